What follows belongs to an exercise in optimizing a design on an open flow for small area, a short achievable clock period and few clock cycles per item; a production flow would make more cautious choices. Where RTL was checked, it was by simulation tests only, not by an equivalence proof against the original. Runs are listed by start time; runs that overlapped did not see each other's results, and the first one shown may already differ from the original design. Not every run is shown, and edits may drop behaviour that the tests do not exercise. Function not checked in runs 7, 29 and 30: the RTL went through the layout flow alone.

<file path="design/flow/config.mk">
export PLATFORM = sky130hd
export DESIGN_NAME = epoch_seconds_to_date
export DESIGN_NICKNAME = epoch_seconds_to_date
export VERILOG_FILES = /design/flow/design.v
export SDC_FILE = /design/flow/constraint.sdc
export NUM_CORES = 4
export LEC_CHECK = 0
export CAP_MARGIN = 20
export CORE_MARGIN = 2
export CORE_UTILIZATION = 40
export SLEW_MARGIN = 20
</file>
<file path="design/flow/constraint.sdc">
create_clock -name core_clock -period 7.0 [get_ports {i_clk}]
set_input_delay 1.4000 -clock core_clock [delete_from_list [all_inputs] [get_ports {i_clk}]]
set_output_delay 1.4000 -clock core_clock [all_outputs]
set_load 0.01 [all_outputs]
</file>
<file path="design/flow/design.v">
`timescale 1ns / 1ps
module epoch_seconds_to_date (
    input  logic        i_clk,
    input  logic        i_rst_n,
    input  logic        start,
    output logic        busy,
    input  logic [31:0] i_epoch_seconds,
    output logic        o_done,
    output logic [11:0] o_year,
    output logic [3:0]  o_month,
    output logic [4:0]  o_day,
    output logic [4:0]  o_hour,
    output logic [5:0]  o_minute,
    output logic [5:0]  o_second
);
    localparam logic [22:0] DAY_RECIP     = 23'd6362914;   
    localparam logic [16:0] SECS_PER_DAY  = 17'd86400;
    localparam logic [17:0] YEAR_RECIP    = 18'd183734;    
    localparam logic [10:0] HOUR_RECIP    = 11'd1165;      
    localparam logic [11:0] SECS_PER_HOUR = 12'd3600;
    localparam logic [10:0] MIN_RECIP     = 11'd1092;      
    localparam logic [5:0]  SECS_PER_MIN  = 6'd60;
    localparam logic [11:0] FIRST_YEAR    = 12'd1970;
    localparam logic [7:0]  CENTURY_SKIP  = 8'd130;        
    localparam logic [7:0]  AFTER_SKIP    = 8'd131;
    localparam logic [3:0]  LAST_MONTH    = 4'd11;
    localparam logic [3:0]  FEBRUARY      = 4'd1;
    function automatic logic is_leap_idx(input logic [7:0] idx);
        is_leap_idx = (idx[1:0] == 2'd2) && (idx != CENTURY_SKIP);
    endfunction
    function automatic logic [15:0] year_start(input logic [7:0] idx);
        logic [16:0] acc;
        logic [8:0]  plus1;
        plus1 = 9'(idx) + 9'd1;
        acc = 17'(idx) * 17'd365 + 17'(plus1 >> 2) - 17'(idx >= AFTER_SKIP);
        year_start = acc[15:0];
    endfunction
    function automatic logic [8:0] month_start(input logic [3:0] mon, input logic leap);
        logic [8:0]  base;
        case (mon)
            4'd0:    base = 9'd0;
            4'd1:    base = 9'd31;
            4'd2:    base = 9'd59;
            4'd3:    base = 9'd90;
            4'd4:    base = 9'd120;
            4'd5:    base = 9'd151;
            4'd6:    base = 9'd181;
            4'd7:    base = 9'd212;
            4'd8:    base = 9'd243;
            4'd9:    base = 9'd273;
            4'd10:   base = 9'd304;
            4'd11:   base = 9'd334;
            default: base = '0;
        endcase
        month_start = base + 9'(leap && (mon > FEBRUARY));
    endfunction
    logic [9:0]  r_vld;
    logic [31:0] r1_secs;
    logic [47:0] n2_prod;
    logic [15:0] r2_q0;
    logic [31:0] r2_secs;
    logic [32:0] n3_prod;
    logic [32:0] n3_rem;
    logic [17:0] r3_rem;
    logic [15:0] r3_q0;
    logic [15:0] n4_days;
    logic [16:0] n4_tod;
    logic [15:0] r4_days;
    logic [16:0] r4_tod;
    logic [34:0] n5_yprod;
    logic [27:0] n5_hprod;
    logic [7:0]  r5_est;
    logic [15:0] r5_days;
    logic [4:0]  r5_h0;
    logic [16:0] r5_tod;
    logic [16:0] n6_hrem;
    logic [15:0] r6_ystart;
    logic [7:0]  r6_est;
    logic [15:0] r6_days;
    logic [4:0]  r6_h0;
    logic [12:0] r6_hrem;
    logic [17:0] n7_diff;
    logic [17:0] n7_wrap;
    logic [7:0]  n7_idx;
    logic        n7_leap;
    logic [8:0]  n7_doy;
    logic [4:0]  n7_hour;
    logic [11:0] n7_msec;
    logic [7:0]  r7_idx;
    logic        r7_leap;
    logic [8:0]  r7_doy;
    logic [4:0]  r7_hour;
    logic [11:0] r7_msec;
    logic [3:0]  n8_mon;
    logic [22:0] n8_mprod;
    logic [3:0]  r8_mon;
    logic [7:0]  r8_idx;
    logic        r8_leap;
    logic [8:0]  r8_doy;
    logic [4:0]  r8_hour;
    logic [11:0] r8_msec;
    logic [5:0]  r8_m0;
    logic [8:0]  n9_dom;
    logic [11:0] n9_srem;
    logic [3:0]  r9_mon;
    logic [7:0]  r9_idx;
    logic [4:0]  r9_day;
    logic [4:0]  r9_hour;
    logic [5:0]  r9_m0;
    logic [6:0]  r9_srem;
    logic [11:0] r10_year;
    logic [3:0]  r10_month;
    logic [4:0]  r10_day;
    logic [4:0]  r10_hour;
    logic [5:0]  r10_minute;
    logic [5:0]  r10_second;
    assign busy = 1'b0;
    always_ff @(posedge i_clk) begin
        if (!i_rst_n) begin
            r_vld <= '0;
        end else begin
            r_vld <= {r_vld[8:0], start};
        end
    end
    always_comb begin
        n2_prod = 48'(r1_secs[31:7]) * 48'(DAY_RECIP);
        n3_prod = 33'(r2_q0) * 33'(SECS_PER_DAY);
        n3_rem  = 33'(r2_secs) - n3_prod;
        if (r3_rem >= 18'(SECS_PER_DAY)) begin
            n4_days = r3_q0 + 16'd1;
            n4_tod  = 17'(r3_rem - 18'(SECS_PER_DAY));
        end else begin
            n4_days = r3_q0;
            n4_tod  = r3_rem[16:0];
        end
        n5_yprod = 35'(17'(r4_days) + 17'd2) * 35'(YEAR_RECIP);
        n5_hprod = 28'(r4_tod) * 28'(HOUR_RECIP);
        n6_hrem = r5_tod - 17'(r5_h0) * 17'(SECS_PER_HOUR);
        n7_diff = 18'(r6_days) - 18'(r6_ystart);
        if (n7_diff[17]) begin
            n7_idx  = r6_est - 8'd1;
            n7_leap = is_leap_idx(n7_idx);
            n7_wrap = n7_diff + 18'd365 + 18'(n7_leap);
            n7_doy  = n7_wrap[8:0];
        end else begin
            n7_idx  = r6_est;
            n7_leap = is_leap_idx(r6_est);
            n7_wrap = n7_diff;
            n7_doy  = n7_diff[8:0];
        end
        if (r6_hrem >= 13'(SECS_PER_HOUR)) begin
            n7_hour = r6_h0 + 5'd1;
            n7_msec = 12'(r6_hrem - 13'(SECS_PER_HOUR));
        end else begin
            n7_hour = r6_h0;
            n7_msec = r6_hrem[11:0];
        end
        n8_mon = '0;
        for (int m = 1; m < 12; m++) begin
            n8_mon = n8_mon + 4'(r7_doy >= month_start(4'(m), r7_leap));
        end
        n8_mprod = 23'(r7_msec) * 23'(MIN_RECIP);
        n9_dom  = r8_doy - month_start(r8_mon, r8_leap) + 9'd1;
        n9_srem = r8_msec - 12'(r8_m0) * 12'(SECS_PER_MIN);
    end
    always_ff @(posedge i_clk) begin
        r1_secs <= i_epoch_seconds;
        r2_q0   <= n2_prod[47:32];
        r2_secs <= r1_secs;
        r3_rem <= n3_rem[17:0];
        r3_q0  <= r2_q0;
        r4_days <= n4_days;
        r4_tod  <= n4_tod;
        r5_est  <= n5_yprod[33:26];
        r5_days <= r4_days;
        r5_h0   <= n5_hprod[26:22];
        r5_tod  <= r4_tod;
        r6_ystart <= year_start(r5_est);
        r6_est    <= r5_est;
        r6_days   <= r5_days;
        r6_h0     <= r5_h0;
        r6_hrem   <= n6_hrem[12:0];
        r7_idx  <= n7_idx;
        r7_leap <= n7_leap;
        r7_doy  <= n7_doy;
        r7_hour <= n7_hour;
        r7_msec <= n7_msec;
        r8_mon  <= n8_mon;
        r8_idx  <= r7_idx;
        r8_leap <= r7_leap;
        r8_doy  <= r7_doy;
        r8_hour <= r7_hour;
        r8_msec <= r7_msec;
        r8_m0   <= n8_mprod[21:16];
        r9_mon  <= r8_mon;
        r9_idx  <= r8_idx;
        r9_day  <= n9_dom[4:0];
        r9_hour <= r8_hour;
        r9_m0   <= r8_m0;
        r9_srem <= n9_srem[6:0];
        r10_year  <= FIRST_YEAR + 12'(r9_idx);
        r10_month <= r9_mon + 4'd1;
        r10_day   <= r9_day;
        r10_hour  <= r9_hour;
        if (r9_srem >= 7'(SECS_PER_MIN)) begin
            r10_minute <= r9_m0 + 6'd1;
            r10_second <= 6'(r9_srem - 7'(SECS_PER_MIN));
        end else begin
            r10_minute <= r9_m0;
            r10_second <= r9_srem[5:0];
        end
    end
    assign o_done   = r_vld[9];
    assign o_year   = r10_year;
    assign o_month  = r10_month;
    assign o_day    = r10_day;
    assign o_hour   = r10_hour;
    assign o_minute = r10_minute;
    assign o_second = r10_second;
endmodule
</file>
<file path="design/flow/run.sh">
#!/bin/bash
# synth_recipe.tcl (not shown) runs the flow's synth.tcl, then flattens the netlist and writes it again
# the make line also repeats each setting of config.mk as NAME=value (left out here)
make -C /OpenROAD-flow-scripts/flow DESIGN_CONFIG=/design/flow/config.mk WORK_HOME=/design/flow/orfs CLKGATE_MAP_FILE= SYNTH_SCRIPT=/design/flow/synth_recipe.tcl finish
</file>
==> notes.md, run 1 <==
first-pass GRT wire length 97100 um; share of layout cells above drive strength 1 5.26%; total congestion overflow 0; R2R Path Start r4_days[5]; # DRC 0; Setup WS pre-CTS 189 ps; setup TNS 0 ps; first drt pass iteration count 5; FMAX 155 MHz; Async SR Flop Fraction 0%; nets@finish 4119; xor-xnor portion of the synthesized cell area 6.60%; reg2reg end r5_est[7]; IO Port Bufs 73; die height 283 um; start point of the worst min-delay path r5_days[15]; row count 102; final setup margin 536 ps; clk buf depth 3; Initial Util 40.3%; synthesized-area fraction occupied by adder cells 49.4%; met2 WL post-DR 28500 um; RSZ-0062 raised after global routing false; post-CTS setup repair buffer count 0; Tot GR Track Use 14.9%; R2R depth 26; CP Launch Type flop; H-tree levels 2; worst-path maximum fanout 5; DRT iter0 DRCs 550; simple-gate share of the synthesized area 5.11%; clk_skew 25.7 ps; instance count of the mapped netlist 2889; die width 283 um; Mapped Avg Cell Area 10.8 um2; via count 18900; final wirelength 57400 um; number of max-cap violations 0; TritonCTS Sinks 392; initial antenna violation count 4; Tightest Pin Transition 761 ps; final hold vios 0; Slew Limit Headroom 48.6%; register area share after synthesis 25.1%; fin cells 4119; Post-Syn Area 31200 um2; Synth area leader ha_1; post-route ant nets 0; complex-gate fraction of the synthesized area 6.25%; Area Overhead vs Synth 12.6%; number of antenna diodes 0; largest net degree at the start of global routing 17; Worst Path Required 7520 ps; largest cells by area after synthesis ha_1 (29%), dfxtp_1 (25%), fa_1 (20%), inv_1 (7.1%), xnor2_1 (4.5%); full die area 80300 um2; Fill cells 7244; worst skew pair latency 590 ps; Worst-path clk slew 60 ps; vias in the first global route 19700; Util after Layout 45.4%; M1 wire length 26100 um; drt wl/cell 13.9 um; Netlist cell types 72; post-DR vias/cell 4.59; mux contribution to synthesized area 0.305%; share of the synthesized area in the top cell type 29.0%; Worst Path Arrival 6980 ps; leading cell type in the layout, fill and taps excluded ha_1; RePlAce Congestion 0.878; largest family of logic cells by synthesized area adder cells; Ports 75; # hold bufs at CTS 0; post-DP HPWL 48700 um; hold path cells 0; EDFF count, synth 0; Main synth FF type dfxtp_1; TritonCTS clock tree done; Top Layer Used met5; minimum clock period after layout 6460 ps; syn nets 3965; Yosys warnings 1; Tcrit/Tclk final 92.3%; Critical Path End Type flop; most frequent cells in the layout ha_1 (724), inv_1 (587), dfxtp_1 (390); worst reg2reg setup slack 540 ps; hold crit path type flop to flop; DP Cell Count 4036; Core ar. 77300 um2; Slew Limit Fails 0; status timing/DRC/antenna clean; setup violators final 0; kind of critical path flop to flop; total CTS buffers 45; met3 WL 1640 um; Hold EP r6_days[15]; #FFs+latches synth 392; clk root buf clkbuf_16
==> per-stage QoR <==
step / hold WS [ps] / cell area [um2]
3_3_place_gp: 310 / 33500
3_5_place_dp: 312 / 33500
5_1_grt: 320 / 35100
6_report: 303 / 35100
4_1_cts: 308 / 35100
2_1_floorplan: 310 / 31200
==> worst max-delay path, cell delays in order, from the launching register on <==
cell and delay, ps:
dfxtp_1 330, nand3_1 160, nor2_1 230, nand2_1 200, xnor2_2 310, ha_1 320
xor2_1 160, ha_1 190, or2_2 300, fa_1 480, inv_1 50, fa_1 470
inv_1 50, fa_1 520, inv_1 50, fa_1 530, inv_1 40, ha_1 300
a21o_1 160, a21o_1 170, a21oi_1 190, o221ai_1 190, o2111ai_1 310, a31oi_2 170
a21o_1 230, a21oi_1 170, xnor2_1 130
==> area by class of cell <==
cell class	count	area, um2	area share (%)
clock buffer	56	1230	3.49
clock inverter	27	340	0.968
inverter	588	2210	6.28
multi-input combinational	1899	21200	60.2
sequential	392	7850	22.3
tap	1040	1300	3.70
timing repair buffer	117	1060	3.02
==> cell usage after synthesis, drive strengths merged (19+ instances only) <==
master    n
inv     587
fa      317
ha      724
nor2     62
a21oi    99
dfxtp   392
nand3    30
xor2     74
nand2    79
nor3     32
o21ai    42
a21o     53
xnor2   161
nand4    19
and2     19
==> routing by layer <==
| layer | vias to the layer above | track usage, % |
|---|---|---|
| met1 | 8917 | 18.6 |
| met3 | 75 | 2.01 |
| met5 | - | 0 |
| li1 | 9723 | - |
| met4 | 2 | 3.84 |
| met2 | 177 | 26.9 |
==> worst max-delay path by stage <==
stage	depth (start not counted)	from	slack [ps]	endpoint
3_3_place_gp	27	r4_days[1]	310	r5_est[7]
4_1_cts	27	r4_days[1]	170	r5_est[7]
6_report	26	r4_days[5]	540	r5_est[7]
5_1_grt	27	r4_days[1]	50	r5_est[7]
2_1_floorplan	24	r4_days[4]	400	r5_est[7]
3_5_place_dp	27	r4_days[1]	190	r5_est[7]
==> flip-flops by register name (all words and copies together) (netlist names), 9 cells and up, named ones only <==
name,cells
r5_days,16
r3_rem,18
r10_year,12
r7_doy,9
r2_q0,16
r4_days,16
r1_secs,32
r6_hrem,13
r_vld,10
r4_tod,17
r2_secs,18
r6_ystart,16
r7_msec,12
r3_q0,16
r6_days,16
r5_tod,13
==> logic make-up (layout without fill, tap and decap cells) <==
logic type / after synthesis / count (layout)
fa+ha+maj: 1041 / 1041
compound gates: 296 / 296
xor+xnor: 235 / 235
buf+inv: 598 / 788
mux: 9 / 9
simple gates: 317 / 317
flops: 392 / 392
other cells: 1 / 1
==> repair_timing <==
item | in CTS | in global routing
hold endpoints to repair | 0 | 0
resized for setup | 0 | 11
setup endpoints to repair | 0 | 4
Testbench counts, summed over its fixed seeds: cycles 16,080, items 16,000.
Power of run 1 is not shown: default switching activity piles up to over one toggle a cycle in this logic, so the estimate is an artifact.
## Run 2: large edit since run 1, in outline
design/flow/design.v: 220 -> 3592 lines; modules unchanged: 0
  esd_fa: new, 10 lines
  esd_ha: new, 9 lines
  epoch_seconds_to_date: edited, 219 -> 3572 lines, shown in part
==> module esd_fa as of run 2 <==
module esd_fa (
    input  logic a,
    input  logic b,
    input  logic c,
    output logic s,
    output logic co
);
    assign s  = a ^ b ^ c;
    assign co = (a & b) | (c & (a ^ b));
endmodule
==> module esd_ha as of run 2 <==
module esd_ha (
    input  logic a,
    input  logic b,
    output logic s,
    output logic co
);
    assign s  = a ^ b;
    assign co = a & b;
endmodule
==> module epoch_seconds_to_date as of run 2, first 74 of 3572 lines <==
module epoch_seconds_to_date (
    input  logic        i_clk,
    input  logic        i_rst_n,
    input  logic        start,
    output logic        busy,
    input  logic [31:0] i_epoch_seconds,
    output logic        o_done,
    output logic [11:0] o_year,
    output logic [3:0]  o_month,
    output logic [4:0]  o_day,
    output logic [4:0]  o_hour,
    output logic [5:0]  o_minute,
    output logic [5:0]  o_second
);
    assign busy = 1'b0;
    logic fs_1, fc_1;
    logic fs_2, fc_2;
    logic fs_3, fc_3;
    logic fs_4, fc_4;
    logic fs_5, fc_5;
    logic fs_6, fc_6;
    logic fs_7, fc_7;
    logic fs_8, fc_8;
    logic fs_9, fc_9;
    logic fs_10, fc_10;
    logic fs_11, fc_11;
    logic fs_12, fc_12;
    logic fs_13, fc_13;
    logic fs_14, fc_14;
    logic fs_15, fc_15;
    logic fs_16, fc_16;
    logic fs_17, fc_17;
    logic fs_18, fc_18;
    logic fs_19, fc_19;
    logic fs_20, fc_20;
    logic fs_21, fc_21;
    logic r1_22;
    logic r1_23;
    logic r1_24;
    logic fs_25, fc_25;
    logic fs_26, fc_26;
    logic fs_27, fc_27;
    logic fs_28, fc_28;
    logic fs_29, fc_29;
    logic fs_30, fc_30;
    logic fs_31, fc_31;
    logic fs_32, fc_32;
    logic fs_33, fc_33;
    logic fs_34, fc_34;
    logic hs_35, hc_35;
    logic fs_36, fc_36;
    logic fs_37, fc_37;
    logic fs_38, fc_38;
    logic hs_39, hc_39;
    logic fs_40, fc_40;
    logic fs_41, fc_41;
    logic fs_42, fc_42;
    logic hs_43, hc_43;
    logic fs_44, fc_44;
    logic hs_45, hc_45;
    logic fs_46, fc_46;
    logic hs_47, hc_47;
    logic fs_48, fc_48;
    logic hs_49, hc_49;
    logic r1_50;
    logic r1_51;
    logic hs_52, hc_52;
    logic r1_53;
    logic hs_54, hc_54;
    logic r1_55;
    logic r1_56;
    logic hs_57, hc_57;
    logic r1_58;
    logic r1_59;
--- a/design/flow/config.mk
+++ b/design/flow/config.mk
@@ -9,3 +9,5 @@
 export CORE_MARGIN = 2
 export CORE_UTILIZATION = 40
+export SETUP_SLACK_MARGIN = 3.2
 export SLEW_MARGIN = 20
+export SYNTH_HIERARCHICAL = 1
==> notes.md, run 2 <==
status timing/DRC/antenna clean (unchanged); share of the synthesized area in the top cell type 41.6% (was 29.0%); multi-input logic area 6880 um2 (was 21200 um2); IO Port Bufs 73 (unchanged); post-route ant nets 0 (unchanged); Mapped Avg Cell Area 12.2 um2 (was 10.8 um2); register area share after synthesis 41.6% (was 25.1%); Post-Syn Area 12800 um2 (was 31200 um2); via count 7177 (was 18900); setup TNS 0 ps (unchanged); Util after Layout 47.4% (was 45.4%); Slew Limit Headroom 44.3% (was 48.6%); EDFF count, synth 0 (unchanged); number of max-cap violations 0 (unchanged); Core ar. 31500 um2 (was 77300 um2); number of antenna diodes 0 (unchanged); hold crit path type flop to flop (unchanged); Main synth FF type dfxtp_1 (unchanged); full die area 33300 um2 (was 80300 um2); Area Overhead vs Synth 16.9% (was 12.6%); Async SR Flop Fraction 0% (unchanged); minimum clock period after layout 3730 ps (was 6460 ps); row count 65 (was 102); Initial Util 40.5% (was 40.3%); TritonCTS Sinks 265 (was 392); share of layout cells above drive strength 1 10.8% (was 5.26%); Synth area leader dfxtp_1 (was ha_1); Worst Path Arrival 4150 ps (was 6980 ps); nets@finish 1415 (was 4119); first-pass GRT wire length 35800 um (was 97100 um); Ports 75 (unchanged); RePlAce Congestion 0.831 (was 0.878); final hold vios 0 (unchanged); register area 5340 um2 (was 7850 um2); Slew Limit Fails 0 (unchanged); # DRC 0 (unchanged); TritonCTS clock tree done (unchanged); worst skew pair latency 540 ps (was 590 ps); most common library cells after synthesis dfxtp_1 (265), fa_1 (131), ha_1 (127) (was ha_1 (724), inv_1 (587), dfxtp_1 (392)); kind of critical path flop to flop (unchanged); initial antenna violation count 0 (was 4); worst-path maximum fanout 3 (was 5); Top reg by flops r_vld (was r1_secs); clk_skew 9.45 ps (was 25.7 ps); design area 14900 um2 (was 35100 um2); largest cells by area after synthesis dfxtp_1 (42%), fa_1 (21%), ha_1 (12%), xnor2_1 (2.8%), inv_1 (2.6%) (was ha_1 (29%), dfxtp_1 (25%), fa_1 (20%), inv_1 (7.1%), xnor2_1 (4.5%)); largest net degree at the start of global routing 17 (unchanged); vias in the first global route 7582 (was 19700); Worst-path clk slew 60 ps (about the same); total congestion overflow 0 (unchanged); Yosys warnings 7 (was 1); RSZ-0062 raised after global routing true (was false); Critical Path End Type flop (unchanged); first drt pass iteration count 5 (unchanged); max reg flops 6 (was 32); clk root buf clkbuf_16 (unchanged); Worst Path Required 7420 ps (was 7520 ps); Tightest Pin Transition 836 ps (was 761 ps); Tot GR Track Use 13.1% (was 14.9%); leading cell type in the layout, fill and taps excluded dfxtp_1 (was ha_1); FMAX 268 MHz (was 155 MHz); final wirelength 20700 um (was 57400 um); CP Launch Type flop (unchanged); drt wl/cell 13.4 um (was 13.9 um); total CTS buffers 28 (was 45); #FFs+latches synth 265 (was 392); Netlist cell types 68 (was 72); setup violators final 0 (unchanged); worst hold slack 324 ps (was 303 ps); Placed Area 13700 um2 (was 33500 um2); die width 183 um (was 283 um); post-DR vias/cell 4.65 (was 4.59); post-DP HPWL 15800 um (was 48700 um); Tcrit/Tclk final 53.2% (was 92.3%); most common cell in the synthesized netlist dfxtp_1 (was ha_1); H-tree levels 1 (was 2); most frequent cells in the layout dfxtp_1 (253), fa_1 (131), ha_1 (122) (was ha_1 (724), inv_1 (587), dfxtp_1 (390)); clk buf depth 3 (unchanged); instance count of the mapped netlist 1048 (was 2889); DRT iter0 DRCs 207 (was 550); Fill cells 2839 (was 7244); syn nets 1341 (was 3965); die height 183 um (was 283 um)
==> run 2: cell count changes in the layout (fill, tap and decap cells not counted), sizes merged, moves of 31 or more <==
cell / previous run / this run
ha: 724 / 127
xor2: 74 / 20
a21o: 53 / 22
nand2: 79 / 25
xnor2: 161 / 41
fa: 317 / 131
a21oi: 99 / 30
dfxtp: 392 / 265
inv: 597 / 93
==> run 2: cells by family (layout without fill, tap and decap cells) <==
group,after synthesis,in the layout,synth area share (%)
compound gates,139,139,7.61
xor+xnor,61,61,4.19
fa+ha+maj,258,258,33.0
buf+inv,138,233,5.27
flops,265,265,41.6
mux,3,3,0.235
other cells,1,1,0.0294
simple gates,183,183,8.04
==> run 2: metrics by stage <==
stage	worst slack, ps	instances
detailed placement	2830	1472
global placement	2860	1472
CTS	3150	1541
finish	3270	1545
global route	3150	1545
floorplan	3210	1048
==> run 2: what timing repair did <==
action                     4_1_cts  5_1_grt
resized for setup               17        9
setup endpoints to repair        2        7
setup buffers                   18        4
hold buffers                     0        0
pin swaps                       13       10
==> run 2: cell type report <==
type | instances | area share [%]
flip-flops and latches | 265 | 35.8
well taps | 402 | 3.37
repair buffers | 95 | 6.01
clock buffers | 36 | 5.24
multi-input cells | 645 | 46.1
inverters | 87 | 2.21
clock inverters | 15 | 1.25
==> run 2: critical path, stage by stage, from the launching register on <==
cell and delay, ps:
dfxtp_4 360, fa_1 560, fa_1 420, ha_1 280, or2_4 260, a21oi_4 150, nor2_1 70, and2_4 180
ha_4 210, ha_1 290, ha_2 160, or2_4 230, ha_2 160, or2_2 280
==> run 2: per-module statistics from Yosys (local to each module, per instance) <==
| module | cells inside | area (um2) | copies in the design | flops+latches |
|---|---|---|---|---|
| epoch_seconds_to_date | 830 | 9040 | 1 | 265 |
| esd_fa | 1 | 20.0 | 131 | 0 |
| esd_ha | 1 | 12.5 | 87 | 0 |
==> run 2: worst paths after layout <==
kind | startpoint | end | slack (ps) | cells after the start
worst min register to register | r5_1733 | r6_1734 | 320 | 0
worst max register to register | r3_640 | r4_986 | 3270 | 13
worst min-delay path | r5_1733 | r6_1734 | 320 | 0
worst max-delay path | r3_640 | r4_986 | 3270 | 13
==> run 2: routing by layer <==
metal	vias to the layer above	global-route usage, %	part of all wire (%)	wire [um]
met2	117	23.0	48	10000
met5	-	0	0	0
met3	45	2.02	4.0	831
li1	3615	-	-	-
met1	3400	16.6	45	9330
met4	0	4.23	2.6	532
Testbench counts for the RTL of run 2, summed over its fixed seeds: cycles 16,048, items 16,000.
Power of run 2 is left out for the same reason.
==> inputs of run 3 (changes only) <==
--- a/design/flow/config.mk
+++ b/design/flow/config.mk
@@ -8,5 +8,5 @@
 export CAP_MARGIN = 20
 export CORE_MARGIN = 2
-export CORE_UTILIZATION = 40
+export CORE_UTILIZATION = 60
 export SETUP_SLACK_MARGIN = 3.2
 export SLEW_MARGIN = 20
==> notes.md, run 3 <==
TritonCTS clock tree done (unchanged); post-route ant nets 0 (unchanged); Worst Path Arrival 4200 ps (was 4150 ps); worst skew pair latency 540 ps (about the same); clk_skew 9.15 ps (was 9.45 ps); Critical Path End Type flop (unchanged); xor-xnor portion of the synthesized cell area 4.19% (unchanged); Worst-path clk slew 60 ps (about the same); max reg flops 6 (unchanged); FMAX 265 MHz (was 268 MHz); setup violators final 0 (unchanged); initial antenna violation count 0 (unchanged); largest family of logic cells by synthesized area adder cells (unchanged); instance count of the mapped netlist 1048 (unchanged); most frequent cells in the layout dfxtp_1 (253), fa_1 (129), ha_1 (123) (was dfxtp_1 (253), fa_1 (131), ha_1 (122)); syn nets 1341 (unchanged); Tcrit/Tclk final 53.9% (was 53.2%); minimum clock period after layout 3770 ps (was 3730 ps); Slew Limit Headroom 61.6% (was 44.3%); number of max-cap violations 0 (unchanged); Main synth FF type dfxtp_1 (unchanged); number of antenna diodes 0 (unchanged); Core ar. 21000 um2 (was 31500 um2); RePlAce Congestion 0.875 (was 0.831); Tightest Pin Transition 576 ps (was 836 ps); kind of critical path flop to flop (unchanged); Netlist cell types 68 (unchanged); drt wl/cell 14.7 um (was 13.4 um); Yosys warnings 7 (unchanged); # hold bufs at CTS 0 (unchanged); most common library cells after synthesis dfxtp_1 (265), fa_1 (131), ha_1 (127) (unchanged); row count 53 (was 65); final hold vios 0 (unchanged); Mapped Avg Cell Area 12.2 um2 (unchanged); Initial Util 60.9% (was 40.5%); Fill cells 1576 (was 2839); share of layout cells above drive strength 1 10.8% (about the same); Worst Path Required 7430 ps (was 7420 ps); register area share after synthesis 41.6% (unchanged); status timing/DRC/antenna clean (unchanged); Ports 75 (unchanged); mux contribution to synthesized area 0.235% (unchanged); #FFs+latches synth 265 (unchanged); most common cell in the synthesized netlist dfxtp_1 (unchanged); leading cell type in the layout, fill and taps excluded dfxtp_1 (unchanged); worst-path maximum fanout 2 (was 3); DRT iter0 DRCs 190 (was 207); die width 150 um (was 183 um); IO Port Bufs 73 (unchanged); die height 150 um (was 183 um); clk root buf clkbuf_16 (unchanged); CP cell instances fa_1, fa_1, ha_4, a2111oi_4, nor2_1, and2_1, ha_1, ha_1, ha_2, or2_4, ha_2, or2_4 (was fa_1, fa_1, ha_1, or2_4, a21oi_4, nor2_1, and2_4, ha_4, ha_1, ha_2, or2_4, ha_2, or2_2); fin cells 1413 (was 1545); nets@finish 1411 (was 1415); total congestion overflow 0 (unchanged); largest cells by area after synthesis dfxtp_1 (42%), fa_1 (21%), ha_1 (12%), xnor2_1 (2.8%), inv_1 (2.6%) (unchanged); Slew Limit Fails 0 (unchanged); Area Overhead vs Synth 15.5% (was 16.9%); vias in the first global route 7455 (was 7582); multi-input logic area 6870 um2 (was 6880 um2); Top reg by flops r_vld (unchanged); register area 5340 um2 (unchanged); CP Launch Type flop (unchanged); CP max stage delay 560 ps (about the same); share of the synthesized area in the top cell type 41.6% (unchanged); first-pass GRT wire length 35300 um (was 35800 um); Post-Syn Area 12800 um2 (unchanged); synthesized-area fraction occupied by adder cells 33.0% (unchanged); critical path's slowest cell fa_1 (unchanged); full die area 22400 um2 (was 33300 um2); first drt pass iteration count 4 (was 5); total CTS buffers 27 (was 28); final wirelength 20800 um (was 20700 um); H-tree levels 1 (unchanged); Tot GR Track Use 19.8% (was 13.1%); Async SR Flop Fraction 0% (unchanged); RSZ-0062 raised after global routing true (unchanged); simple-gate share of the synthesized area 8.04% (unchanged); # DRC 0 (unchanged); setup TNS 0 ps (unchanged); post-DR vias/cell 5.13 (was 4.65); largest net degree at the start of global routing 16 (was 17); Synth area leader dfxtp_1 (unchanged); complex-gate fraction of the synthesized area 7.61% (unchanged); clk buf depth 3 (unchanged); EDFF count, synth 0 (unchanged); TritonCTS Sinks 265 (unchanged); via count 7245 (was 7177); DP Cell Count 1345 (was 1472); post-DP HPWL 16200 um (was 15800 um); hold crit path type flop to flop (unchanged)
[run 3: final timing paths]
check          start  endpoint  slack, ps  cells after the start
min reg2reg  r2_1750   r3_1751        320                      0
max           r3_639    r4_986       3230                     12
min          r2_1750   r3_1751        320                      0
max reg2reg   r3_639    r4_986       3230                     12
[run 3: modules after synthesis, one instance, submodules excluded]
| module | cells | flip-flops and latches |
|---|---|---|
| esd_ha | 1 | 0 |
| epoch_seconds_to_date | 830 | 265 |
| esd_fa | 1 | 0 |
[run 3: cells by family after synthesis]
family                   Yosys count
adder cells (fa/ha/maj)          258
XOR/XNOR                          61
buffers and inverters            138
AND/OR/NAND/NOR                  183
flip-flops                       265
multiplexers                       3
AO/OA/AOI/OAI                    139
other                              1
[run 3: per-layer routing]
metal / part of all wire [%] / wire (um) / track usage [%] / up-vias
li1: - / - / - / 3601
met1: 42 / 8700 / 24.0 / 3499
met2: 52 / 10800 / 36.7 / 116
met3: 4.1 / 843 / 3.23 / 29
met4: 1.8 / 374 / 4.81 / 0
met5: 0 / 0 / 0 / -
[run 3: cell type report]
cell class,count,area share [%]
Inverter,87,2.23
Sequential cell,265,36.3
Clock buffer,31,4.96
Tap cell,275,2.34
Multi-Input combinational cell,645,46.6
Clock inverter,18,1.56
Timing Repair Buffer,92,6.02
[run 3: timing repair]
| action | CTS | global route |
|---|---|---|
| gates cloned | 0 | 0 |
| setup endpoints to repair | 3 | 15 |
| setup buffers | 14 | 5 |
| resized for setup | 17 | 9 |
| pin swaps | 16 | 7 |
[run 3: per-stage QoR]
step | hold slack [ps] | utilization, % | worst slack [ps] | area, um2
after CTS | 325 | 70.0 | 3180 | 14700
after global routing | 323 | 70.3 | 3090 | 14700
final | 321 | 70.3 | 3230 | 14700
after global placement | 310 | 64.5 | 2870 | 13500
after floorplan | 310 | - | 3210 | 12800
after detailed placement | 312 | 64.5 | 2800 | 13500
[run 3: critical path, delay by kind of cell (launching register included)]
kind | cells | cell delay, ps
AO/OA/AOI/OAI | 1 | 370
adder cells (fa/ha/maj) | 7 | 2210
flip-flops | 1 | 350
AND/OR/NAND/NOR | 4 | 730
Power of run 3 is left out for the same reason.
--- run 4: outline of the changes from run 3 ---
design/flow/design.v: 3592 -> 4048 lines; modules unchanged: 2
  epoch_seconds_to_date: edited, 3572 -> 4028 lines, shown in part
==> module epoch_seconds_to_date as of run 4, first 95 of 4028 lines <==
module epoch_seconds_to_date (
    input  logic        i_clk,
    input  logic        i_rst_n,
    input  logic        start,
    output logic        busy,
    input  logic [31:0] i_epoch_seconds,
    output logic        o_done,
    output logic [11:0] o_year,
    output logic [3:0]  o_month,
    output logic [4:0]  o_day,
    output logic [4:0]  o_hour,
    output logic [5:0]  o_minute,
    output logic [5:0]  o_second
);
    assign busy = 1'b0;
    logic fs_1;
    logic fc_1;
    logic r1_1;
    logic r1_2;
    logic r1_3;
    logic fs_2;
    logic fc_2;
    logic r1_4;
    logic r1_5;
    logic r1_6;
    logic fs_3;
    logic fc_3;
    logic r1_7;
    logic fs_4;
    logic fc_4;
    logic r1_8;
    logic fs_5;
    logic fc_5;
    logic r1_9;
    logic r1_10;
    logic r1_11;
    logic fs_6;
    logic fc_6;
    logic fs_7;
    logic fc_7;
    logic fs_8;
    logic fc_8;
    logic r1_12;
    logic fs_9;
    logic fc_9;
    logic r1_13;
    logic r1_14;
    logic fs_10;
    logic fc_10;
    logic fs_11;
    logic fc_11;
    logic fs_12;
    logic fc_12;
    logic fs_13;
    logic fc_13;
    logic r1_15;
    logic fs_14;
    logic fc_14;
    logic r1_16;
    logic r1_17;
    logic fs_15;
    logic fc_15;
    logic fs_16;
    logic fc_16;
    logic fs_17;
    logic fc_17;
    logic fs_18;
    logic fc_18;
    logic fs_19;
    logic fc_19;
    logic r1_18;
    logic fs_20;
    logic fc_20;
    logic fs_21;
    logic fc_21;
    logic fs_22;
    logic fc_22;
    logic r2_19;
    logic r2_20;
    logic r2_21;
    logic fs_23;
    logic fc_23;
    logic fs_24;
    logic fc_24;
    logic fs_25;
    logic fc_25;
    logic fs_26;
    logic fc_26;
    logic fs_27;
    logic fc_27;
    logic fs_28;
    logic fc_28;
    logic fs_29;
    logic fc_29;
    logic fs_30;
--- a/design/flow/config.mk
+++ b/design/flow/config.mk
@@ -8,6 +8,6 @@
 export CAP_MARGIN = 20
 export CORE_MARGIN = 2
-export CORE_UTILIZATION = 60
-export SETUP_SLACK_MARGIN = 3.2
+export CORE_UTILIZATION = 40
+export SETUP_SLACK_MARGIN = 4.45
 export SLEW_MARGIN = 20
 export SYNTH_HIERARCHICAL = 1
==> notes.md, run 4 <==
clk buf depth 3 (unchanged); Post-Syn Area 15000 um2 (was 12800 um2); H-tree levels 2 (was 1); share of the synthesized area in the top cell type 50.6% (was 41.6%); RePlAce Congestion 0.792 (was 0.875); RSZ-0062 raised after global routing true (unchanged); final hold vios 0 (unchanged); via count 7417 (was 7245); FMAX 400 MHz (was 265 MHz); Synth area leader dfxtp_1 (unchanged); die width 197 um (was 150 um); clk root buf clkbuf_16 (unchanged); final wirelength 22200 um (was 20800 um); row count 70 (was 53); most frequent cells in the layout dfxtp_1 (353), fa_1 (149), ha_1 (122) (was dfxtp_1 (253), fa_1 (129), ha_1 (123)); most common library cells after synthesis dfxtp_1 (378), fa_1 (153), ha_1 (123) (was dfxtp_1 (265), fa_1 (131), ha_1 (127)); DRT iter0 DRCs 285 (was 190); total congestion overflow 0 (unchanged); TritonCTS Sinks 378 (was 265); number of antenna diodes 0 (unchanged); post-route ant nets 0 (unchanged); Placed Area 15900 um2 (was 13500 um2); Initial Util 40.8% (was 60.9%); largest net degree at the start of global routing 26 (was 16); EDFF count, synth 0 (unchanged); Slew Limit Headroom 44.2% (was 61.6%); CP bufs+invs 1 (was 0); Top Usage Layer GRT met2 (unchanged); drt wl/cell 13.1 um (was 14.7 um); number of max-cap violations 0 (unchanged); most common cell in the synthesized netlist dfxtp_1 (unchanged); IO Port Bufs 73 (unchanged); largest cells by area after synthesis dfxtp_1 (51%), fa_1 (20%), ha_1 (10%), xnor2_1 (3.3%), buf_4 (2.0%) (was dfxtp_1 (42%), fa_1 (21%), ha_1 (12%), xnor2_1 (2.8%), inv_1 (2.6%)); post-DP HPWL 16700 um (was 16200 um); #FFs+latches synth 378 (was 265); Worst Path Required 5600 ps (was 7430 ps); hold crit path type flop to flop (unchanged); setup TNS 0 ps (unchanged); Async SR Flop Fraction 0% (unchanged); Main synth FF type dfxtp_1 (unchanged); Mapped Avg Cell Area 13.5 um2 (was 12.2 um2); Util after Layout 48.1% (was 70.3%); met3 Use GR 3.30% (was 3.23%); CP cell instances dlygate4sd2_1 (was fa_1, fa_1, ha_4, a2111oi_4, nor2_1, and2_1, ha_1, ha_1, ha_2, or2_4, ha_2, or2_4); final setup margin 4500 ps (was 3230 ps); Critical Path End Type output port (was flop); Area Overhead vs Synth 18.1% (was 15.5%); share of layout cells above drive strength 1 12.8% (was 10.8%); TritonCTS clock tree done (unchanged); CP max stage delay 290 ps (was 560 ps); critical path's slowest cell dfxtp_1 (was fa_1); setup violators final 0 (unchanged); status timing/DRC/antenna clean (unchanged); Top reg by flops r_vld (unchanged); total CTS buffers 41 (was 27); Worst-path clk slew 60 ps (about the same); clk_skew 15.5 ps (was 9.15 ps); nets@finish 1505 (was 1411); Crit path max-delay family flip-flops (was adder cells); syn nets 1420 (was 1341); CP Launch Type flop (unchanged); full die area 39000 um2 (was 22400 um2); max reg flops 8 (was 6); Worst Path Arrival 1100 ps (was 4200 ps); GR Layer Usage met1 14.9% (was 24.0%); first-pass GRT wire length 38300 um (was 35300 um); # hold bufs at CTS 0 (unchanged); Tot GR Track Use 12.3% (was 19.8%); Tightest Pin Transition 837 ps (was 576 ps); initial antenna violation count 0 (unchanged); Core ar. 36700 um2 (was 21000 um2); Fill cells 3213 (was 1576); Yosys warnings 7 (unchanged); met2 usage in global routing 20.8% (was 36.7%); minimum clock period after layout 2500 ps (was 3770 ps); worst-path maximum fanout 1 (was 2); vias in the first global route 7965 (was 7455); Slew Limit Fails 0 (unchanged); design area 17700 um2 (was 14700 um2); Netlist cell types 54 (was 68); register area share after synthesis 50.6% (was 41.6%); Setup WS pre-CTS 4060 ps (was 2800 ps); instance count of the mapped netlist 1109 (was 1048); worst skew pair latency 550 ps (was 540 ps); # DRC 0 (unchanged); post-DR vias/cell 4.38 (was 5.13); die height 197 um (was 150 um); Tcrit/Tclk final 35.7% (was 53.9%); Ports 75 (unchanged); kind of critical path flop to output port (was flop to flop); first drt pass iteration count 4 (unchanged); leading cell type in the layout, fill and taps excluded dfxtp_1 (unchanged)
run 4: path summary, 6_finish.rpt:
check | from | endpoint | slack [ps] | cells past startpoint
worst max-delay path | r8_334 | o_year[11] | 4500 | 1
worst min-delay path | r2_140 | r3_141 | 320 | 0
worst max register to register | r1_15 | r2_111 | 4530 | 8
worst min register to register | r2_140 | r3_141 | 320 | 0
run 4: area by class of cell:
class                   count  area, um2  share of cell area (%)
flip-flops and latches    378       7630                    43.2
multi-input cells         607       6840                    38.7
clock buffers              56       1200                    6.82
repair buffers             90        822                    4.65
well taps                 468        586                    3.31
inverters                  76        304                    1.72
clock inverters            18        282                    1.59
run 4: cell families (layout without fill, tap and decap cells):
kind of cell | count (synthesis) | after routing | synth area share, %
AOI/OAI and AO/OA | 109 | 109 | 4.84
DFF | 378 | 378 | 50.6
xor gates and xnor gates | 77 | 77 | 4.51
adders and majority gates | 277 | 277 | 30.8
other | 1 | 1 | 0.0251
and+or+nand+nor | 136 | 136 | 4.56
muxes | 7 | 7 | 0.510
buffers and inverters | 124 | 240 | 4.12
run 4: metrics by stage:
stage,hold slack [ps],std cells
3_5_place_dp,312,1602
2_1_floorplan,310,1109
6_report,321,1693
5_1_grt,328,1693
3_3_place_gp,310,1602
4_1_cts,316,1677
run 4: repair_timing:
item	4_1_cts	5_1_grt
endpoints found under the setup margin	60	23
gates resized for setup	97	48
setup buffers	1	16
pin swaps	1	7
run 4: Yosys stat by module, one instance, submodules excluded:
module | area, um2 | flip-flops and latches
esd_fa | 20.0 | 0
epoch_seconds_to_date | 10900 | 378
esd_ha | 12.5 | 0
run 4: worst reg2reg max path, cell delays in order, from the launching register on:
cell and delay [ps]:
dfxtp_4 390, ha_1 300, ha_1 170, or2_2 310
ha_1 320, fa_1 410, xor2_1 180, xnor2_1 180
xnor2_1 140
run 4: per-layer routing:
layer / up-vias / wire (um)
li1: 3753 / -
met4: 0 / 601
met2: 108 / 10700
met1: 3502 / 9850
met3: 54 / 983
met5: - / 0
Testbench counts for the RTL of run 4, summed over its fixed seeds: cycles 16,064, items 16,000.
Power of run 4 is not shown: the default activity estimate is doubtful for this run.
==> inputs of run 5 (changes only) <==
--- a/design/flow/config.mk
+++ b/design/flow/config.mk
@@ -9,4 +9,5 @@
 export CORE_MARGIN = 2
 export CORE_UTILIZATION = 40
+export CTS_BUF_LIST = sky130_fd_sc_hd__clkbuf_4 sky130_fd_sc_hd__clkbuf_8
 export SETUP_SLACK_MARGIN = 4.45
 export SLEW_MARGIN = 20
==> notes.md, run 5 <==
status timing/DRC/antenna clean (unchanged); critical path's slowest cell fa_1 (was dfxtp_1); Netlist cell types 54 (unchanged); hold crit path type flop to flop (unchanged); share of the synthesized area in the top cell type 50.6% (unchanged); start point of the worst min-delay path r2_188 (was r2_140); minimum clock period after layout 2470 ps (was 2500 ps); Area Overhead vs Synth 16.1% (was 18.1%); drt wl/cell 13.1 um (about the same); most common cell in the synthesized netlist dfxtp_1 (unchanged); instance count of the mapped netlist 1109 (unchanged); CP cell instances inv_4, fa_1, fa_1, fa_2, xor2_1, xnor2_1, xnor2_1, xnor2_1 (was dlygate4sd2_1); syn nets 1420 (unchanged); worst hold slack 310 ps (was 321 ps); #FFs+latches synth 378 (unchanged); RePlAce Congestion 0.792 (unchanged); first drt pass iteration count 4 (unchanged); vias in the first global route 8208 (was 7965); # DRC 0 (unchanged); die height 197 um (unchanged); via count 7544 (was 7417); Top reg by flops r_vld (unchanged); Slew Limit Headroom 42.1% (was 44.2%); multi-input logic area 6840 um2 (about the same); Slew Limit Fails 0 (unchanged); Ports 75 (unchanged); R2R Path Start r2_28 (was r1_15); FMAX 405 MHz (was 400 MHz); nets@finish 1520 (was 1505); most frequent cells in the layout dfxtp_1 (351), fa_1 (149), ha_1 (121) (was dfxtp_1 (353), fa_1 (149), ha_1 (122)); share of layout cells above drive strength 1 17.9% (was 12.8%); TritonCTS clock tree done (unchanged); reg2reg end r3_79 (was r2_111); TritonCTS Sinks 378 (unchanged); Async SR Flop Fraction 0% (unchanged); final setup margin 4530 ps (was 4500 ps); clk root buf clkbuf_8 (was clkbuf_16); max reg flops 8 (unchanged); Worst Path Required 7560 ps (was 5600 ps); total CTS buffers 60 (was 41); post-DR vias/cell 4.38 (about the same); final wirelength 22600 um (was 22200 um); Main synth FF type dfxtp_1 (unchanged); number of max-cap violations 0 (unchanged); DRT iter0 DRCs 272 (was 285); CP max stage delay 550 ps (was 290 ps); setup violators final 0 (unchanged); full die area 39000 um2 (unchanged); Yosys warnings 7 (unchanged); worst-path maximum fanout 5 (was 1); initial antenna violation count 0 (unchanged); Tot GR Track Use 12.4% (was 12.3%); IO Port Bufs 73 (unchanged); Fill cells 3245 (was 3213); Critical Path End Type flop (was output port); register area 7620 um2 (was 7630 um2); register area share after synthesis 50.6% (unchanged); first-pass GRT wire length 38900 um (was 38300 um); final hold vios 0 (unchanged); kind of critical path flop to flop (was flop to output port); Post-Syn Area 15000 um2 (unchanged); worst reg2reg setup slack 4530 ps (about the same); RSZ-0062 raised after global routing true (unchanged); Hold EP r3_189 (was r3_141); clk buf depth 3 (unchanged); Mapped Avg Cell Area 13.5 um2 (unchanged); number of antenna diodes 0 (unchanged); post-DP HPWL 16700 um (unchanged); die width 197 um (unchanged); Setup WS pre-CTS 4060 ps (unchanged); row count 70 (unchanged); largest cells by area after synthesis dfxtp_1 (51%), fa_1 (20%), ha_1 (10%), xnor2_1 (3.3%), buf_4 (2.0%) (unchanged); clk_skew 22.6 ps (was 15.5 ps); Tightest Pin Transition 869 ps (was 837 ps); Tcrit/Tclk final 35.3% (was 35.7%); R2R depth 8 (unchanged); Worst-path clk slew 60 ps (about the same); CP Launch Type flop (unchanged); EDFF count, synth 0 (unchanged); setup TNS 0 ps (unchanged); crit-path most repeated cell xnor2_1; Worst Path Arrival 3030 ps (was 1100 ps); worst skew pair latency 640 ps (was 550 ps); Synth area leader dfxtp_1 (unchanged); total congestion overflow 0 (unchanged); leading cell type in the layout, fill and taps excluded dfxtp_1 (unchanged); hold path cells 0 (unchanged); Initial Util 40.8% (unchanged); Core ar. 36700 um2 (unchanged); most common library cells after synthesis dfxtp_1 (378), fa_1 (153), ha_1 (123) (unchanged); largest net degree at the start of global routing 26 (unchanged); post-route ant nets 0 (unchanged); H-tree levels 2 (unchanged)
run 5: changes by cell type in the layout (fill, tap and decap cells not counted), sizes merged:
cell           before  now
clkinvlp            3    2
clkinv              6    9
clkdlybuf4s15      27    0
buf                17   52
clkbuf             62   90
inv                78   76
dlygate4sd2         6    0
bufinv              7    6
run 5: worst max-delay path, delay by kind of cell, from the launching register on:
family / cells / cell delay (ps)
xor+xnor: 4 / 630
fa+ha+maj: 3 / 1330
buf+inv: 1 / 70
flops: 1 / 360
run 5: cells by family after synthesis:
| kind of cell | after synthesis | synth area share (%) |
|---|---|---|
| mux | 7 | 0.510 |
| compound gates | 109 | 4.84 |
| simple gates | 136 | 4.56 |
| xor+xnor | 77 | 4.51 |
| flops | 378 | 50.6 |
| buf+inv | 124 | 4.12 |
| other cells | 1 | 0.0251 |
| fa+ha+maj | 277 | 30.8 |
run 5: timing repair:
action	in CTS	in global routing
pin swaps	2	6
hold buffers	0	0
setup buffers	1	12
hold endpoints to repair	0	0
endpoints found under the setup margin	60	10
resized for setup	189	25
run 5: layer usage:
metal	track usage [%]	up-vias	part of all wire [%]
met4	5.01	0	2.9
met1	14.9	3577	44
li1	-	3796	-
met2	21.0	116	49
met5	0	-	0
met3	3.60	55	4.6
run 5: cell type report:
class	instances	share of cell area [%]
Multi-Input combinational cell	607	39.4
Inverter	76	1.68
Timing Repair Buffer	86	3.65
Clock buffer	90	6.60
Tap cell	468	3.37
Clock inverter	17	1.41
Sequential cell	378	43.9
run 5: how the worst max path moves through the flow:
| stage | start | endpoint | slack [ps] |
|---|---|---|---|
| after global placement | r7_283 | r8_343 | 4220 |
| after detailed placement | r7_283 | r8_343 | 4060 |
| after floorplan | r1_2 | r2_111 | 4450 |
| after global routing | r7_283 | r8_343 | 4350 |
| final | r2_28 | r3_79 | 4530 |
| after CTS | r8_354 | o_minute[3] | 4360 |
run 5: stage by stage:
step / cells / instance area, um2 / util, %
6_report: 1722 / 17400 / 47.3
5_1_grt: 1722 / 17400 / 47.3
4_1_cts: 1710 / 17200 / 46.9
3_5_place_dp: 1602 / 15900 / 43.4
3_3_place_gp: 1602 / 15900 / 43.4
2_1_floorplan: 1109 / 15000 / -
run 5: per-module statistics from Yosys (local to each module, per instance):
module                 cells inside  times used  cell area [um2]
esd_fa                            1         153             20.0
esd_ha                            1          82             12.5
epoch_seconds_to_date           874           1            10900
Power of run 5 is not shown: the default activity estimate is doubtful for this run.
==> run 6: too many edits to list; what changed since run 5 <==
design/flow/design.v: 4048 -> 3860 lines; modules unchanged: 2
  epoch_seconds_to_date: edited, 4028 -> 3840 lines, shown in part
==> module epoch_seconds_to_date, changes in run 6, first 97 of 5454 lines <==
@@ -366,4 +366,5 @@
     logic x_182;
     logic n_183;
+    logic r4_81;
     logic x_184;
     logic n_185;
@@ -380,5 +381,4 @@
     logic x_193;
     logic n_194;
-    logic r4_81;
     logic o_195;
     logic fs_196;
@@ -392,27 +392,28 @@
     logic x_201;
     logic n_202;
+    logic r4_83;
     logic o_203;
     logic x_204;
     logic hs_205;
     logic hc_205;
-    logic r4_83;
-    logic r4_84;
     logic hs_206;
     logic hc_206;
     logic a_207;
+    logic r4_84;
     logic r4_85;
-    logic r4_86;
     logic a_208;
+    logic r4_86;
     logic r4_87;
-    logic r4_88;
     logic a_209;
-    logic a_210;
-    logic a_211;
+    logic r4_88;
     logic r4_89;
-    logic a_212;
+    logic a_210;
     logic r4_90;
+    logic a_211;
     logic r4_91;
-    logic a_213;
+    logic a_212;
     logic r4_92;
+    logic a_213;
+    logic r4_93;
     logic a_214;
     logic a_215;
@@ -437,5 +438,5 @@
     logic x_234;
     logic x_235;
-    logic r4_93;
+    logic r4_94;
     logic hs_236;
     logic hc_236;
@@ -521,21 +522,21 @@
     logic fs_315;
     logic fc_315;
-    logic r2_94;
     logic r2_95;
+    logic r2_96;
     logic fs_316;
     logic fc_316;
     logic fs_317;
     logic fc_317;
-    logic r2_96;
+    logic r2_97;
     logic fs_318;
     logic fc_318;
     logic fs_319;
     logic fc_319;
-    logic r2_97;
+    logic r2_98;
     logic fs_320;
     logic fc_320;
     logic fs_321;
     logic fc_321;
-    logic r2_98;
+    logic r2_99;
     logic fs_322;
     logic fc_322;
@@ -544,17 +545,17 @@
     logic fs_324;
     logic fc_324;
-    logic r2_99;
+    logic r2_100;
     logic fs_325;
     logic fc_325;
-    logic r2_100;
+    logic r2_101;
     logic fs_326;
     logic fc_326;
     logic x_327;
-    logic r2_101;
+    logic r2_102;
     logic n_328;
==> notes.md, run 6 <==
worst skew pair latency 630 ps (was 640 ps); Initial Util 40.6% (was 40.8%); die height 194 um (was 197 um); share of layout cells above drive strength 1 17.6% (was 17.9%); share of the synthesized area in the top cell type 50.3% (was 50.6%); Netlist cell types 59 (was 54); final wirelength 22200 um (was 22600 um); Area Overhead vs Synth 16.4% (was 16.1%); RePlAce Congestion 0.845 (was 0.792); DRT iter0 DRCs 287 (was 272); Setup WS pre-CTS 4150 ps (was 4060 ps); #FFs+latches synth 363 (was 378); CP max stage delay 520 ps (was 550 ps); die width 194 um (was 197 um); post-DP HPWL 16200 um (was 16700 um); EDFF count, synth 0 (unchanged); most common library cells after synthesis dfxtp_1 (363), fa_1 (132), ha_1 (122) (was dfxtp_1 (378), fa_1 (153), ha_1 (123)); RSZ-0062 raised after global routing true (unchanged); first-pass GRT wire length 38200 um (was 38900 um); Tot GR Track Use 12.3% (was 12.4%); fin cells 1711 (was 1722); final hold vios 0 (unchanged); Slew Limit Headroom 49.9% (was 42.1%); instance count of the mapped netlist 1108 (was 1109); total CTS buffers 58 (was 60); critical path's slowest cell fa_1 (unchanged); setup TNS 0 ps (unchanged); clk_skew 16.4 ps (was 22.6 ps); Async SR Flop Fraction 0% (unchanged); via count 7595 (was 7544); most frequent cells in the layout dfxtp_1 (338), fa_1 (128), ha_1 (121) (was dfxtp_1 (351), fa_1 (149), ha_1 (121)); leading cell type in the layout, fill and taps excluded dfxtp_1 (unchanged); # hold bufs at CTS 0 (unchanged); H-tree levels 2 (unchanged); Tightest Pin Transition 751 ps (was 869 ps); register area share after synthesis 50.3% (was 50.6%); DP Cell Count 1594 (was 1602); post-DR vias/cell 4.44 (was 4.38); status timing/DRC/antenna clean (unchanged); nets@finish 1494 (was 1520); Top reg by flops r_vld (unchanged); first drt pass iteration count 4 (unchanged); row count 69 (was 70); Core ar. 35600 um2 (was 36700 um2); setup violators final 0 (unchanged); hold crit path type flop to flop (unchanged); Ports 75 (unchanged); Mapped Avg Cell Area 13.0 um2 (was 13.5 um2); Worst-path clk slew 70 ps (was 60 ps); full die area 37700 um2 (was 39000 um2); kind of critical path flop to flop (unchanged); clk root buf clkbuf_8 (unchanged); largest cells by area after synthesis dfxtp_1 (50%), fa_1 (18%), ha_1 (11%), xnor2_1 (3.3%), buf_4 (2.1%) (was dfxtp_1 (51%), fa_1 (20%), ha_1 (10%), xnor2_1 (3.3%), buf_4 (2.0%)); Synth area leader dfxtp_1 (unchanged); Critical Path End Type flop (unchanged); number of max-cap violations 0 (unchanged); post-route ant nets 0 (unchanged); minimum clock period after layout 2500 ps (was 2470 ps); number of antenna diodes 0 (unchanged); Slew Limit Fails 0 (unchanged); clk buf depth 3 (unchanged); total congestion overflow 0 (unchanged); Yosys warnings 7 (unchanged); FMAX 400 MHz (was 405 MHz); Main synth FF type dfxtp_1 (unchanged); final setup margin 4500 ps (was 4530 ps); crit-path most repeated cell fa_1 (was xnor2_1); Worst Path Arrival 3020 ps (was 3030 ps); largest net degree at the start of global routing 25 (was 26); worst-path maximum fanout 7 (was 5); syn nets 1397 (was 1420); CP Launch Type flop (unchanged); drt wl/cell 13.0 um (was 13.1 um); Worst Path Required 7520 ps (was 7560 ps); most common cell in the synthesized netlist dfxtp_1 (unchanged); Tcrit/Tclk final 35.8% (was 35.3%); IO Port Bufs 73 (unchanged); vias in the first global route 7996 (was 8208); # DRC 0 (unchanged); Post-Syn Area 14500 um2 (was 15000 um2); worst hold slack 324 ps (was 310 ps); initial antenna violation count 0 (unchanged); TritonCTS Sinks 363 (was 378); CP cell instances buf_4, fa_1, fa_1, fa_1, fa_1 (was inv_4, fa_1, fa_1, fa_2, xor2_1, xnor2_1, xnor2_1, xnor2_1); max reg flops 8 (unchanged); TritonCTS clock tree done (unchanged)
## run 6: Yosys stat by module (local to each module, per instance)
module | cell area [um2] | times used | flops+latches | cells
esd_ha | 12.5 | 80 | 0 | 1
esd_fa | 20.0 | 132 | 0 | 1
epoch_seconds_to_date | 10800 | 1 | 363 | 896
## run 6: kinds of logic after synthesis
| family | Yosys count | synth area share (%) |
|---|---|---|
| buffers and inverters | 125 | 4.36 |
| AO/OA/AOI/OAI | 117 | 5.45 |
| adder cells (fa/ha/maj) | 255 | 28.9 |
| flip-flops | 363 | 50.3 |
| AND/OR/NAND/NOR | 162 | 5.71 |
| other | 1 | 0.0259 |
| XOR/XNOR | 79 | 4.79 |
| multiplexers | 6 | 0.450 |
## run 6: critical path: cells and delay by family, from the launching register on
kind	cells	cell delay [ps]
buffers and inverters	1	160
DFF	1	380
adders and majority gates	4	1840
## run 6: worst paths after layout
path / start / to / slack, ps / depth (start not counted)
worst max-delay path: r1_15 / r2_29 / 4500 / 5
worst min-delay path: r4_277 / r5_278 / 320 / 0
worst max register to register: r1_15 / r2_29 / 4500 / 5
worst min register to register: r4_277 / r5_278 / 320 / 0
## run 6: routing by layer
metal	wire length, um	vias to the layer above	part of all wire [%]	global-route usage, %
li1	-	3814	-	-
met1	9790	3584	44	15.0
met2	10700	146	48	20.4
met3	1120	51	5.0	3.81
met4	650	0	2.9	5.05
met5	0	-	0	0
## run 6: repair_timing
action	in CTS	in global routing
gates resized for setup	180	33
endpoints found under the setup margin	52	14
setup buffers	1	11
pin swaps	2	4
## run 6: final cells by class
cell class	instances	area, um2
Clock buffer	85	1080
Clock inverter	20	284
Fill cell	3253	18700
Inverter	77	295
Multi-Input combinational cell	620	6620
Sequential cell	363	7320
Tap cell	461	577
Timing Repair Buffer	85	651
## run 6: per-stage QoR
stage,utilization [%],cell area [um2]
3_3_place_gp,43.3,15400
5_1_grt,47.3,16800
4_1_cts,46.8,16600
6_report,47.3,16800
2_1_floorplan,-,14500
3_5_place_dp,43.3,15400
Testbench counts for the RTL of run 6, summed over its fixed seeds: cycles 16,064, items 16,000.
Power of run 6 is not shown: the default activity estimate is doubtful for this run.
==> run 7: too many edits to list; what changed since run 6 <==
design/flow/design.v: 3860 -> 3816 lines; modules unchanged: 2
  epoch_seconds_to_date: edited, 3840 -> 3796 lines, shown in part
==> module epoch_seconds_to_date, changes in run 7, first 100 of 3858 lines <==
@@ -137,30 +137,35 @@
     logic r2_27;
     logic n_53;
+    logic r2_28;
     logic n_54;
+    logic r2_29;
     logic n_55;
+    logic r2_30;
     logic n_56;
+    logic r2_31;
     logic n_57;
     logic n_58;
     logic n_59;
-    logic r2_28;
+    logic r2_32;
     logic n_60;
-    logic r2_29;
+    logic r2_33;
     logic n_61;
-    logic r2_30;
+    logic r2_34;
     logic n_62;
     logic n_63;
-    logic r2_31;
+    logic r2_35;
     logic n_64;
     logic n_65;
     logic n_66;
+    logic r2_36;
     logic n_67;
     logic n_68;
     logic fs_69;
     logic fc_69;
-    logic r1_32;
-    logic r2_33;
+    logic r1_37;
+    logic r2_38;
     logic x_70;
-    logic r1_34;
-    logic r2_35;
+    logic r1_39;
+    logic r2_40;
     logic n_71;
     logic o_72;
@@ -170,6 +175,6 @@
     logic fc_74;
     logic x_75;
-    logic r1_36;
-    logic r2_37;
+    logic r1_41;
+    logic r2_42;
     logic n_76;
     logic o_77;
@@ -180,6 +185,6 @@
     logic fs_80;
     logic fc_80;
-    logic r1_38;
-    logic r2_39;
+    logic r1_43;
+    logic r2_44;
     logic fs_81;
     logic fc_81;
@@ -188,7 +193,7 @@
     logic fs_83;
     logic fc_83;
-    logic r1_40;
-    logic r2_41;
-    logic r2_42;
+    logic r1_45;
+    logic r2_46;
+    logic r2_47;
     logic fs_84;
     logic fc_84;
@@ -197,7 +202,6 @@
     logic fs_86;
     logic fc_86;
-    logic r1_43;
-    logic r2_44;
-    logic r2_45;
+    logic r1_48;
+    logic r2_49;
     logic fs_87;
     logic fc_87;
@@ -208,15 +212,11 @@
     logic fs_90;
     logic fc_90;
-    logic r3_46;
-    logic r3_47;
-    logic r3_48;
     logic x_91;
-    logic r1_49;
+    logic r1_50;
     logic n_92;
+    logic r2_51;
     logic o_93;
     logic fs_94;
     logic fc_94;
-    logic r2_50;
-    logic r2_51;
     logic fs_95;
--- a/design/flow/config.mk
+++ b/design/flow/config.mk
@@ -10,5 +10,5 @@
 export CORE_UTILIZATION = 40
 export CTS_BUF_LIST = sky130_fd_sc_hd__clkbuf_4 sky130_fd_sc_hd__clkbuf_8
-export SETUP_SLACK_MARGIN = 4.45
+export SETUP_SLACK_MARGIN = 4.35
 export SLEW_MARGIN = 20
 export SYNTH_HIERARCHICAL = 1
==> notes.md, run 7 <==
RSZ-0062 raised after global routing true (unchanged); Slew Limit Fails 0 (unchanged); IO Port Bufs 73 (unchanged); worst-path maximum fanout 8 (was 7); post-DP HPWL 16900 um (was 16200 um); Tcrit/Tclk final 40.0% (was 35.8%); # hold bufs at CTS 0 (unchanged); RePlAce Congestion 0.832 (was 0.845); Core ar. 34600 um2 (was 35600 um2); nets@finish 1491 (was 1494); Synth area leader dfxtp_1 (unchanged); DP Cell Count 1578 (was 1594); syn nets 1391 (was 1397); minimum clock period after layout 2800 ps (was 2500 ps); # DRC 0 (unchanged); first-pass GRT wire length 38000 um (was 38200 um); total CTS buffers 55 (was 58); Top reg by flops r_vld (unchanged); hold crit path type flop to flop (unchanged); most frequent cells in the layout dfxtp_1 (319), fa_1 (131), ha_1 (119) (was dfxtp_1 (338), fa_1 (128), ha_1 (121)); Tightest Pin Transition 908 ps (was 751 ps); Mapped Avg Cell Area 12.8 um2 (was 13.0 um2); vias in the first global route 8132 (was 7996); Async SR Flop Fraction 0% (unchanged); fin cells 1699 (was 1711); #FFs+latches synth 338 (was 363); worst skew pair latency 620 ps (was 630 ps); largest cells by area after synthesis dfxtp_1 (48%), fa_1 (19%), ha_1 (11%), xnor2_1 (3.2%), buf_4 (2.2%) (was dfxtp_1 (50%), fa_1 (18%), ha_1 (11%), xnor2_1 (3.3%), buf_4 (2.1%)); most common cell in the synthesized netlist dfxtp_1 (unchanged); clk buf depth 3 (unchanged); largest net degree at the start of global routing 31 (was 25); initial antenna violation count 0 (unchanged); max reg flops 7 (was 8); Ports 75 (unchanged); Worst Path Arrival 3300 ps (was 3020 ps); register area 6810 um2 (was 7320 um2); drt wl/cell 13.3 um (was 13.0 um); TritonCTS Sinks 338 (was 363); Worst Path Required 7500 ps (was 7520 ps); CP Launch Type flop (unchanged); final wirelength 22600 um (was 22200 um); kind of critical path flop to flop (unchanged); Netlist cell types 72 (was 59); EDFF count, synth 0 (unchanged); Worst-path clk slew 60 ps (was 70 ps); TritonCTS clock tree done (unchanged); number of antenna diodes 0 (unchanged); Main synth FF type dfxtp_1 (unchanged); post-route ant nets 0 (unchanged); register area share after synthesis 47.9% (was 50.3%); final hold vios 0 (unchanged); Tot GR Track Use 13.0% (was 12.3%); via count 7650 (was 7595); Slew Limit Headroom 39.1% (was 49.9%); most common library cells after synthesis dfxtp_1 (338), fa_1 (132), ha_1 (121) (was dfxtp_1 (363), fa_1 (132), ha_1 (122)); FMAX 357 MHz (was 400 MHz); Area Overhead vs Synth 17.1% (was 16.4%); die height 192 um (was 194 um); setup violators final 0 (unchanged); share of layout cells above drive strength 1 15.0% (was 17.6%); share of the synthesized area in the top cell type 47.9% (was 50.3%); first drt pass iteration count 5 (was 4); instance count of the mapped netlist 1103 (was 1108); row count 68 (was 69); multi-input logic area 6810 um2 (was 6620 um2); die width 192 um (was 194 um); post-DR vias/cell 4.50 (was 4.44); full die area 36800 um2 (was 37700 um2); Initial Util 40.8% (was 40.6%); Critical Path End Type flop (unchanged); clk root buf clkbuf_8 (unchanged); leading cell type in the layout, fill and taps excluded dfxtp_1 (unchanged); number of max-cap violations 0 (unchanged); H-tree levels 2 (unchanged); clk_skew 24.7 ps (was 16.4 ps); Yosys warnings 7 (unchanged); DRT iter0 DRCs 271 (was 287); Fill cells 3090 (was 3253); Post-Syn Area 14100 um2 (was 14500 um2); total congestion overflow 0 (unchanged); status timing/DRC/antenna clean (unchanged); setup TNS 0 ps (unchanged)
[run 7: per-stage QoR]
stage | hold WS [ps] | util, % | worst slack, ps | instance area [um2]
after floorplan | 310 | - | 4350 | 14200
after global placement | 310 | 43.6 | 3840 | 15100
after detailed placement | 312 | 43.6 | 3680 | 15100
after CTS | 325 | 47.1 | 4090 | 16300
after global routing | 328 | 47.8 | 4090 | 16500
final | 324 | 47.8 | 4200 | 16500
[run 7: final timing paths]
check	cells past startpoint	start	slack [ps]	end
min reg2reg	0	r1_133	320	r2_134
min	0	r1_133	320	r2_134
max reg2reg	12	r6_249	4200	r7_303
max	12	r6_249	4200	r7_303
[run 7: area by class of cell]
cell class	instances	area share (%)
clock buffers	86	6.62
clock inverters	12	0.658
inverters	75	1.72
multi-input cells	637	41.1
flip-flops and latches	338	41.2
well taps	455	3.44
repair buffers	96	5.26
[run 7: timing repair]
item | 4_1_cts | 5_1_grt
setup buffers | 3 | 20
endpoints found under the setup margin | 48 | 34
cloned | 0 | 0
resized for setup | 72 | 36
pin swaps | 1 | 5
[run 7: cell families (layout without fill, tap and decap cells)]
group | after synthesis | after routing | share of synthesized area (%)
AO/OA/AOI/OAI | 114 | 114 | 5.75
XOR/XNOR | 83 | 83 | 5.15
adder cells (fa/ha/maj) | 254 | 254 | 29.5
buffers and inverters | 128 | 269 | 4.61
flip-flops | 338 | 338 | 47.9
multiplexers | 6 | 6 | 0.469
other | 1 | 1 | 0.0265
AND/OR/NAND/NOR | 179 | 179 | 6.62
[run 7: per-layer routing]
| layer | wire (um) | vias to the layer above | global-route usage (%) |
|---|---|---|---|
| li1 | - | 3819 | - |
| met1 | 9570 | 3600 | 14.9 |
| met2 | 11100 | 175 | 22.7 |
| met3 | 1080 | 56 | 3.16 |
| met4 | 816 | 0 | 6.51 |
| met5 | 0 | - | 0 |
[run 7: Yosys stat by module (local to each module, per instance)]
module / cells / copies in the design / flip-flops and latches / area, um2
epoch_seconds_to_date: 891 / 1 / 338 / 10500
esd_ha: 1 / 80 / 0 / 12.5
esd_fa: 1 / 132 / 0 / 20.0
[run 7: worst max-delay path: stages (launching register included)]
cell and delay [ps]:
dfxtp_4 410, nand2b_4 170, nor2_4 50, nor3_2 150
a21oi_1 60, ha_1 290, ha_1 170, or2_1 230
a21o_1 190, a21oi_4 200, nor4b_2 70, o41a_1 430
nor4_1 280
Power of run 7 is not shown: the default activity estimate is doubtful for this run.
==> run 8: too many edits to list; what changed since run 7 <==
design/flow/design.v: 3816 -> 3816 lines; modules unchanged: 2
  epoch_seconds_to_date: edited, 3796 -> 3796 lines, shown in part
==> module epoch_seconds_to_date, changes in run 8, first 101 of 4671 lines <==
@@ -16,36 +16,39 @@
     logic fs_1;
     logic fc_1;
-    logic r1_1;
-    logic r1_2;
-    logic r1_3;
     logic fs_2;
     logic fc_2;
-    logic r1_4;
-    logic r1_5;
-    logic r1_6;
     logic fs_3;
     logic fc_3;
-    logic r1_7;
+    logic r1_1;
+    logic r1_2;
+    logic r1_3;
     logic fs_4;
     logic fc_4;
-    logic r1_8;
     logic fs_5;
     logic fc_5;
-    logic r1_9;
-    logic r1_10;
-    logic r1_11;
     logic fs_6;
     logic fc_6;
+    logic r1_4;
+    logic r1_5;
+    logic r1_6;
     logic fs_7;
     logic fc_7;
+    logic r1_7;
+    logic r1_8;
     logic fs_8;
     logic fc_8;
-    logic r1_12;
+    logic r1_9;
+    logic r1_10;
+    logic r1_11;
     logic fs_9;
     logic fc_9;
+    logic r1_12;
     logic r1_13;
     logic r1_14;
     logic fs_10;
     logic fc_10;
+    logic r1_15;
+    logic r1_16;
+    logic r1_17;
     logic fs_11;
     logic fc_11;
@@ -54,9 +57,10 @@
     logic fs_13;
     logic fc_13;
-    logic r1_15;
+    logic r1_18;
     logic fs_14;
     logic fc_14;
-    logic r1_16;
-    logic r1_17;
+    logic r1_19;
+    logic r1_20;
+    logic r1_21;
     logic fs_15;
     logic fc_15;
@@ -69,5 +73,6 @@
     logic fs_19;
     logic fc_19;
-    logic r1_18;
+    logic r1_22;
+    logic r1_23;
     logic fs_20;
     logic fc_20;
@@ -76,11 +81,10 @@
     logic fs_22;
     logic fc_22;
-    logic r2_19;
-    logic r2_20;
-    logic r2_21;
     logic fs_23;
     logic fc_23;
+    logic r1_24;
     logic fs_24;
     logic fc_24;
+    logic r1_25;
     logic fs_25;
     logic fc_25;
@@ -89,4 +93,5 @@
     logic fs_27;
     logic fc_27;
+    logic r1_26;
     logic fs_28;
     logic fc_28;
@@ -124,24 +129,19 @@
     logic a_45;
     logic a_46;
-    logic r2_22;
-    logic r2_23;
     logic a_47;
-    logic r2_24;
--- a/design/flow/config.mk
+++ b/design/flow/config.mk
@@ -10,5 +10,5 @@
 export CORE_UTILIZATION = 40
 export CTS_BUF_LIST = sky130_fd_sc_hd__clkbuf_4 sky130_fd_sc_hd__clkbuf_8
-export SETUP_SLACK_MARGIN = 4.35
+export SETUP_SLACK_MARGIN = 4.45
 export SLEW_MARGIN = 20
 export SYNTH_HIERARCHICAL = 1
==> notes.md, run 8 <==
final hold vios 0 (unchanged); largest net degree at the start of global routing 21 (was 31); share of layout cells above drive strength 1 18.7% (was 15.0%); Synth area leader dfxtp_1 (unchanged); die height 191 um (was 192 um); post-DR vias/cell 4.36 (was 4.50); first drt pass iteration count 4 (was 5); full die area 36300 um2 (was 36800 um2); row count 68 (unchanged); initial antenna violation count 0 (unchanged); design area 16300 um2 (was 16500 um2); setup violators final 0 (unchanged); most common library cells after synthesis dfxtp_1 (344), fa_1 (130), ha_1 (118) (was dfxtp_1 (338), fa_1 (132), ha_1 (121)); leading cell type in the layout, fill and taps excluded dfxtp_1 (unchanged); Yosys warnings 7 (unchanged); Initial Util 40.4% (was 40.8%); Tcrit/Tclk final 35.0% (was 40.0%); clk buf depth 3 (unchanged); H-tree levels 2 (unchanged); Tot GR Track Use 12.5% (was 13.0%); Fill cells 3138 (was 3090); EDFF count, synth 0 (unchanged); Netlist cell types 61 (was 72); Slew Limit Fails 0 (unchanged); TritonCTS Sinks 344 (was 338); Post-Syn Area 13900 um2 (was 14100 um2); die width 191 um (was 192 um); #FFs+latches synth 344 (was 338); Main synth FF type dfxtp_1 (unchanged); Worst Path Arrival 2940 ps (was 3300 ps); syn nets 1348 (was 1391); worst hold slack 317 ps (was 324 ps); clk root buf clkbuf_8 (unchanged); total CTS buffers 56 (was 55); Slew Limit Headroom 60.5% (was 39.1%); share of the synthesized area in the top cell type 49.4% (was 47.9%); most common cell in the synthesized netlist dfxtp_1 (unchanged); Tightest Pin Transition 589 ps (was 908 ps); number of max-cap violations 0 (unchanged); Worst Setup EP r3_87 (was r7_303); minimum clock period after layout 2450 ps (was 2800 ps); drt wl/cell 13.0 um (was 13.3 um); final wirelength 21500 um (was 22600 um); instance count of the mapped netlist 1065 (was 1103); post-DP HPWL 15800 um (was 16900 um); post-route ant nets 0 (unchanged); most frequent cells in the layout dfxtp_1 (320), fa_1 (128), ha_1 (112) (was dfxtp_1 (319), fa_1 (131), ha_1 (119)); CP Launch Type flop (unchanged); Mapped Avg Cell Area 13.1 um2 (was 12.8 um2); max reg flops 7 (unchanged); TritonCTS clock tree done (unchanged); crit path launch r2_27 (was r6_249); kind of critical path flop to flop (unchanged); worst-path maximum fanout 3 (was 8); vias in the first global route 7643 (was 8132); Top reg by flops r_vld (unchanged); number of antenna diodes 0 (unchanged); via count 7219 (was 7650); R2R depth 8 (was 12); register area share after synthesis 49.4% (was 47.9%); # DRC 0 (unchanged); hold crit path type flop to flop (unchanged); register area 6940 um2 (was 6810 um2); total congestion overflow 0 (unchanged); Critical Path End Type flop (unchanged); Async SR Flop Fraction 0% (unchanged); clk_skew 15.7 ps (was 24.7 ps); first-pass GRT wire length 36100 um (was 38000 um); Ports 75 (unchanged); worst skew pair latency 610 ps (was 620 ps); R2R Path Start r2_27 (was r6_249); Worst Path Required 7480 ps (was 7500 ps); RSZ-0062 raised after global routing true (unchanged); reg2reg end r3_87 (was r7_303); # hold bufs at CTS 0 (unchanged); DRT iter0 DRCs 184 (was 271); Util after Layout 47.2% (was 47.8%); IO Port Bufs 73 (unchanged); setup TNS 0 ps (unchanged); multi-input logic area 6550 um2 (was 6810 um2); worst reg2reg setup slack 4550 ps (was 4200 ps); Placed Area 14900 um2 (was 15100 um2); largest cells by area after synthesis dfxtp_1 (49%), fa_1 (19%), ha_1 (11%), xnor2_1 (3.5%), buf_4 (2.2%) (was dfxtp_1 (48%), fa_1 (19%), ha_1 (11%), xnor2_1 (3.2%), buf_4 (2.2%)); status timing/DRC/antenna clean (unchanged); nets@finish 1442 (was 1491); Core ar. 34500 um2 (was 34600 um2); Worst-path clk slew 60 ps (about the same); FMAX 408 MHz (was 357 MHz); RePlAce Congestion 0.821 (was 0.832); Area Overhead vs Synth 16.8% (was 17.1%)
-- run 8: cell count changes after synthesis, moves of 5 or more --
| cell | change |
|---|---|
| xnor2_1 | +5 |
| dfxtp_1 | +6 |
| nand2_1 | -6 |
| o21ai_1 | -6 |
| and3_1 | -7 |
| nor2_1 | -17 |
| nand4_1 | +5 |
| inv_1 | +6 |
| o21ai_0 | +13 |
| o2111ai_1 | +5 |
| nand3_1 | -5 |
-- run 8: cells by family after synthesis --
kind of cell | Yosys count | share of synthesized area (%)
XOR/XNOR | 85 | 5.34
AND/OR/NAND/NOR | 140 | 5.40
multiplexers | 5 | 0.386
AO/OA/AOI/OAI | 113 | 5.48
buffers and inverters | 128 | 4.60
adder cells (fa/ha/maj) | 249 | 29.3
other | 1 | 0.0269
flip-flops | 344 | 49.4
-- run 8: how the worst min path moves through the flow --
stage / start / to / depth (start not counted) / slack, ps
floorplan: r1_133 / r2_134 / 0 / 310
global placement: r3_328 / r4_329 / 0 / 310
detailed placement: r1_133 / r2_134 / 0 / 310
CTS: r6_318 / r7_319 / 0 / 320
global route: r6_318 / r7_319 / 0 / 330
finish: r4_272 / r5_273 / 0 / 320
-- run 8: cell type report --
class	count	share of cell area [%]
multi-input cells	593	40.2
inverters	79	1.85
clock inverters	18	1.35
clock buffers	83	6.52
flip-flops and latches	344	42.7
repair buffers	85	3.92
well taps	455	3.50
-- run 8: Yosys stat by module (local to each module, per instance) --
module | flops+latches | area, um2 | copies in the design | cells
esd_fa | 0 | 20.0 | 130 | 1
esd_ha | 0 | 12.5 | 76 | 1
epoch_seconds_to_date | 344 | 10400 | 1 | 859
-- run 8: per-stage QoR --
step	worst slack [ps]	std cells
after floorplan	4470	1065
final	4550	1657
after global routing	4410	1657
after detailed placement	3920	1544
after CTS	4410	1649
after global placement	4030	1544
-- run 8: what timing repair did --
action                                  CTS  global route
endpoints found under the setup margin   55            23
setup buffers                             4             8
pin swaps                                 7            18
resized for setup                       187            34
-- run 8: critical path, stage by stage (launching register included) --
cell	delay (ps)
dfxtp_2	350
ha_1	290
inv_1	70
fa_1	420
fa_1	520
inv_1	50
ha_1	180
inv_1	60
fa_1	390
-- run 8: per-layer routing --
| metal | vias to the layer above | share of wire, % | GRT usage [%] |
|---|---|---|---|
| li1 | 3649 | - | - |
| met1 | 3382 | 44 | 14.8 |
| met2 | 143 | 48 | 21.1 |
| met3 | 45 | 5.4 | 3.86 |
| met4 | 0 | 2.7 | 5.16 |
| met5 | - | 0 | 0 |
Testbench counts for the RTL of run 8, summed over its fixed seeds: cycles 16,056, items 16,000.
Power of run 8 is not shown: the default activity estimate is doubtful for this run.
==> inputs of run 9 (changes only) <==
--- a/design/flow/config.mk
+++ b/design/flow/config.mk
@@ -9,5 +9,6 @@
 export CORE_MARGIN = 2
 export CORE_UTILIZATION = 40
-export CTS_BUF_LIST = sky130_fd_sc_hd__clkbuf_4 sky130_fd_sc_hd__clkbuf_8
+export CTS_BUF_LIST = sky130_fd_sc_hd__clkbuf_2 sky130_fd_sc_hd__clkbuf_4
+export CTS_CLUSTER_SIZE = 20
 export SETUP_SLACK_MARGIN = 4.45
 export SLEW_MARGIN = 20
==> notes.md, run 9 <==
Area Overhead vs Synth 15.6% (was 16.8%); largest net degree at the start of global routing 21 (unchanged); nets@finish 1472 (was 1442); worst hold slack 321 ps (was 317 ps); Initial Util 40.4% (unchanged); Yosys warnings 7 (unchanged); Mapped Avg Cell Area 13.1 um2 (unchanged); Placed Area 14900 um2 (unchanged); Worst Path Required 5600 ps (was 7480 ps); critical path's slowest cell dfxtp_1 (was fa_1); total CTS buffers 89 (was 56); drt wl/cell 12.6 um (was 13.0 um); setup violators final 0 (unchanged); RSZ-0062 raised after global routing true (unchanged); post-DP HPWL 15800 um (unchanged); kind of critical path flop to output port (was flop to flop); RePlAce Congestion 0.821 (unchanged); Post-Syn Area 13900 um2 (unchanged); FMAX 388 MHz (was 408 MHz); DRT iter0 DRCs 192 (was 184); via count 7443 (was 7219); Critical Path End Type output port (was flop); die height 191 um (unchanged); full die area 36300 um2 (unchanged); #FFs+latches synth 344 (unchanged); most common library cells after synthesis dfxtp_1 (344), fa_1 (130), ha_1 (118) (unchanged); Slew Limit Headroom 60.5% (about the same); Tightest Pin Transition 588 ps (was 589 ps); Crit path max-delay family flip-flops (was adder cells); Top reg by flops r_vld (unchanged); share of the synthesized area in the top cell type 49.4% (unchanged); first-pass GRT wire length 36500 um (was 36100 um); CP bufs+invs 1 (was 3); largest cells by area after synthesis dfxtp_1 (49%), fa_1 (19%), ha_1 (11%), xnor2_1 (3.5%), buf_4 (2.2%) (unchanged); TritonCTS Sinks 344 (unchanged); syn nets 1348 (unchanged); worst-path maximum fanout 1 (was 3); most common cell in the synthesized netlist dfxtp_1 (unchanged); Tcrit/Tclk final 36.8% (was 35.0%); Slew Limit Fails 0 (unchanged); post-DR vias/cell 4.36 (about the same); design area 16100 um2 (was 16300 um2); number of max-cap violations 0 (unchanged); status timing/DRC/antenna clean (unchanged); R2R depth 10 (was 8); Tot GR Track Use 12.6% (was 12.5%); clk buf depth 3 (unchanged); reg2reg end r7_325 (was r3_87); start point of the worst min-delay path r4_269 (was r4_272); Worst Path Arrival 1180 ps (was 2940 ps); final hold vios 0 (unchanged); EDFF count, synth 0 (unchanged); Core ar. 34500 um2 (unchanged); die width 191 um (unchanged); final wirelength 21600 um (was 21500 um); TritonCTS clock tree done (unchanged); Setup WS pre-CTS 3920 ps (unchanged); vias in the first global route 7980 (was 7643); hold crit path type flop to flop (unchanged); Main synth FF type dfxtp_1 (unchanged); H-tree levels 3 (was 2); CP cell instances buf_2 (was ha_1, inv_1, fa_1, fa_1, inv_1, ha_1, inv_1, fa_1); Fill cells 3179 (was 3138); Worst-path clk slew 70 ps (was 60 ps); Synth area leader dfxtp_1 (unchanged); total congestion overflow 0 (unchanged); Async SR Flop Fraction 0% (unchanged); leading cell type in the layout, fill and taps excluded dfxtp_1 (unchanged); CP max stage delay 310 ps (was 520 ps); worst reg2reg setup slack 4540 ps (was 4550 ps); clk_skew 42.6 ps (was 15.7 ps); setup TNS 0 ps (unchanged); Hold EP r5_270 (was r5_273); clk root buf clkbuf_4 (was clkbuf_8); # hold bufs at CTS 0 (unchanged); row count 68 (unchanged); hold path cells 0 (unchanged); CP Launch Type flop (unchanged); first drt pass iteration count 4 (unchanged); Ports 75 (unchanged); final setup margin 4420 ps (was 4550 ps); R2R Path Start r6_205 (was r2_27); most frequent cells in the layout dfxtp_1 (310), fa_1 (129), clkbuf_4 (126) (was dfxtp_1 (320), fa_1 (128), ha_1 (112)); Netlist cell types 61 (unchanged); minimum clock period after layout 2580 ps (was 2450 ps); initial antenna violation count 2 (was 0); max reg flops 7 (unchanged); post-route ant nets 0 (unchanged); register area share after synthesis 49.4% (unchanged); worst skew pair latency 750 ps (was 610 ps); instance count of the mapped netlist 1065 (unchanged); # DRC 0 (unchanged); IO Port Bufs 73 (unchanged); share of layout cells above drive strength 1 20.9% (was 18.7%)
==> run 9: area by class of cell <==
class                      instances  area, um2  share of cell area (%)
clock inverter                    22       86.3                   0.536
antenna                            5       12.5                  0.0777
tap                              455        569                    3.54
clock buffer                     126        946                    5.87
timing repair buffer              82        697                    4.33
inverter                          79        303                    1.88
multi-input combinational        593       6540                    40.6
sequential                       344       6950                    43.1
==> run 9: how the worst max path moves through the flow <==
| stage | startpoint | to | cells after the start |
|---|---|---|---|
| global route | r7_310 | o_day[2] | 1 |
| detailed placement | r6_252 | r7_312 | 12 |
| global placement | r6_252 | r7_312 | 12 |
| floorplan | r6_204 | r7_325 | 10 |
| CTS | r7_306 | o_month[2] | 1 |
| finish | r7_306 | o_month[2] | 1 |
==> run 9: logic make-up (layout without fill, tap and decap cells) <==
family,Yosys count,count (layout),synth area share [%]
AO/OA/AOI/OAI,113,113,5.48
XOR/XNOR,85,85,5.34
adder cells (fa/ha/maj),249,249,29.3
buffers and inverters,128,309,4.60
flip-flops,344,344,49.4
multiplexers,5,5,0.386
other,1,6,0.0269
AND/OR/NAND/NOR,140,140,5.40
==> run 9: worst reg2reg max path: cells and delay by family, from the launching register on <==
| kind | cells | cell delay (ps) |
|---|---|---|
| xor gates and xnor gates | 2 | 250 |
| AOI/OAI and AO/OA | 2 | 630 |
| and+or+nand+nor | 2 | 330 |
| adders and majority gates | 4 | 830 |
| DFF | 1 | 300 |
==> run 9: repair_timing <==
action,4_1_cts,5_1_grt
setup buffers,3,6
gates cloned,0,0
resized for setup,190,51
pin swaps,7,18
setup endpoints to repair,54,60
==> run 9: modules after synthesis (local to each module, per instance) <==
module | flip-flops and latches | times used
epoch_seconds_to_date | 344 | 1
esd_fa | 0 | 130
esd_ha | 0 | 76
==> run 9: metal layers <==
metal | share of wire [%] | up-vias | wire length [um] | track usage (%)
li1 | - | 3759 | - | -
met1 | 44 | 3463 | 9410 | 14.4
met2 | 47 | 155 | 10200 | 20.8
met3 | 5.9 | 66 | 1270 | 4.53
met4 | 3.0 | 0 | 646 | 6.29
met5 | 0 | - | 0 | 0
==> run 9: through the flow <==
stage | std cells | util, %
floorplan | 1065 | -
detailed placement | 1544 | 43.2
finish | 1706 | 46.7
CTS | 1695 | 46.0
global route | 1706 | 46.7
global placement | 1544 | 43.2
Power of run 9 is not shown: the default activity estimate is doubtful for this run.
==> inputs of run 10 (changes only) <==
--- a/design/flow/config.mk
+++ b/design/flow/config.mk
@@ -6,9 +6,9 @@
 export NUM_CORES = 4
 export LEC_CHECK = 0
+export ABC_AREA = 1
 export CAP_MARGIN = 20
 export CORE_MARGIN = 2
 export CORE_UTILIZATION = 40
-export CTS_BUF_LIST = sky130_fd_sc_hd__clkbuf_2 sky130_fd_sc_hd__clkbuf_4
-export CTS_CLUSTER_SIZE = 20
+export CTS_BUF_LIST = sky130_fd_sc_hd__clkbuf_4 sky130_fd_sc_hd__clkbuf_8
 export SETUP_SLACK_MARGIN = 4.45
 export SLEW_MARGIN = 20
==> notes.md, run 10 <==
Main synth FF type dfxtp_1 (unchanged); initial antenna violation count 0 (was 2); clk_skew 32.6 ps (was 42.6 ps); row count 69 (was 68); Top reg by flops r_vld (unchanged); minimum clock period after layout 2510 ps (was 2580 ps); Tightest Pin Transition 648 ps (was 588 ps); syn nets 1569 (was 1348); number of max-cap violations 0 (unchanged); Worst-path clk slew 60 ps (was 70 ps); Netlist cell types 41 (was 61); leading cell type in the layout, fill and taps excluded dfxtp_1 (unchanged); Worst Path Required 7500 ps (was 5600 ps); Tcrit/Tclk final 35.9% (was 36.8%); Initial Util 40.6% (was 40.4%); Slew Limit Headroom 56.5% (was 60.5%); Slew Limit Fails 0 (unchanged); start point of the worst min-delay path r4_219 (was r4_269); instance count of the mapped netlist 1286 (was 1065); clk buf depth 3 (unchanged); Fill cells 3247 (was 3179); Worst Path Arrival 3020 ps (was 1180 ps); kind of critical path flop to flop (was flop to output port); full die area 37600 um2 (was 36300 um2); RSZ-0062 raised after global routing true (unchanged); die width 194 um (was 191 um); Post-Syn Area 14400 um2 (was 13900 um2); H-tree levels 2 (was 3); total CTS buffers 57 (was 89); Ports 75 (unchanged); RePlAce Congestion 0.843 (was 0.821); most common library cells after synthesis dfxtp_1 (344), nand2_1 (179), inv_1 (162) (was dfxtp_1 (344), fa_1 (130), ha_1 (118)); first-pass GRT wire length 40800 um (was 36500 um); via count 8310 (was 7443); status timing/DRC/antenna clean (unchanged); share of layout cells above drive strength 1 18.4% (was 20.9%); largest cells by area after synthesis dfxtp_1 (48%), fa_1 (18%), ha_1 (10%), nand2_1 (4.7%), inv_1 (4.2%) (was dfxtp_1 (49%), fa_1 (19%), ha_1 (11%), xnor2_1 (3.5%), buf_4 (2.2%)); worst reg2reg setup slack 4490 ps (was 4540 ps); total congestion overflow 0 (unchanged); most frequent cells in the layout dfxtp_1 (314), nand2_1 (172), inv_1 (152) (was dfxtp_1 (310), fa_1 (129), clkbuf_4 (126)); final wirelength 24200 um (was 21600 um); largest net degree at the start of global routing 16 (was 21); reg2reg end r3_78 (was r7_325); setup TNS 0 ps (unchanged); max reg flops 7 (unchanged); R2R Path Start r2_27 (was r6_205); first drt pass iteration count 4 (unchanged); drt wl/cell 12.7 um (was 12.6 um); Yosys warnings 7 (unchanged); Mapped Avg Cell Area 11.2 um2 (was 13.1 um2); DRT iter0 DRCs 268 (was 192); post-DP HPWL 18600 um (was 15800 um); FMAX 398 MHz (was 388 MHz); hold path cells 0 (unchanged); most common cell in the synthesized netlist dfxtp_1 (unchanged); TritonCTS clock tree done (unchanged); nets@finish 1679 (was 1472); die height 194 um (was 191 um); Tot GR Track Use 13.4% (was 12.6%); Critical Path End Type flop (was output port); worst-path maximum fanout 4 (was 1); #FFs+latches synth 344 (unchanged); Core ar. 35600 um2 (was 34500 um2); IO Port Bufs 73 (unchanged); # hold bufs at CTS 0 (unchanged); CP Launch Type flop (unchanged); post-DR vias/cell 4.37 (was 4.36); Area Overhead vs Synth 17.0% (was 15.6%); worst skew pair latency 640 ps (was 750 ps); hold crit path type flop to flop (unchanged); clk root buf clkbuf_8 (was clkbuf_4); register area share after synthesis 47.7% (was 49.4%); vias in the first global route 8763 (was 7980); setup violators final 0 (unchanged); Hold EP r5_220 (was r5_270); # DRC 0 (unchanged); share of the synthesized area in the top cell type 47.7% (was 49.4%); Synth area leader dfxtp_1 (unchanged); R2R depth 10 (unchanged); post-route ant nets 0 (unchanged); TritonCTS Sinks 344 (unchanged); Async SR Flop Fraction 0% (unchanged); final hold vios 0 (unchanged); EDFF count, synth 0 (unchanged); number of antenna diodes 0 (was 5)
[run 10: logic make-up (layout without fill, tap and decap cells)]
group | Yosys count | count (layout) | synth area share, %
XOR/XNOR | 57 | 57 | 3.46
other | 1 | 1 | 0.0260
AO/OA/AOI/OAI | 77 | 77 | 3.22
buffers and inverters | 208 | 364 | 6.42
adder cells (fa/ha/maj) | 248 | 248 | 28.2
AND/OR/NAND/NOR | 351 | 351 | 11.0
flip-flops | 344 | 344 | 47.7
[run 10: how the worst max path moves through the flow]
stage                       from     endpoint  slack (ps)
final                      r2_27        r3_78        4490
after global routing       r2_27        r3_78        4410
after CTS                 r7_339  o_second[1]        4440
after detailed placement   r2_32        r3_78        4300
after global placement     r2_27        r3_78        4370
after floorplan            r2_32        r3_78        4470
[run 10: cell type report]
class | count | area (um2) | area share, %
clock buffer | 89 | 1120 | 6.66
clock inverter | 16 | 125 | 0.740
inverter | 169 | 649 | 3.84
multi-input combinational | 734 | 6760 | 40.0
sequential | 344 | 6950 | 41.1
tap | 461 | 577 | 3.41
timing repair buffer | 90 | 719 | 4.26
[run 10: worst max-delay path: stages (launching register included)]
cell	delay, ps
dfxtp_4	380
inv_6	40
fa_1	520
fa_1	450
fa_2	390
xor2_2	190
xnor2_2	140
nand2b_4	160
nand2_2	40
nand2_1	50
nand2_1	40
[run 10: layer usage]
layer,up-vias,wire length (um),track usage (%)
li1,4252,-,-
met1,3859,10500,15.5
met2,141,12000,23.5
met3,58,1050,3.30
met4,0,675,6.03
met5,-,0,0
[run 10: per-module statistics from Yosys, one instance, submodules excluded]
module	cells	flip-flops and latches	times used
esd_ha	1	0	76
epoch_seconds_to_date	1080	344	1
esd_fa	1	0	130
[run 10: timing repair]
item,in CTS,in global routing
setup buffers,6,11
pin swaps,10,17
gates resized for setup,183,63
setup endpoints to repair,45,23
cloned,0,0
[run 10: stage by stage]
step	hold WS (ps)	instances	setup slack (ps)	instance area [um2]	util, %
finish	312	1903	4490	16900	47.5
global placement	310	1781	4370	15500	43.5
detailed placement	312	1781	4300	15500	43.5
floorplan	310	1286	4470	14400	-
global route	326	1903	4410	16900	47.5
CTS	307	1892	4440	16600	46.7
Power of run 10 is not shown: the default activity estimate is doubtful for this run.
==> inputs of run 11 (changes only) <==
--- a/design/flow/config.mk
+++ b/design/flow/config.mk
@@ -6,10 +6,9 @@
 export NUM_CORES = 4
 export LEC_CHECK = 0
-export ABC_AREA = 1
 export CAP_MARGIN = 20
 export CORE_MARGIN = 2
 export CORE_UTILIZATION = 40
 export CTS_BUF_LIST = sky130_fd_sc_hd__clkbuf_4 sky130_fd_sc_hd__clkbuf_8
-export SETUP_SLACK_MARGIN = 4.45
+export SETUP_SLACK_MARGIN = 4.7
 export SLEW_MARGIN = 20
 export SYNTH_HIERARCHICAL = 1
==> notes.md, run 11 <==
Worst Path Required 7520 ps (was 7500 ps); most common cell in the synthesized netlist dfxtp_1 (unchanged); Tightest Pin Transition 519 ps (was 648 ps); crit path launch r1_9 (was r2_27); clk root buf clkbuf_8 (unchanged); nets@finish 1485 (was 1679); via count 7451 (was 8310); Crit path max-delay family adder cells (unchanged); Crit path depth 4 (was 10); setup TNS 0 ps (unchanged); Initial Util 40.4% (was 40.6%); leading cell type in the layout, fill and taps excluded dfxtp_1 (unchanged); total CTS buffers 59 (was 57); Worst Path Arrival 3000 ps (was 3020 ps); TritonCTS Sinks 344 (unchanged); CP max stage delay 550 ps (was 520 ps); number of antenna diodes 0 (unchanged); Slew Limit Headroom 65.1% (was 56.5%); full die area 36300 um2 (was 37600 um2); minimum clock period after layout 2480 ps (was 2510 ps); Yosys warnings 7 (unchanged); Tot GR Track Use 13.1% (was 13.4%); first drt pass iteration count 4 (unchanged); DRT iter0 DRCs 176 (was 268); hold path cells 0 (unchanged); RSZ-0062 raised after global routing true (unchanged); status timing/DRC/antenna clean (unchanged); post-DR vias/cell 4.38 (was 4.37); number of max-cap violations 0 (unchanged); Area Overhead vs Synth 23.6% (was 17.0%); Ports 75 (unchanged); #FFs+latches synth 344 (unchanged); hold crit path type flop to flop (unchanged); Critical Path End Type flop (unchanged); Top reg by flops r_vld (unchanged); largest cells by area after synthesis dfxtp_1 (49%), fa_1 (19%), ha_1 (11%), xnor2_1 (3.5%), buf_4 (2.2%) (was dfxtp_1 (48%), fa_1 (18%), ha_1 (10%), nand2_1 (4.7%), inv_1 (4.2%)); H-tree levels 2 (unchanged); setup violators final 0 (unchanged); final hold vios 0 (unchanged); share of layout cells above drive strength 1 28.1% (was 18.4%); R2R Path Start r1_9 (was r2_27); most frequent cells in the layout dfxtp_1 (300), fa_1 (112), ha_1 (96) (was dfxtp_1 (314), nand2_1 (172), inv_1 (152)); Slew Limit Fails 0 (unchanged); final wirelength 22400 um (was 24200 um); Tcrit/Tclk final 35.4% (was 35.9%); Async SR Flop Fraction 0% (unchanged); # hold bufs at CTS 0 (unchanged); Setup WS pre-CTS 4050 ps (was 4300 ps); final setup margin 4520 ps (was 4490 ps); die width 191 um (was 194 um); clk buf depth 3 (unchanged); initial antenna violation count 0 (unchanged); R2R depth 4 (was 10); Post-Syn Area 13900 um2 (was 14400 um2); Fill cells 3028 (was 3247); Synth area leader dfxtp_1 (unchanged); IO Port Bufs 73 (unchanged); vias in the first global route 8012 (was 8763); total congestion overflow 0 (unchanged); most common library cells after synthesis dfxtp_1 (344), fa_1 (130), ha_1 (118) (was dfxtp_1 (344), nand2_1 (179), inv_1 (162)); DP Cell Count 1544 (was 1781); syn nets 1348 (was 1569); fin cells 1702 (was 1903); post-route ant nets 0 (unchanged); Main synth FF type dfxtp_1 (unchanged); EDFF count, synth 0 (unchanged); post-DP HPWL 15800 um (was 18600 um); start point of the worst min-delay path r4_216 (was r4_219); max reg flops 7 (unchanged); kind of critical path flop to flop (unchanged); TritonCTS clock tree done (unchanged); CP bufs+invs 0 (was 1); RePlAce Congestion 0.817 (was 0.843); worst skew pair latency 640 ps (about the same); die height 191 um (was 194 um); drt wl/cell 13.2 um (was 12.7 um); instance count of the mapped netlist 1065 (was 1286); share of the synthesized area in the top cell type 49.4% (was 47.7%); design area 17200 um2 (was 16900 um2); worst-path maximum fanout 6 (was 4); CP Launch Type flop (unchanged); crit-path most repeated cell fa_2; register area share after synthesis 49.4% (was 47.7%); FMAX 403 MHz (was 398 MHz); # DRC 0 (unchanged); row count 68 (was 69); Core ar. 34500 um2 (was 35600 um2); Mapped Avg Cell Area 13.1 um2 (was 11.2 um2); CP cell instances fa_1, fa_2, fa_2, fa_2 (was inv_6, fa_1, fa_1, fa_2, xor2_2, xnor2_2, nand2b_4, nand2_2, nand2_1, nand2_1); Netlist cell types 61 (was 41); critical path's slowest cell fa_2 (was fa_1); Placed Area 15000 um2 (was 15500 um2); clk_skew 30.7 ps (was 32.6 ps); Worst-path clk slew 60 ps (about the same); first-pass GRT wire length 37600 um (was 40800 um); largest net degree at the start of global routing 21 (was 16)
run 11: what timing repair did:
item | CTS | global route
pin swaps | 56 | 47
endpoints found under the hold margin | 0 | 0
setup buffers | 40 | 12
endpoints found under the setup margin | 84 | 72
resized for setup | 268 | 50
run 11: layout make-up:
| cell class | count | area, um2 | area share (%) |
|---|---|---|---|
| tap | 455 | 569 | 3.30 |
| clock inverter | 28 | 378 | 2.19 |
| inverter | 79 | 307 | 1.78 |
| clock buffer | 78 | 1010 | 5.87 |
| timing repair buffer | 125 | 1040 | 6.05 |
| sequential | 344 | 7000 | 40.6 |
| multi-input combinational | 593 | 6920 | 40.2 |
run 11: per-module statistics from Yosys, one instance, submodules excluded:
module / flip-flops and latches / area, um2 / cells
esd_fa: 0 / 20.0 / 1
epoch_seconds_to_date: 344 / 10400 / 859
esd_ha: 0 / 12.5 / 1
run 11: final timing paths:
check / to / slack [ps]
hold reg to reg: r5_217 / 310
setup / recovery: r2_28 / 4520
setup reg to reg: r2_28 / 4520
hold / removal: r5_217 / 310
run 11: cells by family (layout without fill, tap and decap cells):
kind of cell,after synthesis,in the layout,synth area share (%)
and+or+nand+nor,140,140,5.40
muxes,5,5,0.386
DFF,344,344,49.4
other,1,1,0.0269
buffers and inverters,128,310,4.60
xor gates and xnor gates,85,85,5.34
AOI/OAI and AO/OA,113,113,5.48
adders and majority gates,249,249,29.3
run 11: routing by layer:
metal	vias up	track usage, %	part of all wire (%)	routed length, um
met2	138	22.4	49	11000
met4	0	5.28	2.8	619
met3	49	4.10	5.2	1160
met5	-	0	0	0
li1	3746	-	-	-
met1	3518	15.2	43	9560
run 11: metrics by stage:
stage                     hold slack, ps  util [%]
after CTS                            310      49.1
after detailed placement             312      43.5
final                                313      50.0
after floorplan                      310         -
after global placement               310      43.5
after global routing                 326      50.0
Power of run 11 is not shown: the default activity estimate is doubtful for this run.
==> inputs of run 12 (changes only) <==
--- a/design/flow/config.mk
+++ b/design/flow/config.mk
@@ -10,5 +10,5 @@
 export CORE_UTILIZATION = 40
 export CTS_BUF_LIST = sky130_fd_sc_hd__clkbuf_4 sky130_fd_sc_hd__clkbuf_8
-export SETUP_SLACK_MARGIN = 4.7
+export SETUP_SLACK_MARGIN = 3.5
 export SLEW_MARGIN = 20
 export SYNTH_HIERARCHICAL = 1
==> notes.md, run 12 <==
status timing/DRC/antenna clean (unchanged); Ports 75 (unchanged); post-CTS setup repair buffer count 0 (was 40); Hold EP r5_220 (was r5_217); IO Port Bufs 73 (unchanged); Util after Layout 47.0% (was 50.0%); minimum clock period after layout 3030 ps (was 2480 ps); instance count of the mapped netlist 1065 (unchanged); number of max-cap violations 0 (unchanged); row count 68 (unchanged); multi-input logic area 6410 um2 (was 6920 um2); Worst-path clk slew 60 ps (about the same); full die area 36300 um2 (unchanged); Top Usage Layer GRT met2 (unchanged); total CTS buffers 58 (was 59); Tot GR Track Use 12.3% (was 13.1%); FMAX 330 MHz (was 403 MHz); met3 Use GR 3.37% (was 4.10%); worst hold slack 318 ps (was 313 ps); clk buf depth 3 (unchanged); Async SR Flop Fraction 0% (unchanged); Top reg by flops r_vld (unchanged); Fill cells 3134 (was 3028); total congestion overflow 0 (unchanged); Initial Util 40.4% (unchanged); reg2reg end r7_312 (was r2_28); worst skew pair latency 610 ps (was 640 ps); largest cells by area after synthesis dfxtp_1 (49%), fa_1 (19%), ha_1 (11%), xnor2_1 (3.5%), buf_4 (2.2%) (unchanged); R2R Path Start r6_252 (was r1_9); Yosys warnings 7 (unchanged); Area Overhead vs Synth 16.1% (was 23.6%); Core ar. 34500 um2 (unchanged); #FFs+latches synth 344 (unchanged); Synth area leader dfxtp_1 (unchanged); R2R depth 12 (was 4); drt wl/cell 12.7 um (was 13.2 um); kind of critical path flop to flop (unchanged); Slew Limit Headroom 40.1% (was 65.1%); Worst Path Required 7490 ps (was 7520 ps); TritonCTS clock tree done (unchanged); Slew Limit Fails 0 (unchanged); Post-Syn Area 13900 um2 (unchanged); most frequent cells in the layout dfxtp_1 (344), fa_1 (130), ha_1 (118) (was dfxtp_1 (300), fa_1 (112), ha_1 (96)); most common cell in the synthesized netlist dfxtp_1 (unchanged); DRT iter0 DRCs 187 (was 176); H-tree levels 2 (unchanged); share of layout cells above drive strength 1 10.6% (was 28.1%); initial antenna violation count 0 (unchanged); post-DR vias/cell 4.36 (was 4.38); leading cell type in the layout, fill and taps excluded dfxtp_1 (unchanged); # hold bufs at CTS 0 (unchanged); met2 usage in global routing 20.6% (was 22.4%); die height 191 um (unchanged); post-cts resize count 0 (was 268); max reg flops 7 (unchanged); hold crit path type flop to flop (unchanged); worst-path maximum fanout 12 (was 6); first-pass GRT wire length 35600 um (was 37600 um); first drt pass iteration count 4 (unchanged); share of the synthesized area in the top cell type 49.4% (unchanged); Mapped Avg Cell Area 13.1 um2 (unchanged); nets@finish 1432 (was 1485); die width 191 um (unchanged); syn nets 1348 (unchanged); most common library cells after synthesis dfxtp_1 (344), fa_1 (130), ha_1 (118) (unchanged); post-route ant nets 0 (unchanged); Worst Path Arrival 3520 ps (was 3000 ps); vias in the first global route 7599 (was 8012); Main synth FF type dfxtp_1 (unchanged); EDFF count, synth 0 (unchanged); TritonCTS Sinks 344 (unchanged); number of antenna diodes 0 (unchanged); setup TNS 0 ps (unchanged); clk root buf clkbuf_8 (unchanged); setup violators final 0 (unchanged); register area share after synthesis 49.4% (unchanged); hold path cells 0 (unchanged); RePlAce Congestion 0.830 (was 0.817); GR Layer Usage met1 14.5% (was 15.2%); # DRC 0 (unchanged); largest net degree at the start of global routing 21 (unchanged); Tightest Pin Transition 892 ps (was 519 ps); via count 7173 (was 7451); Critical Path End Type flop (unchanged); worst reg2reg setup slack 3970 ps (was 4520 ps); post-DP HPWL 15900 um (was 15800 um); final wirelength 20900 um (was 22400 um); Netlist cell types 61 (unchanged); clk_skew 19.8 ps (was 30.7 ps); RSZ-0062 raised after global routing false (was true); CP Launch Type flop (unchanged); register area 6890 um2 (was 7000 um2); start point of the worst min-delay path r4_219 (was r4_216); Tcrit/Tclk final 43.3% (was 35.4%); final hold vios 0 (unchanged)
-- run 12: area by class of cell --
cell class,instances,area share (%)
clock buffers,87,6.86
clock inverters,15,1.14
well taps,455,3.52
multi-input cells,593,39.6
repair buffers,73,4.52
inverters,79,1.83
flip-flops and latches,344,42.6
-- run 12: through the flow --
| stage | setup WS [ps] | instances | cell area, um2 |
|---|---|---|---|
| 2_1_floorplan | 4400 | 1065 | 13900 |
| 3_3_place_gp | 4030 | 1544 | 14900 |
| 3_5_place_dp | 3990 | 1544 | 14900 |
| 4_1_cts | 3980 | 1646 | 16200 |
| 5_1_grt | 3690 | 1646 | 16200 |
| 6_report | 3970 | 1646 | 16200 |
-- run 12: logic make-up after synthesis --
kind of cell / count (synthesis) / synth area share, %
multiplexers: 5 / 0.386
other: 1 / 0.0269
AND/OR/NAND/NOR: 140 / 5.40
flip-flops: 344 / 49.4
buffers and inverters: 128 / 4.60
adder cells (fa/ha/maj): 249 / 29.3
XOR/XNOR: 85 / 5.34
AO/OA/AOI/OAI: 113 / 5.48
-- run 12: metal layers --
layer	share of wire, %	vias to the layer above
met5	0	-
met3	4.9	43
met1	45	3370
li1	-	3627
met4	3.2	0
met2	47	133
-- run 12: worst max path at each step --
stage / start / to / slack, ps / cells past startpoint
4_1_cts: r6_252 / r7_312 / 3980 / 12
6_report: r6_252 / r7_312 / 3970 / 12
3_3_place_gp: r6_252 / r7_312 / 4030 / 12
2_1_floorplan: r6_252 / r7_312 / 4400 / 13
5_1_grt: r6_252 / r7_312 / 3690 / 12
3_5_place_dp: r6_252 / r7_312 / 3990 / 12
-- run 12: critical path: stages, from the launching register on --
cell,delay (ps)
dfxtp_1,320
xnor2_1,720
nand2_1,240
nand2_1,110
o21ai_0,90
a21oi_1,180
ha_1,240
ha_1,170
or2_2,310
a31oi_1,200
xnor2_1,130
mux2i_1,90
xnor2_1,120
-- run 12: Yosys stat by module (local to each module, per instance) --
module	times used	cell area [um2]	flip-flops and latches
epoch_seconds_to_date	1	10400	344
esd_ha	76	12.5	0
esd_fa	130	20.0	0
Power of run 12 is not shown: the default activity estimate is doubtful for this run.
==> inputs of run 13 (changes only) <==
--- a/design/flow/config.mk
+++ b/design/flow/config.mk
@@ -9,6 +9,8 @@
 export CORE_MARGIN = 2
 export CORE_UTILIZATION = 40
-export CTS_BUF_LIST = sky130_fd_sc_hd__clkbuf_4 sky130_fd_sc_hd__clkbuf_8
-export SETUP_SLACK_MARGIN = 3.5
+export CTS_BUF_LIST = sky130_fd_sc_hd__clkbuf_8 sky130_fd_sc_hd__clkbuf_16
+export CTS_CLUSTER_DIAMETER = 120
+export CTS_CLUSTER_SIZE = 24
+export SETUP_SLACK_MARGIN = 4.45
 export SLEW_MARGIN = 20
 export SYNTH_HIERARCHICAL = 1
==> notes.md, run 13 <==
hold crit path type flop to flop (unchanged); clk buf depth 3 (unchanged); Crit path max-delay family flip-flops (was XOR/XNOR gates); share of layout cells above drive strength 1 10.1% (was 10.6%); Top reg by flops r_vld (unchanged); FMAX 402 MHz (was 330 MHz); RSZ-0062 raised after global routing true (was false); setup TNS 0 ps (unchanged); DP Cell Count 1544 (unchanged); H-tree levels 1 (was 2); die width 191 um (unchanged); Worst Path Required 5600 ps (was 7490 ps); IO Port Bufs 73 (unchanged); number of antenna diodes 0 (unchanged); Mapped Avg Cell Area 13.1 um2 (unchanged); CP bufs+invs 1 (was 0); vias in the first global route 7253 (was 7599); die height 191 um (unchanged); EDFF count, synth 0 (unchanged); Worst-path clk slew 100 ps (was 60 ps); row count 68 (unchanged); kind of critical path flop to output port (was flop to flop); setup violators final 0 (unchanged); number of max-cap violations 0 (unchanged); syn nets 1348 (unchanged); max reg flops 7 (unchanged); drt wl/cell 13.0 um (was 12.7 um); post-DR vias/cell 4.40 (was 4.36); largest cells by area after synthesis dfxtp_1 (49%), fa_1 (19%), ha_1 (11%), xnor2_1 (3.5%), buf_4 (2.2%) (unchanged); Tcrit/Tclk final 35.5% (was 43.3%); CP cell instances dlygate4sd2_1 (was xnor2_1, nand2_1, nand2_1, o21ai_0, a21oi_1, ha_1, ha_1, or2_2, a31oi_1, xnor2_1, mux2i_1, xnor2_1); largest net degree at the start of global routing 25 (was 21); worst-path maximum fanout 1 (was 12); final setup margin 4510 ps (was 3970 ps); worst skew pair latency 500 ps (was 610 ps); via count 6953 (was 7173); Setup WS pre-CTS 3920 ps (was 3990 ps); CP max stage delay 310 ps (was 720 ps); leading cell type in the layout, fill and taps excluded dfxtp_1 (unchanged); register area share after synthesis 49.4% (unchanged); Worst Path Arrival 1090 ps (was 3520 ps); DRT iter0 DRCs 140 (was 187); post-route ant nets 0 (unchanged); CP Launch Type flop (unchanged); clk_skew 16.3 ps (was 19.8 ps); total CTS buffers 18 (was 58); crit path launch r7_308 (was r6_252); post-DP HPWL 15800 um (was 15900 um); final wirelength 20500 um (was 20900 um); Tightest Pin Transition 590 ps (was 892 ps); clk root buf clkbuf_16 (was clkbuf_8); full die area 36300 um2 (unchanged); Crit path depth 1 (was 12); # DRC 0 (unchanged); fin cells 1579 (was 1646); Core ar. 34500 um2 (unchanged); initial antenna violation count 0 (unchanged); Initial Util 40.4% (unchanged); reg2reg end r2_68 (was r7_312); most common library cells after synthesis dfxtp_1 (344), fa_1 (130), ha_1 (118) (unchanged); start point of the worst min-delay path r3_277 (was r4_219); critical path's slowest cell dfxtp_1 (was xnor2_1); Yosys warnings 7 (unchanged); Main synth FF type dfxtp_1 (unchanged); RePlAce Congestion 0.821 (was 0.830); instance count of the mapped netlist 1065 (unchanged); Synth area leader dfxtp_1 (unchanged); Critical Path End Type output port (was flop); Netlist cell types 61 (unchanged); hold path cells 0 (unchanged); minimum clock period after layout 2490 ps (was 3030 ps); Area Overhead vs Synth 13.0% (was 16.1%); # hold bufs at CTS 0 (unchanged); final hold vios 0 (unchanged); Post-Syn Area 13900 um2 (unchanged); Slew Limit Headroom 60.4% (was 40.1%); share of the synthesized area in the top cell type 49.4% (unchanged); worst reg2reg setup slack 4520 ps (was 3970 ps); R2R Path Start r1_18 (was r6_252); nets@finish 1407 (was 1432); first-pass GRT wire length 34500 um (was 35600 um); Tot GR Track Use 11.6% (was 12.3%); Async SR Flop Fraction 0% (unchanged); #FFs+latches synth 344 (unchanged); most frequent cells in the layout dfxtp_1 (320), fa_1 (128), ha_1 (110) (was dfxtp_1 (344), fa_1 (130), ha_1 (118)); most common cell in the synthesized netlist dfxtp_1 (unchanged); Slew Limit Fails 0 (unchanged); Worst Setup EP o_day[0] (was r7_312); TritonCTS Sinks 344 (unchanged); status timing/DRC/antenna clean (unchanged); Ports 75 (unchanged); total congestion overflow 0 (unchanged); first drt pass iteration count 4 (unchanged); R2R depth 6 (was 12); TritonCTS clock tree done (unchanged)
## run 13: layout make-up
cell class / instances / area (um2)
clock buffer: 19 / 475
clock inverter: 1 / 16.3
fill: 3142 / 18700
inverter: 79 / 305
multi-input combinational: 593 / 6610
sequential: 344 / 6950
tap: 455 / 569
timing repair buffer: 88 / 822
## run 13: logic make-up (layout without fill, tap and decap cells)
group	after synthesis	in the layout	synth area share (%)
flops	344	344	49.4
fa+ha+maj	249	249	29.3
compound gates	113	113	5.48
other cells	1	1	0.0269
xor+xnor	85	85	5.34
buf+inv	128	187	4.60
simple gates	140	140	5.40
mux	5	5	0.386
## run 13: metal layers
layer / track usage, % / part of all wire [%]
met5: 0 / 0
met4: 2.71 / 1.3
met3: 1.90 / 3.4
met2: 20.9 / 50
met1: 14.6 / 46
## run 13: repair_timing
item,CTS,global route
endpoints found under the setup margin,55,34
setup buffers,4,11
gates cloned,0,0
gates resized for setup,68,60
pin swaps,7,20
## run 13: worst min-delay path by stage
stage                   to
detailed placement  r2_134
floorplan           r2_134
global route        r4_278
CTS                 r3_141
finish              r4_278
global placement    r4_329
## run 13: metrics by stage
| step | util (%) | instance area (um2) | hold slack, ps |
|---|---|---|---|
| 2_1_floorplan | - | 13900 | 310 |
| 3_3_place_gp | 43.2 | 14900 | 310 |
| 3_5_place_dp | 43.2 | 14900 | 312 |
| 4_1_cts | 44.9 | 15500 | 331 |
| 5_1_grt | 45.7 | 15700 | 338 |
| 6_report | 45.7 | 15700 | 328 |
## run 13: per-module statistics from Yosys (local to each module, per instance)
| module | cells inside | flip-flops and latches | area [um2] | times used |
|---|---|---|---|---|
| esd_fa | 1 | 0 | 20.0 | 130 |
| epoch_seconds_to_date | 859 | 344 | 10400 | 1 |
| esd_ha | 1 | 0 | 12.5 | 76 |
Power of run 13 is not shown: the default activity estimate is doubtful for this run.
--- run 14: outline of the changes from run 13 ---
design/flow/design.v: 3816 -> 3772 lines; modules unchanged: 2
  epoch_seconds_to_date: edited, 3796 -> 3752 lines, shown in part
==> module epoch_seconds_to_date, changes in run 14, first 101 of 4038 lines <==
@@ -16,39 +16,36 @@
     logic fs_1;
     logic fc_1;
+    logic r1_1;
+    logic r1_2;
+    logic r1_3;
     logic fs_2;
     logic fc_2;
+    logic r1_4;
+    logic r1_5;
+    logic r1_6;
     logic fs_3;
     logic fc_3;
-    logic r1_1;
-    logic r1_2;
-    logic r1_3;
+    logic r1_7;
     logic fs_4;
     logic fc_4;
+    logic r1_8;
     logic fs_5;
     logic fc_5;
+    logic r1_9;
+    logic r1_10;
+    logic r1_11;
     logic fs_6;
     logic fc_6;
-    logic r1_4;
-    logic r1_5;
-    logic r1_6;
     logic fs_7;
     logic fc_7;
-    logic r1_7;
-    logic r1_8;
     logic fs_8;
     logic fc_8;
-    logic r1_9;
-    logic r1_10;
-    logic r1_11;
+    logic r1_12;
     logic fs_9;
     logic fc_9;
-    logic r1_12;
     logic r1_13;
     logic r1_14;
     logic fs_10;
     logic fc_10;
-    logic r1_15;
-    logic r1_16;
-    logic r1_17;
     logic fs_11;
     logic fc_11;
@@ -57,10 +54,9 @@
     logic fs_13;
     logic fc_13;
-    logic r1_18;
+    logic r1_15;
     logic fs_14;
     logic fc_14;
-    logic r1_19;
-    logic r1_20;
-    logic r1_21;
+    logic r1_16;
+    logic r1_17;
     logic fs_15;
     logic fc_15;
@@ -73,6 +69,5 @@
     logic fs_19;
     logic fc_19;
-    logic r1_22;
-    logic r1_23;
+    logic r1_18;
     logic fs_20;
     logic fc_20;
@@ -81,10 +76,11 @@
     logic fs_22;
     logic fc_22;
+    logic r2_19;
+    logic r2_20;
+    logic r2_21;
     logic fs_23;
     logic fc_23;
-    logic r1_24;
     logic fs_24;
     logic fc_24;
-    logic r1_25;
     logic fs_25;
     logic fc_25;
@@ -93,5 +89,4 @@
     logic fs_27;
     logic fc_27;
-    logic r1_26;
     logic fs_28;
     logic fc_28;
@@ -131,13 +126,10 @@
     logic a_47;
     logic n_48;
-    logic r2_27;
     logic n_49;
-    logic r2_28;
     logic n_50;
==> notes.md, run 14 <==
status timing/DRC/antenna clean (unchanged); drt wl/cell 12.9 um (was 13.0 um); CP cell instances fa_2, inv_4, fa_2, fa_2, xor2_1, xnor2_1, xnor2_1, xnor2_1 (was dlygate4sd2_1); H-tree levels 1 (unchanged); Tightest Pin Transition 569 ps (was 590 ps); Tcrit/Tclk final 35.8% (was 35.5%); worst reg2reg setup slack 4490 ps (was 4520 ps); DRT iter0 DRCs 189 (was 140); first-pass GRT wire length 34700 um (was 34500 um); Critical Path End Type flop (was output port); Area Overhead vs Synth 13.2% (was 13.0%); Tot GR Track Use 11.9% (was 11.6%); clk_skew 13.1 ps (was 16.3 ps); leading cell type in the layout, fill and taps excluded dfxtp_1 (unchanged); final hold vios 0 (unchanged); RSZ-0062 raised after global routing true (unchanged); FMAX 399 MHz (was 402 MHz); most frequent cells in the layout dfxtp_1 (294), fa_1 (122), ha_1 (114) (was dfxtp_1 (320), fa_1 (128), ha_1 (110)); Initial Util 40.5% (was 40.4%); Top reg by flops r_vld (unchanged); nets@finish 1404 (was 1407); critical path's slowest cell fa_2 (was dfxtp_1); Mapped Avg Cell Area 12.9 um2 (was 13.1 um2); kind of critical path flop to flop (was flop to output port); instance count of the mapped netlist 1051 (was 1065); full die area 35400 um2 (was 36300 um2); clk buf depth 3 (unchanged); EDFF count, synth 0 (unchanged); Slew Limit Fails 0 (unchanged); RePlAce Congestion 0.853 (was 0.821); post-route ant nets 0 (unchanged); Core ar. 33400 um2 (was 34500 um2); Post-Syn Area 13600 um2 (was 13900 um2); setup TNS 0 ps (unchanged); # hold bufs at CTS 0 (unchanged); Async SR Flop Fraction 0% (unchanged); final wirelength 20200 um (was 20500 um); Worst-path clk slew 100 ps (about the same); die width 188 um (was 191 um); most common library cells after synthesis dfxtp_1 (326), fa_1 (130), ha_1 (119) (was dfxtp_1 (344), fa_1 (130), ha_1 (118)); Worst Path Arrival 2940 ps (was 1090 ps); reg2reg end r3_68 (was r2_68); largest cells by area after synthesis dfxtp_1 (48%), fa_1 (19%), ha_1 (11%), xnor2_1 (3.3%), xor2_1 (2.2%) (was dfxtp_1 (49%), fa_1 (19%), ha_1 (11%), xnor2_1 (3.5%), buf_4 (2.2%)); Slew Limit Headroom 61.5% (was 60.4%); Main synth FF type dfxtp_1 (unchanged); number of max-cap violations 0 (unchanged); IO Port Bufs 73 (unchanged); vias in the first global route 7267 (was 7253); initial antenna violation count 0 (unchanged); worst skew pair latency 500 ps (about the same); post-DR vias/cell 4.45 (was 4.40); CP max stage delay 610 ps (was 310 ps); TritonCTS Sinks 326 (was 344); post-DP HPWL 15500 um (was 15800 um); die height 188 um (was 191 um); Worst Path Required 7430 ps (was 5600 ps); share of the synthesized area in the top cell type 48.1% (was 49.4%); CP Launch Type flop (unchanged); R2R depth 8 (was 6); hold path cells 0 (unchanged); hold crit path type flop to flop (unchanged); via count 6972 (was 6953); fin cells 1567 (was 1579); worst-path maximum fanout 4 (was 1); minimum clock period after layout 2510 ps (was 2490 ps); Synth area leader dfxtp_1 (unchanged); first drt pass iteration count 4 (unchanged); number of antenna diodes 0 (unchanged); #FFs+latches synth 326 (was 344); total congestion overflow 0 (unchanged); row count 67 (was 68); TritonCTS clock tree done (unchanged); max reg flops 7 (unchanged); start point of the worst min-delay path r1_132 (was r3_277); register area share after synthesis 48.1% (was 49.4%); Yosys warnings 7 (unchanged); syn nets 1335 (was 1348); crit path launch r2_20 (was r7_308); Ports 75 (unchanged); setup violators final 0 (unchanged); share of layout cells above drive strength 1 11.3% (was 10.1%); R2R Path Start r2_20 (was r1_18); clk root buf clkbuf_16 (unchanged); most common cell in the synthesized netlist dfxtp_1 (unchanged); total CTS buffers 17 (was 18); DP Cell Count 1523 (was 1544); largest net degree at the start of global routing 25 (unchanged); Netlist cell types 62 (was 61); Hold EP r2_133 (was r4_278); # DRC 0 (unchanged)
[run 14: cell count changes after synthesis, moves of 4 or more]
cell	previous run	this run
a21oi_1	21	27
a31oi_1	8	4
and2_1	21	16
dfxtp_1	344	326
nor2_1	27	31
o211ai_1	2	6
o21ai_0	28	23
xnor2_1	56	51
xor2_1	29	34
[run 14: Yosys stat by module (local to each module, per instance)]
module                 cells inside  copies in the design
esd_fa                            1                   130
esd_ha                            1                    76
epoch_seconds_to_date           845                     1
[run 14: metal layers]
metal,routed length [um],GRT usage (%)
met4,482,3.39
met2,9850,21.0
met5,0,0
met3,759,1.87
met1,9100,14.9
[run 14: per-stage QoR]
stage                     setup WS (ps)  hold slack, ps  util (%)  area, um2
after floorplan                    4400             310         -      13600
after global placement             4130             310      43.4      14500
after detailed placement           4040             312      43.4      14500
after CTS                          4260             331      45.1      15100
after global routing               4360             339      45.9      15300
final                              4490             325      45.9      15300
[run 14: how the worst max path moves through the flow]
stage	endpoint	slack, ps	depth (start not counted)
floorplan	r7_290	4400	14
global placement	r7_290	4130	12
detailed placement	r7_290	4040	13
CTS	r7_290	4260	12
global route	r7_290	4360	13
finish	r3_68	4490	8
[run 14: worst max-delay path, delay by kind of cell (launching register included)]
| kind | cells | cell delay, ps |
|---|---|---|
| fa+ha+maj | 3 | 1370 |
| flops | 1 | 340 |
| xor+xnor | 4 | 660 |
| buf+inv | 1 | 70 |
[run 14: cell families (layout without fill, tap and decap cells)]
kind of cell	Yosys count	in the layout	share of synthesized area [%]
AO/OA/AOI/OAI	115	115	5.57
XOR/XNOR	85	85	5.49
adder cells (fa/ha/maj)	251	251	30.3
buffers and inverters	126	194	4.69
flip-flops	326	326	48.1
multiplexers	5	5	0.397
other	1	1	0.0277
AND/OR/NAND/NOR	142	142	5.35
[run 14: cell type report]
type	count	area, um2
repair buffers	99	896
clock buffers	17	425
clock inverters	1	11.3
multi-input cells	599	6560
inverters	77	294
well taps	448	561
flip-flops and latches	326	6600
fillers	3066	18100
[run 14: repair_timing]
action,CTS,global route
pin swaps,7,22
gates resized for setup,78,47
setup buffers,12,14
setup endpoints to repair,67,20
hold endpoints to repair,0,0
Testbench counts for the RTL of run 14, summed over its fixed seeds: cycles 16,056, items 16,000.
Power of run 14 is not shown: the default activity estimate is doubtful for this run.
==> inputs of run 15 (changes only) <==
--- a/design/flow/config.mk
+++ b/design/flow/config.mk
@@ -11,5 +11,5 @@
 export CTS_BUF_LIST = sky130_fd_sc_hd__clkbuf_8 sky130_fd_sc_hd__clkbuf_16
 export CTS_CLUSTER_DIAMETER = 120
-export CTS_CLUSTER_SIZE = 24
+export CTS_CLUSTER_SIZE = 30
 export SETUP_SLACK_MARGIN = 4.45
 export SLEW_MARGIN = 20
==> notes.md, run 15 <==
Worst-path clk slew 110 ps (was 100 ps); largest cells by area after synthesis dfxtp_1 (48%), fa_1 (19%), ha_1 (11%), xnor2_1 (3.3%), xor2_1 (2.2%) (unchanged); Worst Path Arrival 2930 ps (was 2940 ps); Fill cells 3061 (was 3066); CP max stage delay 540 ps (was 610 ps); vias in the first global route 7215 (was 7267); CP cell instances inv_2, fa_1, fa_1, fa_2, xor2_1, xnor2_1, xnor2_1, xnor2_1 (was fa_2, inv_4, fa_2, fa_2, xor2_1, xnor2_1, xnor2_1, xnor2_1); number of antenna diodes 0 (unchanged); Yosys warnings 7 (unchanged); total congestion overflow 0 (unchanged); register area share after synthesis 48.1% (unchanged); most common cell in the synthesized netlist dfxtp_1 (unchanged); first-pass GRT wire length 34300 um (was 34700 um); number of max-cap violations 0 (unchanged); Mapped Avg Cell Area 12.9 um2 (unchanged); Slew Limit Headroom 62.2% (was 61.5%); syn nets 1335 (unchanged); status timing/DRC/antenna clean (unchanged); initial antenna violation count 0 (unchanged); Top reg by flops r_vld (unchanged); IO Port Bufs 73 (unchanged); final hold vios 0 (unchanged); fin cells 1565 (was 1567); kind of critical path flop to flop (unchanged); total CTS buffers 14 (was 17); max reg flops 7 (unchanged); Tcrit/Tclk final 35.8% (about the same); TritonCTS Sinks 326 (unchanged); multi-input logic area 6550 um2 (was 6560 um2); setup violators final 0 (unchanged); setup TNS 0 ps (unchanged); clk root buf clkbuf_16 (unchanged); critical path's slowest cell fa_1 (was fa_2); minimum clock period after layout 2510 ps (about the same); nets@finish 1400 (was 1404); CP bufs+invs 1 (unchanged); Area Overhead vs Synth 12.6% (was 13.2%); Netlist cell types 62 (unchanged); die height 188 um (unchanged); Post-Syn Area 13600 um2 (unchanged); DRT iter0 DRCs 203 (was 189); post-route ant nets 0 (unchanged); #FFs+latches synth 326 (unchanged); Core ar. 33400 um2 (unchanged); Crit path max-delay family adder cells (unchanged); Initial Util 40.5% (unchanged); Tot GR Track Use 11.7% (was 11.9%); leading cell type in the layout, fill and taps excluded dfxtp_1 (unchanged); Async SR Flop Fraction 0% (unchanged); Tightest Pin Transition 558 ps (was 569 ps); Worst Path Required 7420 ps (was 7430 ps); largest net degree at the start of global routing 31 (was 25); EDFF count, synth 0 (unchanged); register area 6610 um2 (was 6600 um2); first drt pass iteration count 4 (unchanged); TritonCTS clock tree done (unchanged); CP Launch Type flop (unchanged); share of layout cells above drive strength 1 10.8% (was 11.3%); # hold bufs at CTS 0 (unchanged); hold crit path type flop to flop (unchanged); Critical Path End Type flop (unchanged); DP Cell Count 1523 (unchanged); Ports 75 (unchanged); Main synth FF type dfxtp_1 (unchanged); die width 188 um (unchanged); full die area 35400 um2 (unchanged); most common library cells after synthesis dfxtp_1 (326), fa_1 (130), ha_1 (119) (unchanged); most frequent cells in the layout dfxtp_1 (294), fa_1 (123), ha_1 (115) (was dfxtp_1 (294), fa_1 (122), ha_1 (114)); H-tree levels 1 (unchanged); worst-path maximum fanout 3 (was 4); # DRC 0 (unchanged); Slew Limit Fails 0 (unchanged); worst skew pair latency 510 ps (was 500 ps); RSZ-0062 raised after global routing true (unchanged); instance count of the mapped netlist 1051 (unchanged); final wirelength 19900 um (was 20200 um); share of the synthesized area in the top cell type 48.1% (unchanged); RePlAce Congestion 0.853 (unchanged); drt wl/cell 12.7 um (was 12.9 um); post-DP HPWL 15500 um (unchanged); clk buf depth 3 (unchanged); via count 6958 (was 6972); clk_skew 29.3 ps (was 13.1 ps); row count 67 (unchanged); FMAX 399 MHz (about the same); crit-path most repeated cell xnor2_1; post-DR vias/cell 4.45 (about the same); Synth area leader dfxtp_1 (unchanged)
==> run 15: cell families (layout without fill, tap and decap cells) <==
group / Yosys count / in the layout / synth area share (%)
adders and majority gates: 251 / 251 / 30.3
AOI/OAI and AO/OA: 115 / 115 / 5.57
other: 1 / 1 / 0.0277
xor gates and xnor gates: 85 / 85 / 5.49
buffers and inverters: 126 / 192 / 4.69
muxes: 5 / 5 / 0.397
DFF: 326 / 326 / 48.1
and+or+nand+nor: 142 / 142 / 5.35
==> run 15: layout make-up <==
cell class / count / area share (%)
sequential: 326 / 43.3
multi-input combinational: 599 / 42.9
timing repair buffer: 98 / 5.71
tap: 448 / 3.67
clock buffer: 15 / 2.46
inverter: 77 / 1.91
clock inverter: 2 / 0.0574
==> run 15: metrics by stage <==
step           cell area [um2]  hold slack, ps  setup slack [ps]  utilization, %
2_1_floorplan            13600             310              4400               -
3_3_place_gp             14500             310              4130            43.4
3_5_place_dp             14500             312              4040            43.4
4_1_cts                  15000             324              4250            44.8
5_1_grt                  15300             330              4390            45.6
6_report                 15300             320              4490            45.6
==> run 15: final timing paths <==
| kind | from | endpoint | slack, ps | cells after the start |
|---|---|---|---|---|
| min reg2reg | r3_107 | r4_213 | 320 | 0 |
| max | r2_23 | r3_68 | 4490 | 8 |
| min | r3_107 | r4_213 | 320 | 0 |
| max reg2reg | r2_23 | r3_68 | 4490 | 8 |
==> run 15: per-module statistics from Yosys, one instance, submodules excluded <==
module,copies in the design,cells inside,flip-flops and latches
esd_fa,130,1,0
epoch_seconds_to_date,1,845,326
esd_ha,76,1,0
==> run 15: what timing repair did <==
action / CTS / global route
setup buffers: 7 / 18
setup endpoints to repair: 70 / 23
pin swaps: 5 / 16
gates resized for setup: 78 / 48
==> run 15: per-layer routing <==
| metal | routed length (um) | vias to the layer above | global-route usage (%) |
|---|---|---|---|
| met5 | 0 | - | 0 |
| met4 | 487 | 0 | 3.39 |
| met3 | 672 | 31 | 1.67 |
| met2 | 9560 | 101 | 20.5 |
| met1 | 9150 | 3316 | 15.1 |
| li1 | - | 3510 | - |
Power of run 15 is not shown: the default activity estimate is doubtful for this run.
--- run 16: outline of the changes from run 15 ---
design/flow/design.v: 3772 -> 3763 lines; modules unchanged: 2
  epoch_seconds_to_date: edited, 3752 -> 3743 lines, shown in part
==> module epoch_seconds_to_date, changes in run 16, first 102 of 6429 lines <==
@@ -125,313 +125,318 @@
     logic a_46;
     logic a_47;
-    logic n_48;
-    logic n_49;
-    logic n_50;
-    logic n_51;
+    logic hs_48;
+    logic hc_48;
     logic r2_22;
-    logic n_52;
     logic r2_23;
-    logic n_53;
-    logic n_54;
-    logic n_55;
-    logic n_56;
-    logic n_57;
-    logic n_58;
-    logic n_59;
+    logic hs_49;
+    logic hc_49;
     logic r2_24;
-    logic n_60;
+    logic hs_50;
+    logic hc_50;
     logic r2_25;
-    logic n_61;
     logic r2_26;
-    logic n_62;
-    logic n_63;
+    logic hs_51;
+    logic hc_51;
     logic r2_27;
-    logic n_64;
-    logic n_65;
-    logic n_66;
-    logic n_67;
-    logic n_68;
     logic r2_28;
-    logic fs_69;
-    logic fc_69;
-    logic r1_29;
+    logic hs_52;
+    logic hc_52;
+    logic hs_53;
+    logic hc_53;
+    logic hs_54;
+    logic hc_54;
+    logic hs_55;
+    logic hc_55;
+    logic hs_56;
+    logic hc_56;
+    logic a_57;
+    logic r2_29;
+    logic o_58;
+    logic a_59;
+    logic a_60;
+    logic o_61;
+    logic a_62;
+    logic a_63;
     logic r2_30;
     logic r2_31;
-    logic x_70;
-    logic r1_32;
-    logic n_71;
+    logic o_64;
+    logic r2_32;
+    logic a_65;
     logic r2_33;
-    logic o_72;
-    logic fs_73;
-    logic fc_73;
-    logic fs_74;
-    logic fc_74;
-    logic x_75;
-    logic r1_34;
+    logic a_66;
+    logic r2_34;
     logic r2_35;
-    logic n_76;
-    logic o_77;
-    logic fs_78;
-    logic fc_78;
+    logic a_67;
+    logic o_68;
+    logic a_69;
     logic r2_36;
-    logic fs_79;
-    logic fc_79;
-    logic fs_80;
-    logic fc_80;
-    logic r1_37;
+    logic r2_37;
+    logic a_70;
+    logic a_71;
+    logic o_72;
+    logic a_73;
+    logic o_74;
+    logic a_75;
+    logic a_76;
+    logic o_77;
+    logic a_78;
--- a/design/flow/config.mk
+++ b/design/flow/config.mk
@@ -11,5 +11,5 @@
 export CTS_BUF_LIST = sky130_fd_sc_hd__clkbuf_8 sky130_fd_sc_hd__clkbuf_16
 export CTS_CLUSTER_DIAMETER = 120
-export CTS_CLUSTER_SIZE = 30
+export CTS_CLUSTER_SIZE = 24
 export SETUP_SLACK_MARGIN = 4.45
 export SLEW_MARGIN = 20
==> notes.md, run 16 <==
# DRC 0 (unchanged); critical path's slowest cell dfxtp_4 (was fa_1); post-DR vias/cell 4.52 (was 4.45); Tcrit/Tclk final 36.0% (was 35.8%); CP bufs+invs 1 (unchanged); Worst Path Required 7400 ps (was 7420 ps); share of the synthesized area in the top cell type 50.2% (was 48.1%); IO Port Bufs 73 (unchanged); number of antenna diodes 0 (unchanged); register area 6680 um2 (was 6610 um2); die width 186 um (was 188 um); CP Launch Type flop (unchanged); row count 66 (was 67); Core ar. 32500 um2 (was 33400 um2); leading cell type in the layout, fill and taps excluded dfxtp_1 (unchanged); Netlist cell types 62 (unchanged); most common library cells after synthesis dfxtp_1 (331), ha_1 (124), fa_1 (99) (was dfxtp_1 (326), fa_1 (130), ha_1 (119)); most frequent cells in the layout dfxtp_1 (309), ha_1 (108), fa_1 (99) (was dfxtp_1 (294), fa_1 (123), ha_1 (115)); Slew Limit Fails 0 (unchanged); Async SR Flop Fraction 0% (unchanged); Main synth FF type dfxtp_1 (unchanged); post-route ant nets 0 (unchanged); Synth area leader dfxtp_1 (unchanged); Worst Path Arrival 2910 ps (was 2930 ps); most common cell in the synthesized netlist dfxtp_1 (unchanged); Mapped Avg Cell Area 12.7 um2 (was 12.9 um2); Critical Path End Type flop (unchanged); post-DP HPWL 14400 um (was 15500 um); Post-Syn Area 13200 um2 (was 13600 um2); largest cells by area after synthesis dfxtp_1 (50%), fa_1 (15%), ha_1 (12%), xnor2_1 (3.1%), buf_4 (2.2%) (was dfxtp_1 (48%), fa_1 (19%), ha_1 (11%), xnor2_1 (3.3%), xor2_1 (2.2%)); worst hold slack 316 ps (was 320 ps); TritonCTS clock tree done (unchanged); multi-input logic area 6300 um2 (was 6550 um2); max reg flops 7 (unchanged); worst-path maximum fanout 9 (was 3); TritonCTS Sinks 331 (was 326); Worst-path clk slew 100 ps (was 110 ps); final setup margin 4480 ps (was 4490 ps); clk buf depth 3 (unchanged); register area share after synthesis 50.2% (was 48.1%); CP max stage delay 390 ps (was 540 ps); Yosys warnings 7 (unchanged); EDFF count, synth 0 (unchanged); first drt pass iteration count 4 (unchanged); CP cell instances xnor2_4, buf_4, o21ai_0, a21oi_1, ha_1, a21o_1, a31oi_4, a211oi_1, o21ai_1, o211ai_1, xor2_1 (was inv_2, fa_1, fa_1, fa_2, xor2_1, xnor2_1, xnor2_1, xnor2_1); via count 6976 (was 6958); Ports 75 (unchanged); final hold vios 0 (unchanged); instance count of the mapped netlist 1040 (was 1051); worst skew pair latency 510 ps (about the same); Setup WS pre-CTS 3620 ps (was 4040 ps); Initial Util 40.6% (was 40.5%); clk root buf clkbuf_16 (unchanged); H-tree levels 1 (unchanged); final wirelength 19500 um (was 19900 um); hold crit path type flop to flop (unchanged); FMAX 397 MHz (was 399 MHz); total CTS buffers 17 (was 14); Tot GR Track Use 11.7% (about the same); first-pass GRT wire length 33000 um (was 34300 um); minimum clock period after layout 2520 ps (was 2510 ps); total congestion overflow 0 (unchanged); nets@finish 1361 (was 1400); largest net degree at the start of global routing 27 (was 31); Slew Limit Headroom 60.7% (was 62.2%); Fill cells 2968 (was 3061); die height 186 um (was 188 um); fin cells 1545 (was 1565); setup violators final 0 (unchanged); setup TNS 0 ps (unchanged); drt wl/cell 12.7 um (about the same); Top reg by flops r_vld (unchanged); status timing/DRC/antenna clean (unchanged); initial antenna violation count 0 (unchanged); kind of critical path flop to flop (unchanged); RSZ-0062 raised after global routing true (unchanged); vias in the first global route 7007 (was 7215); Tightest Pin Transition 585 ps (was 558 ps); DP Cell Count 1503 (was 1523); DRT iter0 DRCs 243 (was 203); number of max-cap violations 0 (unchanged); clk_skew 22.7 ps (was 29.3 ps); share of layout cells above drive strength 1 11.7% (was 10.8%); RePlAce Congestion 0.809 (was 0.853); full die area 34500 um2 (was 35400 um2); #FFs+latches synth 331 (was 326); Area Overhead vs Synth 14.0% (was 12.6%); Crit path max-delay family compound AO/OA/AOI/OAI gates (was adder cells); syn nets 1298 (was 1335)
## run 16: layer usage
layer	global-route usage, %	wire, um
met3	1.82	764
met5	0	0
met2	20.7	9480
met1	14.8	8950
met4	3.15	351
## run 16: layout make-up
cell class              instances  area share (%)
clock buffers                  17            2.83
clock inverters                 2           0.108
inverters                      56            1.42
multi-input cells             601            41.8
flip-flops and latches        331            44.4
well taps                     442            3.67
repair buffers                 96            5.77
## run 16: final timing paths
kind                            endpoint  cells after the start    from  slack [ps]
worst max-delay path              r7_298                     11  r6_244        4480
worst max register to register    r7_298                     11  r6_244        4480
worst min register to register    r4_225                      0  r3_224         320
worst min-delay path              r4_225                      0  r3_224         320
## run 16: per-module statistics from Yosys (local to each module, per instance)
module                 area (um2)  copies in the design  cells  flops+latches
esd_ha                       12.5                    84      1              0
esd_fa                       20.0                    99      1              0
epoch_seconds_to_date       10200                     1    857            331
## run 16: repair_timing
action                                  CTS  global route
gates resized for setup                  74            67
pin swaps                                10            36
endpoints found under the setup margin   59            26
setup buffers                             7            16
hold buffers                              0             0
## run 16: cell families (layout without fill, tap and decap cells)
logic type / Yosys count / count (layout) / synth area share, %
compound gates: 120 / 120 / 6.21
simple gates: 170 / 170 / 6.68
mux: 7 / 7 / 0.559
flops: 331 / 331 / 50.2
xor+xnor: 79 / 79 / 5.24
fa+ha+maj: 224 / 224 / 26.8
buf+inv: 108 / 171 / 4.25
other cells: 1 / 1 / 0.0284
## run 16: stage by stage
stage / utilization [%] / area (um2)
after floorplan: - / 13200
after global placement: 43.5 / 14100
after detailed placement: 43.5 / 14100
after CTS: 45.3 / 14700
after global routing: 46.3 / 15100
final: 46.3 / 15100
## run 16: worst reg2reg max path: cells and delay by family (launching register included)
family | cells | cell delay (ps)
buffers and inverters | 1 | 200
adders and majority gates | 1 | 330
AOI/OAI and AO/OA | 7 | 1100
xor gates and xnor gates | 2 | 400
DFF | 1 | 390
Testbench counts for the RTL of run 16, summed over its fixed seeds: cycles 16,056, items 16,000.
Power of run 16 is not shown: the default activity estimate is doubtful for this run.
==> inputs of run 17 (changes only) <==
--- a/design/flow/config.mk
+++ b/design/flow/config.mk
@@ -11,5 +11,5 @@
 export CTS_BUF_LIST = sky130_fd_sc_hd__clkbuf_8 sky130_fd_sc_hd__clkbuf_16
 export CTS_CLUSTER_DIAMETER = 120
-export CTS_CLUSTER_SIZE = 24
+export CTS_CLUSTER_SIZE = 30
 export SETUP_SLACK_MARGIN = 4.45
 export SLEW_MARGIN = 20
==> notes.md, run 17 <==
status timing/DRC/antenna clean (unchanged); RePlAce Congestion 0.809 (unchanged); CP cell instances xnor2_4, buf_4, buf_4, o21ai_1, a21oi_1, ha_1, a21o_1, a31oi_4, inv_2, mux2i_1, o211ai_1, xor2_1 (was xnor2_4, buf_4, o21ai_0, a21oi_1, ha_1, a21o_1, a31oi_4, a211oi_1, o21ai_1, o211ai_1, xor2_1); Critical Path End Type flop (unchanged); final setup margin 4480 ps (about the same); setup TNS 0 ps (unchanged); row count 66 (unchanged); Tightest Pin Transition 580 ps (was 585 ps); Initial Util 40.6% (unchanged); post-DP HPWL 14400 um (unchanged); clk buf depth 3 (unchanged); largest net degree at the start of global routing 31 (was 27); clk root buf clkbuf_16 (unchanged); number of antenna diodes 0 (unchanged); Area Overhead vs Synth 13.9% (was 14.0%); design area 15000 um2 (was 15100 um2); total congestion overflow 0 (unchanged); syn nets 1298 (unchanged); total CTS buffers 15 (was 17); share of the synthesized area in the top cell type 50.2% (unchanged); Post-Syn Area 13200 um2 (unchanged); Top reg by flops r_vld (unchanged); Worst Path Arrival 2910 ps (about the same); Worst-path clk slew 110 ps (was 100 ps); most common cell in the synthesized netlist dfxtp_1 (unchanged); Tot GR Track Use 11.6% (was 11.7%); critical path's slowest cell dfxtp_4 (unchanged); final wirelength 19400 um (was 19500 um); CP Launch Type flop (unchanged); TritonCTS clock tree done (unchanged); CP max stage delay 390 ps (about the same); Tcrit/Tclk final 36.0% (about the same); hold crit path type flop to flop (unchanged); Netlist cell types 62 (unchanged); #FFs+latches synth 331 (unchanged); RSZ-0062 raised after global routing true (unchanged); clk_skew 14.0 ps (was 22.7 ps); FMAX 397 MHz (about the same); kind of critical path flop to flop (unchanged); Worst Path Required 7390 ps (was 7400 ps); Yosys warnings 7 (unchanged); Synth area leader dfxtp_1 (unchanged); register area share after synthesis 50.2% (unchanged); Main synth FF type dfxtp_1 (unchanged); IO Port Bufs 73 (unchanged); share of layout cells above drive strength 1 11.6% (was 11.7%); final hold vios 0 (unchanged); via count 6928 (was 6976); instance count of the mapped netlist 1040 (unchanged); DRT iter0 DRCs 237 (was 243); multi-input logic area 6290 um2 (was 6300 um2); # DRC 0 (unchanged); drt wl/cell 12.5 um (was 12.7 um); CP bufs+invs 3 (was 1); full die area 34500 um2 (unchanged); most common library cells after synthesis dfxtp_1 (331), ha_1 (124), fa_1 (99) (unchanged); minimum clock period after layout 2520 ps (about the same); die width 186 um (unchanged); Core ar. 32500 um2 (unchanged); largest cells by area after synthesis dfxtp_1 (50%), fa_1 (15%), ha_1 (12%), xnor2_1 (3.1%), buf_4 (2.2%) (unchanged); Mapped Avg Cell Area 12.7 um2 (unchanged); die height 186 um (unchanged); Util after Layout 46.2% (was 46.3%); first-pass GRT wire length 32900 um (was 33000 um); Ports 75 (unchanged); # hold bufs at CTS 0 (unchanged); max reg flops 7 (unchanged); Slew Limit Headroom 61.1% (was 60.7%); worst skew pair latency 500 ps (was 510 ps); Async SR Flop Fraction 0% (unchanged); worst-path maximum fanout 9 (unchanged); number of max-cap violations 0 (unchanged); crit-path most repeated cell buf_4; EDFF count, synth 0 (unchanged); vias in the first global route 6967 (was 7007); setup violators final 0 (unchanged); Crit path max-delay family compound AO/OA/AOI/OAI gates (unchanged); register area 6680 um2 (unchanged); Fill cells 2966 (was 2968); TritonCTS Sinks 331 (unchanged); nets@finish 1363 (was 1361); post-route ant nets 0 (unchanged); Slew Limit Fails 0 (unchanged); post-DR vias/cell 4.48 (was 4.52); first drt pass iteration count 4 (unchanged); H-tree levels 1 (unchanged); most frequent cells in the layout dfxtp_1 (309), ha_1 (111), fa_1 (99) (was dfxtp_1 (309), ha_1 (108), fa_1 (99)); Placed Area 14100 um2 (unchanged); leading cell type in the layout, fill and taps excluded dfxtp_1 (unchanged); Setup WS pre-CTS 3620 ps (unchanged); initial antenna violation count 0 (unchanged)
-- run 17: cell count changes in the layout (fill, tap and decap cells not counted), sizes merged --
| cell | change |
|---|---|
| buf | +4 |
| clkbuf | -2 |
| clkdlybuf4s15 | -1 |
| clkinvlp | -1 |
| dlygate4sd2 | +1 |
| inv | +1 |
-- run 17: final cells by class --
| cell class | instances | area share [%] |
|---|---|---|
| clock buffers | 15 | 2.50 |
| clock inverters | 2 | 0.216 |
| inverters | 56 | 1.42 |
| multi-input cells | 601 | 41.8 |
| flip-flops and latches | 331 | 44.4 |
| well taps | 442 | 3.68 |
| repair buffers | 100 | 5.97 |
-- run 17: repair_timing --
action                     in CTS  in global routing
hold endpoints to repair        0                  0
resized for setup              73                 67
pin swaps                      10                 36
setup buffers                   7                 20
setup endpoints to repair      60                 27
-- run 17: final timing paths --
path | startpoint | depth (start not counted) | slack (ps) | endpoint
min | r3_224 | 0 | 330 | r4_225
max | r6_244 | 12 | 4480 | r7_298
min reg2reg | r3_224 | 0 | 330 | r4_225
max reg2reg | r6_244 | 12 | 4480 | r7_298
-- run 17: per-layer routing --
metal	wire length (um)	part of all wire (%)	GRT usage (%)
met5	0	0	0
met4	493	2.5	3.21
met3	682	3.5	1.94
met2	9330	48	20.7
met1	8880	46	14.5
-- run 17: kinds of logic after synthesis --
family          after synthesis  synth area share, %
xor+xnor                     79                 5.24
fa+ha+maj                   224                 26.8
buf+inv                     108                 4.25
simple gates                170                 6.68
flops                       331                 50.2
mux                           7                0.559
compound gates              120                 6.21
other cells                   1               0.0284
-- run 17: modules after synthesis, one instance, submodules excluded --
module / times used / flops+latches / cells
esd_fa: 99 / 0 / 1
esd_ha: 84 / 0 / 1
epoch_seconds_to_date: 1 / 331 / 857
-- run 17: through the flow --
stage / hold WS [ps] / std cells
2_1_floorplan: 310 / 1040
3_3_place_gp: 310 / 1503
5_1_grt: 335 / 1547
4_1_cts: 324 / 1527
3_5_place_dp: 312 / 1503
6_report: 328 / 1547
Power of run 17 is not shown: the default activity estimate is doubtful for this run.
## Run 18: large edit since run 17, in outline
design/flow/design.v: 3763 -> 3727 lines; modules unchanged: 2
  epoch_seconds_to_date: edited, 3743 -> 3707 lines, shown in part
==> module epoch_seconds_to_date, changes in run 18, first 101 of 6533 lines <==
@@ -16,36 +16,39 @@
     logic fs_1;
     logic fc_1;
-    logic r1_1;
-    logic r1_2;
-    logic r1_3;
     logic fs_2;
     logic fc_2;
-    logic r1_4;
-    logic r1_5;
-    logic r1_6;
     logic fs_3;
     logic fc_3;
-    logic r1_7;
+    logic r1_1;
+    logic r1_2;
+    logic r1_3;
     logic fs_4;
     logic fc_4;
-    logic r1_8;
     logic fs_5;
     logic fc_5;
-    logic r1_9;
-    logic r1_10;
-    logic r1_11;
     logic fs_6;
     logic fc_6;
+    logic r1_4;
+    logic r1_5;
+    logic r1_6;
     logic fs_7;
     logic fc_7;
+    logic r1_7;
+    logic r1_8;
     logic fs_8;
     logic fc_8;
-    logic r1_12;
+    logic r1_9;
+    logic r1_10;
+    logic r1_11;
     logic fs_9;
     logic fc_9;
+    logic r1_12;
     logic r1_13;
     logic r1_14;
     logic fs_10;
     logic fc_10;
+    logic r1_15;
+    logic r1_16;
+    logic r1_17;
     logic fs_11;
     logic fc_11;
@@ -54,13 +57,12 @@
     logic fs_13;
     logic fc_13;
-    logic r1_15;
     logic fs_14;
     logic fc_14;
-    logic r1_16;
-    logic r1_17;
     logic fs_15;
     logic fc_15;
     logic fs_16;
     logic fc_16;
+    logic r1_18;
+    logic r1_19;
     logic fs_17;
     logic fc_17;
@@ -69,18 +71,24 @@
     logic fs_19;
     logic fc_19;
-    logic r1_18;
+    logic r1_20;
+    logic r1_21;
+    logic r1_22;
     logic fs_20;
     logic fc_20;
+    logic r1_23;
+    logic r1_24;
+    logic r1_25;
     logic fs_21;
     logic fc_21;
     logic fs_22;
     logic fc_22;
-    logic r2_19;
-    logic r2_20;
-    logic r2_21;
     logic fs_23;
     logic fc_23;
+    logic r1_26;
+    logic r1_27;
     logic fs_24;
     logic fc_24;
+    logic r1_28;
+    logic r1_29;
     logic fs_25;
     logic fc_25;
@@ -89,4 +97,5 @@
     logic fs_27;
     logic fc_27;
+    logic r1_30;
==> notes.md, run 18 <==
status timing/DRC/antenna clean (unchanged); post-route ant nets 0 (unchanged); number of max-cap violations 0 (unchanged); CP Launch Type flop (unchanged); Area Overhead vs Synth 13.5% (was 13.9%); post-DR vias/cell 4.43 (was 4.48); first-pass GRT wire length 32700 um (was 32900 um); #FFs+latches synth 329 (was 331); most frequent cells in the layout dfxtp_1 (306), ha_1 (109), fa_1 (93) (was dfxtp_1 (309), ha_1 (111), fa_1 (99)); Mapped Avg Cell Area 12.9 um2 (was 12.7 um2); largest net degree at the start of global routing 32 (was 31); CP cell instances nor2b_2, or2_2, a31o_2, ha_1, ha_1, or2_4, a21o_1, a21oi_2, xnor2_1, mux2i_1, xnor2_1 (was xnor2_4, buf_4, buf_4, o21ai_1, a21oi_1, ha_1, a21o_1, a31oi_4, inv_2, mux2i_1, o211ai_1, xor2_1); number of antenna diodes 0 (unchanged); Hold EP r5_263 (was r4_225); mux contribution to synthesized area 0.500% (was 0.559%); Initial Util 40.3% (was 40.6%); minimum clock period after layout 2520 ps (about the same); DP Cell Count 1474 (was 1503); Crit path max-delay family simple AND/OR/NAND/NOR gates (was compound AO/OA/AOI/OAI gates); most common cell in the synthesized netlist dfxtp_1 (unchanged); Critical Path End Type flop (unchanged); worst reg2reg setup slack 4480 ps (about the same); synthesized-area fraction occupied by adder cells 27.1% (was 26.8%); setup violators final 0 (unchanged); Slew Limit Fails 0 (unchanged); initial antenna violation count 0 (unchanged); full die area 34000 um2 (was 34500 um2); R2R Path Start r6_251 (was r6_244); DRT iter0 DRCs 288 (was 237); Core ar. 32300 um2 (was 32500 um2); fin cells 1515 (was 1547); final hold vios 0 (unchanged); CP bufs+invs 0 (was 3); TritonCTS clock tree done (unchanged); Top reg by flops r_vld (unchanged); vias in the first global route 7001 (was 6967); Netlist cell types 55 (was 62); kind of critical path flop to flop (unchanged); RSZ-0062 raised after global routing true (unchanged); clk_skew 11.0 ps (was 14.0 ps); die width 184 um (was 186 um); reg2reg end r7_295 (was r7_298); final wirelength 19000 um (was 19400 um); CP max stage delay 380 ps (was 390 ps); instance count of the mapped netlist 1010 (was 1040); syn nets 1264 (was 1298); leading cell type in the layout, fill and taps excluded dfxtp_1 (unchanged); H-tree levels 1 (unchanged); complex-gate fraction of the synthesized area 6.04% (was 6.21%); total congestion overflow 0 (unchanged); post-DP HPWL 14300 um (was 14400 um); Post-Syn Area 13000 um2 (was 13200 um2); # hold bufs at CTS 0 (unchanged); total CTS buffers 14 (was 15); setup TNS 0 ps (unchanged); IO Port Bufs 73 (unchanged); Worst Path Arrival 2900 ps (was 2910 ps); Async SR Flop Fraction 0% (unchanged); nets@finish 1326 (was 1363); Worst Path Required 7380 ps (was 7390 ps); clk buf depth 3 (unchanged); share of the synthesized area in the top cell type 50.6% (was 50.2%); TritonCTS Sinks 329 (was 331); Slew Limit Headroom 64.0% (was 61.1%); simple-gate share of the synthesized area 6.13% (was 6.68%); first drt pass iteration count 4 (unchanged); row count 66 (unchanged); share of layout cells above drive strength 1 12.0% (was 11.6%); hold path cells 0 (unchanged); via count 6715 (was 6928); Tot GR Track Use 11.8% (was 11.6%); EDFF count, synth 0 (unchanged); clk root buf clkbuf_16 (unchanged); worst-path maximum fanout 8 (was 9); Main synth FF type dfxtp_1 (unchanged); register area share after synthesis 50.6% (was 50.2%); RePlAce Congestion 0.826 (was 0.809); max reg flops 7 (unchanged); largest family of logic cells by synthesized area adder cells (unchanged); FMAX 397 MHz (about the same); R2R depth 11 (was 12); largest cells by area after synthesis dfxtp_1 (51%), fa_1 (16%), ha_1 (11%), xnor2_1 (3.2%), buf_4 (2.3%) (was dfxtp_1 (50%), fa_1 (15%), ha_1 (12%), xnor2_1 (3.1%), buf_4 (2.2%)); Synth area leader dfxtp_1 (unchanged); Tightest Pin Transition 537 ps (was 580 ps); start point of the worst min-delay path r4_262 (was r3_224); hold crit path type flop to flop (unchanged); Worst-path clk slew 110 ps (about the same); Ports 75 (unchanged); critical path's slowest cell dfxtp_4 (unchanged); die height 184 um (was 186 um); Yosys warnings 7 (unchanged); Tcrit/Tclk final 36.0% (about the same); xor-xnor portion of the synthesized cell area 5.39% (was 5.24%); most common library cells after synthesis dfxtp_1 (329), ha_1 (116), fa_1 (103) (was dfxtp_1 (331), ha_1 (124), fa_1 (99)); drt wl/cell 12.6 um (was 12.5 um); worst skew pair latency 490 ps (was 500 ps); # DRC 0 (unchanged)
[run 18: cell types whose count changed after synthesis, sizes merged, moves of 5 or more]
cell | before | now
and2 | 23 | 14
ha | 124 | 116
and3 | 9 | 2
o21a | 2 | 8
nor2 | 39 | 34
o211ai | 6 | 1
[run 18: area by class of cell]
cell class | instances | area [um2]
Clock buffer | 15 | 375
Tap cell | 442 | 553
Fill cell | 2914 | 17500
Sequential cell | 329 | 6650
Inverter | 53 | 206
Timing Repair Buffer | 98 | 880
Clock inverter | 2 | 7.51
Multi-Input combinational cell | 576 | 6090
[run 18: worst register-to-register path: cells and delay by family, from the launching register on]
kind / cells / cell delay [ps]
multiplexers: 1 / 100
AND/OR/NAND/NOR: 3 / 710
flip-flops: 1 / 380
XOR/XNOR: 2 / 240
AO/OA/AOI/OAI: 3 / 540
adder cells (fa/ha/maj): 2 / 450
[run 18: logic make-up after synthesis]
logic type / count (synthesis)
xor+xnor: 80
mux: 6
compound gates: 117
other cells: 1
fa+ha+maj: 220
flops: 329
buf+inv: 105
simple gates: 152
[run 18: per-layer routing]
layer	GRT usage [%]	up-vias	share of wire, %
li1	-	3422	-
met1	14.5	3158	44
met2	21.3	106	50
met3	1.86	29	3.7
met4	3.36	0	2.2
met5	0	-	0
[run 18: worst max-delay path by stage]
| stage | start | endpoint | slack, ps | cells after the start |
|---|---|---|---|---|
| CTS | r6_241 | r7_295 | 4320 | 12 |
| global placement | r6_240 | r7_295 | 3860 | 12 |
| finish | r6_251 | r7_295 | 4480 | 11 |
| global route | r6_240 | r7_295 | 4350 | 12 |
| detailed placement | r6_240 | r7_295 | 3800 | 12 |
| floorplan | r6_252 | r7_295 | 4420 | 13 |
[run 18: repair_timing]
item,CTS,global route
resized for setup,82,34
gates cloned,0,0
setup buffers,17,7
pin swaps,17,31
endpoints found under the setup margin,56,22
[run 18: stage by stage]
stage	worst slack [ps]	instance area, um2	utilization (%)	hold slack (ps)
finish	4480	14800	45.7	336
floorplan	4420	13100	-	310
global route	4350	14800	45.7	342
CTS	4320	14600	45.2	337
global placement	3860	14000	43.4	311
detailed placement	3800	14000	43.4	312
[run 18: Yosys stat by module (local to each module, per instance)]
module                 cell area [um2]  copies in the design  cells  flip-flops and latches
esd_ha                            12.5                    76      1                       0
esd_fa                            20.0                   103      1                       0
epoch_seconds_to_date            10000                     1    831                     329
Testbench counts for the RTL of run 18, summed over its fixed seeds: cycles 16,056, items 16,000.
Power of run 18 is not shown: the default activity estimate is doubtful for this run.
==> inputs of run 19 (changes only) <==
--- a/design/flow/config.mk
+++ b/design/flow/config.mk
@@ -12,4 +12,5 @@
 export CTS_CLUSTER_DIAMETER = 120
 export CTS_CLUSTER_SIZE = 30
+export PLACE_DENSITY = 0.75
 export SETUP_SLACK_MARGIN = 4.45
 export SLEW_MARGIN = 20
==> notes.md, run 19 <==
Critical Path End Type flop (unchanged); nets@finish 1333 (was 1326); Fill cells 2852 (was 2914); leading cell type in the layout, fill and taps excluded dfxtp_1 (unchanged); share of layout cells above drive strength 1 13.1% (was 12.0%); Mapped Avg Cell Area 12.9 um2 (unchanged); Async SR Flop Fraction 0% (unchanged); row count 66 (unchanged); clk root buf clkbuf_16 (unchanged); full die area 34000 um2 (unchanged); Worst-path clk slew 110 ps (about the same); Area Overhead vs Synth 14.2% (was 13.5%); worst-path maximum fanout 4 (was 8); minimum clock period after layout 2590 ps (was 2520 ps); RSZ-0062 raised after global routing true (unchanged); Tot GR Track Use 11.6% (was 11.8%); DP Cell Count 1473 (was 1474); # DRC 0 (unchanged); total CTS buffers 15 (was 14); initial antenna violation count 0 (unchanged); final setup margin 4410 ps (was 4480 ps); most common cell in the synthesized netlist dfxtp_1 (unchanged); max reg flops 7 (unchanged); kind of critical path flop to flop (unchanged); share of the synthesized area in the top cell type 50.6% (unchanged); Initial Util 40.3% (unchanged); #FFs+latches synth 329 (unchanged); number of max-cap violations 0 (unchanged); post-DP HPWL 14300 um (about the same); instance count of the mapped netlist 1010 (unchanged); most frequent cells in the layout dfxtp_1 (310), ha_1 (108), fa_1 (89) (was dfxtp_1 (306), ha_1 (109), fa_1 (93)); Tightest Pin Transition 783 ps (was 537 ps); CP Launch Type flop (unchanged); Core ar. 32300 um2 (unchanged); TritonCTS Sinks 329 (unchanged); most common library cells after synthesis dfxtp_1 (329), ha_1 (116), fa_1 (103) (unchanged); total congestion overflow 0 (unchanged); first drt pass iteration count 4 (unchanged); fin cells 1523 (was 1515); Post-Syn Area 13000 um2 (unchanged); Setup WS pre-CTS 3810 ps (was 3800 ps); FMAX 387 MHz (was 397 MHz); Netlist cell types 55 (unchanged); syn nets 1264 (unchanged); Synth area leader dfxtp_1 (unchanged); status timing/DRC/antenna clean (unchanged); # hold bufs at CTS 0 (unchanged); Worst Path Required 7440 ps (was 7380 ps); clk buf depth 3 (unchanged); largest net degree at the start of global routing 32 (unchanged); drt wl/cell 12.5 um (was 12.6 um); post-DR vias/cell 4.44 (was 4.43); TritonCTS clock tree done (unchanged); final wirelength 19000 um (about the same); number of antenna diodes 0 (unchanged); H-tree levels 1 (unchanged); setup violators final 0 (unchanged); Worst Path Arrival 3030 ps (was 2900 ps); IO Port Bufs 73 (unchanged); die width 184 um (unchanged); clk_skew 14.6 ps (was 11.0 ps); Top reg by flops r_vld (unchanged); register area share after synthesis 50.6% (unchanged); largest cells by area after synthesis dfxtp_1 (51%), fa_1 (16%), ha_1 (11%), xnor2_1 (3.2%), buf_4 (2.3%) (unchanged); Slew Limit Headroom 47.4% (was 64.0%); setup TNS 0 ps (unchanged); first-pass GRT wire length 32500 um (was 32700 um); EDFF count, synth 0 (unchanged); Ports 75 (unchanged); DRT iter0 DRCs 313 (was 288); Yosys warnings 7 (unchanged); worst skew pair latency 490 ps (about the same); Main synth FF type dfxtp_1 (unchanged); final hold vios 0 (unchanged); hold crit path type flop to flop (unchanged); post-route ant nets 0 (unchanged); Tcrit/Tclk final 36.9% (was 36.0%); RePlAce Congestion 0.848 (was 0.826); vias in the first global route 7069 (was 7001); die height 184 um (unchanged); Slew Limit Fails 0 (unchanged); via count 6758 (was 6715)
## run 19: through the flow
stage               utilization, %  instance area, um2  hold slack, ps
floorplan                        -               13100             310
CTS                           45.2               14600             332
global placement              43.3               14000             311
finish                        46.0               14900             333
global route                  46.0               14900             342
detailed placement            43.4               14000             312
## run 19: final timing paths
| check | slack [ps] | to | depth (start not counted) | from |
|---|---|---|---|---|
| max | 4410 | r3_145 | 8 | r2_36 |
| min reg2reg | 330 | r3_318 | 0 | r2_317 |
| max reg2reg | 4410 | r3_145 | 8 | r2_36 |
| min | 330 | r3_318 | 0 | r2_317 |
## run 19: critical path: stages (launching register included)
cell     delay (ps)
dfxtp_2         350
ha_4            300
inv_6            50
fa_1            580
inv_2            50
ha_4            150
inv_2            50
fa_2            470
fa_2            530
## run 19: layout make-up
cell class | count | area (um2) | share of cell area, %
clock buffers | 15 | 375 | 2.53
clock inverters | 4 | 41.3 | 0.278
repair buffers | 104 | 920 | 6.19
inverters | 53 | 206 | 1.39
multi-input cells | 576 | 6110 | 41.2
well taps | 442 | 553 | 3.72
flip-flops and latches | 329 | 6650 | 44.7
## run 19: layer usage
metal  vias to the layer above  share of wire [%]  global-route usage (%)
met5                         -                  0                       0
met4                         0                1.9                    2.88
met3                        23                3.2                    1.98
met2                        84                 50                    21.2
met1                      3206                 45                    14.1
li1                       3445                  -                       -
## run 19: cells by family (layout without fill, tap and decap cells)
kind of cell,after synthesis,after routing,synth area share (%)
buffers and inverters,105,176,4.22
XOR/XNOR,80,80,5.39
AO/OA/AOI/OAI,117,117,6.04
AND/OR/NAND/NOR,152,152,6.13
multiplexers,6,6,0.500
flip-flops,329,329,50.6
other,1,1,0.0288
adder cells (fa/ha/maj),220,220,27.1
## run 19: per-module statistics from Yosys, one instance, submodules excluded
module / flops+latches / cell area [um2] / copies in the design / cells
esd_ha: 0 / 12.5 / 76 / 1
epoch_seconds_to_date: 329 / 10000 / 1 / 831
esd_fa: 0 / 20.0 / 103 / 1
## run 19: repair_timing
action                                  in CTS  in global routing
cloned                                       0                  0
hold endpoints to repair                     0                  0
setup buffers                               16                 15
pin swaps                                   12                 42
endpoints found under the setup margin      57                 22
gates resized for setup                     74                 43
Power of run 19 is not shown: the default activity estimate is doubtful for this run.
==> inputs of run 20 (changes only) <==
--- a/design/flow/config.mk
+++ b/design/flow/config.mk
@@ -12,6 +12,5 @@
 export CTS_CLUSTER_DIAMETER = 120
 export CTS_CLUSTER_SIZE = 30
-export PLACE_DENSITY = 0.75
-export SETUP_SLACK_MARGIN = 4.45
+export SETUP_SLACK_MARGIN = 4.3
 export SLEW_MARGIN = 20
 export SYNTH_HIERARCHICAL = 1
==> notes.md, run 20 <==
reg2reg end r7_295 (was r3_145); final hold vios 0 (unchanged); IO Port Bufs 73 (unchanged); largest cells by area after synthesis dfxtp_1 (51%), fa_1 (16%), ha_1 (11%), xnor2_1 (3.2%), buf_4 (2.3%) (unchanged); number of max-cap violations 0 (unchanged); Slew Limit Headroom 62.7% (was 47.4%); Post-Syn Area 13000 um2 (unchanged); Setup WS pre-CTS 3660 ps (was 3810 ps); kind of critical path flop to flop (unchanged); full die area 34000 um2 (unchanged); most common cell in the synthesized netlist dfxtp_1 (unchanged); RSZ-0062 raised after global routing true (unchanged); Main synth FF type dfxtp_1 (unchanged); Tightest Pin Transition 546 ps (was 783 ps); setup TNS 0 ps (unchanged); hold crit path type flop to flop (unchanged); Netlist cell types 55 (unchanged); Worst Path Required 7390 ps (was 7440 ps); RePlAce Congestion 0.812 (was 0.848); drt wl/cell 12.5 um (about the same); via count 6611 (was 6758); Slew Limit Fails 0 (unchanged); Mapped Avg Cell Area 12.9 um2 (unchanged); clk buf depth 3 (unchanged); Area Overhead vs Synth 12.0% (was 14.2%); Top Layer Used met4 (unchanged); Worst Path Arrival 3020 ps (was 3030 ps); Critical Path End Type flop (unchanged); largest net degree at the start of global routing 31 (was 32); Top reg by flops r_vld (unchanged); DRT iter0 DRCs 250 (was 313); final wirelength 18900 um (was 19000 um); die height 184 um (unchanged); TritonCTS clock tree done (unchanged); fin cells 1509 (was 1523); leading cell type in the layout, fill and taps excluded dfxtp_1 (unchanged); Worst-path clk slew 110 ps (about the same); Async SR Flop Fraction 0% (unchanged); Tcrit/Tclk final 37.6% (was 36.9%); total CTS buffers 14 (was 15); status timing/DRC/antenna clean (unchanged); # DRC 0 (unchanged); minimum clock period after layout 2630 ps (was 2590 ps); die width 184 um (unchanged); max reg flops 7 (unchanged); worst skew pair latency 490 ps (about the same); post-DR vias/cell 4.38 (was 4.44); Synth area leader dfxtp_1 (unchanged); final setup margin 4370 ps (was 4410 ps); H-tree levels 1 (unchanged); worst-path maximum fanout 4 (unchanged); TritonCTS Sinks 329 (unchanged); total congestion overflow 0 (unchanged); most frequent cells in the layout dfxtp_1 (316), ha_1 (114), fa_1 (100) (was dfxtp_1 (310), ha_1 (108), fa_1 (89)); R2R Path Start r6_241 (was r2_36); first-pass GRT wire length 32300 um (was 32500 um); first drt pass iteration count 4 (unchanged); Util after Layout 45.1% (was 46.0%); register area share after synthesis 50.6% (unchanged); CP Launch Type flop (unchanged); vias in the first global route 6864 (was 7069); share of layout cells above drive strength 1 8.72% (was 13.1%); worst reg2reg setup slack 4370 ps (was 4410 ps); number of antenna diodes 0 (unchanged); share of the synthesized area in the top cell type 50.6% (unchanged); post-route ant nets 0 (unchanged); Initial Util 40.3% (unchanged); nets@finish 1321 (was 1333); DP Cell Count 1474 (was 1473); most common library cells after synthesis dfxtp_1 (329), ha_1 (116), fa_1 (103) (unchanged); M1 wire length 8480 um (was 8540 um); Core ar. 32300 um2 (unchanged); post-DP HPWL 14300 um (about the same); initial antenna violation count 0 (unchanged); crit path launch r6_241 (was r2_36); clk_skew 14.5 ps (was 14.6 ps); Ports 75 (unchanged); clk root buf clkbuf_16 (unchanged); #FFs+latches synth 329 (unchanged); FMAX 380 MHz (was 387 MHz); R2R depth 12 (was 8); met3 WL 636 um (was 610 um); row count 66 (unchanged); Yosys warnings 7 (unchanged); met2 WL post-DR 9440 um (was 9520 um); setup violators final 0 (unchanged); Worst Setup EP r7_295 (was r3_145); EDFF count, synth 0 (unchanged); syn nets 1264 (unchanged); Tot GR Track Use 11.5% (was 11.6%); instance count of the mapped netlist 1010 (unchanged)
run 20: logic make-up after synthesis:
kind of cell             Yosys count  share of synthesized area, %
AO/OA/AOI/OAI                    117                          6.04
XOR/XNOR                          80                          5.39
adder cells (fa/ha/maj)          220                          27.1
multiplexers                       6                         0.500
buffers and inverters            105                          4.22
AND/OR/NAND/NOR                  152                          6.13
other                              1                        0.0288
flip-flops                       329                          50.6
run 20: layout make-up:
type,instances,area [um2]
Fill cell,2931,17700
Timing Repair Buffer,93,832
Sequential cell,329,6630
Inverter,53,201
Clock inverter,1,3.75
Clock buffer,15,375
Tap cell,442,553
Multi-Input combinational cell,576,5970
run 20: worst max-delay path, stage by stage, from the launching register on:
cell	delay (ps)
dfxtp_4	420
xor2_4	200
nand2b_4	80
mux2_2	270
a21oi_2	130
ha_1	230
ha_1	170
or2_2	310
a21o_1	180
a21oi_1	160
xnor2_1	130
mux2i_1	100
xnor2_1	130
run 20: worst min path at each step:
stage	start	to	slack (ps)	depth (start not counted)
after global placement	r1_139	r2_140	310	0
after CTS	r4_209	r5_210	340	0
final	r1_130	r2_131	340	0
after detailed placement	r3_318	r4_319	310	0
after floorplan	r1_130	r2_131	310	0
after global routing	r4_262	r5_263	340	0
run 20: repair_timing:
item                       in CTS  in global routing
setup endpoints to repair      51                 12
setup buffers                   4                 15
hold buffers                    0                  0
gates resized for setup        57                 31
pin swaps                       2                 13
run 20: stage by stage:
stage / area, um2 / hold slack [ps]
5_1_grt: 14600 / 339
4_1_cts: 14400 / 337
2_1_floorplan: 13000 / 310
3_5_place_dp: 14000 / 312
3_3_place_gp: 14000 / 311
6_report: 14600 / 336
run 20: per-module statistics from Yosys (local to each module, per instance):
module,flops+latches,area (um2)
esd_ha,0,12.5
esd_fa,0,20.0
epoch_seconds_to_date,329,10000
run 20: routing by layer:
| layer | vias up | global-route usage (%) |
|---|---|---|
| met5 | - | 0 |
| met4 | 0 | 3.23 |
| met3 | 26 | 1.56 |
| met2 | 86 | 20.9 |
| met1 | 3090 | 14.2 |
| li1 | 3409 | - |
Power of run 20 is not shown: the default activity estimate is doubtful for this run.
==> inputs of run 21 (changes only) <==
--- a/design/flow/config.mk
+++ b/design/flow/config.mk
@@ -6,4 +6,5 @@
 export NUM_CORES = 4
 export LEC_CHECK = 0
+export ABC_CLOCK_PERIOD_IN_PS = 2400
 export CAP_MARGIN = 20
 export CORE_MARGIN = 2
@@ -12,5 +13,5 @@
 export CTS_CLUSTER_DIAMETER = 120
 export CTS_CLUSTER_SIZE = 30
-export SETUP_SLACK_MARGIN = 4.3
+export SETUP_SLACK_MARGIN = 4.45
 export SLEW_MARGIN = 20
 export SYNTH_HIERARCHICAL = 1
==> notes.md, run 21 <==
Tcrit/Tclk final 36.0% (was 37.6%); die width 184 um (unchanged); row count 66 (unchanged); Critical Path End Type flop (unchanged); share of layout cells above drive strength 1 12.0% (was 8.72%); Slew Limit Fails 0 (unchanged); nets@finish 1326 (was 1321); Worst-path clk slew 110 ps (about the same); most common cell in the synthesized netlist dfxtp_1 (unchanged); first drt pass iteration count 4 (unchanged); # DRC 0 (unchanged); post-route ant nets 0 (unchanged); Initial Util 40.3% (unchanged); Worst Path Required 7380 ps (was 7390 ps); most frequent cells in the layout dfxtp_1 (306), ha_1 (109), fa_1 (93) (was dfxtp_1 (316), ha_1 (114), fa_1 (100)); Netlist cell types 55 (unchanged); largest net degree at the start of global routing 32 (was 31); Fill cells 2914 (was 2931); status timing/DRC/antenna clean (unchanged); leading cell type in the layout, fill and taps excluded dfxtp_1 (unchanged); RePlAce Congestion 0.826 (was 0.812); full die area 34000 um2 (unchanged); clk buf depth 3 (unchanged); Yosys warnings 7 (unchanged); die height 184 um (unchanged); Ports 75 (unchanged); most common library cells after synthesis dfxtp_1 (329), ha_1 (116), fa_1 (103) (unchanged); CP max stage delay 380 ps (was 420 ps); max reg flops 7 (unchanged); #FFs+latches synth 329 (unchanged); via count 6715 (was 6611); initial antenna violation count 0 (unchanged); Async SR Flop Fraction 0% (unchanged); post-DR vias/cell 4.43 (was 4.38); total CTS buffers 14 (unchanged); Main synth FF type dfxtp_1 (unchanged); total congestion overflow 0 (unchanged); EDFF count, synth 0 (unchanged); first-pass GRT wire length 32700 um (was 32300 um); hold crit path type flop to flop (unchanged); kind of critical path flop to flop (unchanged); Top reg by flops r_vld (unchanged); drt wl/cell 12.6 um (was 12.5 um); minimum clock period after layout 2520 ps (was 2630 ps); post-DP HPWL 14300 um (about the same); Mapped Avg Cell Area 12.9 um2 (unchanged); Synth area leader dfxtp_1 (unchanged); Area Overhead vs Synth 13.5% (was 12.0%); critical path's slowest cell dfxtp_4 (unchanged); setup TNS 0 ps (unchanged); worst-path maximum fanout 8 (was 4); Post-Syn Area 13000 um2 (unchanged); register area share after synthesis 50.6% (unchanged); CP Launch Type flop (unchanged); FMAX 397 MHz (was 380 MHz); worst skew pair latency 490 ps (about the same); share of the synthesized area in the top cell type 50.6% (unchanged); vias in the first global route 7001 (was 6864); final wirelength 19000 um (was 18900 um); number of max-cap violations 0 (unchanged); CP cell instances nor2b_2, or2_2, a31o_2, ha_1, ha_1, or2_4, a21o_1, a21oi_2, xnor2_1, mux2i_1, xnor2_1 (was xor2_4, nand2b_4, mux2_2, a21oi_2, ha_1, ha_1, or2_2, a21o_1, a21oi_1, xnor2_1, mux2i_1, xnor2_1); TritonCTS clock tree done (unchanged); IO Port Bufs 73 (unchanged); # hold bufs at CTS 0 (unchanged); DRT iter0 DRCs 288 (was 250); clk_skew 11.0 ps (was 14.5 ps); Slew Limit Headroom 64.0% (was 62.7%); RSZ-0062 raised after global routing true (unchanged); H-tree levels 1 (unchanged); number of antenna diodes 0 (unchanged); TritonCTS Sinks 329 (unchanged); largest cells by area after synthesis dfxtp_1 (51%), fa_1 (16%), ha_1 (11%), xnor2_1 (3.2%), buf_4 (2.3%) (unchanged); syn nets 1264 (unchanged); Worst Path Arrival 2900 ps (was 3020 ps); Core ar. 32300 um2 (unchanged); setup violators final 0 (unchanged); final hold vios 0 (unchanged); Tot GR Track Use 11.8% (was 11.5%); Tightest Pin Transition 537 ps (was 546 ps); instance count of the mapped netlist 1010 (unchanged); clk root buf clkbuf_16 (unchanged)
[run 21: stage by stage]
stage | utilization, % | setup WS [ps] | instances | hold WS (ps) | area, um2
final | 45.7 | 4480 | 1515 | 336 | 14800
after global routing | 45.7 | 4350 | 1515 | 342 | 14800
after global placement | 43.4 | 3860 | 1474 | 311 | 14000
after CTS | 45.2 | 4320 | 1508 | 337 | 14600
after floorplan | - | 4420 | 1010 | 310 | 13100
after detailed placement | 43.4 | 3800 | 1474 | 312 | 14000
[run 21: area by class of cell]
cell class / count / area (um2) / share of cell area (%)
Timing Repair Buffer: 98 / 880 / 5.96
Clock inverter: 2 / 7.51 / 0.0509
Tap cell: 442 / 553 / 3.75
Sequential cell: 329 / 6650 / 45.0
Multi-Input combinational cell: 576 / 6090 / 41.3
Clock buffer: 15 / 375 / 2.54
Inverter: 53 / 206 / 1.40
[run 21: critical path: cells and delay by family, from the launching register on]
family / cells / cell delay, ps
DFF: 1 / 380
muxes: 1 / 100
adders and majority gates: 2 / 450
xor gates and xnor gates: 2 / 240
AOI/OAI and AO/OA: 3 / 540
and+or+nand+nor: 3 / 700
[run 21: what timing repair did]
action	in CTS	in global routing
pin swaps	17	31
resized for setup	82	34
setup buffers	17	7
setup endpoints to repair	56	22
[run 21: cell families after synthesis]
logic type / count (synthesis) / synth area share (%)
AND/OR/NAND/NOR: 152 / 6.13
other: 1 / 0.0288
multiplexers: 6 / 0.500
AO/OA/AOI/OAI: 117 / 6.04
buffers and inverters: 105 / 4.22
flip-flops: 329 / 50.6
XOR/XNOR: 80 / 5.39
adder cells (fa/ha/maj): 220 / 27.1
[run 21: final timing paths]
path         startpoint     end  slack [ps]  cells past startpoint
max              r6_251  r7_295        4480                     11
min              r4_262  r5_263         340                      0
max reg2reg      r6_251  r7_295        4480                     11
min reg2reg      r4_262  r5_263         340                      0
[run 21: metal layers]
layer / up-vias / global-route usage, % / share of wire, %
met5: - / 0 / 0
met4: 0 / 3.36 / 2.2
li1: 3422 / - / -
met3: 29 / 1.86 / 3.7
met2: 106 / 21.3 / 50
met1: 3158 / 14.5 / 44
[run 21: Yosys stat by module, one instance, submodules excluded]
| module | flip-flops and latches | cell area (um2) | copies in the design |
|---|---|---|---|
| epoch_seconds_to_date | 329 | 10000 | 1 |
| esd_ha | 0 | 12.5 | 76 |
| esd_fa | 0 | 20.0 | 103 |
Power of run 21 is not shown: the default activity estimate is doubtful for this run.
==> inputs of run 22 (changes only) <==
--- a/design/flow/config.mk
+++ b/design/flow/config.mk
@@ -6,11 +6,13 @@
 export NUM_CORES = 4
 export LEC_CHECK = 0
-export ABC_CLOCK_PERIOD_IN_PS = 2400
 export CAP_MARGIN = 20
 export CORE_MARGIN = 2
-export CORE_UTILIZATION = 40
+export CORE_UTILIZATION = 55
 export CTS_BUF_LIST = sky130_fd_sc_hd__clkbuf_8 sky130_fd_sc_hd__clkbuf_16
 export CTS_CLUSTER_DIAMETER = 120
 export CTS_CLUSTER_SIZE = 30
+export GPL_ROUTABILITY_DRIVEN = 0
+export GPL_TIMING_DRIVEN = 1
+export PLACE_DENSITY = 0.7
 export SETUP_SLACK_MARGIN = 4.45
 export SLEW_MARGIN = 20
==> notes.md, run 22 <==
die width 158 um (was 184 um); RSZ-0062 raised after global routing true (unchanged); via count 6776 (was 6715); syn nets 1264 (unchanged); full die area 24900 um2 (was 34000 um2); Worst Setup EP r2_47 (was r7_295); worst reg2reg setup slack 4500 ps (was 4480 ps); final wirelength 18300 um (was 19000 um); Worst Path Required 7390 ps (was 7380 ps); Yosys warnings 7 (unchanged); instance count of the mapped netlist 1010 (unchanged); vias in the first global route 6844 (was 7001); first-pass GRT wire length 31100 um (was 32700 um); Worst Path Arrival 2900 ps (about the same); clk buf depth 3 (unchanged); clk_skew 18.6 ps (was 11.0 ps); Crit path max-delay family adder cells (was simple AND/OR/NAND/NOR gates); Async SR Flop Fraction 0% (unchanged); Area Overhead vs Synth 12.3% (was 13.5%); CP cell instances fa_2, fa_2, fa_1, ha_4, ha_4, or2_4 (was nor2b_2, or2_2, a31o_2, ha_1, ha_1, or2_4, a21o_1, a21oi_2, xnor2_1, mux2i_1, xnor2_1); setup violators final 0 (unchanged); reg2reg end r2_47 (was r7_295); IO Port Bufs 73 (unchanged); total CTS buffers 14 (unchanged); CP Launch Type flop (unchanged); #FFs+latches synth 329 (unchanged); final hold vios 0 (unchanged); Ports 75 (unchanged); initial antenna violation count 0 (unchanged); post-DR vias/cell 4.87 (was 4.43); design area 14600 um2 (was 14800 um2); number of antenna diodes 0 (unchanged); setup TNS 0 ps (unchanged); share of layout cells above drive strength 1 12.4% (was 12.0%); TritonCTS clock tree done (unchanged); FMAX 399 MHz (was 397 MHz); leading cell type in the layout, fill and taps excluded dfxtp_1 (unchanged); crit path launch r1_12 (was r6_251); number of max-cap violations 0 (unchanged); Tcrit/Tclk final 35.8% (was 36.0%); Placed Area 13800 um2 (was 14000 um2); Core ar. 23300 um2 (was 32300 um2); # DRC 0 (unchanged); first drt pass iteration count 4 (unchanged); CP bufs+invs 0 (unchanged); Slew Limit Fails 0 (unchanged); R2R depth 6 (was 11); largest cells by area after synthesis dfxtp_1 (51%), fa_1 (16%), ha_1 (11%), xnor2_1 (3.2%), buf_4 (2.3%) (unchanged); CP max stage delay 600 ps (was 380 ps); TritonCTS Sinks 329 (unchanged); share of the synthesized area in the top cell type 50.6% (unchanged); drt wl/cell 13.2 um (was 12.6 um); die height 158 um (was 184 um); worst-path maximum fanout 2 (was 8); start point of the worst min-delay path r1_136 (was r4_262); Post-Syn Area 13000 um2 (unchanged); critical path's slowest cell fa_1 (was dfxtp_4); worst skew pair latency 490 ps (about the same); Worst-path clk slew 110 ps (about the same); hold crit path type flop to flop (unchanged); Critical Path End Type flop (unchanged); register area share after synthesis 50.6% (unchanged); Netlist cell types 55 (unchanged); post-route ant nets 0 (unchanged); status timing/DRC/antenna clean (unchanged); Crit path depth 6 (was 11); Initial Util 55.8% (was 40.3%); most common library cells after synthesis dfxtp_1 (329), ha_1 (116), fa_1 (103) (unchanged); most frequent cells in the layout dfxtp_1 (305), ha_1 (109), fa_1 (93) (was dfxtp_1 (306), ha_1 (109), fa_1 (93)); minimum clock period after layout 2500 ps (was 2520 ps); Tot GR Track Use 15.5% (was 11.8%); kind of critical path flop to flop (unchanged); R2R Path Start r1_12 (was r6_251); EDFF count, synth 0 (unchanged); Synth area leader dfxtp_1 (unchanged); max reg flops 7 (unchanged); largest net degree at the start of global routing 32 (unchanged); most common cell in the synthesized netlist dfxtp_1 (unchanged); DRT iter0 DRCs 210 (was 288); row count 56 (was 66); clk root buf clkbuf_16 (unchanged); post-DP HPWL 13700 um (was 14300 um); H-tree levels 1 (unchanged); nets@finish 1326 (unchanged); total congestion overflow 0 (unchanged); Top reg by flops r_vld (unchanged); Mapped Avg Cell Area 12.9 um2 (unchanged); Main synth FF type dfxtp_1 (unchanged)
-- run 22: cell types whose count changed in the layout (fill, tap and decap cells not counted), sizes merged --
| cell | previous run | this run |
|---|---|---|
| buf | 25 | 24 |
| clkbuf | 15 | 16 |
| clkdlybuf4s15 | 5 | 3 |
| dlygate4sd2 | 34 | 36 |
-- run 22: logic make-up (layout without fill, tap and decap cells) --
kind of cell	count (synthesis)	after routing	synth area share [%]
flip-flops	329	329	50.6
adder cells (fa/ha/maj)	220	220	27.1
AND/OR/NAND/NOR	152	152	6.13
AO/OA/AOI/OAI	117	117	6.04
buffers and inverters	105	168	4.22
XOR/XNOR	80	80	5.39
multiplexers	6	6	0.500
other	1	1	0.0288
-- run 22: worst min-delay path by stage --
stage | endpoint | slack (ps) | cells past startpoint
final | r2_137 | 330 | 0
after global routing | r7_326 | 340 | 0
after CTS | r4_209 | 340 | 0
after detailed placement | r4_209 | 310 | 0
after global placement | r7_330 | 310 | 0
after floorplan | r2_131 | 310 | 0
-- run 22: what timing repair did --
item	CTS	global route
hold endpoints to repair	0	0
resized for setup	77	38
hold buffers	0	0
pin swaps	13	24
endpoints found under the setup margin	55	20
setup buffers	16	8
-- run 22: cell type report --
class | count | area [um2]
Clock buffer | 15 | 375
Clock inverter | 2 | 7.51
Fill cell | 1840 | 8730
Inverter | 53 | 201
Multi-Input combinational cell | 576 | 6100
Sequential cell | 329 | 6650
Tap cell | 319 | 399
Timing Repair Buffer | 98 | 875
-- run 22: through the flow --
step / cells / hold slack [ps] / setup slack, ps / util [%]
4_1_cts: 1384 / 335 / 4320 / 61.9
6_report: 1392 / 334 / 4500 / 62.6
2_1_floorplan: 1010 / 310 / 4420 / -
5_1_grt: 1392 / 343 / 4390 / 62.6
3_5_place_dp: 1351 / 312 / 3800 / 59.3
3_3_place_gp: 1351 / 310 / 3880 / 59.3
-- run 22: modules after synthesis, one instance, submodules excluded --
module	cells	copies in the design
epoch_seconds_to_date	831	1
esd_fa	1	103
esd_ha	1	76
-- run 22: worst reg2reg max path: stages, from the launching register on --
cell	delay, ps
dfxtp_4	360
fa_2	390
fa_2	470
fa_1	600
ha_4	220
ha_4	140
or2_4	230
-- run 22: per-layer routing --
| metal | global-route usage, % | routed length, um | vias to the layer above |
|---|---|---|---|
| li1 | - | - | 3428 |
| met1 | 18.3 | 7700 | 3228 |
| met2 | 29.4 | 9730 | 96 |
| met3 | 2.33 | 622 | 24 |
| met4 | 3.77 | 273 | 0 |
| met5 | 0 | 0 | - |
Power of run 22 is not shown: the default activity estimate is doubtful for this run.
==> inputs of run 23 (changes only) <==
--- a/design/flow/config.mk
+++ b/design/flow/config.mk
@@ -9,9 +9,7 @@
 export CORE_MARGIN = 2
 export CORE_UTILIZATION = 55
-export CTS_BUF_LIST = sky130_fd_sc_hd__clkbuf_8 sky130_fd_sc_hd__clkbuf_16
-export CTS_CLUSTER_DIAMETER = 120
-export CTS_CLUSTER_SIZE = 30
-export GPL_ROUTABILITY_DRIVEN = 0
-export GPL_TIMING_DRIVEN = 1
+export CTS_BUF_LIST = sky130_fd_sc_hd__clkbuf_16
+export CTS_CLUSTER_DIAMETER = 100
+export CTS_CLUSTER_SIZE = 20
 export PLACE_DENSITY = 0.7
 export SETUP_SLACK_MARGIN = 4.45
==> notes.md, run 23 <==
Worst Setup EP r3_161 (was r2_47); clk buf depth 3 (unchanged); vias in the first global route 6940 (was 6844); design area 14800 um2 (was 14600 um2); final wirelength 18800 um (was 18300 um); CP Launch Type flop (unchanged); number of antenna diodes 0 (unchanged); post-DP HPWL 13700 um (unchanged); largest net degree at the start of global routing 29 (was 32); first-pass GRT wire length 31700 um (was 31100 um); Critical Path End Type flop (unchanged); die height 158 um (unchanged); share of the synthesized area in the top cell type 50.6% (unchanged); register area share after synthesis 50.6% (unchanged); Netlist cell types 55 (unchanged); R2R depth 8 (was 6); Initial Util 55.8% (unchanged); post-route ant nets 0 (unchanged); EDFF count, synth 0 (unchanged); Post-Syn Area 13000 um2 (unchanged); TritonCTS clock tree done (unchanged); post-DR vias/cell 4.85 (was 4.87); H-tree levels 1 (unchanged); share of layout cells above drive strength 1 13.4% (was 12.4%); row count 56 (unchanged); instance count of the mapped netlist 1010 (unchanged); Worst Path Arrival 2920 ps (was 2900 ps); worst-path maximum fanout 3 (was 2); worst reg2reg setup slack 4470 ps (was 4500 ps); most common cell in the synthesized netlist dfxtp_1 (unchanged); first drt pass iteration count 5 (was 4); drt wl/cell 13.4 um (was 13.2 um); Placed Area 13800 um2 (unchanged); most frequent cells in the layout dfxtp_1 (311), ha_1 (108), fa_1 (93) (was dfxtp_1 (305), ha_1 (109), fa_1 (93)); initial antenna violation count 0 (unchanged); worst skew pair latency 510 ps (was 490 ps); Top reg by flops r_vld (unchanged); Async SR Flop Fraction 0% (unchanged); TritonCTS Sinks 329 (unchanged); Core ar. 23300 um2 (unchanged); status timing/DRC/antenna clean (unchanged); Worst Path Required 7390 ps (about the same); Yosys warnings 7 (unchanged); setup TNS 0 ps (unchanged); number of max-cap violations 0 (unchanged); Ports 75 (unchanged); clk_skew 13.5 ps (was 18.6 ps); nets@finish 1338 (was 1326); Worst-path clk slew 80 ps (was 110 ps); reg2reg end r3_161 (was r2_47); total congestion overflow 0 (unchanged); RePlAce Congestion 0.792; FMAX 396 MHz (was 399 MHz); hold crit path type flop to flop (unchanged); total CTS buffers 20 (was 14); #FFs+latches synth 329 (unchanged); largest cells by area after synthesis dfxtp_1 (51%), fa_1 (16%), ha_1 (11%), xnor2_1 (3.2%), buf_4 (2.3%) (unchanged); Main synth FF type dfxtp_1 (unchanged); most common library cells after synthesis dfxtp_1 (329), ha_1 (116), fa_1 (103) (unchanged); Tcrit/Tclk final 36.1% (was 35.8%); minimum clock period after layout 2530 ps (was 2500 ps); kind of critical path flop to flop (unchanged); Tot GR Track Use 15.9% (was 15.5%); Fill cells 1833 (was 1840); via count 6816 (was 6776); Area Overhead vs Synth 14.0% (was 12.3%); Slew Limit Fails 0 (unchanged); RSZ-0062 raised after global routing true (unchanged); syn nets 1264 (unchanged); Mapped Avg Cell Area 12.9 um2 (unchanged); Tightest Pin Transition 483 ps; crit path launch r2_36 (was r1_12); DRT iter0 DRCs 190 (was 210); R2R Path Start r2_36 (was r1_12); IO Port Bufs 73 (unchanged); Synth area leader dfxtp_1 (unchanged); clk root buf clkbuf_16 (unchanged); die width 158 um (unchanged); full die area 24900 um2 (unchanged); # DRC 0 (unchanged); max reg flops 7 (unchanged); setup violators final 0 (unchanged); Slew Limit Headroom 67.4%; leading cell type in the layout, fill and taps excluded dfxtp_1 (unchanged); final hold vios 0 (unchanged)
-- run 23: worst max-delay path, cell delays in order, from the launching register on --
cell	delay (ps)
dfxtp_2	340
ha_4	290
inv_6	40
fa_1	560
inv_2	50
ha_4	150
inv_2	50
fa_2	460
fa_1	460
-- run 23: repair_timing --
item,4_1_cts,5_1_grt
setup buffers,16,14
pin swaps,11,30
gates resized for setup,76,40
hold buffers,0,0
endpoints found under the setup margin,55,22
-- run 23: final cells by class --
class / instances / area (um2) / area share [%]
clock buffer: 21 / 526 / 3.54
clock inverter: 2 / 20.0 / 0.135
inverter: 53 / 206 / 1.39
multi-input combinational: 576 / 6120 / 41.3
sequential: 329 / 6640 / 44.8
tap: 319 / 399 / 2.69
timing repair buffer: 104 / 921 / 6.21
-- run 23: how the worst min path moves through the flow --
stage | slack, ps | endpoint | start | depth (start not counted)
2_1_floorplan | 310 | r2_131 | r1_130 | 0
3_3_place_gp | 310 | r7_330 | r6_329 | 0
3_5_place_dp | 310 | r4_209 | r3_208 | 0
4_1_cts | 330 | r5_255 | r4_254 | 0
5_1_grt | 340 | r7_326 | r6_325 | 0
6_report | 330 | r5_210 | r4_209 | 0
-- run 23: per-layer routing --
metal | share of wire, % | track usage (%) | up-vias
met1 | 41 | 18.5 | 3238
met3 | 3.6 | 2.46 | 24
met4 | 1.7 | 3.98 | 0
li1 | - | - | 3453
met2 | 54 | 30.4 | 101
met5 | 0 | 0 | -
-- run 23: cells by family after synthesis --
logic type | after synthesis | synth area share, %
buf+inv | 105 | 4.22
xor+xnor | 80 | 5.39
simple gates | 152 | 6.13
mux | 6 | 0.500
compound gates | 117 | 6.04
other cells | 1 | 0.0288
flops | 329 | 50.6
fa+ha+maj | 220 | 27.1
-- run 23: per-module statistics from Yosys, one instance, submodules excluded --
module,area (um2),cells inside
esd_fa,20.0,1
epoch_seconds_to_date,10000,831
esd_ha,12.5,1
-- run 23: stage by stage --
step / setup WS, ps / std cells / utilization, % / hold slack, ps
6_report: 4470 / 1404 / 63.6 / 327
3_5_place_dp: 3800 / 1351 / 59.3 / 312
2_1_floorplan: 4420 / 1010 / - / 310
4_1_cts: 4310 / 1390 / 62.5 / 329
5_1_grt: 4380 / 1404 / 63.6 / 335
3_3_place_gp: 3880 / 1351 / 59.3 / 310
Power of run 23 is not shown: the default activity estimate is doubtful for this run.
==> inputs of run 24 (changes only) <==
--- a/design/flow/config.mk
+++ b/design/flow/config.mk
@@ -9,7 +9,7 @@
 export CORE_MARGIN = 2
 export CORE_UTILIZATION = 55
-export CTS_BUF_LIST = sky130_fd_sc_hd__clkbuf_16
-export CTS_CLUSTER_DIAMETER = 100
-export CTS_CLUSTER_SIZE = 20
+export CTS_BUF_LIST = sky130_fd_sc_hd__clkbuf_8 sky130_fd_sc_hd__clkbuf_16
+export CTS_CLUSTER_DIAMETER = 80
+export CTS_CLUSTER_SIZE = 16
 export PLACE_DENSITY = 0.7
 export SETUP_SLACK_MARGIN = 4.45
==> notes.md, run 24 <==
Mapped Avg Cell Area 12.9 um2 (unchanged); Area Overhead vs Synth 14.6% (was 14.0%); register area share after synthesis 50.6% (unchanged); Initial Util 55.8% (unchanged); Async SR Flop Fraction 0% (unchanged); largest family of logic cells by synthesized area adder cells (unchanged); clk buf depth 3 (unchanged); Util after Layout 63.9% (was 63.6%); instance count of the mapped netlist 1010 (unchanged); Fill cells 1810 (was 1833); die width 158 um (unchanged); first-pass GRT wire length 31400 um (was 31700 um); Synth area leader dfxtp_1 (unchanged); Tcrit/Tclk final 36.3% (was 36.1%); Critical Path End Type flop (unchanged); leading cell type in the layout, fill and taps excluded dfxtp_1 (unchanged); R2R depth 8 (unchanged); initial antenna violation count 0 (unchanged); worst-path maximum fanout 7 (was 3); setup violators final 0 (unchanged); #FFs+latches synth 329 (unchanged); vias in the first global route 6949 (was 6940); Worst Path Arrival 2950 ps (was 2920 ps); total congestion overflow 0 (unchanged); first drt pass iteration count 4 (was 5); status timing/DRC/antenna clean (unchanged); Netlist cell types 55 (unchanged); hold crit path type flop to flop (unchanged); max reg flops 7 (unchanged); Core ar. 23300 um2 (unchanged); kind of critical path flop to flop (unchanged); largest net degree at the start of global routing 29 (unchanged); RePlAce Congestion 0.792 (unchanged); final wirelength 18700 um (was 18800 um); clk root buf clkbuf_16 (unchanged); share of the synthesized area in the top cell type 50.6% (unchanged); Post-Syn Area 13000 um2 (unchanged); hold path cells 0 (unchanged); most frequent cells in the layout dfxtp_1 (310), ha_1 (107), fa_1 (93) (was dfxtp_1 (311), ha_1 (108), fa_1 (93)); DP Cell Count 1351 (unchanged); Main synth FF type dfxtp_1 (unchanged); nets@finish 1339 (was 1338); DRT iter0 DRCs 194 (was 190); total CTS buffers 24 (was 20); xor-xnor portion of the synthesized cell area 5.39% (unchanged); Worst-path clk slew 70 ps (was 80 ps); # DRC 0 (unchanged); worst skew pair latency 520 ps (was 510 ps); row count 56 (unchanged); RSZ-0062 raised after global routing true (unchanged); complex-gate fraction of the synthesized area 6.04% (unchanged); most common cell in the synthesized netlist dfxtp_1 (unchanged); setup TNS 0 ps (unchanged); EDFF count, synth 0 (unchanged); full die area 24900 um2 (unchanged); IO Port Bufs 73 (unchanged); TritonCTS Sinks 329 (unchanged); mux contribution to synthesized area 0.500% (unchanged); post-route ant nets 0 (unchanged); fin cells 1405 (was 1404); simple-gate share of the synthesized area 6.13% (unchanged); number of max-cap violations 0 (unchanged); Tot GR Track Use 15.7% (was 15.9%); Yosys warnings 7 (unchanged); Worst Path Required 7410 ps (was 7390 ps); final hold vios 0 (unchanged); via count 6791 (was 6816); synthesized-area fraction occupied by adder cells 27.1% (unchanged); post-DR vias/cell 4.83 (was 4.85); die height 158 um (unchanged); Top reg by flops r_vld (unchanged); syn nets 1264 (unchanged); worst reg2reg setup slack 4460 ps (was 4470 ps); minimum clock period after layout 2540 ps (was 2530 ps); Ports 75 (unchanged); most common library cells after synthesis dfxtp_1 (329), ha_1 (116), fa_1 (103) (unchanged); TritonCTS clock tree done (unchanged); FMAX 393 MHz (was 396 MHz); largest cells by area after synthesis dfxtp_1 (51%), fa_1 (16%), ha_1 (11%), xnor2_1 (3.2%), buf_4 (2.3%) (unchanged); CP Launch Type flop (unchanged); post-DP HPWL 13700 um (unchanged); clk_skew 6.10 ps (was 13.5 ps); drt wl/cell 13.3 um (was 13.4 um); number of antenna diodes 0 (unchanged); Slew Limit Fails 0 (unchanged); H-tree levels 1 (unchanged); share of layout cells above drive strength 1 13.6% (was 13.4%)
-- run 24: changes by cell type in the layout (fill, tap and decap cells not counted), sizes merged --
cell,change
buf,-3
clkbuf,+4
clkdlybuf4s15,-1
clkinv,-1
dlygate4sd2,+1
inv,+1
-- run 24: cell families after synthesis --
| group | after synthesis |
|---|---|
| fa+ha+maj | 220 |
| flops | 329 |
| xor+xnor | 80 |
| buf+inv | 105 |
| mux | 6 |
| simple gates | 152 |
| compound gates | 117 |
| other cells | 1 |
-- run 24: final cells by class --
class	count	area, um2	share of cell area (%)
clock buffers	25	626	4.20
flip-flops and latches	329	6640	44.5
clock inverters	2	12.5	0.0839
repair buffers	101	897	6.02
inverters	53	206	1.38
multi-input cells	576	6130	41.1
well taps	319	399	2.68
-- run 24: worst max-delay path, cell delays in order (launching register included) --
cell and delay (ps):
dfxtp_4 370, buf_4 140, buf_4 120, o21a_1 180, o311ai_1 330, a21oi_2 110, or4_4 550, or3_4 360
a32o_1 260
-- run 24: modules after synthesis (local to each module, per instance) --
module	cells	area, um2	flip-flops and latches
esd_ha	1	12.5	0
epoch_seconds_to_date	831	10000	329
esd_fa	1	20.0	0
-- run 24: stage by stage --
| step | area (um2) | hold WS (ps) | setup WS [ps] |
|---|---|---|---|
| after floorplan | 13100 | 310 | 4420 |
| after global placement | 13800 | 310 | 3880 |
| after detailed placement | 13800 | 312 | 3800 |
| after CTS | 14700 | 324 | 4300 |
| after global routing | 14900 | 331 | 4380 |
| final | 14900 | 325 | 4460 |
-- run 24: repair_timing --
action,CTS,global route
setup buffers,13,14
setup endpoints to repair,55,20
hold buffers,0,0
pin swaps,12,30
resized for setup,72,46
-- run 24: per-layer routing --
| layer | GRT usage (%) | vias to the layer above | part of all wire (%) |
|---|---|---|---|
| met5 | 0 | - | 0 |
| met4 | 4.72 | 0 | 2.4 |
| met3 | 2.33 | 26 | 3.1 |
| met2 | 29.9 | 85 | 53 |
| met1 | 18.2 | 3220 | 42 |
| li1 | - | 3460 | - |
-- run 24: final timing paths --
| path | start | end |
|---|---|---|
| max | r6_251 | r7_290 |
| min | r5_313 | r6_314 |
| max reg2reg | r6_251 | r7_290 |
| min reg2reg | r5_313 | r6_314 |
Power of run 24 is not shown: the default activity estimate is doubtful for this run.
==> inputs of run 25 (changes only) <==
--- a/design/flow/config.mk
+++ b/design/flow/config.mk
@@ -10,6 +10,6 @@
 export CORE_UTILIZATION = 55
 export CTS_BUF_LIST = sky130_fd_sc_hd__clkbuf_8 sky130_fd_sc_hd__clkbuf_16
-export CTS_CLUSTER_DIAMETER = 80
-export CTS_CLUSTER_SIZE = 16
+export CTS_CLUSTER_DIAMETER = 120
+export CTS_CLUSTER_SIZE = 30
 export PLACE_DENSITY = 0.7
 export SETUP_SLACK_MARGIN = 4.45
==> notes.md, run 25 <==
final wirelength 18300 um (was 18700 um); final hold vios 0 (unchanged); # hold bufs at CTS 0 (unchanged); complex-gate fraction of the synthesized area 6.04% (unchanged); most common cell in the synthesized netlist dfxtp_1 (unchanged); Crit path max-delay family adder cells (was simple AND/OR/NAND/NOR gates); total CTS buffers 14 (was 24); H-tree levels 1 (unchanged); number of antenna diodes 0 (unchanged); clk buf depth 3 (unchanged); xor-xnor portion of the synthesized cell area 5.39% (unchanged); max reg flops 7 (unchanged); post-route ant nets 0 (unchanged); Ports 75 (unchanged); post-DP HPWL 13700 um (unchanged); die width 158 um (unchanged); CP Launch Type flop (unchanged); clk root buf clkbuf_16 (unchanged); mux contribution to synthesized area 0.500% (unchanged); Yosys warnings 7 (unchanged); Tcrit/Tclk final 35.8% (was 36.3%); largest net degree at the start of global routing 32 (was 29); critical path's slowest cell fa_1 (was or4_4); Worst-path clk slew 110 ps (was 70 ps); first-pass GRT wire length 31100 um (was 31400 um); worst-path maximum fanout 2 (was 7); CP bufs+invs 0 (was 2); Worst Path Arrival 2900 ps (was 2950 ps); via count 6776 (was 6791); DRT iter0 DRCs 210 (was 194); Area Overhead vs Synth 12.3% (was 14.6%); vias in the first global route 6844 (was 6949); hold crit path type flop to flop (unchanged); EDFF count, synth 0 (unchanged); TritonCTS Sinks 329 (unchanged); Slew Limit Fails 0 (unchanged); setup TNS 0 ps (unchanged); Core ar. 23300 um2 (unchanged); Netlist cell types 55 (unchanged); nets@finish 1326 (was 1339); # DRC 0 (unchanged); leading cell type in the layout, fill and taps excluded dfxtp_1 (unchanged); #FFs+latches synth 329 (unchanged); Mapped Avg Cell Area 12.9 um2 (unchanged); Synth area leader dfxtp_1 (unchanged); drt wl/cell 13.2 um (was 13.3 um); worst reg2reg setup slack 4500 ps (was 4460 ps); CP cell instances fa_2, fa_2, fa_1, ha_4, ha_4, or2_4 (was buf_4, buf_4, o21a_1, o311ai_1, a21oi_2, or4_4, or3_4, a32o_1); full die area 24900 um2 (unchanged); kind of critical path flop to flop (unchanged); Tot GR Track Use 15.5% (was 15.7%); Main synth FF type dfxtp_1 (unchanged); CP max stage delay 600 ps (was 550 ps); IO Port Bufs 73 (unchanged); RePlAce Congestion 0.792 (unchanged); minimum clock period after layout 2500 ps (was 2540 ps); die height 158 um (unchanged); syn nets 1264 (unchanged); worst skew pair latency 490 ps (was 520 ps); initial antenna violation count 0 (unchanged); Initial Util 55.8% (unchanged); most common library cells after synthesis dfxtp_1 (329), ha_1 (116), fa_1 (103) (unchanged); TritonCTS clock tree done (unchanged); register area share after synthesis 50.6% (unchanged); number of max-cap violations 0 (unchanged); simple-gate share of the synthesized area 6.13% (unchanged); Post-Syn Area 13000 um2 (unchanged); post-DR vias/cell 4.87 (was 4.83); synthesized-area fraction occupied by adder cells 27.1% (unchanged); Async SR Flop Fraction 0% (unchanged); largest family of logic cells by synthesized area adder cells (unchanged); instance count of the mapped netlist 1010 (unchanged); largest cells by area after synthesis dfxtp_1 (51%), fa_1 (16%), ha_1 (11%), xnor2_1 (3.2%), buf_4 (2.3%) (unchanged); FMAX 399 MHz (was 393 MHz); share of layout cells above drive strength 1 12.4% (was 13.6%); total congestion overflow 0 (unchanged); most frequent cells in the layout dfxtp_1 (305), ha_1 (109), fa_1 (93) (was dfxtp_1 (310), ha_1 (107), fa_1 (93)); clk_skew 18.6 ps (was 6.10 ps); row count 56 (unchanged); Critical Path End Type flop (unchanged); Util after Layout 62.6% (was 63.9%); Worst Path Required 7390 ps (was 7410 ps); first drt pass iteration count 4 (unchanged); share of the synthesized area in the top cell type 50.6% (unchanged); RSZ-0062 raised after global routing true (unchanged); setup violators final 0 (unchanged); worst hold slack 334 ps (was 325 ps); status timing/DRC/antenna clean (unchanged); Top reg by flops r_vld (unchanged)
## run 25: cell families (layout without fill, tap and decap cells)
group	count (synthesis)	after routing
compound gates	117	117
xor+xnor	80	80
fa+ha+maj	220	220
buf+inv	105	168
flops	329	329
mux	6	6
other cells	1	1
simple gates	152	152
## run 25: cell type report
| type | count | area [um2] |
|---|---|---|
| Timing Repair Buffer | 98 | 875 |
| Tap cell | 319 | 399 |
| Fill cell | 1840 | 8730 |
| Clock buffer | 15 | 375 |
| Sequential cell | 329 | 6650 |
| Inverter | 53 | 201 |
| Multi-Input combinational cell | 576 | 6100 |
| Clock inverter | 2 | 7.51 |
## run 25: what timing repair did
action / CTS / global route
setup buffers: 16 / 8
resized for setup: 77 / 38
setup endpoints to repair: 55 / 20
pin swaps: 13 / 24
## run 25: final timing paths
path,startpoint,to,depth (start not counted)
worst min register to register,r1_136,r2_137,0
worst max-delay path,r1_12,r2_47,6
worst min-delay path,r1_136,r2_137,0
worst max register to register,r1_12,r2_47,6
## run 25: per-layer routing
layer	vias to the layer above	global-route usage [%]	part of all wire, %
met4	0	3.77	1.5
met3	24	2.33	3.4
met2	96	29.4	53
met5	-	0	0
met1	3228	18.3	42
li1	3428	-	-
## run 25: modules after synthesis, one instance, submodules excluded
| module | cells | flops+latches | area [um2] | copies in the design |
|---|---|---|---|---|
| epoch_seconds_to_date | 831 | 329 | 10000 | 1 |
| esd_fa | 1 | 0 | 20.0 | 103 |
| esd_ha | 1 | 0 | 12.5 | 76 |
## run 25: per-stage QoR
stage,std cells,setup slack (ps),instance area (um2)
after CTS,1384,4320,14400
final,1392,4500,14600
after global routing,1392,4390,14600
after global placement,1351,3880,13800
after detailed placement,1351,3800,13800
after floorplan,1010,4420,13100
Power of run 25 is not shown: the default activity estimate is doubtful for this run.
--- run 26: outline of the changes from run 25 ---
design/flow/design.v: 3727 -> 3746 lines; modules unchanged: 2
  epoch_seconds_to_date: edited, 3707 -> 3726 lines, shown in part
==> module epoch_seconds_to_date, changes in run 26, first 100 of 4147 lines <==
@@ -142,4 +142,6 @@
     logic hs_50;
     logic hc_50;
+    logic r2_33;
+    logic r2_34;
     logic hs_51;
     logic hc_51;
@@ -152,43 +154,41 @@
     logic hs_55;
     logic hc_55;
-    logic r2_33;
-    logic r2_34;
+    logic r2_35;
+    logic r2_36;
     logic a_56;
     logic o_57;
     logic a_58;
-    logic r2_35;
-    logic r2_36;
-    logic a_59;
     logic r2_37;
     logic r2_38;
-    logic o_60;
+    logic a_59;
     logic r2_39;
-    logic a_61;
+    logic o_60;
     logic r2_40;
+    logic a_61;
     logic a_62;
-    logic o_63;
-    logic a_64;
     logic r2_41;
     logic r2_42;
-    logic a_65;
+    logic o_63;
     logic r2_43;
+    logic a_64;
     logic r2_44;
-    logic a_66;
+    logic a_65;
     logic r2_45;
+    logic r2_46;
+    logic a_66;
+    logic r2_47;
     logic o_67;
     logic a_68;
-    logic r2_46;
+    logic r2_48;
     logic a_69;
-    logic r2_47;
+    logic r2_49;
     logic a_70;
     logic o_71;
-    logic r2_48;
+    logic r2_50;
     logic a_72;
     logic o_73;
-    logic r2_49;
     logic a_74;
     logic a_75;
     logic o_76;
-    logic r2_50;
     logic a_77;
     logic a_78;
@@ -396,17 +396,17 @@
     logic x_206;
     logic n_207;
+    logic r4_96;
     logic o_208;
     logic x_209;
     logic x_210;
     logic a_211;
-    logic r3_96;
     logic r3_97;
-    logic a_212;
     logic r3_98;
+    logic a_212;
     logic r3_99;
+    logic r3_100;
     logic a_213;
     logic a_214;
     logic a_215;
-    logic r4_100;
     logic r4_101;
     logic a_216;
@@ -870,304 +870,296 @@
     logic x_536;
     logic r5_178;
-    logic x_537;
+    logic hs_537;
+    logic hc_537;
     logic r5_179;
+    logic hs_538;
+    logic hc_538;
     logic r5_180;
-    logic n_538;
-    logic o_539;
-    logic fs_540;
-    logic fc_540;
==> notes.md, run 26 <==
status timing/DRC/antenna clean (unchanged); full die area 24800 um2 (was 24900 um2); number of antenna diodes 0 (unchanged); clk_skew 21.1 ps (was 18.6 ps); Async SR Flop Fraction 0% (unchanged); worst-path maximum fanout 6 (was 2); first-pass GRT wire length 30500 um (was 31100 um); fin cells 1378 (was 1392); die height 157 um (was 158 um); DP Cell Count 1341 (was 1351); Yosys warnings 7 (unchanged); Area Overhead vs Synth 12.0% (was 12.3%); post-DR vias/cell 4.77 (was 4.87); met2 usage in global routing 28.2% (was 29.4%); minimum clock period after layout 2730 ps (was 2500 ps); Top Usage Layer GRT met2 (unchanged); Worst-path clk slew 100 ps (was 110 ps); post-route ant nets 0 (unchanged); largest net degree at the start of global routing 32 (unchanged); synthesized-area fraction occupied by adder cells 26.2% (was 27.1%); most common library cells after synthesis dfxtp_1 (331), ha_1 (116), fa_1 (97) (was dfxtp_1 (329), ha_1 (116), fa_1 (103)); post-DP HPWL 13400 um (was 13700 um); kind of critical path flop to flop (unchanged); most common cell in the synthesized netlist dfxtp_1 (unchanged); #FFs+latches synth 331 (was 329); Ports 75 (unchanged); H-tree levels 1 (unchanged); drt wl/cell 12.7 um (was 13.2 um); xor-xnor portion of the synthesized cell area 5.35% (was 5.39%); final hold vios 0 (unchanged); clk buf depth 3 (unchanged); register area share after synthesis 51.2% (was 50.6%); CP Launch Type flop (unchanged); met3 Use GR 2.09% (was 2.33%); Top reg by flops r_vld (unchanged); Mapped Avg Cell Area 12.9 um2 (about the same); worst skew pair latency 490 ps (about the same); # DRC 0 (unchanged); hold crit path type flop to flop (unchanged); die width 157 um (was 158 um); Worst Path Arrival 3150 ps (was 2900 ps); TritonCTS Sinks 331 (was 329); Core ar. 23300 um2 (about the same); most frequent cells in the layout dfxtp_1 (310), ha_1 (107), fa_1 (87) (was dfxtp_1 (305), ha_1 (109), fa_1 (93)); Netlist cell types 62 (was 55); share of layout cells above drive strength 1 12.4% (about the same); Main synth FF type dfxtp_1 (unchanged); via count 6579 (was 6776); DRT iter0 DRCs 198 (was 210); row count 56 (unchanged); syn nets 1248 (was 1264); GR Layer Usage met1 18.2% (was 18.3%); largest family of logic cells by synthesized area adder cells (unchanged); setup TNS 0 ps (unchanged); share of the synthesized area in the top cell type 51.2% (was 50.6%); instance count of the mapped netlist 1000 (was 1010); complex-gate fraction of the synthesized area 6.28% (was 6.04%); simple-gate share of the synthesized area 5.79% (was 6.13%); Slew Limit Fails 0 (unchanged); initial antenna violation count 0 (unchanged); vias in the first global route 6735 (was 6844); EDFF count, synth 0 (unchanged); Tightest Pin Transition 723 ps; clk root buf clkbuf_16 (unchanged); Slew Limit Headroom 51.8%; number of max-cap violations 0 (unchanged); Synth area leader dfxtp_1 (unchanged); max reg flops 7 (unchanged); Initial Util 55.6% (was 55.8%); RePlAce Congestion 0.799 (was 0.792); largest cells by area after synthesis dfxtp_1 (51%), fa_1 (15%), ha_1 (11%), xnor2_1 (3.0%), buf_4 (2.3%) (was dfxtp_1 (51%), fa_1 (16%), ha_1 (11%), xnor2_1 (3.2%), buf_4 (2.3%)); RSZ-0062 raised after global routing true (unchanged); first drt pass iteration count 4 (unchanged); FMAX 366 MHz (was 399 MHz); total congestion overflow 0 (unchanged); Tot GR Track Use 15.1% (was 15.5%); mux contribution to synthesized area 0.580% (was 0.500%); Critical Path End Type flop (unchanged); final wirelength 17400 um (was 18300 um); total CTS buffers 15 (was 14); Worst Path Required 7420 ps (was 7390 ps); Fill cells 1893 (was 1840); IO Port Bufs 73 (unchanged); Tcrit/Tclk final 39.0% (was 35.8%); nets@finish 1306 (was 1326); leading cell type in the layout, fill and taps excluded dfxtp_1 (unchanged); Post-Syn Area 12900 um2 (was 13000 um2); setup violators final 0 (unchanged); TritonCTS clock tree done (unchanged)
==> run 26: changes by cell type in the layout (fill, tap and decap cells not counted), sizes merged, moves of 3 or more <==
cell,delta
nor2,+4
o22ai,+4
nand2b,-4
buf,-5
and4,-3
a31o,-4
nand4,-5
nor2b,-3
inv,+3
and3,+3
nor3,-4
o31ai,+4
fa,-6
nand2,+3
==> run 26: cells by family (layout without fill, tap and decap cells) <==
logic type                 count (synthesis)  in the layout
adders and majority gates                213            213
other                                      1              1
muxes                                      7              7
buffers and inverters                    107            166
xor gates and xnor gates                  79             79
AOI/OAI and AO/OA                        118            118
and+or+nand+nor                          144            144
DFF                                      331            331
==> run 26: what timing repair did <==
action                                  CTS  global route
hold buffers                              0             0
endpoints found under the setup margin   50            16
resized for setup                        73            40
setup buffers                            10             9
pin swaps                                10            34
==> run 26: metrics by stage <==
stage	setup WS, ps	utilization, %	cell area, um2	hold WS [ps]
final	4270	62.3	14500	333
after global routing	4110	62.3	14500	341
after CTS	4220	61.5	14300	332
after detailed placement	3900	59.1	13700	312
after global placement	3990	59.1	13700	311
after floorplan	4430	-	13000	310
==> run 26: area by class of cell <==
class,count,area (um2),share of cell area [%]
clock inverter,3,36.3,0.250
inverter,56,218,1.50
clock buffer,15,375,2.59
timing repair buffer,92,827,5.71
sequential,331,6680,46.1
tap,319,399,2.76
multi-input combinational,562,5950,41.1
==> run 26: per-module statistics from Yosys (local to each module, per instance) <==
module	flip-flops and latches	cells inside	times used	area, um2
epoch_seconds_to_date	331	830	1	10100
esd_fa	0	1	97	20.0
esd_ha	0	1	73	12.5
==> run 26: worst max-delay path, stage by stage, from the launching register on <==
cell	delay [ps]
dfxtp_4	370
xnor2_4	300
a211oi_1	140
a31o_2	240
ha_1	270
ha_1	180
or2_2	300
a21o_1	190
a21oi_2	170
and2_1	140
mux2i_1	80
a22oi_2	160
xnor2_1	120
==> run 26: path summary, 6_finish.rpt <==
check	from	endpoint	slack [ps]	cells past startpoint
min reg2reg	r6_326	r7_327	330	0
max	r6_241	r7_296	4270	12
max reg2reg	r6_241	r7_296	4270	12
min	r6_326	r7_327	330	0
==> run 26: metal layers <==
layer / routed length, um / part of all wire [%]
met4: 354 / 2.0
met1: 7540 / 43
met5: 0 / 0
met2: 9070 / 52
met3: 474 / 2.7
Testbench counts for the RTL of run 26, summed over its fixed seeds: cycles 16,056, items 16,000.
Power of run 26 is not shown: the default activity estimate is doubtful for this run.
==> inputs of run 27 (changes only) <==
==> design/flow/design.v: back to that of run 18 <==
--- a/design/flow/config.mk
+++ b/design/flow/config.mk
@@ -13,5 +13,5 @@
 export CTS_CLUSTER_SIZE = 30
 export PLACE_DENSITY = 0.7
-export SETUP_SLACK_MARGIN = 4.45
+export SETUP_SLACK_MARGIN = 4.55
 export SLEW_MARGIN = 20
 export SYNTH_HIERARCHICAL = 1
==> notes.md, run 27 <==
total congestion overflow 0 (unchanged); DRT iter0 DRCs 164 (was 198); Synth area leader dfxtp_1 (unchanged); setup TNS 0 ps (unchanged); register area 6670 um2 (was 6680 um2); clk_skew 19.8 ps (was 21.1 ps); Slew Limit Fails 0 (unchanged); status timing/DRC/antenna clean (unchanged); clk buf depth 3 (unchanged); most common cell in the synthesized netlist dfxtp_1 (unchanged); initial antenna violation count 0 (unchanged); number of max-cap violations 0 (unchanged); post-route ant nets 0 (unchanged); final hold vios 0 (unchanged); setup violators final 0 (unchanged); Util after Layout 62.8% (was 62.3%); post-DP HPWL 14000 um (was 13400 um); H-tree levels 1 (unchanged); Fill cells 1811 (was 1893); total CTS buffers 14 (was 15); Critical Path End Type flop (unchanged); hold crit path type flop to flop (unchanged); Core ar. 23300 um2 (about the same); DP Cell Count 1351 (was 1341); CP cell instances fa_2, fa_2, fa_2, ha_4, ha_4, or2_4 (was xnor2_4, a211oi_1, a31o_2, ha_1, ha_1, or2_2, a21o_1, a21oi_2, and2_1, mux2i_1, a22oi_2, xnor2_1); die height 158 um (was 157 um); reg2reg end r2_47 (was r7_296); Yosys warnings 7 (unchanged); R2R depth 6 (was 12); share of the synthesized area in the top cell type 50.6% (was 51.2%); CP bufs+invs 0 (unchanged); largest net degree at the start of global routing 32 (unchanged); FMAX 399 MHz (was 366 MHz); syn nets 1264 (was 1248); Main synth FF type dfxtp_1 (unchanged); nets@finish 1332 (was 1306); number of antenna diodes 0 (unchanged); via count 6695 (was 6579); vias in the first global route 6929 (was 6735); Post-Syn Area 13000 um2 (was 12900 um2); Crit path max-delay family adder cells (was compound AO/OA/AOI/OAI gates); met3 Use GR 1.97% (was 2.09%); fin cells 1398 (was 1378); met2 usage in global routing 30.6% (was 28.2%); share of layout cells above drive strength 1 20.8% (was 12.4%); design area 14600 um2 (was 14500 um2); worst skew pair latency 500 ps (was 490 ps); start point of the worst min-delay path r4_209 (was r6_326); max reg flops 7 (unchanged); register area share after synthesis 50.6% (was 51.2%); RePlAce Congestion 0.780 (was 0.799); EDFF count, synth 0 (unchanged); worst-path maximum fanout 2 (was 6); Placed Area 13900 um2 (was 13700 um2); #FFs+latches synth 329 (was 331); row count 56 (unchanged); drt wl/cell 13.5 um (was 12.7 um); Ports 75 (unchanged); CP Launch Type flop (unchanged); GR Layer Usage met1 19.2% (was 18.2%); post-DR vias/cell 4.79 (was 4.77); multi-input logic area 6220 um2 (was 5950 um2); Worst-path clk slew 100 ps (about the same); first drt pass iteration count 4 (unchanged); Hold EP r5_210 (was r7_327); most common library cells after synthesis dfxtp_1 (329), ha_1 (116), fa_1 (103) (was dfxtp_1 (331), ha_1 (116), fa_1 (97)); die width 158 um (was 157 um); Worst Path Arrival 2890 ps (was 3150 ps); Mapped Avg Cell Area 12.9 um2 (about the same); worst reg2reg setup slack 4500 ps (was 4270 ps); instance count of the mapped netlist 1010 (was 1000); R2R Path Start r1_14 (was r6_241); Netlist cell types 55 (was 62); Async SR Flop Fraction 0% (unchanged); crit-path most repeated cell fa_2 (was ha_1); Initial Util 55.8% (was 55.6%); Top reg by flops r_vld (unchanged); TritonCTS Sinks 329 (was 331); most frequent cells in the layout dfxtp_1 (288), ha_1 (102), fa_1 (82) (was dfxtp_1 (310), ha_1 (107), fa_1 (87)); final wirelength 18800 um (was 17400 um); Area Overhead vs Synth 12.6% (was 12.0%); Tot GR Track Use 16.1% (was 15.1%); TritonCTS clock tree done (unchanged); RSZ-0062 raised after global routing true (unchanged); clk root buf clkbuf_16 (unchanged); kind of critical path flop to flop (unchanged); critical path's slowest cell fa_2 (was dfxtp_4); Worst Path Required 7390 ps (was 7420 ps); CP max stage delay 600 ps (was 370 ps); # DRC 0 (unchanged); largest cells by area after synthesis dfxtp_1 (51%), fa_1 (16%), ha_1 (11%), xnor2_1 (3.2%), buf_4 (2.3%) (was dfxtp_1 (51%), fa_1 (15%), ha_1 (11%), xnor2_1 (3.0%), buf_4 (2.3%)); hold path cells 0 (unchanged); Tcrit/Tclk final 35.8% (was 39.0%); first-pass GRT wire length 32200 um (was 30500 um); IO Port Bufs 73 (unchanged); minimum clock period after layout 2500 ps (was 2730 ps); full die area 24900 um2 (was 24800 um2); leading cell type in the layout, fill and taps excluded dfxtp_1 (unchanged); Top Usage Layer GRT met2 (unchanged)
[run 27: cell types whose count changed after synthesis, moves of 4 or more]
cell and change:
fa_1 +6, buf_6 -4, nor3_1 +4, o31ai_1 -4, nand2b_1 +4, nand4_1 +5, and4_1 +4, o22ai_1 -4
a31o_2 +4
[run 27: worst max path at each step]
| stage | startpoint | endpoint | slack (ps) | cells after the start |
|---|---|---|---|---|
| 3_3_place_gp | r6_240 | r7_295 | 4000 | 12 |
| 6_report | r1_14 | r2_47 | 4500 | 6 |
| 4_1_cts | r1_9 | r2_47 | 4480 | 6 |
| 2_1_floorplan | r2_36 | r3_145 | 4540 | 8 |
| 5_1_grt | r6_240 | r7_295 | 4380 | 12 |
| 3_5_place_dp | r6_240 | r7_295 | 4010 | 12 |
[run 27: timing repair]
action	4_1_cts	5_1_grt
setup buffers	25	5
hold buffers	0	0
gates cloned	0	0
endpoints found under the setup margin	66	42
endpoints found under the hold margin	0	0
gates resized for setup	189	65
pin swaps	20	23
[run 27: layer usage]
| metal | up-vias | share of wire [%] | routed length, um |
|---|---|---|---|
| li1 | 3438 | - | - |
| met3 | 13 | 3.0 | 571 |
| met2 | 83 | 54 | 10100 |
| met1 | 3161 | 42 | 7920 |
| met4 | 0 | 1.3 | 238 |
| met5 | - | 0 | 0 |
[run 27: final cells by class]
cell class / count / area share (%)
Sequential cell: 329 / 45.5
Clock buffer: 15 / 2.56
Multi-Input combinational cell: 576 / 42.5
Timing Repair Buffer: 104 / 5.29
Tap cell: 319 / 2.72
Clock inverter: 2 / 0.0513
Inverter: 53 / 1.39
[run 27: kinds of logic (layout without fill, tap and decap cells)]
| kind of cell | after synthesis | count (layout) | synth area share [%] |
|---|---|---|---|
| flip-flops | 329 | 329 | 50.6 |
| multiplexers | 6 | 6 | 0.500 |
| buffers and inverters | 105 | 174 | 4.22 |
| AO/OA/AOI/OAI | 117 | 117 | 6.04 |
| adder cells (fa/ha/maj) | 220 | 220 | 27.1 |
| AND/OR/NAND/NOR | 152 | 152 | 6.13 |
| other | 1 | 1 | 0.0288 |
| XOR/XNOR | 80 | 80 | 5.39 |
[run 27: modules after synthesis (local to each module, per instance)]
module	times used	flip-flops and latches	area (um2)	cells inside
epoch_seconds_to_date	1	329	10000	831
esd_fa	103	0	20.0	1
esd_ha	76	0	12.5	1
[run 27: worst reg2reg max path, stage by stage (launching register included)]
cell	delay [ps]
dfxtp_4	370
fa_2	390
fa_2	470
fa_2	600
ha_4	210
ha_4	150
or2_4	220
[run 27: metrics by stage]
stage	hold slack, ps	setup slack [ps]
floorplan	310	4540
global placement	310	4000
detailed placement	312	4010
CTS	335	4480
global route	338	4380
finish	330	4500
Testbench counts for the RTL of run 27, summed over its fixed seeds: cycles 16,056, items 16,000.
Power of run 27 is left out: the tool's default activity adds up to more than one toggle a clock period on the data nets, which glitch-free logic cannot reach.
==> inputs of run 28 (changes only) <==
--- a/design/flow/config.mk
+++ b/design/flow/config.mk
@@ -13,5 +13,5 @@
 export CTS_CLUSTER_SIZE = 30
 export PLACE_DENSITY = 0.7
-export SETUP_SLACK_MARGIN = 4.55
+export SETUP_SLACK_MARGIN = 4.6
 export SLEW_MARGIN = 20
 export SYNTH_HIERARCHICAL = 1
==> notes.md, run 28 <==
Critical Path End Type flop (unchanged); minimum clock period after layout 2510 ps (was 2500 ps); CP cell instances fa_2, fa_2, fa_2, and2_4, ha_4, or2_4 (was fa_2, fa_2, fa_2, ha_4, ha_4, or2_4); kind of critical path flop to flop (unchanged); instance count of the mapped netlist 1010 (unchanged); xor-xnor portion of the synthesized cell area 5.39% (unchanged); Area Overhead vs Synth 13.0% (was 12.6%); CP Launch Type flop (unchanged); clk root buf clkbuf_16 (unchanged); mux contribution to synthesized area 0.500% (unchanged); nets@finish 1333 (was 1332); leading cell type in the layout, fill and taps excluded dfxtp_1 (unchanged); CP max stage delay 600 ps (about the same); worst skew pair latency 500 ps (about the same); most common library cells after synthesis dfxtp_1 (329), ha_1 (116), fa_1 (103) (unchanged); R2R Path Start r1_13 (was r1_14); total congestion overflow 0 (unchanged); largest family of logic cells by synthesized area adder cells (unchanged); Worst Path Arrival 2910 ps (was 2890 ps); Synth area leader dfxtp_1 (unchanged); FMAX 398 MHz (was 399 MHz); register area share after synthesis 50.6% (unchanged); fin cells 1399 (was 1398); most frequent cells in the layout dfxtp_1 (291), ha_1 (98), fa_1 (80) (was dfxtp_1 (288), ha_1 (102), fa_1 (82)); crit-path most repeated cell fa_2 (unchanged); Util after Layout 63.0% (was 62.8%); Async SR Flop Fraction 0% (unchanged); share of the synthesized area in the top cell type 50.6% (unchanged); initial antenna violation count 0 (unchanged); worst-path maximum fanout 4 (was 2); post-DR vias/cell 4.83 (was 4.79); Post-Syn Area 13000 um2 (unchanged); Yosys warnings 7 (unchanged); critical path's slowest cell fa_2 (unchanged); Tcrit/Tclk final 35.9% (was 35.8%); setup TNS 0 ps (unchanged); synthesized-area fraction occupied by adder cells 27.1% (unchanged); clk_skew 11.4 ps (was 19.8 ps); vias in the first global route 6868 (was 6929); Core ar. 23300 um2 (unchanged); complex-gate fraction of the synthesized area 6.04% (unchanged); row count 56 (unchanged); number of max-cap violations 0 (unchanged); TritonCTS Sinks 329 (unchanged); Ports 75 (unchanged); final wirelength 18600 um (was 18800 um); first drt pass iteration count 4 (unchanged); #FFs+latches synth 329 (unchanged); DP Cell Count 1351 (unchanged); syn nets 1264 (unchanged); largest cells by area after synthesis dfxtp_1 (51%), fa_1 (16%), ha_1 (11%), xnor2_1 (3.2%), buf_4 (2.3%) (unchanged); EDFF count, synth 0 (unchanged); post-route ant nets 0 (unchanged); Slew Limit Fails 0 (unchanged); die width 158 um (unchanged); drt wl/cell 13.3 um (was 13.5 um); Top reg by flops r_vld (unchanged); first-pass GRT wire length 31400 um (was 32200 um); via count 6758 (was 6695); TritonCTS clock tree done (unchanged); RSZ-0062 raised after global routing true (unchanged); IO Port Bufs 73 (unchanged); full die area 24900 um2 (unchanged); crit path launch r1_13 (was r1_14); post-DP HPWL 13700 um (was 14000 um); simple-gate share of the synthesized area 6.13% (unchanged); Main synth FF type dfxtp_1 (unchanged); clk buf depth 3 (unchanged); hold crit path type flop to flop (unchanged); status timing/DRC/antenna clean (unchanged); largest net degree at the start of global routing 32 (unchanged); Fill cells 1810 (was 1811); total CTS buffers 14 (unchanged); Netlist cell types 55 (unchanged); most common cell in the synthesized netlist dfxtp_1 (unchanged); final hold vios 0 (unchanged); start point of the worst min-delay path r6_321 (was r4_209); Tot GR Track Use 15.6% (was 16.1%); Worst Path Required 7390 ps (about the same); RePlAce Congestion 0.805 (was 0.780); H-tree levels 1 (unchanged); Worst-path clk slew 100 ps (about the same); Initial Util 55.8% (unchanged); Mapped Avg Cell Area 12.9 um2 (unchanged); die height 158 um (unchanged); max reg flops 7 (unchanged); share of layout cells above drive strength 1 21.0% (was 20.8%); setup violators final 0 (unchanged); DRT iter0 DRCs 154 (was 164); # DRC 0 (unchanged); number of antenna diodes 0 (unchanged)
## run 28: worst paths after layout
path	end	slack, ps	cells past startpoint
setup / recovery	r2_47	4490	6
hold / removal	r7_322	330	0
setup reg to reg	r2_47	4490	6
hold reg to reg	r7_322	330	0
## run 28: cells by family after synthesis
group           Yosys count
simple gates            152
mux                       6
xor+xnor                 80
compound gates          117
flops                   329
fa+ha+maj               220
buf+inv                 105
other cells               1
## run 28: per-layer routing
layer	vias up	track usage [%]	share of wire, %	routed length [um]
met4	0	3.64	1.2	224
met3	15	2.14	3.0	551
li1	3434	-	-	-
met1	3229	19.0	43	7990
met2	80	29.4	53	9810
met5	-	0	0	0
## run 28: cell type report
type | instances | area, um2 | area share (%)
Inverter | 53 | 209 | 1.42
Sequential cell | 329 | 6670 | 45.4
Multi-Input combinational cell | 576 | 6240 | 42.5
Timing Repair Buffer | 105 | 797 | 5.42
Clock inverter | 2 | 7.51 | 0.0511
Tap cell | 319 | 399 | 2.71
Clock buffer | 15 | 375 | 2.55
## run 28: critical path: cells and delay by family, from the launching register on
| kind | cells | cell delay [ps] |
|---|---|---|
| simple gates | 2 | 380 |
| flops | 1 | 400 |
| fa+ha+maj | 4 | 1650 |
## run 28: timing repair
action / CTS / global route
setup buffers: 22 / 9
gates resized for setup: 209 / 59
hold buffers: 0 / 0
gates cloned: 0 / 0
pin swaps: 24 / 39
endpoints found under the setup margin: 70 / 33
## run 28: Yosys stat by module (local to each module, per instance)
module / cells inside / flops+latches / cell area (um2)
esd_ha: 1 / 0 / 12.5
esd_fa: 1 / 0 / 20.0
epoch_seconds_to_date: 831 / 329 / 10000
## run 28: through the flow
stage	setup slack, ps	area, um2	hold WS [ps]
2_1_floorplan	4540	13200	310
3_3_place_gp	4020	13900	310
3_5_place_dp	3950	13900	312
4_1_cts	4470	14400	336
5_1_grt	4350	14700	339
6_report	4490	14700	334
Power of run 28 is left out for the same reason.
==> run 29: too many edits to list; what changed since run 28 <==
design/flow/design.v: 3727 -> 3788 lines; modules unchanged: 2
  epoch_seconds_to_date: edited, 3707 -> 3768 lines, shown in part
==> module epoch_seconds_to_date, changes in run 29, first 99 of 5674 lines <==
@@ -57,12 +57,14 @@
     logic fs_13;
     logic fc_13;
+    logic r1_18;
     logic fs_14;
     logic fc_14;
+    logic r1_19;
+    logic r1_20;
+    logic r1_21;
     logic fs_15;
     logic fc_15;
     logic fs_16;
     logic fc_16;
-    logic r1_18;
-    logic r1_19;
     logic fs_17;
     logic fc_17;
@@ -71,12 +73,8 @@
     logic fs_19;
     logic fc_19;
-    logic r1_20;
-    logic r1_21;
     logic r1_22;
+    logic r1_23;
     logic fs_20;
     logic fc_20;
-    logic r1_23;
-    logic r1_24;
-    logic r1_25;
     logic fs_21;
     logic fc_21;
@@ -85,10 +83,8 @@
     logic fs_23;
     logic fc_23;
-    logic r1_26;
-    logic r1_27;
+    logic r1_24;
     logic fs_24;
     logic fc_24;
-    logic r1_28;
-    logic r1_29;
+    logic r1_25;
     logic fs_25;
     logic fc_25;
@@ -97,5 +93,5 @@
     logic fs_27;
     logic fc_27;
-    logic r1_30;
+    logic r1_26;
     logic fs_28;
     logic fc_28;
@@ -104,5 +100,4 @@
     logic fs_30;
     logic fc_30;
-    logic r1_31;
     logic fs_31;
     logic fc_31;
@@ -111,5 +106,4 @@
     logic fs_33;
     logic fc_33;
-    logic r1_32;
     logic fs_34;
     logic fc_34;
@@ -140,55 +134,56 @@
     logic hs_49;
     logic hc_49;
+    logic r2_27;
+    logic r2_28;
     logic hs_50;
     logic hc_50;
+    logic r2_29;
+    logic r2_30;
     logic hs_51;
     logic hc_51;
+    logic r2_31;
+    logic r2_32;
     logic hs_52;
     logic hc_52;
     logic hs_53;
     logic hc_53;
+    logic r2_33;
+    logic r2_34;
     logic hs_54;
     logic hc_54;
     logic hs_55;
     logic hc_55;
-    logic r2_33;
-    logic r2_34;
     logic a_56;
     logic o_57;
-    logic a_58;
     logic r2_35;
     logic r2_36;
-    logic a_59;
+    logic a_58;
     logic r2_37;
-    logic r2_38;
+    logic a_59;
     logic o_60;
--- a/design/flow/config.mk
+++ b/design/flow/config.mk
@@ -13,5 +13,5 @@
 export CTS_CLUSTER_SIZE = 30
 export PLACE_DENSITY = 0.7
-export SETUP_SLACK_MARGIN = 4.6
+export SETUP_SLACK_MARGIN = 4.45
 export SLEW_MARGIN = 20
 export SYNTH_HIERARCHICAL = 1
==> notes.md, run 29 <==
Initial Util 55.8% (about the same); Worst Path Arrival 2980 ps (was 2910 ps); EDFF count, synth 0 (unchanged); vias in the first global route 7006 (was 6868); Yosys warnings 7 (unchanged); TritonCTS clock tree done (unchanged); Mapped Avg Cell Area 13.0 um2 (was 12.9 um2); Ports 75 (unchanged); total CTS buffers 15 (was 14); H-tree levels 1 (unchanged); FMAX 383 MHz (was 398 MHz); Top reg by flops r_vld (unchanged); RePlAce Congestion 0.867 (was 0.805); design area 14900 um2 (was 14700 um2); DRT iter0 DRCs 223 (was 154); setup TNS 0 ps (unchanged); worst reg2reg setup slack 4390 ps (was 4490 ps); Worst Path Required 7370 ps (was 7390 ps); met2 WL post-DR 9500 um (was 9810 um); IO Port Bufs 73 (unchanged); most frequent cells in the layout dfxtp_1 (332), ha_1 (113), fa_1 (90) (was dfxtp_1 (291), ha_1 (98), fa_1 (80)); met3 WL 561 um (was 551 um); multi-input logic area 5970 um2 (was 6240 um2); Fill cells 1957 (was 1810); Main synth FF type dfxtp_1 (unchanged); number of max-cap violations 0 (unchanged); final wirelength 18300 um (was 18600 um); Slew Limit Headroom 64.9%; via count 6945 (was 6758); RSZ-0062 raised after global routing true (unchanged); number of antenna diodes 0 (unchanged); kind of critical path flop to flop (unchanged); die height 161 um (was 158 um); max reg flops 8 (was 7); Worst-path clk slew 110 ps (was 100 ps); drt wl/cell 12.9 um (was 13.3 um); M1 wire length 7830 um (was 7990 um); most common library cells after synthesis dfxtp_1 (354), ha_1 (117), fa_1 (97) (was dfxtp_1 (329), ha_1 (116), fa_1 (103)); #FFs+latches synth 354 (was 329); initial antenna violation count 0 (unchanged); TritonCTS Sinks 354 (was 329); instance count of the mapped netlist 1044 (was 1010); first drt pass iteration count 4 (unchanged); status timing/DRC/antenna clean (unchanged); Core ar. 24200 um2 (was 23300 um2); Netlist cell types 69 (was 55); most common cell in the synthesized netlist dfxtp_1 (unchanged); setup violators final 0 (unchanged); clk_skew 17.5 ps (was 11.4 ps); Tcrit/Tclk final 37.3% (was 35.9%); worst skew pair latency 500 ps (about the same); CP Launch Type flop (unchanged); post-DR vias/cell 4.90 (was 4.83); Slew Limit Fails 0 (unchanged); Critical Path End Type flop (unchanged); final hold vios 0 (unchanged); minimum clock period after layout 2610 ps (was 2510 ps); Synth area leader dfxtp_1 (unchanged); Tightest Pin Transition 522 ps; # DRC 0 (unchanged); clk buf depth 3 (unchanged); largest net degree at the start of global routing 31 (was 32); post-route ant nets 0 (unchanged); full die area 25900 um2 (was 24900 um2); fin cells 1418 (was 1399); share of the synthesized area in the top cell type 52.4% (was 50.6%); post-DP HPWL 14100 um (was 13700 um); nets@finish 1344 (was 1333); Async SR Flop Fraction 0% (unchanged); row count 57 (was 56); Post-Syn Area 13500 um2 (was 13000 um2); DP Cell Count 1389 (was 1351); largest cells by area after synthesis dfxtp_1 (52%), fa_1 (14%), ha_1 (11%), xnor2_1 (2.9%), buf_4 (2.2%) (was dfxtp_1 (51%), fa_1 (16%), ha_1 (11%), xnor2_1 (3.2%), buf_4 (2.3%)); hold crit path type flop to flop (unchanged); leading cell type in the layout, fill and taps excluded dfxtp_1 (unchanged); syn nets 1293 (was 1264); Top Layer Used met4 (unchanged); Area Overhead vs Synth 10.3% (was 13.0%); register area share after synthesis 52.4% (was 50.6%); Tot GR Track Use 14.7% (was 15.6%); first-pass GRT wire length 31500 um (was 31400 um); share of layout cells above drive strength 1 9.87% (was 21.0%); worst-path maximum fanout 6 (was 4); die width 161 um (was 158 um); clk root buf clkbuf_16 (unchanged); register area 7140 um2 (was 6670 um2); Placed Area 14300 um2 (was 13900 um2); total congestion overflow 0 (unchanged)
run 29: cell types whose count changed in the layout (fill, tap and decap cells not counted), moves of 15 or more:
cell,change
dlygate4sd2_1,+36
ha_1,+15
buf_4,-16
buf_2,-38
dfxtp_1,+41
inv_1,+15
fa_2,-16
run 29: path summary, 6_finish.rpt:
path,from,end,depth (start not counted)
worst min register to register,r6_284,r7_285,0
worst max-delay path,r1_9,r2_37,5
worst min-delay path,r6_284,r7_285,0
worst max register to register,r1_9,r2_37,5
run 29: critical path, cell delays in order (launching register included):
cell and delay (ps):
dfxtp_4 390, buf_4 150, fa_1 530, fa_1 450, fa_1 530, fa_2 430
run 29: cell families after synthesis:
group                      after synthesis  synth area share, %
muxes                                   10                0.851
AOI/OAI and AO/OA                      118                 6.02
xor gates and xnor gates                76                 4.98
DFF                                    354                 52.4
adders and majority gates              215                 25.3
and+or+nand+nor                        159                 6.05
other                                    1               0.0277
buffers and inverters                  111                 4.40
run 29: through the flow:
stage	hold WS, ps	utilization (%)	setup WS (ps)
detailed placement	312	59.0	4120
floorplan	310	-	4420
global placement	310	59.0	4170
CTS	330	60.8	4210
global route	336	61.5	4240
finish	326	61.5	4390
run 29: cell type report:
class / instances / area share (%)
clock inverters: 1 / 0.0587
repair buffers: 86 / 5.29
well taps: 324 / 2.72
flip-flops and latches: 354 / 47.9
clock buffers: 15 / 2.52
inverters: 59 / 1.50
multi-input cells: 579 / 40.1
run 29: routing by layer:
metal / GRT usage (%) / vias up
met5: 0 / -
met4: 4.14 / 0
met3: 1.94 / 35
met2: 28.0 / 112
met1: 17.3 / 3288
li1: - / 3510
run 29: per-module statistics from Yosys (local to each module, per instance):
| module | area [um2] | times used |
|---|---|---|
| epoch_seconds_to_date | 10700 | 1 |
| esd_fa | 20.0 | 97 |
| esd_ha | 12.5 | 73 |
run 29: what timing repair did:
item                       4_1_cts  5_1_grt
setup endpoints to repair       49       15
hold buffers                     0        0
gates resized for setup         60       37
setup buffers                    6        7
pin swaps                        6       29
Power of run 29 is not shown: the default activity estimate is doubtful for this run.
==> run 30: too many edits to list; what changed since run 29 <==
design/flow/design.v: 3788 -> 3740 lines; modules unchanged: 2
  epoch_seconds_to_date: edited, 3768 -> 3720 lines, shown in part
==> module epoch_seconds_to_date, changes in run 30, first 99 of 3849 lines <==
@@ -57,14 +57,12 @@
     logic fs_13;
     logic fc_13;
-    logic r1_18;
     logic fs_14;
     logic fc_14;
-    logic r1_19;
-    logic r1_20;
-    logic r1_21;
     logic fs_15;
     logic fc_15;
     logic fs_16;
     logic fc_16;
+    logic r1_18;
+    logic r1_19;
     logic fs_17;
     logic fc_17;
@@ -73,8 +71,12 @@
     logic fs_19;
     logic fc_19;
+    logic r1_20;
+    logic r1_21;
     logic r1_22;
-    logic r1_23;
     logic fs_20;
     logic fc_20;
+    logic r1_23;
+    logic r1_24;
+    logic r1_25;
     logic fs_21;
     logic fc_21;
@@ -83,8 +85,10 @@
     logic fs_23;
     logic fc_23;
-    logic r1_24;
+    logic r1_26;
+    logic r1_27;
     logic fs_24;
     logic fc_24;
-    logic r1_25;
+    logic r1_28;
+    logic r1_29;
     logic fs_25;
     logic fc_25;
@@ -93,5 +97,5 @@
     logic fs_27;
     logic fc_27;
-    logic r1_26;
+    logic r1_30;
     logic fs_28;
     logic fc_28;
@@ -100,4 +104,5 @@
     logic fs_30;
     logic fc_30;
+    logic r1_31;
     logic fs_31;
     logic fc_31;
@@ -106,4 +111,5 @@
     logic fs_33;
     logic fc_33;
+    logic r1_32;
     logic fs_34;
     logic fc_34;
@@ -134,20 +140,12 @@
     logic hs_49;
     logic hc_49;
-    logic r2_27;
-    logic r2_28;
     logic hs_50;
     logic hc_50;
-    logic r2_29;
-    logic r2_30;
     logic hs_51;
     logic hc_51;
-    logic r2_31;
-    logic r2_32;
     logic hs_52;
     logic hc_52;
     logic hs_53;
     logic hc_53;
-    logic r2_33;
-    logic r2_34;
     logic hs_54;
     logic hc_54;
@@ -156,34 +154,41 @@
     logic a_56;
     logic o_57;
-    logic r2_35;
-    logic r2_36;
     logic a_58;
-    logic r2_37;
+    logic r2_33;
+    logic r2_34;
     logic a_59;
+    logic r2_35;
+    logic r2_36;
     logic o_60;
+    logic r2_37;
     logic a_61;
==> notes.md, run 30 <==
status timing/DRC/antenna clean (unchanged); Worst Path Required 7370 ps (about the same); #FFs+latches synth 328 (was 354); die height 157 um (was 161 um); largest net degree at the start of global routing 32 (was 31); clk root buf clkbuf_16 (unchanged); clk_skew 18.2 ps (was 17.5 ps); number of antenna diodes 0 (unchanged); Ports 75 (unchanged); clk buf depth 3 (unchanged); Netlist cell types 60 (was 69); worst hold slack 327 ps (was 326 ps); CP cell instances xnor2_4, nand2_2, nor2_2, nor3_1, a21oi_1, ha_1, ha_2, or2_4, a21o_1, a21oi_2, xor2_1, mux2i_1, xnor2_1 (was buf_4, fa_1, fa_1, fa_1, fa_2); CP Launch Type flop (unchanged); instance count of the mapped netlist 989 (was 1044); post-route ant nets 0 (unchanged); die width 157 um (was 161 um); largest cells by area after synthesis dfxtp_1 (51%), fa_1 (15%), ha_1 (11%), xnor2_1 (3.0%), xor2_1 (2.5%) (was dfxtp_1 (52%), fa_1 (14%), ha_1 (11%), xnor2_1 (2.9%), buf_4 (2.2%)); RePlAce Congestion 0.775 (was 0.867); register area share after synthesis 51.2% (was 52.4%); final hold vios 0 (unchanged); Initial Util 56.3% (was 55.8%); IO Port Bufs 73 (unchanged); Async SR Flop Fraction 0% (unchanged); Worst Path Arrival 2920 ps (was 2980 ps); TritonCTS clock tree done (unchanged); Tcrit/Tclk final 36.3% (was 37.3%); worst skew pair latency 490 ps (was 500 ps); worst-path maximum fanout 7 (was 6); share of layout cells above drive strength 1 14.2% (was 9.87%); DRT iter0 DRCs 155 (was 223); first-pass GRT wire length 30300 um (was 31500 um); total CTS buffers 14 (was 15); setup TNS 0 ps (unchanged); Setup WS pre-CTS 3930 ps (was 4120 ps); Tot GR Track Use 15.1% (was 14.7%); most common library cells after synthesis dfxtp_1 (328), ha_1 (116), fa_1 (97) (was dfxtp_1 (354), ha_1 (117), fa_1 (97)); post-DR vias/cell 4.85 (was 4.90); post-DP HPWL 13300 um (was 14100 um); Tightest Pin Transition 627 ps (was 522 ps); total congestion overflow 0 (unchanged); # DRC 0 (unchanged); Worst-path clk slew 110 ps (about the same); vias in the first global route 6722 (was 7006); via count 6661 (was 6945); nets@finish 1307 (was 1344); row count 55 (was 57); Mapped Avg Cell Area 13.0 um2 (about the same); Yosys warnings 7 (unchanged); drt wl/cell 12.9 um (about the same); first drt pass iteration count 4 (unchanged); minimum clock period after layout 2540 ps (was 2610 ps); Synth area leader dfxtp_1 (unchanged); Critical Path End Type flop (unchanged); Fill cells 1760 (was 1957); share of the synthesized area in the top cell type 51.2% (was 52.4%); full die area 24500 um2 (was 25900 um2); final wirelength 17700 um (was 18300 um); Area Overhead vs Synth 13.2% (was 10.3%); Main synth FF type dfxtp_1 (unchanged); # hold bufs at CTS 0 (unchanged); Post-Syn Area 12800 um2 (was 13500 um2); most frequent cells in the layout dfxtp_1 (302), ha_1 (106), fa_1 (87) (was dfxtp_1 (332), ha_1 (113), fa_1 (90)); most common cell in the synthesized netlist dfxtp_1 (unchanged); final setup margin 4460 ps (was 4390 ps); number of max-cap violations 0 (unchanged); kind of critical path flop to flop (unchanged); Top reg by flops r_vld (unchanged); critical path's slowest cell dfxtp_4 (was fa_1); setup violators final 0 (unchanged); Core ar. 22800 um2 (was 24200 um2); initial antenna violation count 0 (unchanged); RSZ-0062 raised after global routing true (unchanged); leading cell type in the layout, fill and taps excluded dfxtp_1 (unchanged); syn nets 1237 (was 1293); Slew Limit Headroom 57.6% (was 64.9%); CP max stage delay 400 ps (was 530 ps); H-tree levels 1 (unchanged); Slew Limit Fails 0 (unchanged); TritonCTS Sinks 328 (was 354); EDFF count, synth 0 (unchanged); hold crit path type flop to flop (unchanged); FMAX 393 MHz (was 383 MHz); max reg flops 7 (was 8)
## run 30: layout make-up
class,instances,area [um2],share of cell area [%]
Sequential cell,328,6630,45.7
Timing Repair Buffer,106,930,6.40
Inverter,51,196,1.35
Clock inverter,1,3.75,0.0259
Tap cell,313,392,2.70
Multi-Input combinational cell,558,5980,41.2
Clock buffer,16,389,2.68
## run 30: logic make-up (layout without fill, tap and decap cells)
logic type | Yosys count | count (layout) | synth area share (%)
flops | 328 | 328 | 51.2
simple gates | 142 | 142 | 5.76
other cells | 1 | 1 | 0.0293
xor+xnor | 81 | 81 | 5.53
buf+inv | 103 | 174 | 4.19
fa+ha+maj | 215 | 215 | 26.6
mux | 5 | 5 | 0.429
compound gates | 114 | 114 | 6.20
## run 30: final timing paths
path / from / endpoint / slack [ps] / depth (start not counted)
max: r6_238 / r7_293 / 4460 / 13
min: r1_134 / r2_135 / 330 / 0
max reg2reg: r6_238 / r7_293 / 4460 / 13
min reg2reg: r1_134 / r2_135 / 330 / 0
## run 30: through the flow
step | utilization [%] | area (um2) | std cells
final | 63.7 | 14500 | 1373
after detailed placement | 59.9 | 13600 | 1323
after global placement | 59.9 | 13600 | 1323
after CTS | 62.6 | 14300 | 1358
after floorplan | - | 12900 | 989
after global routing | 63.7 | 14500 | 1373
## run 30: per-layer routing
| layer | vias up | track usage [%] | wire, um |
|---|---|---|---|
| met5 | - | 0 | 0 |
| met4 | 0 | 3.41 | 240 |
| met3 | 22 | 2.05 | 527 |
| met2 | 97 | 28.5 | 9310 |
| met1 | 3163 | 18.3 | 7630 |
| li1 | 3379 | - | - |
## run 30: modules after synthesis, one instance, submodules excluded
module / cells inside / flops+latches / area [um2]
epoch_seconds_to_date: 819 / 328 / 9960
esd_fa: 1 / 0 / 20.0
esd_ha: 1 / 0 / 12.5
## run 30: timing repair
action,4_1_cts,5_1_grt
pin swaps,16,41
setup endpoints to repair,54,22
setup buffers,18,15
resized for setup,79,45
## run 30: worst max-delay path, delay by kind of cell (launching register included)
family / cells / cell delay, ps
mux: 1 / 90
xor+xnor: 3 / 550
compound gates: 3 / 440
flops: 1 / 400
simple gates: 4 / 530
fa+ha+maj: 2 / 420
Power of run 30 is not shown: the default activity estimate is doubtful for this run.
==> inputs of run 31 (changes only) <==
==> design/flow/design.v: back to that of run 18 <==
==> design/flow/flow/run.sh (new file) <==
#!/bin/bash
# The standard layout (standard.sh, unchanged synthesis and steps), with
# one difference: the buffers that the standard flow puts on every input and
# output port are made of sky130_fd_sc_hd__buf_1 instead of the delay buffer
# clkdlybuf4s50_1 that buffer_ports picks by default.  Every port still gets
# its own buffer; timing repair may resize them as usual.
set -euo pipefail
export BUFFER_PORTS_ARGS="-buffer_cell sky130_fd_sc_hd__buf_1"
bash standard.sh finish > standard.log 2>&1
==> design/flow/standard.sh (new file) <==
#!/bin/bash
# synth_recipe.tcl (not shown) runs the flow's synth.tcl, then flattens the netlist and writes it again
# the make line also repeats each setting of config.mk as NAME=value (left out here)
make -C /OpenROAD-flow-scripts/flow DESIGN_CONFIG=/design/flow/config.mk WORK_HOME=/design/flow/orfs CLKGATE_MAP_FILE= SYNTH_SCRIPT=/design/flow/synth_recipe.tcl "${@:-finish}"
removed: design/flow/run.sh
==> notes.md, run 31 <==
die height 158 um (was 157 um); Slew Limit Fails 0 (unchanged); R2R Path Start r1_12 (was r6_238); total CTS buffers 14 (unchanged); Worst Setup EP r2_35 (was r7_293); Top reg by flops r_vld (unchanged); Yosys warnings 7 (unchanged); CP Launch Type flop (unchanged); TritonCTS clock tree done (unchanged); total congestion overflow 0 (unchanged); kind of critical path flop to flop (unchanged); Worst-path clk slew 110 ps (about the same); Post-Syn Area 13000 um2 (was 12800 um2); most common library cells after synthesis dfxtp_1 (329), ha_1 (116), fa_1 (103) (was dfxtp_1 (328), ha_1 (116), fa_1 (97)); clk buf depth 3 (unchanged); first-pass GRT wire length 31300 um (was 30300 um); IO Port Bufs 73 (unchanged); Mapped Avg Cell Area 12.9 um2 (was 13.0 um2); minimum clock period after layout 2520 ps (was 2540 ps); Main synth FF type dfxtp_1 (unchanged); setup violators final 0 (unchanged); max reg flops 7 (unchanged); largest cells by area after synthesis dfxtp_1 (51%), fa_1 (16%), ha_1 (11%), xnor2_1 (3.2%), buf_4 (2.3%) (was dfxtp_1 (51%), fa_1 (15%), ha_1 (11%), xnor2_1 (3.0%), xor2_1 (2.5%)); drt wl/cell 13.2 um (was 12.9 um); post-route ant nets 0 (unchanged); clk root buf clkbuf_16 (unchanged); hold crit path type flop to flop (unchanged); vias in the first global route 6805 (was 6722); most common cell in the synthesized netlist dfxtp_1 (unchanged); Tot GR Track Use 15.6% (was 15.1%); R2R depth 5 (was 13); reg2reg end r2_35 (was r7_293); instance count of the mapped netlist 1010 (was 989); status timing/DRC/antenna clean (unchanged); Netlist cell types 55 (was 60); syn nets 1264 (was 1237); DRT iter0 DRCs 184 (was 155); #FFs+latches synth 329 (was 328); EDFF count, synth 0 (unchanged); RSZ-0062 raised after global routing true (unchanged); nets@finish 1335 (was 1307); share of layout cells above drive strength 1 13.3% (was 14.2%); first drt pass iteration count 4 (unchanged); # DRC 0 (unchanged); setup TNS 0 ps (unchanged); number of antenna diodes 0 (unchanged); Worst Path Required 7380 ps (was 7370 ps); number of max-cap violations 0 (unchanged); TritonCTS Sinks 329 (was 328); row count 56 (was 55); Async SR Flop Fraction 0% (unchanged); clk_skew 11.1 ps (was 18.2 ps); Core ar. 23300 um2 (was 22800 um2); initial antenna violation count 0 (unchanged); worst-path maximum fanout 2 (was 7); Tcrit/Tclk final 36.0% (was 36.3%); leading cell type in the layout, fill and taps excluded dfxtp_1 (unchanged); register area share after synthesis 50.6% (was 51.2%); full die area 24900 um2 (was 24500 um2); post-DR vias/cell 4.82 (was 4.85); share of the synthesized area in the top cell type 50.6% (was 51.2%); Ports 75 (unchanged); H-tree levels 1 (unchanged); most frequent cells in the layout dfxtp_1 (305), ha_1 (106), fa_1 (91) (was dfxtp_1 (302), ha_1 (106), fa_1 (87)); Synth area leader dfxtp_1 (unchanged); Worst Path Arrival 2900 ps (was 2920 ps); largest net degree at the start of global routing 32 (unchanged); FMAX 397 MHz (was 393 MHz); crit path launch r1_12 (was r6_238); Initial Util 55.8% (was 56.3%); die width 158 um (was 157 um); Critical Path End Type flop (unchanged); via count 6750 (was 6661); worst reg2reg setup slack 4480 ps (was 4460 ps); post-DP HPWL 13700 um (was 13300 um); Area Overhead vs Synth 9.52% (was 13.2%); final wirelength 18400 um (was 17700 um); RePlAce Congestion 0.793 (was 0.775); final hold vios 0 (unchanged); worst skew pair latency 490 ps (about the same)
## run 31: cell types whose count changed after synthesis, moves of 4 or more
cell      delta
xor2_1       -4
o21a_1       +4
nand2b_1     +4
fa_1         +6
o21ai_0      +9
o211ai_1     -8
a21oi_1      +4
o21ai_1      -5
## run 31: through the flow
step                      instances  utilization, %  cell area [um2]  worst slack [ps]  hold slack (ps)
after floorplan                1010               -            13100              4420              310
after global placement         1351            57.4            13400              3870              310
after detailed placement       1351            57.4            13400              3830              312
after CTS                      1385            60.1            14000              4380              335
after global routing           1401            61.1            14200              4380              340
final                          1401            61.1            14200              4480              333
## run 31: Yosys stat by module (local to each module, per instance)
module,copies in the design,area (um2)
epoch_seconds_to_date,1,10000
esd_fa,103,20.0
esd_ha,76,12.5
## run 31: how the worst min path moves through the flow
stage | from | end | slack [ps] | cells after the start
after floorplan | r1_130 | r2_131 | 310 | 0
after global placement | r6_329 | r7_330 | 310 | 0
after detailed placement | r3_311 | r4_312 | 310 | 0
after CTS | r4_209 | r5_210 | 340 | 0
after global routing | r3_202 | r4_203 | 340 | 0
final | r1_132 | r2_133 | 330 | 0
## run 31: critical path, cell delays in order, from the launching register on
cell     delay [ps]
dfxtp_4         370
fa_2            390
fa_1            440
fa_1            500
fa_1            420
ha_1            290
## run 31: final cells by class
type	instances	area, um2
clock inverters	2	7.51
repair buffers	107	527
flip-flops and latches	329	6650
clock buffers	15	375
inverters	53	206
fillers	1820	9080
well taps	319	399
multi-input cells	576	6090
## run 31: logic make-up after synthesis
group           synth area share (%)
buf+inv                         4.22
mux                            0.500
other cells                   0.0288
compound gates                  6.04
fa+ha+maj                       27.1
flops                           50.6
xor+xnor                        5.39
simple gates                    6.13
## run 31: layer usage
metal  vias to the layer above  part of all wire, %  GRT usage (%)
met5                         -                    0              0
met4                         0                  1.8           3.46
met3                        24                  2.8           2.33
met2                        91                   53           29.7
met1                      3192                   42           18.5
li1                       3443                    -              -
## run 31: repair_timing
item	4_1_cts	5_1_grt
pin swaps	14	43
hold buffers	0	0
gates resized for setup	35	40
setup buffers	17	16
setup endpoints to repair	17	13
Testbench counts for the RTL of run 31, summed over its fixed seeds: cycles 16,056, items 16,000.
Power of run 31 is left out: the tool's default activity adds up to more than one toggle a clock period on the data nets, which glitch-free logic cannot reach.
==> inputs of run 32 (changes only) <==
--- a/design/flow/flow/run.sh
+++ b/design/flow/flow/run.sh
@@ -7,3 +7,4 @@
 set -euo pipefail
 export BUFFER_PORTS_ARGS="-buffer_cell sky130_fd_sc_hd__buf_1"
+export SETUP_REPAIR_SEQUENCE="unbuffer,sizedown,sizeup,swap"
 bash standard.sh finish > standard.log 2>&1
==> notes.md, run 32 <==
share of layout cells above drive strength 1 13.3% (unchanged); Initial Util 55.8% (unchanged); Yosys warnings 7 (unchanged); FMAX 397 MHz (unchanged); GR Layer Usage met1 18.5% (unchanged); Worst Path Arrival 2900 ps (about the same); CP Launch Type flop (unchanged); die width 158 um (unchanged); IO Port Bufs 73 (unchanged); instance count of the mapped netlist 1010 (unchanged); share of the synthesized area in the top cell type 50.6% (unchanged); Core ar. 23300 um2 (unchanged); Worst Path Required 7380 ps (about the same); first-pass GRT wire length 31300 um (unchanged); die height 158 um (unchanged); kind of critical path flop to flop (unchanged); number of max-cap violations 0 (unchanged); post-route ant nets 0 (unchanged); Synth area leader dfxtp_1 (unchanged); final hold vios 0 (unchanged); final wirelength 18400 um (unchanged); status timing/DRC/antenna clean (unchanged); total CTS buffers 14 (unchanged); Mapped Avg Cell Area 12.9 um2 (unchanged); Ports 75 (unchanged); RSZ-0062 raised after global routing true (unchanged); first drt pass iteration count 4 (unchanged); largest cells by area after synthesis dfxtp_1 (51%), fa_1 (16%), ha_1 (11%), xnor2_1 (3.2%), buf_4 (2.3%) (unchanged); Post-Syn Area 13000 um2 (unchanged); setup violators final 0 (unchanged); hold crit path type flop to flop (unchanged); RePlAce Congestion 0.793 (unchanged); #FFs+latches synth 329 (unchanged); worst hold slack 333 ps (unchanged); worst-path maximum fanout 2 (unchanged); DRT iter0 DRCs 184 (unchanged); minimum clock period after layout 2520 ps (unchanged); Top reg by flops r_vld (unchanged); met2 usage in global routing 29.7% (unchanged); drt wl/cell 13.2 um (unchanged); clk root buf clkbuf_16 (unchanged); TritonCTS Sinks 329 (unchanged); most common library cells after synthesis dfxtp_1 (329), ha_1 (116), fa_1 (103) (unchanged); syn nets 1264 (unchanged); Tot GR Track Use 15.6% (unchanged); Setup WS pre-CTS 3830 ps (unchanged); largest net degree at the start of global routing 32 (unchanged); row count 56 (unchanged); Top Usage Layer GRT met2 (unchanged); # DRC 0 (unchanged); vias in the first global route 6805 (unchanged); TritonCTS clock tree done (unchanged); Async SR Flop Fraction 0% (unchanged); Critical Path End Type flop (unchanged); initial antenna violation count 0 (unchanged); Tcrit/Tclk final 36.0% (unchanged); leading cell type in the layout, fill and taps excluded dfxtp_1 (unchanged); total congestion overflow 0 (unchanged); most frequent cells in the layout dfxtp_1 (305), ha_1 (106), fa_1 (91) (unchanged); H-tree levels 1 (unchanged); register area share after synthesis 50.6% (unchanged); final setup margin 4480 ps (unchanged); most common cell in the synthesized netlist dfxtp_1 (unchanged); worst skew pair latency 490 ps (about the same); Slew Limit Fails 0 (unchanged); met3 Use GR 2.33% (unchanged); full die area 24900 um2 (unchanged); Worst-path clk slew 110 ps (about the same); clk_skew 11.1 ps (unchanged); Main synth FF type dfxtp_1 (unchanged); setup TNS 0 ps (unchanged); post-DR vias/cell 4.82 (unchanged); max reg flops 7 (unchanged); Netlist cell types 55 (unchanged); clk buf depth 3 (unchanged); Area Overhead vs Synth 9.52% (unchanged); post-DP HPWL 13700 um (unchanged); EDFF count, synth 0 (unchanged); nets@finish 1335 (unchanged); via count 6750 (unchanged); number of antenna diodes 0 (unchanged)
==> run 32: logic make-up after synthesis <==
group	share of synthesized area, %
xor+xnor	5.39
buf+inv	4.22
mux	0.500
compound gates	6.04
other cells	0.0288
fa+ha+maj	27.1
flops	50.6
simple gates	6.13
==> run 32: final timing paths <==
kind              startpoint     end  slack [ps]  cells past startpoint
setup / recovery       r1_12   r2_35        4480                      5
hold / removal        r1_132  r2_133         330                      0
setup reg to reg       r1_12   r2_35        4480                      5
hold reg to reg       r1_132  r2_133         330                      0
==> run 32: Yosys stat by module, one instance, submodules excluded <==
module	cell area, um2	flops+latches
epoch_seconds_to_date	10000	329
esd_fa	20.0	0
esd_ha	12.5	0
==> run 32: timing repair <==
| item | CTS | global route |
|---|---|---|
| resized for setup | 35 | 40 |
| hold buffers | 0 | 0 |
| gates cloned | 0 | 0 |
| pin swaps | 14 | 43 |
| endpoints found under the setup margin | 17 | 13 |
| setup buffers | 17 | 16 |
==> run 32: metal layers <==
| layer | vias to the layer above | part of all wire (%) |
|---|---|---|
| met5 | - | 0 |
| met4 | 0 | 1.8 |
| met3 | 24 | 2.8 |
| met2 | 91 | 53 |
| met1 | 3192 | 42 |
| li1 | 3443 | - |
==> run 32: critical path: stages (launching register included) <==
cell,delay (ps)
dfxtp_4,370
fa_2,390
fa_1,440
fa_1,500
fa_1,420
ha_1,290
==> run 32: metrics by stage <==
stage	cells	util, %	instance area (um2)
2_1_floorplan	1010	-	13100
6_report	1401	61.1	14200
5_1_grt	1401	61.1	14200
4_1_cts	1385	60.1	14000
3_5_place_dp	1351	57.4	13400
3_3_place_gp	1351	57.4	13400
==> run 32: cell type report <==
| cell class | count | area [um2] |
|---|---|---|
| fillers | 1820 | 9080 |
| inverters | 53 | 206 |
| clock buffers | 15 | 375 |
| clock inverters | 2 | 7.51 |
| flip-flops and latches | 329 | 6650 |
| well taps | 319 | 399 |
| multi-input cells | 576 | 6090 |
| repair buffers | 107 | 527 |
Power of run 32 is left out for the same reason.
==> inputs of run 33 (changes only) <==
--- a/design/flow/flow/run.sh
+++ b/design/flow/flow/run.sh
@@ -7,4 +7,4 @@
 set -euo pipefail
 export BUFFER_PORTS_ARGS="-buffer_cell sky130_fd_sc_hd__buf_1"
-export SETUP_REPAIR_SEQUENCE="unbuffer,sizedown,sizeup,swap"
+export SKIP_GATE_CLONING=1
 bash standard.sh finish > standard.log 2>&1
==> notes.md, run 33 <==
total CTS buffers 14 (unchanged); hold path cells 0 (unchanged); via count 6750 (unchanged); syn nets 1264 (unchanged); Netlist cell types 55 (unchanged); number of max-cap violations 0 (unchanged); Area Overhead vs Synth 9.52% (unchanged); reg2reg end r2_35 (unchanged); #FFs+latches synth 329 (unchanged); clk root buf clkbuf_16 (unchanged); die width 158 um (unchanged); R2R depth 5 (unchanged); R2R Path Start r1_12 (unchanged); Critical Path End Type flop (unchanged); worst skew pair latency 490 ps (about the same); Top reg by flops r_vld (unchanged); TritonCTS Sinks 329 (unchanged); # DRC 0 (unchanged); setup violators final 0 (unchanged); drt wl/cell 13.2 um (unchanged); number of antenna diodes 0 (unchanged); clk buf depth 3 (unchanged); instance count of the mapped netlist 1010 (unchanged); register area share after synthesis 50.6% (unchanged); worst reg2reg setup slack 4480 ps (about the same); RePlAce Congestion 0.793 (unchanged); hold crit path type flop to flop (unchanged); minimum clock period after layout 2520 ps (unchanged); Worst-path clk slew 110 ps (about the same); Worst Path Required 7380 ps (about the same); Initial Util 55.8% (unchanged); most frequent cells in the layout dfxtp_1 (305), ha_1 (106), fa_1 (91) (unchanged); final wirelength 18400 um (unchanged); FMAX 397 MHz (unchanged); worst-path maximum fanout 2 (unchanged); Mapped Avg Cell Area 12.9 um2 (unchanged); Hold EP r2_133 (unchanged); IO Port Bufs 73 (unchanged); Tcrit/Tclk final 36.0% (unchanged); vias in the first global route 6805 (unchanged); design area 14200 um2 (unchanged); setup TNS 0 ps (unchanged); share of the synthesized area in the top cell type 50.6% (unchanged); Fill cells 1820 (unchanged); Yosys warnings 7 (unchanged); largest cells by area after synthesis dfxtp_1 (51%), fa_1 (16%), ha_1 (11%), xnor2_1 (3.2%), buf_4 (2.3%) (unchanged); row count 56 (unchanged); Ports 75 (unchanged); leading cell type in the layout, fill and taps excluded dfxtp_1 (unchanged); post-DP HPWL 13700 um (unchanged); status timing/DRC/antenna clean (unchanged); H-tree levels 1 (unchanged); initial antenna violation count 0 (unchanged); RSZ-0062 raised after global routing true (unchanged); Main synth FF type dfxtp_1 (unchanged); die height 158 um (unchanged); Slew Limit Fails 0 (unchanged); Post-Syn Area 13000 um2 (unchanged); full die area 24900 um2 (unchanged); most common library cells after synthesis dfxtp_1 (329), ha_1 (116), fa_1 (103) (unchanged); # hold bufs at CTS 0 (unchanged); post-DR vias/cell 4.82 (unchanged); largest net degree at the start of global routing 32 (unchanged); Tot GR Track Use 15.6% (unchanged); max reg flops 7 (unchanged); clk_skew 11.1 ps (unchanged); first drt pass iteration count 4 (unchanged); Core ar. 23300 um2 (unchanged); DRT iter0 DRCs 184 (unchanged); Synth area leader dfxtp_1 (unchanged); Worst Path Arrival 2900 ps (about the same); final hold vios 0 (unchanged); CP Launch Type flop (unchanged); worst hold slack 333 ps (unchanged); nets@finish 1335 (unchanged); kind of critical path flop to flop (unchanged); EDFF count, synth 0 (unchanged); share of layout cells above drive strength 1 13.3% (unchanged); first-pass GRT wire length 31300 um (unchanged); TritonCTS clock tree done (unchanged); post-route ant nets 0 (unchanged); total congestion overflow 0 (unchanged); most common cell in the synthesized netlist dfxtp_1 (unchanged); start point of the worst min-delay path r1_132 (unchanged); Async SR Flop Fraction 0% (unchanged); Placed Area 13400 um2 (unchanged)
==> run 33: cell counts after synthesis <==
Identical to the previous run, type by type.
==> run 33: worst max-delay path: stages (launching register included) <==
cell and delay, ps:
dfxtp_4 370, fa_2 390, fa_1 440, fa_1 500, fa_1 420, ha_1 290
==> run 33: worst max path at each step <==
stage | end | depth (start not counted) | slack (ps) | startpoint
floorplan | r7_295 | 13 | 4420 | r6_252
global placement | r7_295 | 12 | 3870 | r6_240
detailed placement | r7_295 | 12 | 3830 | r6_240
CTS | r7_295 | 12 | 4380 | r6_241
global route | r7_295 | 12 | 4380 | r6_240
finish | r2_35 | 5 | 4480 | r1_12
==> run 33: through the flow <==
stage,instances,worst slack (ps),utilization (%)
2_1_floorplan,1010,4420,-
3_3_place_gp,1351,3870,57.4
3_5_place_dp,1351,3830,57.4
4_1_cts,1385,4380,60.1
5_1_grt,1401,4380,61.1
6_report,1401,4480,61.1
==> run 33: per-module statistics from Yosys, one instance, submodules excluded <==
module | flip-flops and latches | cells inside | area (um2)
esd_fa | 0 | 1 | 20.0
esd_ha | 0 | 1 | 12.5
epoch_seconds_to_date | 329 | 831 | 10000
==> run 33: layer usage <==
metal / part of all wire (%) / track usage (%)
met1: 42 / 18.5
met2: 53 / 29.7
met3: 2.8 / 2.33
met4: 1.8 / 3.46
met5: 0 / 0
==> run 33: cells by family after synthesis <==
logic type / share of synthesized area, %
and+or+nand+nor: 6.13
DFF: 50.6
muxes: 0.500
adders and majority gates: 27.1
xor gates and xnor gates: 5.39
AOI/OAI and AO/OA: 6.04
other: 0.0288
buffers and inverters: 4.22
==> run 33: timing repair <==
action	CTS	global route
setup buffers	17	16
endpoints found under the hold margin	0	0
resized for setup	35	40
pin swaps	14	43
endpoints found under the setup margin	17	13
==> run 33: area by class of cell <==
| class | instances | area, um2 | share of cell area (%) |
|---|---|---|---|
| Tap cell | 319 | 399 | 2.80 |
| Timing Repair Buffer | 107 | 527 | 3.70 |
| Multi-Input combinational cell | 576 | 6090 | 42.7 |
| Sequential cell | 329 | 6650 | 46.6 |
| Clock buffer | 15 | 375 | 2.63 |
| Inverter | 53 | 206 | 1.45 |
| Clock inverter | 2 | 7.51 | 0.0527 |
Power of run 33 is left out for the same reason.

## afterwards: timing with drivers on the ports
No port has a modelled driver above. Below, the same layouts with a new extraction and two added sets of constraints. Step 1: set_driving_cell puts a clkbuf_16 on i_clk and a buf_2 on each other input, an assumption about the parent block. Step 2 times the ports against the registers' clock, not the clock port: input delays grow and output delays shrink by t, the midpoint of the rising clock arrivals with the driver on. a / b / c = ideal / step 1 / step 2; a / b = the first two.
run	shift t [ns]	setup WS [ns]	hold slack, ns	pins driven straight from the clock port
run 1	0.643	0.536 / 0.536 / 0.536	0.303 / 0.303 / 0.303	1
run 2	0.577	3.273 / 3.273 / 2.843	0.324 / 0.324 / 0.324	1
run 3	0.581	3.229 / 3.229 / 2.824	0.321 / 0.321 / 0.321	1
run 4	0.587	4.500 / 4.452 / 4.535	0.321 / 0.321 / 0.321	1
run 5	0.669	4.529 / 4.492 / 4.529	0.310 / 0.310 / 0.310	1
run 6	0.669	4.497 / 4.492 / 4.497	0.324 / 0.324 / 0.324	1
run 7	0.649	4.199 / 4.199 / 4.199	0.324 / 0.324 / 0.324	1
run 8	0.645	4.547 / 4.509 / 4.464	0.317 / 0.317 / 0.317	1
run 9	0.772	4.422 / 4.381 / 4.470	0.321 / 0.321 / 0.321	1
run 10	0.665	4.487 / 4.484 / 4.478	0.312 / 0.312 / 0.312	1
run 11	0.670	4.520 / 4.488 / 4.493	0.313 / 0.313 / 0.313	1
run 12	0.650	3.969 / 3.969 / 3.969	0.318 / 0.318 / 0.318	1
run 13	0.544	4.513 / 4.464 / 4.476	0.328 / 0.328 / 0.328	1
run 14	0.541	4.491 / 4.469 / 4.491	0.325 / 0.325 / 0.325	1
run 15	0.537	4.493 / 4.464 / 4.493	0.320 / 0.320 / 0.320	1
run 16	0.551	4.483 / 4.458 / 4.483	0.316 / 0.316 / 0.316	1
run 17	0.543	4.479 / 4.462 / 4.479	0.328 / 0.328 / 0.328	1
run 18	0.536	4.479 / 4.474 / 4.354	0.336 / 0.336 / 0.336	1
run 19	0.533	4.415 / 4.415 / 4.380	0.333 / 0.333 / 0.333	1
run 20	0.536	4.367 / 4.367 / 4.367	0.336 / 0.336 / 0.336	1
run 21	0.536	4.479 / 4.474 / 4.354	0.336 / 0.336 / 0.336	1
run 22	0.532	4.496 / 4.466 / 4.397	0.334 / 0.334 / 0.334	1
run 23	0.554	4.473 / 4.469 / 4.377	0.327 / 0.327 / 0.327	1
run 24	0.563	4.456 / 4.455 / 4.385	0.325 / 0.325 / 0.325	1
run 25	0.532	4.496 / 4.466 / 4.397	0.334 / 0.334 / 0.334	1
run 26	0.528	4.271 / 4.271 / 4.271	0.333 / 0.333 / 0.333	1
run 27	0.532	4.495 / 4.495 / 4.390	0.330 / 0.330 / 0.330	1
run 28	0.534	4.488 / 4.488 / 4.415	0.334 / 0.334 / 0.334	1
run 29	0.532	4.390 / 4.390 / 4.390	0.326 / 0.326 / 0.326	1
run 30	0.518	4.456 / 4.456 / 4.395	0.327 / 0.327 / 0.327	1
run 31	0.529	4.481 / 4.481 / 4.481	0.333 / 0.333 / 0.333	1
run 32	0.529	4.481 / 4.481 / 4.481	0.333 / 0.333 / 0.333	1
run 33	0.529	4.481 / 4.481 / 4.481	0.333 / 0.333 / 0.333	1
After both steps setup and hold are still met in every run listed. The setup slack of run 2, which loses most, moves by 0.000 ns with the drivers and by -0.430 ns with both steps.
